Background: an optimization exercise with open tools, aiming at small area. Do not read the settings as production practice.
Function was checked by simulation only, so behaviour that the tests miss may differ from the original.
Order is by start time. A run may have started before the one above it ended, and the first run may already hold edits.
Not every run is shown, and edits may drop behaviour that the tests do not exercise.
Power figures rest on the tool's default switching activity, not on a simulated workload. The flow treats the clock pin as an ideal source, which a real chip does not have.

==> flow/design.v <==
`timescale 1ns/100ps
module niuCpu (
    input  logic        clk,
    input  logic        reset,
    output logic [31:0] fetchAddr,
    output logic        fetchStrobe,
    input  logic [31:0] fetchData,
    output logic [31:0] dataAddr,
    output logic [31:0] dataWdata,
    output logic        dataWrite,
    input  logic [31:0] dataRdata,
    output logic        halted
);
    logic [4:0] cnt;
    logic [1:0] pass;
    logic       clr;
    logic       halt;
    wire c0  = (cnt == 5'd0);
    wire c31 = (cnt == 5'd31);
    wire run = ~clr & ~halt;
    wire p0  = (pass == 2'd0);
    wire p1  = (pass == 2'd1);
    wire p2  = (pass == 2'd2);
    logic [31:0] ir;
    wire  [4:0]  op  = ir[31:27];
    wire  [4:0]  rx  = ir[26:22];
    wire  [4:0]  ry  = ir[21:17];
    wire  [4:0]  rz  = ir[16:12];
    wire isR   = (op == 5'd0);
    wire isI   = (op == 5'd1) | (op == 5'd2) | (op == 5'd5) | (op == 5'd6) | (op == 5'd7) |
                 (op[4:2] == 3'b010);
    wire isALU = isR | isI;
    wire isLW  = (op == 5'd16);
    wire isSW  = (op == 5'd19);
    wire isBR  = (op[4:2] == 3'b110);
    wire isJAL = (op == 5'd31);
    wire undef = ~(isALU | isLW | isSW | isBR | isJAL);
    wire [4:0] fn = isR ? ir[4:0] : op;
    wire fSub  = isALU & (fn == 5'd0);
    wire fAdd  = isALU & (fn == 5'd1);
    wire fMul  = isALU & (fn == 5'd2);
    wire fNot  = isALU & (fn == 5'd4);
    wire fAnd  = isALU & (fn == 5'd5);
    wire fOr   = isALU & (fn == 5'd6);
    wire fXor  = isALU & (fn == 5'd7);
    wire fShl  = isALU & (fn[4:1] == 4'b0100);
    wire fShr  = isALU & (fn[4:1] == 4'b0101);
    wire fSh   = fShl | fShr;
    wire arith = fn[0];
    wire fCmp  = isALU & (fn[4:2] == 3'b100);
    wire fLong = fMul | fSh | fCmp;      
    wire lastIs2 = fShr | isSW;
    wire lastIs1 = fMul | fShl | fCmp | isBR | isJAL | isLW;
    wire last = lastIs2 ? p2 : (lastIs1 ? p1 : p0);
    assign fetchStrobe = c31 & ((clr & p1) | (run & last));
    always_ff @(posedge clk) begin
        if (fetchStrobe) ir <= fetchData;
    end
    always_ff @(posedge clk or posedge reset) begin
        if (reset) begin
            cnt  <= 5'd0;
            pass <= 2'd0;
            clr  <= 1'b1;
            halt <= 1'b0;
        end else begin
            cnt <= cnt + 5'd1;
            if (c31) begin
                if (clr) begin
                    pass <= p1 ? 2'd0 : 2'd1;
                    if (p1) clr <= 1'b0;
                end else if (run) begin
                    pass <= last ? 2'd0 : pass + 2'd1;
                end
            end
            if (run & p0 & c0 & undef) halt <= 1'b1;
        end
    end
    assign halted = halt;
    logic [31:0] rf [32];
    logic [31:0] head;
    logic        wen;
    logic        wbit;
    wire  [4:0]  wsel = isR ? rz : ry;
    genvar r;
    generate
        for (r = 0; r < 32; r++) begin : g_rf
            wire we = clr | (wen & (wsel == r));
            always_ff @(posedge clk) begin
                rf[r] <= {we ? (wbit & ~clr) : rf[r][0], rf[r][31:1]};
            end
            assign head[r] = rf[r][0];
        end
    endgenerate
    wire xbit = head[rx];
    wire ybit = head[ry];
    wire immb = ir[(cnt > 5'd16) ? 5'd16 : cnt];
    wire bbit = (isR | isBR) ? ybit : immb;
    logic cy, ne, lt;
    wire  sub = fSub | fCmp | isBR;
    wire  bb  = bbit ^ sub;
    wire  cin = c0 ? sub : cy;
    wire  sum = xbit ^ bb ^ cin;
    wire  cout = (xbit & bb) | (xbit & cin) | (bb & cin);
    always_ff @(posedge clk) begin
        cy <= cout;
        if (p0) begin
            ne <= (c0 ? 1'b0 : ne) | (xbit ^ bbit);
            if (c31) lt <= (xbit ^ bbit) ? xbit : sum;
        end
    end
    wire [1:0] cc = isBR ? op[1:0] : ir[1:0];
    logic flag;
    always_comb begin
        case (cc)
            2'd0: flag = ~ne;
            2'd1: flag = ne;
            2'd2: flag = lt;
            default: flag = lt | ~ne;
        endcase
    end
    logic simple;
    always_comb begin
        simple = 1'b0;
        if (fAdd | fSub) simple = sum;
        else if (fNot) simple = ~xbit;
        else if (fAnd) simple = xbit & bbit;
        else if (fOr)  simple = xbit | bbit;
        else if (fXor) simple = xbit ^ bbit;
    end
    logic [4:0] t;
    logic       neg1, ovf, seen;
    wire  tbit = bbit ^ (fShr & ~c0 & neg1);
    always_ff @(posedge clk) begin
        if (p0) begin
            if (cnt < 5'd5) t <= {tbit, t[4:1]};
            neg1 <= (c0 ? 1'b0 : neg1) | bbit;
            ovf  <= (c0 ? 1'b0 : ovf) | (bbit & (cnt >= 5'd5));
        end
    end
    wire tp2 = fShr & (t == 5'd0);
    wire hit = run & fSh & ~ovf & (cnt == t) & (tp2 ? p2 : p1);
    always_ff @(posedge clk) seen <= ~p0 & (seen | hit);
    logic [31:0] A;
    wire aEn = run & ((p0 & (fMul | fSh | isLW | isSW | isJAL)) | (p1 & isJAL));
    wire aIn = (isLW | isSW) ? sum : xbit;
    always_ff @(posedge clk) begin
        if (aEn) A <= {aIn, A[31:1]};
    end
    assign dataAddr = A;
    logic [31:0] S, C;
    wire bj  = run & ((p1 & fMul & bbit) | hit);
    wire sIn = run & ((p1 & isSW) ? ybit : (fShr & arith & A[31] & (seen | ovf)));
    wire [31:0] pp = A & {32{bj}};
    wire [31:0] sUp = {sIn, S[31:1]};
    wire [31:0] sNew = pp ^ sUp ^ C;
    wire [31:0] cNew = (pp & sUp) | (pp & C) | (sUp & C);
    always_ff @(posedge clk) begin
        S <= sNew;
        C <= cNew;
    end
    wire prod = sNew[0];
    assign dataWdata = S;
    assign dataWrite = run & isSW & p2 & c0;
    logic [31:0] pc;
    logic        pcc, imd, pcd;
    wire taken = isBR & flag;
    wire pcAdd = run & ((p0 & (cnt == 5'd1)) | (p1 & taken & imd & ~c0 & ~c31));
    wire pcCin = c31 ? 1'b0 : pcc;
    wire pcSum = pc[0] ^ pcAdd ^ pcCin;
    wire jalPc = run & isJAL & (rx != ry) & ((p0 & c31) | (p1 & ~c31));
    wire pcIn  = clr ? 1'b0 : (jalPc ? A[1] : pcSum);
    always_ff @(posedge clk) begin
        pc  <= {pcIn, pc[31:1]};
        pcc <= pc[0] & (pcAdd | pcCin) | (pcAdd & pcCin);
        imd <= immb;
        pcd <= pc[0];
    end
    assign fetchAddr = pc;
    always_comb begin
        wen  = 1'b0;
        wbit = 1'b0;
        if (run) begin
            if (p0 & isALU & ~fLong) begin
                wen = 1'b1; wbit = simple;
            end else if (p1 & fCmp) begin
                wen = 1'b1; wbit = c0 & flag;
            end else if (p1 & (fMul | fShl)) begin
                wen = 1'b1; wbit = prod;
            end else if (p2 & fShr) begin
                wen = 1'b1; wbit = prod;
            end else if (p1 & isLW) begin
                wen = 1'b1; wbit = dataRdata[cnt];
            end else if (p1 & isJAL) begin
                wen = 1'b1; wbit = pcd;
            end
        end
    end
endmodule
==> flow/run.sh <==
#!/bin/bash
# synth_recipe.tcl (not shown) runs the flow's synth.tcl, then flattens the netlist and writes it again
# the make line also repeats each setting of config.mk as NAME=value (left out here)
make -C /OpenROAD-flow-scripts/flow DESIGN_CONFIG=/design/flow/config.mk WORK_HOME=/design/flow/orfs CLKGATE_MAP_FILE= SYNTH_SCRIPT=/design/flow/synth_recipe.tcl finish
==> flow/config.mk <==
export PLATFORM = sky130hd
export DESIGN_NAME = niuCpu
export DESIGN_NICKNAME = niuCpu
export VERILOG_FILES = /design/flow/design.v
export SDC_FILE = /design/flow/constraint.sdc
export NUM_CORES = 4
export LEC_CHECK = 0
export CAP_MARGIN = 20
export CORE_MARGIN = 2
export CORE_UTILIZATION = 40
export SLEW_MARGIN = 20
==> flow/constraint.sdc <==
create_clock -name core_clock -period 14.0 [get_ports {clk}]
set_input_delay 2.8000 -clock core_clock [delete_from_list [all_inputs] [get_ports {clk}]]
set_output_delay 2.8000 -clock core_clock [all_outputs]
set_load 0.01 [all_outputs]
==> impl_metrics.prom, run 1 <==
# TYPE chip_impl_metric gauge
chip_impl_metric{name="required_worst_endpoint",unit="ps"} 11200
chip_impl_info{name="commonest_non_fill_non_tap_cell_in_the_layout",value="sky130_fd_sc_hd__dfxtp_1"} 1
chip_impl_metric{name="async_reset_ff_frac",unit=""} 0.00746
chip_impl_metric{name="horizontal_die_dimension",unit="µm"} 274
chip_impl_info{name="synth_largest_area_cell",value="sky130_fd_sc_hd__dfxtp_1"} 1
chip_impl_info{name="cp_cell_sequence",value="or4b_4 > o21a_1 > a221oi_2 > o2111a_1 > a2111oi_0 > buf_4 > o31ai_4 > buf_4 > clkdlybuf4s50_1"} 1
chip_impl_info{name="rsz0062_at_grt",value="false"} 1
chip_impl_metric{name="wl_per_cell",unit="µm"} 16.5
chip_impl_metric{name="max_slew.worst_pin.slew",unit="ps"} 859
chip_impl_metric{name="number_of_nets_with_antenna_violations_after_routing",unit=""} 0
chip_impl_metric{name="h-tree-depth",unit=""} 3
chip_impl_metric{name="gpl.final_weighted_congestion",unit=""} 0.820
chip_impl_metric{name="yosys.area.top_type_share",unit=""} 0.772
chip_impl_metric{name="maximum_number_of_pins_on_one_net_before_global_route_repair",unit=""} 43
chip_impl_metric{name="fp.coreArea",unit="µm²"} 72600
chip_impl_metric{name="initial_cell_density_of_the_core",unit=""} 0.402
chip_impl_info{name="ys_dominant_reg_cell",value="sky130_fd_sc_hd__dfxtp_1"} 1
chip_impl_metric{name="num_rows",unit=""} 99
chip_impl_metric{name="critical_path_buf_inv_count",unit=""} 3
chip_impl_metric{name="number_of_buffers_added_by_the_clock_tree_synthesis_step",unit=""} 107
chip_impl_metric{name="dp.final_hpwl",unit="µm"} 31900
chip_impl_metric{name="timing.setup.tns",unit="ps"} 0
chip_impl_metric{name="cp.arrival",unit="ps"} 4430
chip_impl_metric{name="post_synth_inst_count",unit=""} 1743
chip_impl_metric{name="clock_tree.buffer_depth",unit=""} 3
chip_impl_metric{name="worst_setup_hold_path_clk_slew",unit="ps"} 60
chip_impl_metric{name="postCtsSetupBuffers",unit=""} 0
chip_impl_metric{name="number_of_diodes",unit=""} 0
chip_impl_metric{name="maxSlewHeadroom",unit=""} 0.428
chip_impl_metric{name="number_of_antenna_violations_at_the_first_check_in_global_routing",unit=""} 5
chip_impl_metric{name="grt_remaining_overflow",unit=""} 0
chip_impl_metric{name="synth_sequential_area_ratio",unit=""} 0.855
chip_impl_metric{name="route.final.wire_length",unit="µm"} 49900
chip_impl_metric{name="timing.clock.skew",unit="ps"} 43.7
chip_impl_metric{name="fp.dieH",unit="µm"} 274
chip_impl_info{name="kind_of_launch_point_of_the_worst_setup_path",value="register"} 1
chip_impl_info{name="run_status",value="timing/DRC/antenna clean"} 1
chip_impl_metric{name="crit_fanout",unit=""} 33
chip_impl_info{name="timing_worst_setup_path_type",value="reg -> out"} 1
chip_impl_metric{name="ys.warnings.count",unit=""} 2
chip_impl_metric{name="cts_hold_buffers",unit=""} 0
chip_impl_metric{name="final_nets",unit=""} 2092
chip_impl_metric{name="maxClockFrequency",unit="MHz"} 138
chip_impl_metric{name="critPathMaxStageDelay",unit="ps"} 650
chip_impl_metric{name="route.vias.total",unit=""} 13063
chip_impl_metric{name="place.port_buffers",unit=""} 164
chip_impl_metric{name="initialDrtViolationCount",unit=""} 571
chip_impl_metric{name="pin_count",unit=""} 165
chip_impl_metric{name="timing.final.setup_violations",unit=""} 0
chip_impl_metric{name="syn_to_final_growth",unit="%"} 22.2
chip_impl_info{name="clock_tree_from_tritoncts",value="built"} 1
chip_impl_metric{name="detail_route.first_pass.iterations",unit=""} 5
chip_impl_metric{name="detail_route.vias_per_cell",unit=""} 4.31
chip_impl_metric{name="postSynthRegisterBits",unit=""} 1207
chip_impl_info{name="netlist_top_cells_area",value="sky130_fd_sc_hd__dfxtp_1 77%, sky130_fd_sc_hd__edfxtp_1 7.5%, sky130_fd_sc_hd__fa_1 2.3%"} 1
chip_impl_metric{name="fp.dieArea",unit="µm²"} 75100
chip_impl_metric{name="worstSkewPairLatency",unit="ps"} 670
chip_impl_info{name="worst_path_dominant_cell_family",value="buffers and inverters"} 1
chip_impl_info{name="cts.root.buffer_cell",value="sky130_fd_sc_hd__clkbuf_16"} 1
chip_impl_metric{name="cts_resized",unit=""} 0
chip_impl_metric{name="post-route-period-util",unit=""} 0.517
chip_impl_metric{name="synth_nets",unit=""} 1852
chip_impl_metric{name="yosysUniqueCellTypes",unit=""} 73
chip_impl_info{name="timing.critical_path.mode_cell",value="sky130_fd_sc_hd__buf_4"} 1
chip_impl_metric{name="clock-sinks",unit=""} 1207
chip_impl_metric{name="fillCellCount",unit=""} 6139
chip_impl_metric{name="post-route-drc-count",unit=""} 0
chip_impl_info{name="cell_with_the_biggest_individual_delay_on_the_critical_path",value="sky130_fd_sc_hd__or4b_4"} 1
chip_impl_metric{name="total_count_of_hold_check_failures_in_the_final_report",unit=""} 0
chip_impl_metric{name="number_of_global_route_vias_before_repair",unit=""} 13330
chip_impl_info{name="hold_path_class",value="reg -> reg"} 1
chip_impl_info{name="endpoint_class_of_the_critical_path",value="primary output"} 1
chip_impl_metric{name="timing.final.max_slew_violations",unit=""} 0
chip_impl_metric{name="finalCriticalPeriod",unit="ps"} 7230
chip_impl_metric{name="avg_cell_area_syn",unit="µm²"} 16.7
chip_impl_metric{name="final_layout_size_suffix_gt1_frac",unit=""} 0.126
chip_impl_metric{name="cap_viol_max_count",unit=""} 0
chip_impl_metric{name="groute.usage.overall",unit=""} 0.135
chip_impl_metric{name="global_route_wire_length_before_repair",unit="µm"} 77200
chip_impl_metric{name="syn-cell-area",unit="µm²"} 29200
chip_impl_metric{name="number_of_enable_type_register_cells_in_the_synthesized_netlist",unit=""} 73
chip_impl_info{name="layout.cells.most_common_list",value="1125 x sky130_fd_sc_hd__dfxtp_1, 164 x sky130_fd_sc_hd__clkdlybuf4s50_1, 108 x sky130_fd_sc_hd__clkbuf_16"} 1
cell usage after synthesis (6+ instances only):
master / count
sky130_fd_sc_hd__and3_1: 38
sky130_fd_sc_hd__fa_1: 34
sky130_fd_sc_hd__ha_1: 9
sky130_fd_sc_hd__nor4_1: 6
sky130_fd_sc_hd__nor3_1: 14
sky130_fd_sc_hd__edfxtp_1: 73
sky130_fd_sc_hd__mux4_2: 25
sky130_fd_sc_hd__nor2_1: 59
sky130_fd_sc_hd__o21ai_0: 25
sky130_fd_sc_hd__nor2b_1: 8
sky130_fd_sc_hd__buf_2: 9
sky130_fd_sc_hd__dfxtp_1: 1125
sky130_fd_sc_hd__nand3_1: 13
sky130_fd_sc_hd__mux2_2: 32
sky130_fd_sc_hd__mux2i_1: 9
sky130_fd_sc_hd__dfrtp_1: 8
sky130_fd_sc_hd__inv_1: 22
sky130_fd_sc_hd__o21ai_1: 6
sky130_fd_sc_hd__clkbuf_1: 22
sky130_fd_sc_hd__xor2_1: 12
sky130_fd_sc_hd__a21oi_1: 43
sky130_fd_sc_hd__nand2_1: 36
stage by stage:
step / worst slack (ps) / instance area (µm²) / hold slack (ps) / utilization / cells
2_1_floorplan: 6660 / 29200 / 310 / - / 1743
3_3_place_gp: 7370 / 31900 / 310 / 0.440 / 2833
3_5_place_dp: 7410 / 31900 / 312 / 0.440 / 2833
4_1_cts: 6690 / 35600 / 309 / 0.491 / 3031
5_1_grt: 6500 / 35600 / 316 / 0.491 / 3031
6_report: 6770 / 35600 / 308 / 0.491 / 3031
cell type report:
type	instances	area, µm²	area share
inverter	22	82.6	0.00232
tap	959	1200	0.0337
timing repair buffer	174	1720	0.0482
sequential	1207	24900	0.700
multi-input combinational	471	3970	0.111
clock buffer	160	3210	0.0900
clock inverter	38	513	0.0144
cell families (layout without fill, tap and decap cells):
| group | Yosys count | in the layout | synth area share |
|---|---|---|---|
| AO/OA/AOI/OAI | 137 | 137 | 0.0313 |
| XOR/XNOR | 16 | 16 | 0.00480 |
| adder cells (fa/ha/maj) | 43 | 43 | 0.0272 |
| buffers and inverters | 65 | 394 | 0.00940 |
| flip-flops | 1207 | 1207 | 0.855 |
| multiplexers | 70 | 70 | 0.0364 |
| AND/OR/NAND/NOR | 205 | 205 | 0.0358 |
routing by layer:
layer | wire length (µm) | track usage
met5 | 0 | 0
met1 | 23500 | 0.184
met4 | 1420 | 0.0485
met3 | 2390 | 0.0310
met2 | 22600 | 0.210
flip-flops by register name, summed over array words and instances (netlist names), 2 cells and up:
name / count
rf: 1024
A: 32
C: 32
S: 32
ir: 32
pc: 32
cnt: 5
t: 5
pass: 2
path summary, 6_finish.rpt:
path | to | slack (ps) | startpoint | cells after the start
setup / recovery | fetchStrobe | 6770 | ir[30]$_DFFE_PP_ | 9
hold / removal | rf[9][14]$_DFF_P_ | 310 | rf[9][15]$_DFF_P_ | 0
setup reg to reg | rf[4][31]$_DFF_P_ | 8940 | cnt[0]$_DFF_PP0_ | 16
hold reg to reg | rf[9][14]$_DFF_P_ | 310 | rf[9][15]$_DFF_P_ | 0
max in group asynchronous | clr$_DFFE_PP1P_ | 11200 | reset | 2
min in group asynchronous | cnt[0]$_DFF_PP0_ | 2470 | reset | 2
Power of run 1 is not shown: the default activity estimate is doubtful for this run.
==> run 2, diff against run 1 <==
==> flow/flow/run.sh (new file) <==
#!/bin/bash
# Standard layout, with port buffers of the smallest buffer cell and a clock tree
# built from fewer, larger clusters without dummy loads.
set -euo pipefail
export BUFFER_PORTS_ARGS="-buffer_cell sky130_fd_sc_hd__buf_1"
export CTS_ARGS="-sink_clustering_enable -repair_clock_nets -dont_use_dummy_load -buf_list sky130_fd_sc_hd__clkbuf_16 -sink_clustering_size 30 -sink_clustering_max_diameter 80"
bash standard.sh > standard_flow.log 2>&1
==> flow/standard.sh (new file) <==
#!/bin/bash
# synth_recipe.tcl (not shown) runs the flow's synth.tcl, then flattens the netlist and writes it again
# the make line also repeats each setting of config.mk as NAME=value (left out here)
make -C /OpenROAD-flow-scripts/flow DESIGN_CONFIG=/design/flow/config.mk WORK_HOME=/design/flow/orfs CLKGATE_MAP_FILE= SYNTH_SCRIPT=/design/flow/synth_recipe.tcl "${@:-finish}"
removed: flow/run.sh
==> run 2 against run 1 <==
  * Still clean
  * Critical path depth shrank 2
  * Sequential share of layout area is 7.7 points higher
  * First-iteration DRC count is 18% higher
  * Die area did not move
  * Fmax grew 9.4%
  * Non-clock buffer count is 3 lower
  * Cell area decreased by 9.9%
  * Synthesized cell count stayed put
  * Global-route usage fell by 0.94 points
  * Wire length shrank 5.9%
  * Cell count fell by 4.9%
  * Register-to-register slack lost 860 ps
  * Largest cell class unchanged
==> impl_metrics.prom, run 2 <==
# TYPE chip_impl_metric gauge
chip_impl_info{name="netlist_top_cells_area",value="sky130_fd_sc_hd__dfxtp_1 77%, sky130_fd_sc_hd__edfxtp_1 7.5%, sky130_fd_sc_hd__fa_1 2.3%"} 1
chip_impl_metric{name="number_of_global_route_vias_before_repair",unit=""} 12453
chip_impl_metric{name="least_setup_slack_across_all_paths_after_layout",unit="ps"} 7390
chip_impl_metric{name="dp.final_hpwl",unit="µm"} 31000
chip_impl_metric{name="async_reset_ff_frac",unit=""} 0.00746
chip_impl_metric{name="maximum_number_of_pins_on_one_net_before_global_route_repair",unit=""} 43
chip_impl_metric{name="timing.final.max_slew_violations",unit=""} 0
chip_impl_metric{name="fp.coreArea",unit="µm²"} 72600
chip_impl_metric{name="worstRegToRegCells",unit=""} 15
chip_impl_metric{name="horizontal_die_dimension",unit="µm"} 274
chip_impl_metric{name="maxClockFrequency",unit="MHz"} 151
chip_impl_info{name="worst_path_dominant_cell_family",value="compound AO/OA/AOI/OAI gates"} 1
chip_impl_metric{name="crit_fanout",unit=""} 17
chip_impl_metric{name="pin_count",unit=""} 165
chip_impl_metric{name="number_of_buffers_added_by_the_clock_tree_synthesis_step",unit=""} 50
chip_impl_info{name="timing.hold.worst.start",value="rf[12][15]$_DFF_P_"} 1
chip_impl_metric{name="fp.dieArea",unit="µm²"} 75100
chip_impl_metric{name="cap_viol_max_count",unit=""} 0
chip_impl_metric{name="worst-r2r-setup-slack",unit="ps"} 8080
chip_impl_metric{name="maxSlewHeadroom",unit=""} 0.336
chip_impl_info{name="synthMostInstantiatedCell",value="sky130_fd_sc_hd__dfxtp_1"} 1
chip_impl_metric{name="post-route-drc-count",unit=""} 0
chip_impl_metric{name="final_layout_size_suffix_gt1_frac",unit=""} 0.0698
chip_impl_metric{name="largest_register_ff_count",unit=""} 1024
chip_impl_info{name="ys_dominant_reg_cell",value="sky130_fd_sc_hd__dfxtp_1"} 1
chip_impl_metric{name="synth_sequential_area_ratio",unit=""} 0.855
chip_impl_metric{name="timing.setup.tns",unit="ps"} 0
chip_impl_metric{name="groute.usage.overall",unit=""} 0.125
chip_impl_metric{name="grtUsageMet1",unit=""} 0.179
chip_impl_metric{name="dp_worst_setup_slack",unit="ps"} 8060
chip_impl_metric{name="yosys.area.top_type_share",unit=""} 0.772
chip_impl_metric{name="detail_route.vias_per_cell",unit=""} 4.34
chip_impl_metric{name="clock-sinks",unit=""} 1207
chip_impl_metric{name="syn-cell-area",unit="µm²"} 29200
chip_impl_metric{name="yosysUniqueCellTypes",unit=""} 73
chip_impl_info{name="registers.top_by_ff_count",value="rf"} 1
chip_impl_metric{name="cts_hold_buffers",unit=""} 0
chip_impl_metric{name="global_route_wire_length_before_repair",unit="µm"} 72600
chip_impl_metric{name="route.vias.total",unit=""} 12516
chip_impl_metric{name="initialDrtViolationCount",unit=""} 674
chip_impl_metric{name="h-tree-depth",unit=""} 2
chip_impl_metric{name="postCtsSetupBuffers",unit=""} 0
chip_impl_info{name="cp_cell_sequence",value="or4b_4 > o21a_1 > a221oi_2 > o211ai_1 > a2111oi_1 > o31ai_4 > buf_1"} 1
chip_impl_info{name="cts.root.buffer_cell",value="sky130_fd_sc_hd__clkbuf_16"} 1
chip_impl_metric{name="initial_cell_density_of_the_core",unit=""} 0.402
chip_impl_metric{name="route.final.wire_length",unit="µm"} 46900
chip_impl_metric{name="num_rows",unit=""} 99
chip_impl_metric{name="cp.arrival",unit="ps"} 3810
chip_impl_info{name="busiest_layer",value="met2"} 1
chip_impl_info{name="clock_tree_from_tritoncts",value="built"} 1
chip_impl_metric{name="critPathMaxStageDelay",unit="ps"} 750
chip_impl_metric{name="final_core_util",unit=""} 0.442
chip_impl_metric{name="timing.clock.skew",unit="ps"} 107
chip_impl_info{name="timing_worst_setup_path_type",value="reg -> out"} 1
chip_impl_metric{name="post_synth_inst_count",unit=""} 1743
chip_impl_metric{name="post-route-period-util",unit=""} 0.472
chip_impl_info{name="end_point_of_the_most_critical_hold_path",value="rf[12][14]$_DFF_P_"} 1
chip_impl_metric{name="grt.met2_usage",unit=""} 0.191
chip_impl_info{name="synth_top_cells_by_count",value="1125 x sky130_fd_sc_hd__dfxtp_1, 73 x sky130_fd_sc_hd__edfxtp_1, 59 x sky130_fd_sc_hd__nor2_1"} 1
chip_impl_metric{name="number_of_antenna_violations_at_the_first_check_in_global_routing",unit=""} 7
chip_impl_info{name="endpoint_class_of_the_critical_path",value="primary output"} 1
chip_impl_metric{name="detail_route.first_pass.iterations",unit=""} 5
chip_impl_metric{name="timing.final.setup_violations",unit=""} 0
chip_impl_info{name="kind_of_launch_point_of_the_worst_setup_path",value="register"} 1
chip_impl_info{name="commonest_non_fill_non_tap_cell_in_the_layout",value="sky130_fd_sc_hd__dfxtp_1"} 1
chip_impl_metric{name="wl_per_cell",unit="µm"} 16.3
chip_impl_info{name="hold_path_class",value="reg -> reg"} 1
chip_impl_info{name="synth_largest_area_cell",value="sky130_fd_sc_hd__dfxtp_1"} 1
chip_impl_metric{name="synth_nets",unit=""} 1852
chip_impl_metric{name="final_nets",unit=""} 2032
chip_impl_metric{name="number_of_enable_type_register_cells_in_the_synthesized_netlist",unit=""} 73
chip_impl_metric{name="critical_path_buf_inv_count",unit=""} 1
chip_impl_metric{name="place.port_buffers",unit=""} 164
chip_impl_info{name="rsz0062_at_grt",value="false"} 1
chip_impl_metric{name="grt_remaining_overflow",unit=""} 0
chip_impl_metric{name="postSynthRegisterBits",unit=""} 1207
chip_impl_info{name="cell_with_the_biggest_individual_delay_on_the_critical_path",value="sky130_fd_sc_hd__a2111oi_1"} 1
chip_impl_metric{name="required_worst_endpoint",unit="ps"} 11200
chip_impl_info{name="run_status",value="timing/DRC/antenna clean"} 1
chip_impl_metric{name="clock_tree.buffer_depth",unit=""} 3
chip_impl_metric{name="whs_path_depth",unit=""} 0
chip_impl_metric{name="finalCriticalPeriod",unit="ps"} 6610
chip_impl_metric{name="fp.dieH",unit="µm"} 274
chip_impl_metric{name="gpl.final_weighted_congestion",unit=""} 0.808
chip_impl_metric{name="worst_setup_hold_path_clk_slew",unit="ps"} 110
chip_impl_metric{name="worstSkewPairLatency",unit="ps"} 640
chip_impl_info{name="reg2reg_to",value="rf[8][31]$_DFF_P_"} 1
chip_impl_metric{name="groute.layer.met3.usage",unit=""} 0.0216
chip_impl_metric{name="syn_to_final_growth",unit="%"} 10.1
chip_impl_metric{name="ys.warnings.count",unit=""} 2
chip_impl_metric{name="avg_cell_area_syn",unit="µm²"} 16.7
chip_impl_metric{name="cts_resized",unit=""} 0
chip_impl_info{name="critPathLaunch",value="ir[30]$_DFFE_PP_"} 1
chip_impl_metric{name="max_slew.worst_pin.slew",unit="ps"} 995
chip_impl_info{name="regToRegStartpoint",value="cnt[0]$_DFF_PP0_"} 1
chip_impl_metric{name="number_of_nets_with_antenna_violations_after_routing",unit=""} 0
chip_impl_metric{name="total_count_of_hold_check_failures_in_the_final_report",unit=""} 0
chip_impl_info{name="layout.cells.most_common_list",value="1125 x sky130_fd_sc_hd__dfxtp_1, 164 x sky130_fd_sc_hd__buf_1, 73 x sky130_fd_sc_hd__edfxtp_1"} 1
-- run 2: through the flow --
step / area [µm²] / instances / hold WS, ps
2_1_floorplan: 29200 / 1743 / 310
3_3_place_gp: 30900 / 2830 / 310
3_5_place_dp: 30900 / 2830 / 312
4_1_cts: 32100 / 2880 / 256
5_1_grt: 32100 / 2880 / 253
6_report: 32100 / 2881 / 264
-- run 2: layout make-up --
| class | count | area [µm²] |
|---|---|---|
| antenna | 1 | 2.50 |
| clock buffer | 50 | 1250 |
| fill | 6458 | 40500 |
| inverter | 22 | 82.6 |
| multi-input combinational | 471 | 3970 |
| sequential | 1207 | 24900 |
| tap | 959 | 1200 |
| timing repair buffer | 171 | 668 |
-- run 2: worst max-delay path by stage --
stage                              to  slack [ps]  cells after the start
after floorplan           fetchStrobe        6660                      7
after global placement    fetchStrobe        7700                      7
after detailed placement  fetchStrobe        8060                      7
after CTS                 fetchStrobe        7360                      7
after global routing      fetchStrobe        7170                      7
final                     fetchStrobe        7390                      7
-- run 2: routing by layer --
layer	routed length [µm]	vias to the layer above
met3	2030	91
met1	22900	6076
met4	1530	0
met5	0	-
li1	-	6085
met2	20400	264
-- run 2: cells by family after synthesis --
group | count (synthesis) | share of synthesized area
AO/OA/AOI/OAI | 137 | 0.0313
XOR/XNOR | 16 | 0.00480
adder cells (fa/ha/maj) | 43 | 0.0272
buffers and inverters | 65 | 0.00940
flip-flops | 1207 | 0.855
multiplexers | 70 | 0.0364
AND/OR/NAND/NOR | 205 | 0.0358
-- run 2: worst reg2reg max path, cell delays in order, from the launching register on --
cell,delay (ps)
sky130_fd_sc_hd__dfrtp_1,1010
sky130_fd_sc_hd__inv_1,310
sky130_fd_sc_hd__ha_1,320
sky130_fd_sc_hd__nor3b_1,150
sky130_fd_sc_hd__o21ai_0,560
sky130_fd_sc_hd__o21ai_0,390
sky130_fd_sc_hd__o2111a_1,350
sky130_fd_sc_hd__a31o_2,250
sky130_fd_sc_hd__mux2i_2,550
sky130_fd_sc_hd__xor2_1,250
sky130_fd_sc_hd__fa_1,540
sky130_fd_sc_hd__and3_1,200
sky130_fd_sc_hd__o21ai_0,270
sky130_fd_sc_hd__a22oi_2,100
sky130_fd_sc_hd__buf_4,250
sky130_fd_sc_hd__mux2_2,320
Power of run 2 is not shown: the default activity estimate is doubtful for this run.
==> run 3, diff against run 2 <==
--- a/flow/config.mk
+++ b/flow/config.mk
@@ -7,5 +7,5 @@
 export LEC_CHECK = 0
 export CAP_MARGIN = 20
 export CORE_MARGIN = 2
-export CORE_UTILIZATION = 40
+export CORE_UTILIZATION = 65
 export SLEW_MARGIN = 20
==> run 3 against run 2 <==
  * Still clean
  * Count of clock-buffer cells in the layout down 3
  * Synthesized cell count did not move
  * Via count up 1.8%
  * Critical path depth did not move
  * Sequential share of layout area grew 1.3 points
  * Largest cell class unchanged
  * Sequential cell count stayed put
  * Fmax is 1.6% lower
  * Area after synthesis did not move
  * First-iteration DRC count rose by 27%
  * Register-to-register slack improved by 820 ps
  * Core utilization is 27 points higher
  * Cell count shrank 13%
==> impl_metrics.prom, run 3 <==
# TYPE chip_impl_metric gauge
chip_impl_metric{name="syn_to_final_growth",unit="%"} 8.33
chip_impl_metric{name="final_layout_size_suffix_gt1_frac",unit=""} 0.0688
chip_impl_metric{name="share_of_the_synthesized_area_in_compound_gates_ao_oa_aoi_oai",unit=""} 0.0313
chip_impl_metric{name="max_slew.worst_pin.slew",unit="ps"} 959
chip_impl_metric{name="fp.coreArea",unit="µm²"} 44200
chip_impl_info{name="ys_dominant_reg_cell",value="sky130_fd_sc_hd__dfxtp_1"} 1
chip_impl_metric{name="h-tree-depth",unit=""} 2
chip_impl_metric{name="worstSkewPairLatency",unit="ps"} 620
chip_impl_metric{name="worst_setup_hold_path_clk_slew",unit="ps"} 100
chip_impl_info{name="rsz0062_at_grt",value="false"} 1
chip_impl_metric{name="final_nets",unit=""} 2030
chip_impl_metric{name="maximum_number_of_pins_on_one_net_before_global_route_repair",unit=""} 43
chip_impl_metric{name="clock_tree.buffer_depth",unit=""} 3
chip_impl_metric{name="pin_count",unit=""} 165
chip_impl_metric{name="timing.clock.skew",unit="ps"} 99.7
chip_impl_info{name="run_status",value="timing/DRC/antenna clean"} 1
chip_impl_metric{name="number_of_nets_with_antenna_violations_after_routing",unit=""} 0
chip_impl_info{name="timing.hold.worst.start",value="rf[9][23]$_DFF_P_"} 1
chip_impl_metric{name="initialDrtViolationCount",unit=""} 859
chip_impl_metric{name="detail_route.vias_per_cell",unit=""} 5.07
chip_impl_metric{name="gpl.final_weighted_congestion",unit=""} 0.832
chip_impl_info{name="timing_worst_setup_path_type",value="reg -> out"} 1
chip_impl_info{name="largest_family_of_logic_cells_by_synthesized_area",value="multiplexers"} 1
chip_impl_metric{name="simple_gate_fraction_of_synth_area",unit=""} 0.0358
chip_impl_metric{name="yosys.area_share.adder",unit=""} 0.0272
chip_impl_metric{name="fp.dieH",unit="µm"} 216
chip_impl_metric{name="synth_sequential_area_ratio",unit=""} 0.855
chip_impl_metric{name="avg_cell_area_syn",unit="µm²"} 16.7
chip_impl_info{name="commonest_non_fill_non_tap_cell_in_the_layout",value="sky130_fd_sc_hd__dfxtp_1"} 1
chip_impl_metric{name="syn-cell-area",unit="µm²"} 29200
chip_impl_info{name="reg2reg_to",value="rf[21][31]$_DFF_P_"} 1
chip_impl_metric{name="wl_per_cell",unit="µm"} 20.2
chip_impl_metric{name="synth_nets",unit=""} 1852
chip_impl_metric{name="postCtsSetupBuffers",unit=""} 0
chip_impl_metric{name="num_rows",unit=""} 77
chip_impl_info{name="end_point_of_the_most_critical_hold_path",value="rf[9][22]$_DFF_P_"} 1
chip_impl_metric{name="number_of_buffers_added_by_the_clock_tree_synthesis_step",unit=""} 47
chip_impl_metric{name="cp.arrival",unit="ps"} 3920
chip_impl_metric{name="cts_hold_buffers",unit=""} 0
chip_impl_metric{name="yosys.area.top_type_share",unit=""} 0.772
chip_impl_metric{name="horizontal_die_dimension",unit="µm"} 216
chip_impl_metric{name="crit_fanout",unit=""} 17
chip_impl_info{name="synth_largest_area_cell",value="sky130_fd_sc_hd__dfxtp_1"} 1
chip_impl_metric{name="xor_xnor_cell_area_share_of_the_yosys_netlist",unit=""} 0.00480
chip_impl_info{name="hold_path_class",value="reg -> reg"} 1
chip_impl_metric{name="number_of_global_route_vias_before_repair",unit=""} 13312
chip_impl_metric{name="total_count_of_hold_check_failures_in_the_final_report",unit=""} 0
chip_impl_metric{name="number_of_enable_type_register_cells_in_the_synthesized_netlist",unit=""} 73
chip_impl_metric{name="route.vias.total",unit=""} 12740
chip_impl_info{name="clock_tree_from_tritoncts",value="built"} 1
chip_impl_info{name="netlist_top_cells_area",value="sky130_fd_sc_hd__dfxtp_1 77%, sky130_fd_sc_hd__edfxtp_1 7.5%, sky130_fd_sc_hd__fa_1 2.3%"} 1
chip_impl_metric{name="post_synth_inst_count",unit=""} 1743
chip_impl_info{name="synthMostInstantiatedCell",value="sky130_fd_sc_hd__dfxtp_1"} 1
chip_impl_info{name="kind_of_launch_point_of_the_worst_setup_path",value="register"} 1
chip_impl_info{name="synth_top_cells_by_count",value="1125 x sky130_fd_sc_hd__dfxtp_1, 73 x sky130_fd_sc_hd__edfxtp_1, 59 x sky130_fd_sc_hd__nor2_1"} 1
chip_impl_metric{name="cap_viol_max_count",unit=""} 0
chip_impl_metric{name="ys.warnings.count",unit=""} 2
chip_impl_metric{name="grt_remaining_overflow",unit=""} 0
chip_impl_metric{name="timing.setup.tns",unit="ps"} 0
chip_impl_metric{name="fp.dieArea",unit="µm²"} 46600
chip_impl_metric{name="required_worst_endpoint",unit="ps"} 11200
chip_impl_metric{name="maxSlewHeadroom",unit=""} 0.344
chip_impl_metric{name="post-route-drc-count",unit=""} 0
chip_impl_metric{name="groute.usage.overall",unit=""} 0.224
chip_impl_metric{name="worstRegToRegCells",unit=""} 15
chip_impl_metric{name="initial_cell_density_of_the_core",unit=""} 0.660
chip_impl_info{name="layout.cells.most_common_list",value="1125 x sky130_fd_sc_hd__dfxtp_1, 164 x sky130_fd_sc_hd__buf_1, 73 x sky130_fd_sc_hd__edfxtp_1"} 1
chip_impl_metric{name="finalCriticalPeriod",unit="ps"} 6720
chip_impl_metric{name="dp.final_hpwl",unit="µm"} 30500
chip_impl_metric{name="synth_mux_area_frac",unit=""} 0.0364
chip_impl_metric{name="fillCellCount",unit=""} 2642
chip_impl_metric{name="cts_resized",unit=""} 0
chip_impl_info{name="endpoint_class_of_the_critical_path",value="primary output"} 1
chip_impl_metric{name="largest_register_ff_count",unit=""} 1024
chip_impl_metric{name="async_reset_ff_frac",unit=""} 0.00746
chip_impl_metric{name="post-route-period-util",unit=""} 0.480
chip_impl_metric{name="detail_route.first_pass.iterations",unit=""} 5
chip_impl_metric{name="timing.final.max_slew_violations",unit=""} 0
chip_impl_metric{name="worst-r2r-setup-slack",unit="ps"} 8900
chip_impl_metric{name="global_route_wire_length_before_repair",unit="µm"} 78600
chip_impl_metric{name="whs_path_depth",unit=""} 0
chip_impl_metric{name="postSynthRegisterBits",unit=""} 1207
chip_impl_info{name="registers.top_by_ff_count",value="rf"} 1
chip_impl_metric{name="number_of_antenna_violations_at_the_first_check_in_global_routing",unit=""} 1
chip_impl_info{name="cts.root.buffer_cell",value="sky130_fd_sc_hd__clkbuf_16"} 1
chip_impl_metric{name="clock-sinks",unit=""} 1207
chip_impl_metric{name="timing.final.setup_violations",unit=""} 0
chip_impl_info{name="regToRegStartpoint",value="cnt[0]$_DFF_PP0_"} 1
chip_impl_metric{name="place.port_buffers",unit=""} 164
chip_impl_metric{name="route.final.wire_length",unit="µm"} 50800
chip_impl_metric{name="yosysUniqueCellTypes",unit=""} 73
chip_impl_metric{name="maxClockFrequency",unit="MHz"} 149
run 3: changes by cell type in the layout (fill, tap and decap cells not counted), sizes merged:
cell and change:
buf +1, diode +2, clkbuf -3
run 3: final cells by class:
cell class              instances  area [µm²]  share of cell area
well taps                     592         741              0.0234
clock buffers                  47        1180              0.0372
diodes                          3        7.51            0.000238
multi-input cells             471        3970               0.126
inverters                      22        82.6             0.00261
repair buffers                172         676              0.0214
flip-flops and latches       1207       24900               0.789
run 3: worst max path at each step:
stage	slack, ps	endpoint	from	cells after the start
floorplan	6660	fetchStrobe	ir[30]$_DFFE_PP_	7
global placement	7810	fetchStrobe	ir[30]$_DFFE_PP_	7
detailed placement	7910	fetchStrobe	ir[30]$_DFFE_PP_	7
CTS	7270	fetchStrobe	ir[30]$_DFFE_PP_	7
global route	7000	fetchStrobe	ir[30]$_DFFE_PP_	7
finish	7280	fetchStrobe	ir[30]$_DFFE_PP_	7
run 3: cell families after synthesis:
family                   Yosys count
flip-flops                      1207
AND/OR/NAND/NOR                  205
AO/OA/AOI/OAI                    137
multiplexers                      70
buffers and inverters             65
adder cells (fa/ha/maj)           43
XOR/XNOR                          16
run 3: routing by layer:
layer / GRT usage / share of wire / routed length [µm] / up-vias
li1: - / - / - / 6083
met1: 0.307 / 0.45 / 22900 / 6322
met2: 0.374 / 0.49 / 24900 / 259
met3: 0.0314 / 0.035 / 1760 / 76
met4: 0.0692 / 0.024 / 1240 / 0
met5: 0 / 0 / 0 / -
run 3: critical path, stage by stage (launching register included):
cell and delay, ps:
sky130_fd_sc_hd__edfxtp_1 630, sky130_fd_sc_hd__or4b_4 650, sky130_fd_sc_hd__o21a_1 280, sky130_fd_sc_hd__a221oi_2 430, sky130_fd_sc_hd__o211ai_1 120, sky130_fd_sc_hd__a2111oi_0 890
sky130_fd_sc_hd__o31ai_4 160, sky130_fd_sc_hd__buf_1 180
run 3: metrics by stage:
step	hold WS (ps)	util	cells	cell area, µm²	worst slack, ps
6_report	259	0.714	2514	31600	7280
5_1_grt	246	0.714	2511	31600	7000
4_1_cts	251	0.714	2511	31600	7270
3_5_place_dp	312	0.688	2464	30400	7910
3_3_place_gp	310	0.688	2464	30400	7810
2_1_floorplan	310	-	1743	29200	6660
Power of run 3 is not shown: the default activity estimate is doubtful for this run.
==> run 4, diff against run 3 <==
--- a/flow/design.v
+++ b/flow/design.v
@@ -147,19 +147,41 @@
         if (aEn) A <= {aIn, A[31:1]};
     end
     assign dataAddr = A;
-    logic [31:0] S, C;
+    logic [14:0] pLo;
+    logic [31:16] pUp;
+    logic        k, bjd, x0;
     wire bj  = run & ((p1 & fMul & bbit) | hit);
     wire sIn = run & ((p1 & isSW) ? ybit : (fShr & arith & A[31] & (seen | ovf)));
-    wire [31:0] pp = A & {32{bj}};
-    wire [31:0] sUp = {sIn, S[31:1]};
-    wire [31:0] sNew = pp ^ sUp ^ C;
-    wire [31:0] cNew = (pp & sUp) | (pp & C) | (sUp & C);
-    always_ff @(posedge clk) begin
-        S <= sNew;
-        C <= cNew;
-    end
-    wire prod = sNew[0];
-    assign dataWdata = S;
+    wire [31:0] pp = {A[31:16] & {16{bjd}}, A[15:0] & {16{bj}}};
+    logic [32:16] cu;
+    logic [31:16] su;
+    assign cu[16] = k;
+    genvar m;
+    generate
+        for (m = 16; m < 32; m++) begin : g_up
+            assign su[m] = pUp[m] ^ pp[m] ^ cu[m];
+            assign cu[m+1] = (pUp[m] & pp[m]) | (pUp[m] & cu[m]) | (pp[m] & cu[m]);
+        end
+    endgenerate
+    wire [15:0] pin = {su[16], pLo};
+    logic [16:0] cl;
+    logic [15:0] sl;
+    assign cl[0] = 1'b0;
+    generate
+        for (m = 0; m < 16; m++) begin : g_lo
+            assign sl[m] = pin[m] ^ pp[m] ^ cl[m];
+            assign cl[m+1] = (pin[m] & pp[m]) | (pin[m] & cl[m]) | (pp[m] & cl[m]);
+        end
+    endgenerate
+    always_ff @(posedge clk) begin
+        pLo <= sl[15:1];
+        pUp <= {cu[32] | sIn, su[31:17]};
+        k   <= cl[16];
+        bjd <= bj;
+        x0  <= sl[0];
+    end
+    wire prod = sl[0];
+    assign dataWdata = {pUp, pLo, x0};
     assign dataWrite = run & isSW & p2 & c0;
     logic [31:0] pc;
     logic        pcc, imd, pcd;
==> flow/flow/run.sh (replaced) <==
#!/bin/bash
# Standard layout (standard.sh), with two changes: the port buffers
# are the smallest buffer cell, and the clock tree uses clusters of up to 30
# flip-flops on clkbuf_16 buffers, without dummy loads. The whole output of the flow
# goes to standard_flow.log; ORFS keeps each tool's log under orfs/logs/.
set -euo pipefail
export BUFFER_PORTS_ARGS="-buffer_cell sky130_fd_sc_hd__buf_1"
export CTS_ARGS="-sink_clustering_enable -repair_clock_nets -dont_use_dummy_load -buf_list sky130_fd_sc_hd__clkbuf_16 -sink_clustering_size 30 -sink_clustering_max_diameter 80"
bash standard.sh > standard_flow.log 2>&1
--- a/flow/config.mk
+++ b/flow/config.mk
@@ -7,5 +7,5 @@
 export LEC_CHECK = 0
 export CAP_MARGIN = 20
 export CORE_MARGIN = 2
-export CORE_UTILIZATION = 65
+export CORE_UTILIZATION = 70
 export SLEW_MARGIN = 20
==> run 4 against run 3 <==
  * Still clean
  * Register-to-register slack worse by 5100 ps
  * Fmax down 34%
  * Core utilization is 5.0 points higher
  * Worst hold slack better by 25 ps
  * Area after synthesis shrank 0.88%
  * Cell area is 1.2% lower
  * Sequential share of layout area decreased by 0.98 points
  * Via count up 6.4%
  * Worst setup slack got worse by 3500 ps
  * Critical path type is now reg -> reg
  * Highest routed layer unchanged
==> impl_metrics.prom, run 4 <==
# TYPE chip_impl_metric gauge
chip_impl_info{name="clock_tree_from_tritoncts",value="built"} 1
chip_impl_metric{name="number_of_antenna_violations_at_the_first_check_in_global_routing",unit=""} 0
chip_impl_metric{name="place.port_buffers",unit=""} 164
chip_impl_metric{name="syn_to_final_growth",unit="%"} 8.01
chip_impl_info{name="hold_path_class",value="reg -> reg"} 1
chip_impl_metric{name="fp.coreArea",unit="µm²"} 40800
chip_impl_metric{name="timing.setup.tns",unit="ps"} 0
chip_impl_metric{name="finalHoldWorstSlack",unit="ps"} 283
chip_impl_info{name="kind_of_launch_point_of_the_worst_setup_path",value="register"} 1
chip_impl_metric{name="grt_remaining_overflow",unit=""} 0
chip_impl_metric{name="cp.arrival",unit="ps"} 10730
chip_impl_metric{name="global_route_wire_length_before_repair",unit="µm"} 89000
chip_impl_metric{name="postCtsSetupBuffers",unit=""} 0
chip_impl_info{name="synthMostInstantiatedCell",value="sky130_fd_sc_hd__dfxtp_1"} 1
chip_impl_info{name="synth_top_cells_by_count",value="1095 x sky130_fd_sc_hd__dfxtp_1, 73 x sky130_fd_sc_hd__edfxtp_1, 61 x sky130_fd_sc_hd__inv_1"} 1
chip_impl_metric{name="detail_route.first_pass.iterations",unit=""} 8
chip_impl_metric{name="num_rows",unit=""} 74
chip_impl_info{name="layout.cells.most_common_list",value="1095 x sky130_fd_sc_hd__dfxtp_1, 164 x sky130_fd_sc_hd__buf_1, 73 x sky130_fd_sc_hd__edfxtp_1"} 1
chip_impl_metric{name="yosys.area.top_type_share",unit=""} 0.758
chip_impl_info{name="netlist_top_cells_area",value="sky130_fd_sc_hd__dfxtp_1 76%, sky130_fd_sc_hd__edfxtp_1 7.6%, sky130_fd_sc_hd__fa_1 2.3%"} 1
chip_impl_metric{name="dp.final_hpwl",unit="µm"} 33600
chip_impl_metric{name="initial_cell_density_of_the_core",unit=""} 0.708
chip_impl_metric{name="synth_sequential_area_ratio",unit=""} 0.842
chip_impl_metric{name="post-route-cell-area",unit="µm²"} 31200
chip_impl_metric{name="cap_viol_max_count",unit=""} 0
chip_impl_metric{name="initialDrtViolationCount",unit=""} 1266
chip_impl_metric{name="timing.clock.skew",unit="ps"} 105
chip_impl_metric{name="syn-cell-area",unit="µm²"} 28900
chip_impl_metric{name="number_of_buffers_added_by_the_clock_tree_synthesis_step",unit=""} 47
chip_impl_metric{name="maximum_number_of_pins_on_one_net_before_global_route_repair",unit=""} 73
chip_impl_metric{name="worstSkewPairLatency",unit="ps"} 630
chip_impl_metric{name="post-route-period-util",unit=""} 0.729
chip_impl_info{name="timing.critical_path.mode_cell",value="sky130_fd_sc_hd__fa_1"} 1
chip_impl_metric{name="dp_worst_setup_slack",unit="ps"} 3590
chip_impl_metric{name="post_synth_inst_count",unit=""} 1756
chip_impl_metric{name="number_of_enable_type_register_cells_in_the_synthesized_netlist",unit=""} 73
chip_impl_metric{name="final_nets",unit=""} 2032
chip_impl_metric{name="yosysUniqueCellTypes",unit=""} 71
chip_impl_metric{name="finalCriticalPeriod",unit="ps"} 10200
chip_impl_metric{name="max_slew.worst_pin.slew",unit="ps"} 979
chip_impl_metric{name="critical_path_buf_inv_count",unit=""} 1
chip_impl_metric{name="cts_resized",unit=""} 0
chip_impl_metric{name="total_count_of_hold_check_failures_in_the_final_report",unit=""} 0
chip_impl_info{name="commonest_non_fill_non_tap_cell_in_the_layout",value="sky130_fd_sc_hd__dfxtp_1"} 1
chip_impl_metric{name="fp.dieArea",unit="µm²"} 42900
chip_impl_metric{name="groute.usage.overall",unit=""} 0.273
chip_impl_metric{name="worst_setup_hold_path_clk_slew",unit="ps"} 110
chip_impl_metric{name="clock-sinks",unit=""} 1177
chip_impl_info{name="rsz0062_at_grt",value="false"} 1
chip_impl_metric{name="crit_fanout",unit=""} 22
chip_impl_metric{name="critPathMaxStageDelay",unit="ps"} 680
chip_impl_metric{name="maxSlewHeadroom",unit=""} 0.345
chip_impl_metric{name="number_of_global_route_vias_before_repair",unit=""} 14236
chip_impl_metric{name="route.final.wire_length",unit="µm"} 57600
chip_impl_metric{name="cts_hold_buffers",unit=""} 0
chip_impl_info{name="synth_largest_area_cell",value="sky130_fd_sc_hd__dfxtp_1"} 1
chip_impl_metric{name="ys.warnings.count",unit=""} 2
chip_impl_metric{name="placement.cell_area",unit="µm²"} 30000
chip_impl_metric{name="largest_register_ff_count",unit=""} 1024
chip_impl_info{name="ys_dominant_reg_cell",value="sky130_fd_sc_hd__dfxtp_1"} 1
chip_impl_metric{name="least_setup_slack_across_all_paths_after_layout",unit="ps"} 3800
chip_impl_metric{name="postSynthRegisterBits",unit=""} 1177
chip_impl_info{name="cell_with_the_biggest_individual_delay_on_the_critical_path",value="sky130_fd_sc_hd__dfrtp_1"} 1
chip_impl_info{name="run_status",value="timing/DRC/antenna clean"} 1
chip_impl_metric{name="timing.final.max_slew_violations",unit=""} 0
chip_impl_metric{name="pin_count",unit=""} 165
chip_impl_metric{name="post-route-drc-count",unit=""} 0
chip_impl_metric{name="route.vias.total",unit=""} 13559
chip_impl_metric{name="wl_per_cell",unit="µm"} 23.5
chip_impl_metric{name="synth_nets",unit=""} 1865
chip_impl_metric{name="gpl.final_weighted_congestion",unit=""} 0.876
chip_impl_info{name="registers.top_by_ff_count",value="rf"} 1
chip_impl_info{name="cts.root.buffer_cell",value="sky130_fd_sc_hd__clkbuf_16"} 1
chip_impl_info{name="endpoint_class_of_the_critical_path",value="register"} 1
chip_impl_metric{name="clock_tree.buffer_depth",unit=""} 3
chip_impl_metric{name="timing.final.setup_violations",unit=""} 0
chip_impl_info{name="worst_path_dominant_cell_family",value="adder cells"} 1
chip_impl_metric{name="fp.dieH",unit="µm"} 207
chip_impl_metric{name="maxClockFrequency",unit="MHz"} 98.0
chip_impl_metric{name="horizontal_die_dimension",unit="µm"} 207
chip_impl_info{name="timing_worst_setup_path_type",value="reg -> reg"} 1
chip_impl_metric{name="h-tree-depth",unit=""} 2
chip_impl_metric{name="number_of_nets_with_antenna_violations_after_routing",unit=""} 0
chip_impl_metric{name="number_of_diodes",unit=""} 0
chip_impl_metric{name="final_layout_size_suffix_gt1_frac",unit=""} 0.0547
chip_impl_metric{name="async_reset_ff_frac",unit=""} 0.00765
chip_impl_metric{name="detail_route.vias_per_cell",unit=""} 5.53
chip_impl_metric{name="fillCellCount",unit=""} 2088
chip_impl_metric{name="avg_cell_area_syn",unit="µm²"} 16.5
chip_impl_metric{name="required_worst_endpoint",unit="ps"} 14530
==> run 4: cell types whose count changed after synthesis, moves of 28 or more <==
| cell | before | now |
|---|---|---|
| sky130_fd_sc_hd__mux2_2 | 32 | 4 |
| sky130_fd_sc_hd__a31oi_1 | 5 | 46 |
| sky130_fd_sc_hd__inv_1 | 22 | 61 |
| sky130_fd_sc_hd__dfxtp_1 | 1125 | 1095 |
| sky130_fd_sc_hd__a311o_1 | 0 | 32 |
| sky130_fd_sc_hd__o31ai_1 | 5 | 37 |
| sky130_fd_sc_hd__and3_1 | 38 | 8 |
| sky130_fd_sc_hd__a21oi_1 | 43 | 10 |
==> run 4: path summary, 6_finish.rpt <==
| path | endpoint | start | depth (start not counted) | slack (ps) |
|---|---|---|---|---|
| worst max register to register | pLo[14]$_DFF_P_ | cnt[1]$_DFF_PP0_ | 25 | 3800 |
| worst min-delay path | rf[17][24]$_DFF_P_ | rf[17][25]$_DFF_P_ | 0 | 280 |
| worst max-delay path | pLo[14]$_DFF_P_ | cnt[1]$_DFF_PP0_ | 25 | 3800 |
| max in group asynchronous | clr$_DFFE_PP1P_ | reset | 2 | 11460 |
| min in group asynchronous | cnt[4]$_DFF_PP0_ | reset | 2 | 2180 |
| worst min register to register | rf[17][24]$_DFF_P_ | rf[17][25]$_DFF_P_ | 0 | 280 |
==> run 4: metal layers <==
metal | share of wire | track usage | wire length (µm) | vias to the layer above
met2 | 0.51 | 0.470 | 29100 | 615
met1 | 0.40 | 0.353 | 22900 | 6650
met4 | 0.030 | 0.0815 | 1720 | 0
met3 | 0.067 | 0.0543 | 3830 | 120
li1 | - | - | - | 6174
met5 | 0 | 0 | 0 | -
==> run 4: stage by stage <==
step | cells | utilization
after detailed placement | 2405 | 0.735
after global placement | 2405 | 0.735
final | 2453 | 0.765
after global routing | 2453 | 0.765
after CTS | 2452 | 0.764
after floorplan | 1756 | -
==> run 4: kinds of logic after synthesis <==
group,synth area share
mux,0.0245
simple gates,0.0283
flops,0.842
buf+inv,0.0175
compound gates,0.0557
xor+xnor,0.00485
fa+ha+maj,0.0272
==> run 4: cell type report <==
class	instances	area (µm²)	share of cell area
clock buffer	47	1180	0.0377
timing repair buffer	175	718	0.0230
inverter	61	229	0.00733
multi-input combinational	461	4100	0.131
tap	532	666	0.0213
sequential	1177	24300	0.780
==> run 4: worst register-to-register path: cells and delay by family, from the launching register on <==
family / cells / cell delay, ps
DFF: 1 / 680
buffers and inverters: 1 / 190
adders and majority gates: 17 / 7080
and+or+nand+nor: 1 / 420
AOI/OAI and AO/OA: 6 / 1790
Power of run 4 is not shown: the default activity estimate is doubtful for this run.
==> run 5, diff against run 4 <==
--- a/flow/design.v
+++ b/flow/design.v
@@ -12,16 +12,16 @@
     output logic        halted
 );
     logic [4:0] cnt;
-    logic [1:0] pass;
+    logic       pass;    
+    logic       fin;     
     logic       clr;
     logic       halt;
     wire c0  = (cnt == 5'd0);
     wire c31 = (cnt == 5'd31);
     wire run = ~clr & ~halt;
-    wire p0  = (pass == 2'd0);
-    wire p1  = (pass == 2'd1);
-    wire p2  = (pass == 2'd2);
-    logic [31:0] ir;
+    wire p0  = ~fin & ~pass;
+    wire p1  = ~fin & pass;
+    wire [31:0] ir = fetchData;
     wire  [4:0]  op  = ir[31:27];
     wire  [4:0]  rx  = ir[26:22];
     wire  [4:0]  ry  = ir[21:17];
@@ -49,42 +49,62 @@
     wire arith = fn[0];
     wire fCmp  = isALU & (fn[4:2] == 3'b100);
     wire fLong = fMul | fSh | fCmp;      
-    wire lastIs2 = fShr | isSW;
-    wire lastIs1 = fMul | fShl | fCmp | isBR | isJAL | isLW;
-    wire last = lastIs2 ? p2 : (lastIs1 ? p1 : p0);
-    assign fetchStrobe = c31 & ((clr & p1) | (run & last));
-    always_ff @(posedge clk) begin
-        if (fetchStrobe) ir <= fetchData;
-    end
+    wire [4:0] wsel = isR ? rz : ry;
+    wire two  = fLong | isLW | isBR;
+    wire lastWork = two ? p1 : p0;
+    assign fetchStrobe = run & p0 & c0;
     always_ff @(posedge clk or posedge reset) begin
         if (reset) begin
             cnt  <= 5'd0;
-            pass <= 2'd0;
+            pass <= 1'b0;
+            fin  <= 1'b0;
             clr  <= 1'b1;
             halt <= 1'b0;
         end else begin
             cnt <= cnt + 5'd1;
             if (c31) begin
                 if (clr) begin
-                    pass <= p1 ? 2'd0 : 2'd1;
-                    if (p1) clr <= 1'b0;
+                    clr <= 1'b0;
                 end else if (run) begin
-                    pass <= last ? 2'd0 : pass + 2'd1;
+                    if (fin) begin
+                        fin  <= 1'b0;
+                        pass <= 1'b0;
+                    end else if (lastWork) begin
+                        fin <= 1'b1;
+                    end else begin
+                        pass <= 1'b1;
+                    end
                 end
             end
-            if (run & p0 & c0 & undef) halt <= 1'b1;
+            if (fetchStrobe & undef) halt <= 1'b1;
         end
     end
     assign halted = halt;
+    logic [2:0] mode;
+    logic [4:0] mRd;
+    wire taken;
+    always_ff @(posedge clk) begin
+        if (~fin) begin
+            mode <= fShr  ? {2'b10, arith} :
+                    isJAL ? {2'b01, (rx != ry)} :
+                            {2'b00, isBR & taken};
+            mRd  <= wsel;
+        end
+    end
+    wire mSHR = mode[2];
+    wire mArith = mode[2] & mode[0];
+    wire mLink = ~mode[2] & mode[1];
+    wire mJump = ~mode[2] & mode[1] & mode[0];
+    wire mBrT = ~mode[2] & ~mode[1] & mode[0];
     logic [31:0] rf [32];
     logic [31:0] head;
     logic        wen;
     logic        wbit;
-    wire  [4:0]  wsel = isR ? rz : ry;
+    wire  [4:0]  wdst = fin ? mRd : wsel;
     genvar r;
     generate
         for (r = 0; r < 32; r++) begin : g_rf
-            wire we = clr | (wen & (wsel == r));
+            wire we = clr | (wen & (wdst == r));
             always_ff @(posedge clk) begin
                 rf[r] <= {we ? (wbit & ~clr) : rf[r][0], rf[r][31:1]};
             end
@@ -137,12 +157,14 @@
             ovf  <= (c0 ? 1'b0 : ovf) | (bbit & (cnt >= 5'd5));
         end
     end
-    wire tp2 = fShr & (t == 5'd0);
-    wire hit = run & fSh & ~ovf & (cnt == t) & (tp2 ? p2 : p1);
+    wire t0  = (t == 5'd0);
+    wire hit = run & ~ovf & (cnt == t) &
+               ((p1 & fSh & ~(fShr & t0)) | (fin & mSHR & t0));
     always_ff @(posedge clk) seen <= ~p0 & (seen | hit);
     logic [31:0] A;
-    wire aEn = run & ((p0 & (fMul | fSh | isLW | isSW | isJAL)) | (p1 & isJAL));
-    wire aIn = (isLW | isSW) ? sum : xbit;
+    wire aEn = run & ((p0 & (fMul | fSh | isLW | isSW | isJAL | isBR)) |
+                      (fin & (mJump | (mBrT & (cnt >= 5'd2)))));
+    wire aIn = (isLW | isSW) ? sum : (isBR ? immb : xbit);
     always_ff @(posedge clk) begin
         if (aEn) A <= {aIn, A[31:1]};
     end
@@ -151,7 +173,8 @@
     logic [31:16] pUp;
     logic        k, bjd, x0;
     wire bj  = run & ((p1 & fMul & bbit) | hit);
-    wire sIn = run & ((p1 & isSW) ? ybit : (fShr & arith & A[31] & (seen | ovf)));
+    wire sIn = run & ((p0 & isSW) ? ybit :
+                      ((p1 & fShr & arith) | (fin & mArith)) & A[31] & (seen | ovf));
     wire [31:0] pp = {A[31:16] & {16{bjd}}, A[15:0] & {16{bj}}};
     logic [32:16] cu;
     logic [31:16] su;
@@ -182,38 +205,37 @@
     end
     wire prod = sl[0];
     assign dataWdata = {pUp, pLo, x0};
-    assign dataWrite = run & isSW & p2 & c0;
+    assign dataWrite = run & fin & c0 & isSW;
     logic [31:0] pc;
-    logic        pcc, imd, pcd;
-    wire taken = isBR & flag;
-    wire pcAdd = run & ((p0 & (cnt == 5'd1)) | (p1 & taken & imd & ~c0 & ~c31));
-    wire pcCin = c31 ? 1'b0 : pcc;
+    logic        pcc;
+    assign taken = flag;
+    wire pcAdd = mBrT & A[0] & (cnt >= 5'd2);
+    wire pcCin = c0 ? 1'b0 : ((cnt == 5'd2) | pcc);
     wire pcSum = pc[0] ^ pcAdd ^ pcCin;
-    wire jalPc = run & isJAL & (rx != ry) & ((p0 & c31) | (p1 & ~c31));
-    wire pcIn  = clr ? 1'b0 : (jalPc ? A[1] : pcSum);
-    always_ff @(posedge clk) begin
-        pc  <= {pcIn, pc[31:1]};
+    wire pcIn  = clr ? 1'b0 : (mJump ? A[0] : pcSum);
+    always_ff @(posedge clk) begin
+        if (clr | (run & fin)) pc <= {pcIn, pc[31:1]};
         pcc <= pc[0] & (pcAdd | pcCin) | (pcAdd & pcCin);
-        imd <= immb;
-        pcd <= pc[0];
     end
     assign fetchAddr = pc;
     always_comb begin
         wen  = 1'b0;
         wbit = 1'b0;
         if (run) begin
-            if (p0 & isALU & ~fLong) begin
+            if (fin) begin
+                if (mSHR) begin
+                    wen = 1'b1; wbit = prod;
+                end else if (mLink) begin
+                    wen = 1'b1; wbit = pcSum;
+                end
+            end else if (p0 & isALU & ~fLong) begin
                 wen = 1'b1; wbit = simple;
             end else if (p1 & fCmp) begin
                 wen = 1'b1; wbit = c0 & flag;
             end else if (p1 & (fMul | fShl)) begin
                 wen = 1'b1; wbit = prod;
-            end else if (p2 & fShr) begin
-                wen = 1'b1; wbit = prod;
             end else if (p1 & isLW) begin
                 wen = 1'b1; wbit = dataRdata[cnt];
-            end else if (p1 & isJAL) begin
-                wen = 1'b1; wbit = pcd;
             end
         end
     end
==> run 5 against run 4 <==
  * Sequential share of layout area up 0.52 points
  * Global-route usage up 1.6 points
  * Synthesized cell count down 3.2%
  * Wire length up 2.6%
  * Worst hold slack worse by 14 ps
  * Worst setup slack worse by 2000 ps
  * Critical endpoint unchanged
  * Largest cell class unchanged
  * Highest routed layer is now met5
==> impl_metrics.prom, run 5 <==
# TYPE chip_impl_metric gauge
chip_impl_metric{name="crit_fanout",unit=""} 17
chip_impl_metric{name="route.vias.total",unit=""} 13418
chip_impl_info{name="end_point_of_the_most_critical_hold_path",value="rf[1][9]$_DFF_P_"} 1
chip_impl_info{name="ys_dominant_reg_cell",value="sky130_fd_sc_hd__dfxtp_1"} 1
chip_impl_info{name="largest_registers",value="rf (1024), A (32), pc (32)"} 1
chip_impl_metric{name="num_rows",unit=""} 73
chip_impl_info{name="synthMostInstantiatedCell",value="sky130_fd_sc_hd__dfxtp_1"} 1
chip_impl_metric{name="wl_per_cell",unit="µm"} 24.6
chip_impl_metric{name="max_slew.worst_pin.slew",unit="ps"} 1200
chip_impl_info{name="netlist_top_cells_area",value="sky130_fd_sc_hd__dfxtp_1 76%, sky130_fd_sc_hd__edfxtp_1 8.1%, sky130_fd_sc_hd__fa_1 2.4%"} 1
chip_impl_metric{name="place.port_buffers",unit=""} 164
chip_impl_metric{name="cp.arrival",unit="ps"} 12630
chip_impl_metric{name="synth_nets",unit=""} 1805
chip_impl_metric{name="cts_hold_buffers",unit=""} 0
chip_impl_metric{name="finalCriticalPeriod",unit="ps"} 12170
chip_impl_metric{name="postSynthRegisterBits",unit=""} 1151
chip_impl_info{name="clock_tree_from_tritoncts",value="built"} 1
chip_impl_metric{name="postCtsSetupBuffers",unit=""} 0
chip_impl_metric{name="route.final.wire_length",unit="µm"} 59100
chip_impl_metric{name="number_of_enable_type_register_cells_in_the_synthesized_netlist",unit=""} 76
chip_impl_info{name="reg2reg_to",value="pLo[14]$_DFF_P_"} 1
chip_impl_metric{name="timing.final.max_slew_violations",unit=""} 0
chip_impl_metric{name="number_of_global_route_vias_before_repair",unit=""} 13770
chip_impl_metric{name="fp.dieArea",unit="µm²"} 41800
chip_impl_info{name="run_status",value="timing/DRC/antenna clean"} 1
chip_impl_metric{name="ys.warnings.count",unit=""} 2
chip_impl_metric{name="number_of_antenna_violations_at_the_first_check_in_global_routing",unit=""} 12
chip_impl_metric{name="final_layout_size_suffix_gt1_frac",unit=""} 0.0512
chip_impl_metric{name="grt_remaining_overflow",unit=""} 0
chip_impl_metric{name="yosysUniqueCellTypes",unit=""} 81
chip_impl_metric{name="gpl.final_weighted_congestion",unit=""} 0.866
chip_impl_metric{name="fp.dieH",unit="µm"} 204
chip_impl_info{name="kind_of_launch_point_of_the_worst_setup_path",value="input port"} 1
chip_impl_metric{name="horizontal_die_dimension",unit="µm"} 204
chip_impl_info{name="synth_largest_area_cell",value="sky130_fd_sc_hd__dfxtp_1"} 1
chip_impl_info{name="commonest_non_fill_non_tap_cell_in_the_layout",value="sky130_fd_sc_hd__dfxtp_1"} 1
chip_impl_metric{name="detail_route.first_pass.iterations",unit=""} 6
chip_impl_info{name="regToRegStartpoint",value="cnt[0]$_DFF_PP0_"} 1
chip_impl_info{name="synth_top_cells_by_count",value="1066 x sky130_fd_sc_hd__dfxtp_1, 76 x sky130_fd_sc_hd__edfxtp_1, 62 x sky130_fd_sc_hd__nor2_1"} 1
chip_impl_metric{name="async_reset_ff_frac",unit=""} 0.00782
chip_impl_metric{name="worst_setup_hold_path_clk_slew",unit="ps"} 110
chip_impl_metric{name="initialDrtViolationCount",unit=""} 1519
chip_impl_metric{name="timing.final.setup_violations",unit=""} 0
chip_impl_info{name="cell_with_the_biggest_individual_delay_on_the_critical_path",value="sky130_fd_sc_hd__mux4_2"} 1
chip_impl_metric{name="h-tree-depth",unit=""} 2
chip_impl_metric{name="post-route-drc-count",unit=""} 0
chip_impl_info{name="cts.root.buffer_cell",value="sky130_fd_sc_hd__clkbuf_16"} 1
chip_impl_metric{name="syn_to_final_growth",unit="%"} 8.12
chip_impl_metric{name="post_synth_inst_count",unit=""} 1699
chip_impl_metric{name="clock-sinks",unit=""} 1151
chip_impl_metric{name="maximum_number_of_pins_on_one_net_before_global_route_repair",unit=""} 38
chip_impl_metric{name="largest_register_ff_count",unit=""} 1024
chip_impl_metric{name="required_worst_endpoint",unit="ps"} 14460
chip_impl_metric{name="ir_drop",unit="V"} 0.000156
chip_impl_metric{name="worstRegToRegCells",unit=""} 26
chip_impl_metric{name="cap_viol_max_count",unit=""} 0
chip_impl_metric{name="dp.final_hpwl",unit="µm"} 35400
chip_impl_metric{name="number_of_nets_with_antenna_violations_after_routing",unit=""} 0
chip_impl_metric{name="worst-r2r-setup-slack",unit="ps"} 3310
chip_impl_metric{name="syn-cell-area",unit="µm²"} 28100
chip_impl_info{name="hold_path_class",value="reg -> reg"} 1
chip_impl_metric{name="worstSkewPairLatency",unit="ps"} 660
chip_impl_metric{name="initial_cell_density_of_the_core",unit=""} 0.709
chip_impl_metric{name="groute.usage.overall",unit=""} 0.289
chip_impl_metric{name="clock_tree.buffer_depth",unit=""} 3
chip_impl_info{name="endpoint_class_of_the_critical_path",value="register"} 1
chip_impl_metric{name="global_route_wire_length_before_repair",unit="µm"} 88000
chip_impl_metric{name="cts_resized",unit=""} 0
chip_impl_info{name="timing.critical_path.mode_cell",value="sky130_fd_sc_hd__fa_1"} 1
chip_impl_metric{name="fin_cells",unit=""} 2407
chip_impl_metric{name="post-place-cells",unit=""} 2355
chip_impl_metric{name="pin_count",unit=""} 165
chip_impl_info{name="timing.hold.worst.start",value="rf[1][10]$_DFF_P_"} 1
chip_impl_info{name="registers.top_by_ff_count",value="rf"} 1
chip_impl_info{name="rsz0062_at_grt",value="false"} 1
chip_impl_metric{name="maxSlewHeadroom",unit=""} 0.192
chip_impl_metric{name="yosys.area.top_type_share",unit=""} 0.759
chip_impl_info{name="layout.cells.most_common_list",value="1066 x sky130_fd_sc_hd__dfxtp_1, 164 x sky130_fd_sc_hd__buf_1, 76 x sky130_fd_sc_hd__edfxtp_1"} 1
chip_impl_metric{name="avg_cell_area_syn",unit="µm²"} 16.5
chip_impl_metric{name="synth_sequential_area_ratio",unit=""} 0.848
chip_impl_info{name="cp_cell_sequence",value="buf_1 > mux4_2 > mux4_2 > mux2i_1 > a21oi_1 > a31o_2 > a41oi_4 > nor3b_1 > ha_1 > fa_1 > fa_1 > fa_1 > fa_1 > fa_1 > fa_1 > fa_1 > fa_1 > fa_1 > fa_1 > fa_1 > fa_1 > fa_1 > fa_1 > fa_1"} 1
chip_impl_metric{name="timing.setup.tns",unit="ps"} 0
chip_impl_metric{name="critPathMaxStageDelay",unit="ps"} 620
chip_impl_metric{name="number_of_buffers_added_by_the_clock_tree_synthesis_step",unit=""} 45
chip_impl_metric{name="total_count_of_hold_check_failures_in_the_final_report",unit=""} 0
chip_impl_metric{name="final_nets",unit=""} 1984
chip_impl_metric{name="fp.coreArea",unit="µm²"} 39600
chip_impl_metric{name="cellLeakagePower",unit="nW"} 11.6
chip_impl_metric{name="maxClockFrequency",unit="MHz"} 82.2
chip_impl_info{name="timing_worst_setup_path_type",value="in -> reg"} 1
chip_impl_metric{name="timing.clock.skew",unit="ps"} 120
chip_impl_metric{name="whs_path_depth",unit=""} 0
chip_impl_metric{name="detail_route.vias_per_cell",unit=""} 5.57
chip_impl_metric{name="post-route-period-util",unit=""} 0.869
chip_impl_metric{name="power.density_cell_area",unit="nW/µm²"} 160
[run 5: worst max-delay path by stage]
stage / endpoint / startpoint / cells past startpoint
floorplan: pLo[14]$_DFF_P_ / fetchData[18] / 24
global placement: pLo[14]$_DFF_P_ / fetchData[17] / 24
detailed placement: pLo[14]$_DFF_P_ / fetchData[17] / 24
CTS: pLo[14]$_DFF_P_ / fetchData[17] / 24
global route: pLo[14]$_DFF_P_ / fetchData[17] / 24
finish: pLo[14]$_DFF_P_ / fetchData[17] / 24
[run 5: kinds of logic (layout without fill, tap and decap cells)]
group	Yosys count	after routing	synth area share
compound gates	144	144	0.0385
buf+inv	58	235	0.0101
other cells	0	6	0
mux	54	54	0.0274
flops	1151	1151	0.848
simple gates	236	236	0.0440
xor+xnor	16	16	0.00499
fa+ha+maj	40	40	0.0266
[run 5: final cells by class]
cell class | instances | area [µm²]
Timing Repair Buffer | 169 | 673
Sequential cell | 1151 | 23800
Clock buffer | 45 | 1130
Fill cell | 2033 | 9250
Inverter | 21 | 78.8
Tap cell | 525 | 657
Antenna cell | 6 | 15.0
Multi-Input combinational cell | 490 | 3990
[run 5: power breakdown]
| part | total [mW] | switching [mW] | internal [mW] |
|---|---|---|---|
| Clock | 1.50 | 0.922 | 0.581 |
| Combinational | 0.0556 | 0.0347 | 0.0209 |
| Sequential | 3.30 | 0.000225 | 3.30 |
| Total | 4.86 | 0.957 | 3.91 |
[run 5: per-layer routing]
layer | vias to the layer above | global-route usage | wire length, µm
li1 | 5982 | - | -
met4 | 10 | 0.143 | 3130
met2 | 718 | 0.464 | 28000
met1 | 6477 | 0.377 | 23300
met3 | 231 | 0.0603 | 4640
met5 | - | 0 | 61
[run 5: metrics by stage]
step	power, mW	area, µm²	worst slack [ps]	hold WS [ps]	util
final	4.86	30400	1830	270	0.767
after CTS	4.88	30300	1820	272	0.765
after detailed placement	3.43	29200	1290	312	0.737
after floorplan	3.41	28100	2560	310	-
after global routing	4.98	30400	1450	279	0.766
after global placement	3.43	29200	1400	310	0.737
[run 5: critical path: cells and delay by family]
family | cells | cell delay (ps)
adders and majority gates | 16 | 6760
AOI/OAI and AO/OA | 3 | 960
muxes | 3 | 1380
and+or+nand+nor | 1 | 130
buffers and inverters | 1 | 580
==> run 6, diff against run 5 <==
==> flow/flow/run.sh (replaced) <==
#!/bin/bash
# Standard layout (standard.sh), with two changes: the port buffers
# are the smallest buffer cell, and the clock tree uses clusters of up to 30
# flip-flops on clkbuf_16 buffers, without dummy loads. The whole output of the flow
# goes to standard_flow.log; ORFS keeps each tool's log under orfs/logs/.
set -euo pipefail
export BUFFER_PORTS_ARGS="-buffer_cell sky130_fd_sc_hd__buf_1"
export CTS_ARGS="-sink_clustering_enable -repair_clock_nets -dont_use_dummy_load -root_buf sky130_fd_sc_hd__clkbuf_16 -tree_buf sky130_fd_sc_hd__clkbuf_16 -buf_list sky130_fd_sc_hd__clkbuf_8 -sink_clustering_size 20 -sink_clustering_max_diameter 50"
bash standard.sh > standard_flow.log 2>&1
==> run 6 against run 5 <==
  * Largest power group unchanged
  * Core utilization decreased by 0.13 points
  * Sequential share of layout area up 0.13 points
  * Largest cell class unchanged
  * Clock skew fell by 56 ps
  * Clock power fell by 4%
  * Critical path depth is the same
  * Synthesized cell count unchanged
==> impl_metrics.prom, run 6 <==
# TYPE chip_impl_metric gauge
chip_impl_info{name="clock_tree_from_tritoncts",value="built"} 1
chip_impl_metric{name="largest_register_ff_count",unit=""} 1024
chip_impl_metric{name="number_of_buffers_added_by_the_clock_tree_synthesis_step",unit=""} 71
chip_impl_metric{name="detail_route.vias_per_cell",unit=""} 5.43
chip_impl_info{name="kind_of_launch_point_of_the_worst_setup_path",value="input port"} 1
chip_impl_metric{name="groute.usage.overall",unit=""} 0.277
chip_impl_metric{name="final_core_util",unit=""} 0.765
chip_impl_info{name="commonest_non_fill_non_tap_cell_in_the_layout",value="sky130_fd_sc_hd__dfxtp_1"} 1
chip_impl_metric{name="cellLeakagePower",unit="nW"} 11.6
chip_impl_info{name="layout.cells.most_common_list",value="1066 x sky130_fd_sc_hd__dfxtp_1, 164 x sky130_fd_sc_hd__buf_1, 76 x sky130_fd_sc_hd__edfxtp_1"} 1
chip_impl_metric{name="worstSkewPairLatency",unit="ps"} 600
chip_impl_metric{name="gpl.final_weighted_congestion",unit=""} 0.866
chip_impl_metric{name="timing.final.setup_violations",unit=""} 0
chip_impl_metric{name="critPathMaxStageDelay",unit="ps"} 580
chip_impl_metric{name="seqPwrFrac",unit=""} 0.688
chip_impl_metric{name="timing.final.max_slew_violations",unit=""} 0
chip_impl_metric{name="syn-cell-area",unit="µm²"} 28100
chip_impl_metric{name="cts_hold_buffers",unit=""} 0
chip_impl_metric{name="fp.dieArea",unit="µm²"} 41800
chip_impl_metric{name="post-route-cell-area",unit="µm²"} 30300
chip_impl_metric{name="postSynthRegisterBits",unit=""} 1151
chip_impl_metric{name="num_rows",unit=""} 73
chip_impl_metric{name="timing.setup.tns",unit="ps"} 0
chip_impl_metric{name="worstRegToRegCells",unit=""} 26
chip_impl_metric{name="yosysUniqueCellTypes",unit=""} 81
chip_impl_metric{name="post-place-cells",unit=""} 2355
chip_impl_metric{name="fp.coreArea",unit="µm²"} 39600
chip_impl_info{name="timing.hold.worst.start",value="rf[25][30]$_DFF_P_"} 1
chip_impl_metric{name="post-route-drc-count",unit=""} 0
chip_impl_metric{name="fin_cells",unit=""} 2433
chip_impl_info{name="rsz0062_at_grt",value="false"} 1
chip_impl_metric{name="number_of_antenna_violations_at_the_first_check_in_global_routing",unit=""} 5
chip_impl_metric{name="max_slew.worst_pin.slew",unit="ps"} 1140
chip_impl_metric{name="pwr-share-clk",unit=""} 0.300
chip_impl_metric{name="power.density_cell_area",unit="nW/µm²"} 158
chip_impl_info{name="synth_top_cells_by_count",value="1066 x sky130_fd_sc_hd__dfxtp_1, 76 x sky130_fd_sc_hd__edfxtp_1, 62 x sky130_fd_sc_hd__nor2_1"} 1
chip_impl_metric{name="area.sequential",unit="µm²"} 23800
chip_impl_info{name="netlist_top_cells_area",value="sky130_fd_sc_hd__dfxtp_1 76%, sky130_fd_sc_hd__edfxtp_1 8.1%, sky130_fd_sc_hd__fa_1 2.4%"} 1
chip_impl_metric{name="synth_sequential_area_ratio",unit=""} 0.848
chip_impl_metric{name="clock-sinks",unit=""} 1151
chip_impl_metric{name="h-tree-depth",unit=""} 3
chip_impl_info{name="reg2reg_to",value="pLo[14]$_DFF_P_"} 1
chip_impl_metric{name="cp.arrival",unit="ps"} 12560
chip_impl_metric{name="whs_path_depth",unit=""} 0
chip_impl_metric{name="timing.clock.skew",unit="ps"} 64.2
chip_impl_metric{name="async_reset_ff_frac",unit=""} 0.00782
chip_impl_info{name="largest_registers",value="rf (1024), A (32), pc (32)"} 1
chip_impl_metric{name="initialDrtViolationCount",unit=""} 1194
chip_impl_metric{name="ir_drop",unit="V"} 0.000136
chip_impl_metric{name="area_occupied_by_multi_input_gates",unit="µm²"} 3990
chip_impl_metric{name="p_comb_frac",unit=""} 0.011
chip_impl_info{name="cp_cell_sequence",value="buf_1 > mux4_2 > mux4_2 > mux2i_1 > a21oi_1 > a31o_2 > a41oi_4 > nor3b_1 > ha_1 > fa_1 > fa_1 > fa_1 > fa_1 > fa_1 > fa_1 > fa_1 > fa_1 > fa_1 > fa_1 > fa_1 > fa_1 > fa_1 > fa_1 > fa_1"} 1
chip_impl_metric{name="postCtsSetupBuffers",unit=""} 0
chip_impl_metric{name="finalCriticalPeriod",unit="ps"} 12100
chip_impl_metric{name="syn_to_final_growth",unit="%"} 7.94
chip_impl_metric{name="p_int",unit="mW"} 3.85
chip_impl_metric{name="switchingPower",unit="µW"} 957
chip_impl_metric{name="number_of_nets_with_antenna_violations_after_routing",unit=""} 0
chip_impl_info{name="regToRegStartpoint",value="cnt[0]$_DFF_PP0_"} 1
chip_impl_metric{name="ys.warnings.count",unit=""} 2
chip_impl_metric{name="cts_resized",unit=""} 0
chip_impl_info{name="synthMostInstantiatedCell",value="sky130_fd_sc_hd__dfxtp_1"} 1
chip_impl_metric{name="initial_cell_density_of_the_core",unit=""} 0.709
chip_impl_metric{name="route.vias.total",unit=""} 13208
chip_impl_info{name="timing.critical_path.mode_cell",value="sky130_fd_sc_hd__fa_1"} 1
chip_impl_metric{name="crit_fanout",unit=""} 17
chip_impl_info{name="run_status",value="timing/DRC/antenna clean"} 1
chip_impl_metric{name="dp.final_hpwl",unit="µm"} 35400
chip_impl_metric{name="yosys.area.top_type_share",unit=""} 0.759
chip_impl_metric{name="clock_tree.buffer_depth",unit=""} 3
chip_impl_metric{name="total_count_of_hold_check_failures_in_the_final_report",unit=""} 0
chip_impl_metric{name="global_route_wire_length_before_repair",unit="µm"} 84600
chip_impl_metric{name="cap_viol_max_count",unit=""} 0
chip_impl_metric{name="number_of_enable_type_register_cells_in_the_synthesized_netlist",unit=""} 76
chip_impl_metric{name="maxClockFrequency",unit="MHz"} 82.7
chip_impl_metric{name="route.final.wire_length",unit="µm"} 56500
chip_impl_metric{name="worst_setup_hold_path_clk_slew",unit="ps"} 110
chip_impl_metric{name="maxSlewHeadroom",unit=""} 0.240
chip_impl_metric{name="detail_route.first_pass.iterations",unit=""} 7
chip_impl_info{name="registers.top_by_ff_count",value="rf"} 1
chip_impl_metric{name="fp.dieH",unit="µm"} 204
chip_impl_info{name="endpoint_class_of_the_critical_path",value="register"} 1
chip_impl_metric{name="maximum_number_of_pins_on_one_net_before_global_route_repair",unit=""} 38
chip_impl_metric{name="number_of_global_route_vias_before_repair",unit=""} 13861
chip_impl_metric{name="synth_nets",unit=""} 1805
chip_impl_info{name="hold_path_class",value="reg -> reg"} 1
chip_impl_info{name="timing_worst_setup_path_type",value="in -> reg"} 1
chip_impl_metric{name="required_worst_endpoint",unit="ps"} 14470
chip_impl_metric{name="fraction_of_power_spent_switching_nets",unit=""} 0.199
chip_impl_info{name="critPathLaunch",value="fetchData[17]"} 1
chip_impl_metric{name="post_synth_inst_count",unit=""} 1699
chip_impl_metric{name="final_layout_size_suffix_gt1_frac",unit=""} 0.0636
chip_impl_info{name="ys_dominant_reg_cell",value="sky130_fd_sc_hd__dfxtp_1"} 1
chip_impl_metric{name="avg_cell_area_syn",unit="µm²"} 16.5
chip_impl_info{name="cts.root.buffer_cell",value="sky130_fd_sc_hd__clkbuf_16"} 1
chip_impl_metric{name="horizontal_die_dimension",unit="µm"} 204
chip_impl_metric{name="grt_remaining_overflow",unit=""} 0
chip_impl_metric{name="fillCellCount",unit=""} 2013
chip_impl_info{name="synth_largest_area_cell",value="sky130_fd_sc_hd__dfxtp_1"} 1
chip_impl_metric{name="worst-r2r-setup-slack",unit="ps"} 3300
chip_impl_metric{name="final_nets",unit=""} 2010
chip_impl_metric{name="post-route-period-util",unit=""} 0.864
chip_impl_metric{name="pin_count",unit=""} 165
chip_impl_metric{name="placement.cell_area",unit="µm²"} 29200
chip_impl_metric{name="wl_per_cell",unit="µm"} 23.2
chip_impl_info{name="end_point_of_the_most_critical_hold_path",value="rf[25][29]$_DFF_P_"} 1
chip_impl_metric{name="totalPowerFinal",unit="mW"} 4.80
chip_impl_metric{name="place.port_buffers",unit=""} 164
chip_impl_info{name="cell_with_the_biggest_individual_delay_on_the_critical_path",value="sky130_fd_sc_hd__buf_1"} 1
==> run 6: changes by cell type in the layout (fill, tap and decap cells not counted) <==
cell / before / now
sky130_fd_sc_hd__clkbuf_8: 0 / 62
sky130_fd_sc_hd__clkbuf_16: 45 / 9
sky130_fd_sc_hd__nor2_1: 61 / 62
sky130_fd_sc_hd__nor2_2: 3 / 2
==> run 6: cells by family (layout without fill, tap and decap cells) <==
group                      after synthesis  count (layout)  share of synthesized area
buffers and inverters                   58             261                     0.0101
other                                    0               6                          0
adders and majority gates               40              40                     0.0266
muxes                                   54              54                     0.0274
AOI/OAI and AO/OA                      144             144                     0.0385
xor gates and xnor gates                16              16                    0.00499
and+or+nand+nor                        236             236                     0.0440
DFF                                   1151            1151                      0.848
==> run 6: how the worst max path moves through the flow <==
stage	endpoint	slack, ps
after detailed placement	pLo[14]$_DFF_P_	1290
final	pLo[14]$_DFF_P_	1900
after global placement	pLo[14]$_DFF_P_	1400
after global routing	pLo[14]$_DFF_P_	1490
after floorplan	pLo[14]$_DFF_P_	2560
after CTS	pLo[14]$_DFF_P_	1900
==> run 6: through the flow <==
stage / hold slack, ps / setup slack (ps)
floorplan: 310 / 2560
global placement: 310 / 1400
detailed placement: 312 / 1290
CTS: 283 / 1900
global route: 280 / 1490
finish: 281 / 1900
==> run 6: worst max-delay path: cells and delay by family <==
kind | cells | cell delay, ps
compound gates | 3 | 960
buf+inv | 1 | 580
fa+ha+maj | 16 | 6750
simple gates | 1 | 130
mux | 3 | 1320
==> run 6: layer usage <==
| layer | GRT usage | vias up | wire length [µm] |
|---|---|---|---|
| met3 | 0.0525 | 200 | 3350 |
| met4 | 0.144 | 4 | 2840 |
| li1 | - | 6014 | - |
| met1 | 0.350 | 6385 | 22700 |
| met5 | 0.00357 | - | 22 |
| met2 | 0.457 | 605 | 27600 |
==> run 6: cell type report <==
class	instances	area share
antenna	6	0.000495
clock buffer	71	0.0355
inverter	21	0.00260
multi-input combinational	490	0.131
tap	525	0.0217
timing repair buffer	169	0.0222
sequential	1151	0.786
==> run 6: power groups by stage <==
stage	sequential [mW]	combinational (mW)	clock (mW)
2_1_floorplan	3.38	0.0328	0
3_3_place_gp	3.38	0.0551	0
3_5_place_dp	3.38	0.0538	0
4_1_cts	3.30	0.0542	1.47
5_1_grt	3.31	0.0591	1.56
6_report	3.30	0.0548	1.44
==> run 7, diff against run 6 <==
==> flow/flow/run.sh (replaced) <==
#!/bin/bash
# The standard layout (standard.sh) with three changes:
#  - synthesis maps the logic with an area-oriented ABC script
#    (flow/abc_area.script) in place of ORFS's delay-oriented one; everything
#    else in the synthesis, registers included, is the standard synthesis;
#  - the port buffers are the smallest buffer cell;
#  - the clock tree uses clusters of up to 30 flip-flops on clkbuf_16
#    buffers, without dummy loads.
# The flow's whole output goes to standard_flow.log; ORFS keeps each tool's
# log under orfs/logs/.
set -euo pipefail
W=$PWD
sed "s#^  log_cmd abc {\*}\$abc_args#  log_cmd abc -script $W/flow/abc_area.script {*}[lrange \$abc_args 2 end]#" \
    "$FLOW_HOME/scripts/synth.tcl" > "$W/synth_area.tcl"
grep -q "abc_area.script" "$W/synth_area.tcl"
sed "s#^source \$::env(SCRIPTS_DIR)/synth.tcl#source $W/synth_area.tcl#" \
    "$W/synth_recipe.tcl" > "$W/synth_recipe_area.tcl"
grep -q "synth_area.tcl" "$W/synth_recipe_area.tcl"
sed "s#SYNTH_SCRIPT=[^ ]*#SYNTH_SCRIPT=$W/synth_recipe_area.tcl#" "$W/standard.sh" > "$W/standard_area.sh"
grep -q "synth_recipe_area.tcl" "$W/standard_area.sh"
export BUFFER_PORTS_ARGS="-buffer_cell sky130_fd_sc_hd__buf_1"
export CTS_ARGS="-sink_clustering_enable -repair_clock_nets -dont_use_dummy_load -buf_list sky130_fd_sc_hd__clkbuf_16 -sink_clustering_size 30 -sink_clustering_max_diameter 80"
bash "$W/standard_area.sh" > standard_flow.log 2>&1
==> flow/flow/abc_area.script (new file) <==
strash
dc2
dch -f
amap
topo
==> run 7 against run 6 <==
  * Critical endpoint unchanged
  * Worst hold slack improved by 19 ps
  * Non-clock buffer count rose by 1
  * Largest cell class unchanged
  * Still clean on timing, DRC and antenna
  * Sequential share of layout area rose by 1.5 points
  * Synthesized cell count rose by 0.24%
  * Register-to-register slack improved by 540 ps
==> impl_metrics.prom, run 7 <==
# TYPE chip_impl_metric gauge
chip_impl_metric{name="grt_remaining_overflow",unit=""} 0
chip_impl_metric{name="number_of_buffers_added_by_the_clock_tree_synthesis_step",unit=""} 45
chip_impl_metric{name="power.density_cell_area",unit="nW/µm²"} 169
chip_impl_metric{name="critical_path_buf_inv_count",unit=""} 4
chip_impl_metric{name="switchingPower",unit="mW"} 1.05
chip_impl_metric{name="post-route-drc-count",unit=""} 0
chip_impl_info{name="timing.hold.worst.start",value="rf[6][2]$_DFF_P_"} 1
chip_impl_metric{name="pwr-share-clk",unit=""} 0.302
chip_impl_metric{name="number_of_enable_type_register_cells_in_the_synthesized_netlist",unit=""} 76
chip_impl_metric{name="h-tree-depth",unit=""} 2
chip_impl_metric{name="finalCriticalPeriod",unit="ps"} 12040
chip_impl_metric{name="pin_count",unit=""} 165
chip_impl_metric{name="timing.final.setup_violations",unit=""} 0
chip_impl_metric{name="totalPowerFinal",unit="mW"} 5.03
chip_impl_metric{name="seqPwrFrac",unit=""} 0.674
chip_impl_metric{name="dp_worst_setup_slack",unit="ps"} 1670
chip_impl_metric{name="gpl.final_weighted_congestion",unit=""} 0.950
chip_impl_info{name="timing.critical_path.mode_cell",value="sky130_fd_sc_hd__fa_1"} 1
chip_impl_metric{name="detail_route.vias_per_cell",unit=""} 5.71
chip_impl_info{name="netlist_top_cells_area",value="sky130_fd_sc_hd__dfxtp_1 78%, sky130_fd_sc_hd__edfxtp_1 8.4%, sky130_fd_sc_hd__fa_1 2.4%"} 1
chip_impl_metric{name="yosysUniqueCellTypes",unit=""} 39
chip_impl_info{name="hold_path_class",value="reg -> reg"} 1
chip_impl_metric{name="number_of_nets_with_antenna_violations_after_routing",unit=""} 0
chip_impl_metric{name="maxClockFrequency",unit="MHz"} 83.0
chip_impl_metric{name="crit_fanout",unit=""} 16
chip_impl_metric{name="horizontal_die_dimension",unit="µm"} 202
chip_impl_metric{name="place.port_buffers",unit=""} 164
chip_impl_metric{name="total_count_of_hold_check_failures_in_the_final_report",unit=""} 0
chip_impl_metric{name="cts_hold_buffers",unit=""} 0
chip_impl_metric{name="post_synth_inst_count",unit=""} 1703
chip_impl_info{name="timing_worst_setup_path_type",value="in -> reg"} 1
chip_impl_info{name="layout.cells.most_common_list",value="1066 x sky130_fd_sc_hd__dfxtp_1, 164 x sky130_fd_sc_hd__buf_1, 89 x sky130_fd_sc_hd__nor2_1"} 1
chip_impl_info{name="registers.top_by_ff_count",value="rf"} 1
chip_impl_metric{name="clock-sinks",unit=""} 1151
chip_impl_metric{name="maxSlewHeadroom",unit=""} 0.258
chip_impl_metric{name="num_rows",unit=""} 72
chip_impl_metric{name="fp.dieH",unit="µm"} 202
chip_impl_metric{name="synth_nets",unit=""} 1809
chip_impl_info{name="synth_largest_area_cell",value="sky130_fd_sc_hd__dfxtp_1"} 1
chip_impl_metric{name="fp.dieArea",unit="µm²"} 40600
chip_impl_metric{name="largest_register_ff_count",unit=""} 1024
chip_impl_metric{name="synth_sequential_area_ratio",unit=""} 0.873
chip_impl_metric{name="fp.coreArea",unit="µm²"} 38600
chip_impl_metric{name="post-route-period-util",unit=""} 0.860
chip_impl_metric{name="timing.final.max_slew_violations",unit=""} 0
chip_impl_info{name="critPathLaunch",value="fetchData[17]"} 1
chip_impl_metric{name="final_layout_size_suffix_gt1_frac",unit=""} 0.0282
chip_impl_metric{name="fin_cells",unit=""} 2436
chip_impl_metric{name="async_reset_ff_frac",unit=""} 0.00782
chip_impl_metric{name="clock_tree.buffer_depth",unit=""} 3
chip_impl_metric{name="required_worst_endpoint",unit="ps"} 14540
chip_impl_info{name="largest_registers",value="rf (1024), A (32), pc (32)"} 1
chip_impl_metric{name="number_of_global_route_vias_before_repair",unit=""} 14581
chip_impl_metric{name="post-place-cells",unit=""} 2390
chip_impl_metric{name="postSynthRegisterBits",unit=""} 1151
chip_impl_metric{name="finalHoldWorstSlack",unit="ps"} 300
chip_impl_metric{name="worstSkewPairLatency",unit="ps"} 630
chip_impl_metric{name="final_nets",unit=""} 2025
chip_impl_metric{name="least_setup_slack_across_all_paths_after_layout",unit="ps"} 1960
chip_impl_info{name="cell_with_the_biggest_individual_delay_on_the_critical_path",value="sky130_fd_sc_hd__buf_1"} 1
chip_impl_metric{name="wl_per_cell",unit="µm"} 26.1
chip_impl_metric{name="cts_resized",unit=""} 0
chip_impl_metric{name="cp.arrival",unit="ps"} 12580
chip_impl_metric{name="p_int",unit="mW"} 3.98
chip_impl_info{name="clock_tree_from_tritoncts",value="built"} 1
chip_impl_metric{name="fraction_of_power_spent_switching_nets",unit=""} 0.209
chip_impl_metric{name="number_of_antenna_violations_at_the_first_check_in_global_routing",unit=""} 2
chip_impl_metric{name="fillCellCount",unit=""} 1917
chip_impl_info{name="rsz0062_at_grt",value="false"} 1
chip_impl_metric{name="syn-cell-area",unit="µm²"} 27300
chip_impl_metric{name="yosys.area.top_type_share",unit=""} 0.781
chip_impl_metric{name="ir_drop",unit="V"} 0.000146
chip_impl_metric{name="cellLeakagePower",unit="nW"} 11.4
chip_impl_metric{name="global_route_wire_length_before_repair",unit="µm"} 94700
chip_impl_info{name="kind_of_launch_point_of_the_worst_setup_path",value="input port"} 1
chip_impl_info{name="synth_top_cells_by_count",value="1066 x sky130_fd_sc_hd__dfxtp_1, 89 x sky130_fd_sc_hd__nor2_1, 78 x sky130_fd_sc_hd__clkinv_1"} 1
chip_impl_info{name="ys_dominant_reg_cell",value="sky130_fd_sc_hd__dfxtp_1"} 1
chip_impl_info{name="commonest_non_fill_non_tap_cell_in_the_layout",value="sky130_fd_sc_hd__dfxtp_1"} 1
chip_impl_metric{name="detail_route.first_pass.iterations",unit=""} 8
chip_impl_info{name="run_status",value="timing/DRC/antenna clean"} 1
chip_impl_metric{name="route.vias.total",unit=""} 13911
chip_impl_metric{name="syn_to_final_growth",unit="%"} 8.96
chip_impl_metric{name="cap_viol_max_count",unit=""} 0
chip_impl_metric{name="initial_cell_density_of_the_core",unit=""} 0.708
chip_impl_metric{name="max_slew.worst_pin.slew",unit="ps"} 1110
chip_impl_metric{name="avg_cell_area_syn",unit="µm²"} 16.0
chip_impl_metric{name="timing.setup.tns",unit="ps"} 0
chip_impl_metric{name="critPathMaxStageDelay",unit="ps"} 610
chip_impl_info{name="regToRegStartpoint",value="cnt[0]$_DFF_PP0_"} 1
chip_impl_metric{name="p_comb_frac",unit=""} 0.024
chip_impl_metric{name="dp.final_hpwl",unit="µm"} 37600
chip_impl_info{name="cts.root.buffer_cell",value="sky130_fd_sc_hd__clkbuf_16"} 1
chip_impl_metric{name="groute.usage.overall",unit=""} 0.320
chip_impl_metric{name="maximum_number_of_pins_on_one_net_before_global_route_repair",unit=""} 35
chip_impl_metric{name="ys.warnings.count",unit=""} 2
chip_impl_metric{name="route.final.wire_length",unit="µm"} 63700
chip_impl_metric{name="timing.clock.skew",unit="ps"} 110
chip_impl_metric{name="postCtsSetupBuffers",unit=""} 0
chip_impl_metric{name="initialDrtViolationCount",unit=""} 1426
chip_impl_info{name="worst_path_dominant_cell_family",value="adder cells"} 1
chip_impl_metric{name="worst_setup_hold_path_clk_slew",unit="ps"} 110
chip_impl_info{name="synthMostInstantiatedCell",value="sky130_fd_sc_hd__dfxtp_1"} 1
chip_impl_info{name="endpoint_class_of_the_critical_path",value="register"} 1
run 7: kinds of logic after synthesis:
logic type                 synth area share
DFF                                   0.873
buffers and inverters                0.0110
and+or+nand+nor                      0.0362
AOI/OAI and AO/OA                    0.0523
adders and majority gates            0.0274
run 7: stage by stage:
step	area, µm²	util
6_report	29800	0.772
5_1_grt	29800	0.772
4_1_cts	29800	0.772
3_5_place_dp	28600	0.743
3_3_place_gp	28600	0.743
2_1_floorplan	27300	-
run 7: metal layers:
layer | global-route usage | vias to the layer above | wire (µm)
met5 | 0 | - | 11
met3 | 0.0732 | 266 | 5250
li1 | - | 6057 | -
met1 | 0.389 | 6693 | 23800
met2 | 0.537 | 893 | 30800
met4 | 0.164 | 2 | 3810
run 7: worst paths after layout:
kind / endpoint / slack (ps) / cells past startpoint
max reg2reg: pLo[14]$_DFF_P_ / 3840 / 30
min: rf[6][1]$_DFF_P_ / 300 / 0
max in group asynchronous: clr$_DFFE_PP1P_ / 11640 / 2
min reg2reg: rf[6][1]$_DFF_P_ / 300 / 0
min in group asynchronous: fin$_DFFE_PP0P_ / 2090 / 2
max: pLo[14]$_DFF_P_ / 1960 / 28
run 7: power by group through the flow:
stage	clock [mW]	combinational [mW]	sequential, mW
after floorplan	0	0.0524	3.46
after global placement	0	0.103	3.46
after detailed placement	0	0.111	3.46
after CTS	1.52	0.118	3.39
after global routing	1.62	0.128	3.39
final	1.52	0.123	3.39
run 7: final cells by class:
type                       instances  area, µm²  share of cell area
tap                              518        648              0.0218
multi-input combinational        473       3180               0.107
clock buffer                      45       1130              0.0378
inverter                          78        293             0.00984
sequential                      1151      23800               0.801
timing repair buffer             170        661              0.0222
antenna                            1       2.50           0.0000841
==> run 8, diff against run 7 <==
--- a/flow/flow/run.sh
+++ b/flow/flow/run.sh
@@ -4,7 +4,7 @@
 #    (flow/abc_area.script) in place of ORFS's delay-oriented one; everything
 #    else in the synthesis, registers included, is the standard synthesis;
 #  - the port buffers are the smallest buffer cell;
-#  - the clock tree uses clusters of up to 30 flip-flops on clkbuf_16
+#  - the clock tree uses clusters of up to 30 flip-flops (60 um across) on clkbuf_16
 #    buffers, without dummy loads.
 # The flow's whole output goes to standard_flow.log; ORFS keeps each tool's
 # log under orfs/logs/.
@@ -19,5 +19,5 @@
 sed "s#SYNTH_SCRIPT=[^ ]*#SYNTH_SCRIPT=$W/synth_recipe_area.tcl#" "$W/standard.sh" > "$W/standard_area.sh"
 grep -q "synth_recipe_area.tcl" "$W/standard_area.sh"
 export BUFFER_PORTS_ARGS="-buffer_cell sky130_fd_sc_hd__buf_1"
-export CTS_ARGS="-sink_clustering_enable -repair_clock_nets -dont_use_dummy_load -buf_list sky130_fd_sc_hd__clkbuf_16 -sink_clustering_size 30 -sink_clustering_max_diameter 80"
+export CTS_ARGS="-sink_clustering_enable -repair_clock_nets -dont_use_dummy_load -buf_list sky130_fd_sc_hd__clkbuf_16 -sink_clustering_size 30 -sink_clustering_max_diameter 60"
 bash "$W/standard_area.sh" > standard_flow.log 2>&1
==> run 8 against run 7 <==
  * Sequential power is essentially flat
  * Register-to-register slack worse by 30 ps
  * Sequential share of layout area fell by 0.29 points
  * Worst setup slack worse by 100 ps
  * Worst hold slack got worse by 15 ps
  * Sequential cell count unchanged
  * Cell area rose by 0.36%
  * Critical endpoint unchanged
  * Largest cell class unchanged
==> impl_metrics.prom, run 8 <==
# TYPE chip_impl_metric gauge
chip_impl_info{name="run_status",value="timing/DRC/antenna clean"} 1
chip_impl_metric{name="required_worst_endpoint",unit="ps"} 14560
chip_impl_metric{name="synth_sequential_area_ratio",unit=""} 0.873
chip_impl_metric{name="seqPwrFrac",unit=""} 0.664
chip_impl_metric{name="ir_drop",unit="V"} 0.000150
chip_impl_info{name="registers.top_by_ff_count",value="rf"} 1
chip_impl_metric{name="syn-cell-area",unit="µm²"} 27300
chip_impl_info{name="endpoint_class_of_the_critical_path",value="register"} 1
chip_impl_metric{name="number_of_nets_with_antenna_violations_after_routing",unit=""} 0
chip_impl_metric{name="finalCriticalPeriod",unit="ps"} 12150
chip_impl_metric{name="fin_cells",unit=""} 2441
chip_impl_metric{name="post-route-period-util",unit=""} 0.868
chip_impl_info{name="cts.root.buffer_cell",value="sky130_fd_sc_hd__clkbuf_16"} 1
chip_impl_metric{name="post-place-cells",unit=""} 2390
chip_impl_info{name="synth_top_cells_by_count",value="1066 x sky130_fd_sc_hd__dfxtp_1, 89 x sky130_fd_sc_hd__nor2_1, 78 x sky130_fd_sc_hd__clkinv_1"} 1
chip_impl_metric{name="avg_cell_area_syn",unit="µm²"} 16.0
chip_impl_metric{name="num_rows",unit=""} 72
chip_impl_metric{name="max_slew.worst_pin.slew",unit="ps"} 1120
chip_impl_metric{name="final_layout_size_suffix_gt1_frac",unit=""} 0.0307
chip_impl_metric{name="fraction_of_power_spent_switching_nets",unit=""} 0.212
chip_impl_metric{name="number_of_antenna_violations_at_the_first_check_in_global_routing",unit=""} 2
chip_impl_metric{name="fillCellCount",unit=""} 1883
chip_impl_metric{name="syn_to_final_growth",unit="%"} 9.35
chip_impl_info{name="clock_tree_from_tritoncts",value="built"} 1
chip_impl_metric{name="dp_worst_setup_slack",unit="ps"} 1670
chip_impl_metric{name="global_route_wire_length_before_repair",unit="µm"} 95400
chip_impl_metric{name="cap_viol_max_count",unit=""} 0
chip_impl_metric{name="clock_tree.buffer_depth",unit=""} 3
chip_impl_metric{name="initial_cell_density_of_the_core",unit=""} 0.708
chip_impl_metric{name="largest_register_ff_count",unit=""} 1024
chip_impl_info{name="ys_dominant_reg_cell",value="sky130_fd_sc_hd__dfxtp_1"} 1
chip_impl_metric{name="pwr-share-clk",unit=""} 0.312
chip_impl_metric{name="timing.final.max_slew_violations",unit=""} 0
chip_impl_metric{name="timing.clock.skew",unit="ps"} 99.7
chip_impl_metric{name="post-route-drc-count",unit=""} 0
chip_impl_metric{name="worstSkewPairLatency",unit="ps"} 650
chip_impl_metric{name="postCtsSetupBuffers",unit=""} 0
chip_impl_metric{name="number_of_global_route_vias_before_repair",unit=""} 14584
chip_impl_metric{name="number_of_buffers_added_by_the_clock_tree_synthesis_step",unit=""} 49
chip_impl_metric{name="least_setup_slack_across_all_paths_after_layout",unit="ps"} 1850
chip_impl_metric{name="p_comb_frac",unit=""} 0.024
chip_impl_metric{name="detail_route.first_pass.iterations",unit=""} 6
chip_impl_metric{name="horizontal_die_dimension",unit="µm"} 202
chip_impl_metric{name="crit_fanout",unit=""} 16
chip_impl_metric{name="switchingPower",unit="mW"} 1.08
chip_impl_metric{name="yosysUniqueCellTypes",unit=""} 39
chip_impl_metric{name="cp.arrival",unit="ps"} 12710
chip_impl_info{name="kind_of_launch_point_of_the_worst_setup_path",value="input port"} 1
chip_impl_metric{name="h-tree-depth",unit=""} 2
chip_impl_metric{name="async_reset_ff_frac",unit=""} 0.00782
chip_impl_metric{name="maximum_number_of_pins_on_one_net_before_global_route_repair",unit=""} 35
chip_impl_metric{name="post_synth_inst_count",unit=""} 1703
chip_impl_info{name="netlist_top_cells_area",value="sky130_fd_sc_hd__dfxtp_1 78%, sky130_fd_sc_hd__edfxtp_1 8.4%, sky130_fd_sc_hd__fa_1 2.4%"} 1
chip_impl_metric{name="initialDrtViolationCount",unit=""} 1593
chip_impl_metric{name="cellLeakagePower",unit="nW"} 11.5
chip_impl_metric{name="gpl.final_weighted_congestion",unit=""} 0.950
chip_impl_info{name="hold_path_class",value="reg -> reg"} 1
chip_impl_info{name="rsz0062_at_grt",value="false"} 1
chip_impl_info{name="synth_largest_area_cell",value="sky130_fd_sc_hd__dfxtp_1"} 1
chip_impl_metric{name="timing.final.setup_violations",unit=""} 0
chip_impl_metric{name="detail_route.vias_per_cell",unit=""} 5.74
chip_impl_metric{name="clock-sinks",unit=""} 1151
chip_impl_metric{name="pin_count",unit=""} 165
chip_impl_metric{name="cts_resized",unit=""} 0
chip_impl_info{name="synthMostInstantiatedCell",value="sky130_fd_sc_hd__dfxtp_1"} 1
chip_impl_metric{name="finalHoldWorstSlack",unit="ps"} 285
chip_impl_metric{name="grt_remaining_overflow",unit=""} 0
chip_impl_metric{name="maxClockFrequency",unit="MHz"} 82.3
chip_impl_metric{name="final_nets",unit=""} 2030
chip_impl_metric{name="worstRegToRegCells",unit=""} 29
chip_impl_metric{name="total_count_of_hold_check_failures_in_the_final_report",unit=""} 0
chip_impl_metric{name="fp.dieArea",unit="µm²"} 40600
chip_impl_metric{name="postSynthRegisterBits",unit=""} 1151
chip_impl_metric{name="maxSlewHeadroom",unit=""} 0.253
chip_impl_metric{name="dp.final_hpwl",unit="µm"} 37600
chip_impl_metric{name="ys.warnings.count",unit=""} 2
chip_impl_metric{name="wl_per_cell",unit="µm"} 26.5
chip_impl_metric{name="fp.coreArea",unit="µm²"} 38600
chip_impl_metric{name="cts_hold_buffers",unit=""} 0
chip_impl_metric{name="timing.setup.tns",unit="ps"} 0
chip_impl_metric{name="yosys.area.top_type_share",unit=""} 0.781
chip_impl_info{name="largest_registers",value="rf (1024), A (32), pc (32)"} 1
chip_impl_metric{name="synth_nets",unit=""} 1809
chip_impl_metric{name="power.density_cell_area",unit="nW/µm²"} 171
chip_impl_metric{name="groute.usage.overall",unit=""} 0.323
chip_impl_info{name="timing_worst_setup_path_type",value="in -> reg"} 1
chip_impl_info{name="commonest_non_fill_non_tap_cell_in_the_layout",value="sky130_fd_sc_hd__dfxtp_1"} 1
chip_impl_metric{name="fp.dieH",unit="µm"} 202
chip_impl_metric{name="number_of_enable_type_register_cells_in_the_synthesized_netlist",unit=""} 76
chip_impl_metric{name="route.vias.total",unit=""} 14010
chip_impl_metric{name="whs_path_depth",unit=""} 0
chip_impl_metric{name="place.port_buffers",unit=""} 164
chip_impl_info{name="layout.cells.most_common_list",value="1066 x sky130_fd_sc_hd__dfxtp_1, 164 x sky130_fd_sc_hd__buf_1, 89 x sky130_fd_sc_hd__nor2_1"} 1
chip_impl_metric{name="route.final.wire_length",unit="µm"} 64600
chip_impl_metric{name="p_int",unit="mW"} 4.02
chip_impl_metric{name="worst_setup_hold_path_clk_slew",unit="ps"} 120
run 8: cell types whose count changed in the layout (fill, tap and decap cells not counted), sizes merged:
| cell | previous run | this run |
|---|---|---|
| clkbuf | 45 | 50 |
run 8: area by class of cell:
type | instances | area (µm²) | share of cell area
Antenna cell | 1 | 2.50 | 0.0000838
Clock buffer | 49 | 1230 | 0.0410
Inverter | 78 | 293 | 0.00980
Multi-Input combinational cell | 473 | 3180 | 0.107
Sequential cell | 1151 | 23800 | 0.798
Tap cell | 518 | 648 | 0.0217
Timing Repair Buffer | 171 | 668 | 0.0224
run 8: cells by family after synthesis:
group | count (synthesis) | synth area share
compound gates | 223 | 0.0523
fa+ha+maj | 40 | 0.0274
simple gates | 210 | 0.0362
flops | 1151 | 0.873
buf+inv | 79 | 0.0110
run 8: through the flow:
step | util | area, µm² | power, mW
global route | 0.775 | 29900 | 5.21
global placement | 0.743 | 28600 | 3.56
detailed placement | 0.743 | 28600 | 3.57
CTS | 0.774 | 29900 | 5.10
finish | 0.775 | 29900 | 5.11
floorplan | - | 27300 | 3.51
run 8: critical path: stages:
cell,delay (ps)
sky130_fd_sc_hd__buf_1,600
sky130_fd_sc_hd__clkinv_1,570
sky130_fd_sc_hd__a221oi_1,530
sky130_fd_sc_hd__o21ai_0,150
sky130_fd_sc_hd__o21ai_0,140
sky130_fd_sc_hd__a21oi_1,100
sky130_fd_sc_hd__o21ai_0,320
sky130_fd_sc_hd__o21ai_0,260
sky130_fd_sc_hd__clkinv_1,160
sky130_fd_sc_hd__nor2_1,60
sky130_fd_sc_hd__o21ai_1,190
sky130_fd_sc_hd__buf_4,240
sky130_fd_sc_hd__nor2b_1,80
sky130_fd_sc_hd__fa_1,380
sky130_fd_sc_hd__fa_1,420
sky130_fd_sc_hd__fa_1,430
sky130_fd_sc_hd__fa_1,430
sky130_fd_sc_hd__fa_1,430
sky130_fd_sc_hd__fa_1,440
sky130_fd_sc_hd__fa_1,430
sky130_fd_sc_hd__fa_1,430
sky130_fd_sc_hd__fa_1,420
sky130_fd_sc_hd__fa_1,430
sky130_fd_sc_hd__fa_1,430
sky130_fd_sc_hd__fa_1,430
sky130_fd_sc_hd__fa_1,430
sky130_fd_sc_hd__fa_1,430
sky130_fd_sc_hd__fa_1,530
run 8: final timing paths:
kind	from	end	slack, ps
hold / removal	rf[1][20]$_DFF_P_	rf[1][19]$_DFF_P_	290
max in group asynchronous	reset	clr$_DFFE_PP1P_	11630
setup reg to reg	cnt[2]$_DFF_PP0_	pLo[14]$_DFF_P_	3810
min in group asynchronous	reset	cnt[4]$_DFF_PP0_	2070
setup / recovery	fetchData[17]	pLo[14]$_DFF_P_	1850
hold reg to reg	rf[1][20]$_DFF_P_	rf[1][19]$_DFF_P_	290
run 8: metal layers:
layer / GRT usage / vias to the layer above / part of all wire
li1: - / 6076 / -
met1: 0.397 / 6679 / 0.37
met2: 0.531 / 984 / 0.48
met3: 0.0850 / 271 / 0.094
met4: 0.163 / 0 / 0.059
met5: 0 / - / 0
run 8: power by group through the flow:
stage / logic [mW] / clock network [mW] / registers (mW)
floorplan: 0.0524 / 0 / 3.46
global placement: 0.103 / 0 / 3.46
detailed placement: 0.111 / 0 / 3.46
CTS: 0.119 / 1.59 / 3.39
global route: 0.130 / 1.69 / 3.39
finish: 0.125 / 1.59 / 3.39
==> run 9, diff against run 8 <==
--- a/flow/design.v
+++ b/flow/design.v
@@ -81,17 +81,17 @@
     end
     assign halted = halt;
     logic [2:0] mode;
-    logic [4:0] mRd;
     wire taken;
+    wire t0;
     always_ff @(posedge clk) begin
         if (~fin) begin
-            mode <= fShr  ? {2'b10, arith} :
+            mode <= fShr  ? {1'b1, t0, arith} :
                     isJAL ? {2'b01, (rx != ry)} :
                             {2'b00, isBR & taken};
-            mRd  <= wsel;
         end
     end
     wire mSHR = mode[2];
+    wire mT0 = mode[2] & mode[1];
     wire mArith = mode[2] & mode[0];
     wire mLink = ~mode[2] & mode[1];
     wire mJump = ~mode[2] & mode[1] & mode[0];
@@ -100,7 +100,8 @@
     logic [31:0] head;
     logic        wen;
     logic        wbit;
-    wire  [4:0]  wdst = fin ? mRd : wsel;
+    logic [4:0]  sr;
+    wire  [4:0]  wdst = fin ? sr : wsel;
     genvar r;
     generate
         for (r = 0; r < 32; r++) begin : g_rf
@@ -147,19 +148,18 @@
         else if (fOr)  simple = xbit | bbit;
         else if (fXor) simple = xbit ^ bbit;
     end
-    logic [4:0] t;
     logic       neg1, ovf, seen;
     wire  tbit = bbit ^ (fShr & ~c0 & neg1);
     always_ff @(posedge clk) begin
+        if (p0 & (cnt < 5'd5)) sr <= {tbit, sr[4:1]};
+        else if (lastWork & c31) sr <= wsel;
         if (p0) begin
-            if (cnt < 5'd5) t <= {tbit, t[4:1]};
             neg1 <= (c0 ? 1'b0 : neg1) | bbit;
             ovf  <= (c0 ? 1'b0 : ovf) | (bbit & (cnt >= 5'd5));
         end
     end
-    wire t0  = (t == 5'd0);
-    wire hit = run & ~ovf & (cnt == t) &
-               ((p1 & fSh & ~(fShr & t0)) | (fin & mSHR & t0));
+    assign t0 = (sr == 5'd0);
+    wire hit = run & ~ovf & ((p1 & fSh & ~(fShr & t0) & (cnt == sr)) | (fin & mT0 & c0));
     always_ff @(posedge clk) seen <= ~p0 & (seen | hit);
     logic [31:0] A;
     wire aEn = run & ((p0 & (fMul | fSh | isLW | isSW | isJAL | isBR)) |
==> run 9 against run 8 <==
  * Die area decreased by 0.33%
  * Synthesized cell count down 1.3%
  * Worst hold slack improved by 0.81 ps
  * Worst setup slack got worse by 1500 ps
  * Critical path depth stayed put
  * Sequential share of layout area decreased by 0.051 points
  * Power increased by 3.3%
  * Register-to-register slack worse by 1400 ps
  * Highest routed layer unchanged
  * Sequential power up 4%
  * Cell area fell by 0.36%
  * Count of clock-buffer cells in the layout down 1
  * Cell count down 0.82%
  * Still clean
==> impl_metrics.prom, run 9 <==
# TYPE chip_impl_metric gauge
chip_impl_metric{name="post_synth_inst_count",unit=""} 1681
chip_impl_metric{name="cellLeakagePower",unit="nW"} 11.4
chip_impl_info{name="synth_top_cells_by_count",value="1061 x sky130_fd_sc_hd__dfxtp_1, 76 x sky130_fd_sc_hd__clkinv_1, 76 x sky130_fd_sc_hd__edfxtp_1"} 1
chip_impl_metric{name="synth_nets",unit=""} 1787
chip_impl_metric{name="area_occupied_by_multi_input_gates",unit="µm²"} 3190
chip_impl_metric{name="total_count_of_hold_check_failures_in_the_final_report",unit=""} 0
chip_impl_metric{name="post-route-period-util",unit=""} 0.978
chip_impl_metric{name="clock-sinks",unit=""} 1146
chip_impl_info{name="largest_registers",value="rf (1024), A (32), pc (32)"} 1
chip_impl_metric{name="final_core_util",unit=""} 0.772
chip_impl_metric{name="timing.final.max_slew_violations",unit=""} 0
chip_impl_info{name="timing.critical_path.mode_cell",value="sky130_fd_sc_hd__fa_1"} 1
chip_impl_metric{name="number_of_antenna_violations_at_the_first_check_in_global_routing",unit=""} 3
chip_impl_info{name="cell_with_the_biggest_individual_delay_on_the_critical_path",value="sky130_fd_sc_hd__a221oi_1"} 1
chip_impl_metric{name="worst_setup_hold_path_clk_slew",unit="ps"} 110
chip_impl_metric{name="required_worst_endpoint",unit="ps"} 14480
chip_impl_metric{name="groute.usage.overall",unit=""} 0.313
chip_impl_metric{name="number_of_enable_type_register_cells_in_the_synthesized_netlist",unit=""} 76
chip_impl_info{name="layout.cells.most_common_list",value="1061 x sky130_fd_sc_hd__dfxtp_1, 164 x sky130_fd_sc_hd__buf_1, 76 x sky130_fd_sc_hd__edfxtp_1"} 1
chip_impl_info{name="worst_path_dominant_cell_family",value="adder cells"} 1
chip_impl_metric{name="crit_fanout",unit=""} 18
chip_impl_metric{name="route.vias.total",unit=""} 13807
chip_impl_metric{name="global_route_wire_length_before_repair",unit="µm"} 92900
chip_impl_metric{name="number_of_global_route_vias_before_repair",unit=""} 14304
chip_impl_metric{name="postSynthRegisterBits",unit=""} 1146
chip_impl_metric{name="max_slew.worst_pin.slew",unit="ps"} 1180
chip_impl_metric{name="timing.final.setup_violations",unit=""} 0
chip_impl_info{name="endpoint_class_of_the_critical_path",value="register"} 1
chip_impl_metric{name="area.sequential",unit="µm²"} 23700
chip_impl_metric{name="fillCellCount",unit=""} 1938
chip_impl_metric{name="fp.dieArea",unit="µm²"} 40500
chip_impl_metric{name="totalPowerFinal",unit="mW"} 5.28
chip_impl_metric{name="largest_register_ff_count",unit=""} 1024
chip_impl_metric{name="ir_drop",unit="V"} 0.000156
chip_impl_info{name="clock_tree_from_tritoncts",value="built"} 1
chip_impl_info{name="ys_dominant_reg_cell",value="sky130_fd_sc_hd__dfxtp_1"} 1
chip_impl_metric{name="detail_route.first_pass.iterations",unit=""} 5
chip_impl_metric{name="final_layout_size_suffix_gt1_frac",unit=""} 0.0316
chip_impl_metric{name="fp.dieH",unit="µm"} 201
chip_impl_metric{name="maxSlewHeadroom",unit=""} 0.214
chip_impl_metric{name="cap_viol_max_count",unit=""} 0
chip_impl_metric{name="fp.coreArea",unit="µm²"} 38600
chip_impl_metric{name="place.port_buffers",unit=""} 164
chip_impl_metric{name="pin_count",unit=""} 165
chip_impl_metric{name="final_nets",unit=""} 2009
chip_impl_metric{name="finalCriticalPeriod",unit="ps"} 13690
chip_impl_info{name="timing_worst_setup_path_type",value="in -> reg"} 1
chip_impl_info{name="hold_path_class",value="reg -> reg"} 1
chip_impl_metric{name="gpl.final_weighted_congestion",unit=""} 0.924
chip_impl_metric{name="maximum_number_of_pins_on_one_net_before_global_route_repair",unit=""} 35
chip_impl_metric{name="yosysUniqueCellTypes",unit=""} 44
chip_impl_metric{name="initial_cell_density_of_the_core",unit=""} 0.706
chip_impl_metric{name="h-tree-depth",unit=""} 2
chip_impl_metric{name="clock_tree.buffer_depth",unit=""} 3
chip_impl_metric{name="horizontal_die_dimension",unit="µm"} 201
chip_impl_metric{name="route.final.wire_length",unit="µm"} 62800
chip_impl_info{name="synthMostInstantiatedCell",value="sky130_fd_sc_hd__dfxtp_1"} 1
chip_impl_metric{name="maxClockFrequency",unit="MHz"} 73.1
chip_impl_metric{name="post-route-drc-count",unit=""} 0
chip_impl_metric{name="worstSkewPairLatency",unit="ps"} 640
chip_impl_metric{name="grt_remaining_overflow",unit=""} 0
chip_impl_metric{name="number_of_nets_with_antenna_violations_after_routing",unit=""} 0
chip_impl_metric{name="initialDrtViolationCount",unit=""} 1401
chip_impl_metric{name="synth_sequential_area_ratio",unit=""} 0.872
chip_impl_info{name="cts.root.buffer_cell",value="sky130_fd_sc_hd__clkbuf_16"} 1
chip_impl_metric{name="cp.arrival",unit="ps"} 14170
chip_impl_metric{name="syn_to_final_growth",unit="%"} 9.33
chip_impl_metric{name="critical_path_buf_inv_count",unit=""} 4
chip_impl_metric{name="detail_route.vias_per_cell",unit=""} 5.70
chip_impl_metric{name="avg_cell_area_syn",unit="µm²"} 16.2
chip_impl_info{name="run_status",value="timing/DRC/antenna clean"} 1
chip_impl_metric{name="wl_per_cell",unit="µm"} 26.0
chip_impl_metric{name="critPathMaxStageDelay",unit="ps"} 920
chip_impl_metric{name="ys.warnings.count",unit=""} 2
chip_impl_info{name="netlist_top_cells_area",value="sky130_fd_sc_hd__dfxtp_1 78%, sky130_fd_sc_hd__edfxtp_1 8.4%, sky130_fd_sc_hd__fa_1 2.4%"} 1
chip_impl_info{name="synth_largest_area_cell",value="sky130_fd_sc_hd__dfxtp_1"} 1
chip_impl_metric{name="syn-cell-area",unit="µm²"} 27200
chip_impl_metric{name="yosys.area.top_type_share",unit=""} 0.780
chip_impl_metric{name="timing.clock.skew",unit="ps"} 104
chip_impl_metric{name="async_reset_ff_frac",unit=""} 0.00785
chip_impl_info{name="registers.top_by_ff_count",value="rf"} 1
chip_impl_metric{name="num_rows",unit=""} 72
chip_impl_metric{name="dp.final_hpwl",unit="µm"} 36400
chip_impl_info{name="commonest_non_fill_non_tap_cell_in_the_layout",value="sky130_fd_sc_hd__dfxtp_1"} 1
chip_impl_metric{name="number_of_buffers_added_by_the_clock_tree_synthesis_step",unit=""} 48
chip_impl_metric{name="power.density_cell_area",unit="nW/µm²"} 177
chip_impl_info{name="kind_of_launch_point_of_the_worst_setup_path",value="input port"} 1
## run 9: path summary, 6_finish.rpt
| kind | cells after the start | to | startpoint | slack [ps] |
|---|---|---|---|---|
| worst max-delay path | 28 | pLo[14]$_DFF_P_ | fetchData[19] | 310 |
| worst min-delay path | 0 | rf[24][0]$_DFF_P_ | rf[24][1]$_DFF_P_ | 290 |
| worst max register to register | 30 | pLo[14]$_DFF_P_ | cnt[1]$_DFF_PP0_ | 2370 |
| worst min register to register | 0 | rf[24][0]$_DFF_P_ | rf[24][1]$_DFF_P_ | 290 |
| max in group asynchronous | 2 | clr$_DFFE_PP1P_ | reset | 11590 |
| min in group asynchronous | 2 | cnt[2]$_DFF_PP0_ | reset | 2080 |
## run 9: repair_timing
action,CTS,global route
endpoints found under the setup margin,0,2
resized for setup,0,2
hold buffers,0,0
endpoints found under the hold margin,0,0
setup buffers,0,0
## run 9: final cells by class
class                   instances  area share
inverters                      76     0.00971
well taps                     518      0.0218
multi-input cells             458       0.107
clock buffers                  48      0.0404
repair buffers                173      0.0230
flip-flops and latches       1146       0.798
diodes                          2    0.000168
## run 9: cell families (layout without fill, tap and decap cells)
family	count (synthesis)	after routing	synth area share
and+or+nand+nor	195	195	0.0352
AOI/OAI and AO/OA	223	223	0.0542
buffers and inverters	77	297	0.0108
other	0	2	0
adders and majority gates	40	40	0.0275
DFF	1146	1146	0.872
## run 9: stage by stage
stage | hold WS, ps | instances | TNS, ps | setup WS, ps | area, µm²
2_1_floorplan | 310 | 1681 | 0 | 1810 | 27200
3_3_place_gp | 310 | 2371 | 0 | 1160 | 28500
3_5_place_dp | 312 | 2371 | 0 | 901 | 28500
4_1_cts | 289 | 2419 | 0 | 722 | 29700
5_1_grt | 283 | 2420 | -62.4 | -62.4 | 29800
6_report | 286 | 2421 | 0 | 313 | 29800
## run 9: layer usage
layer	vias to the layer above	track usage	wire, µm
met5	-	0	0
li1	6036	-	-
met3	261	0.0651	5140
met2	863	0.511	29800
met4	0	0.165	3700
met1	6647	0.400	24200
## run 9: where the power goes
group / internal, mW / switching (mW)
registers: 3.45 / 0.0682
clock network: 0.618 / 0.935
logic: 0.0527 / 0.156
==> run 10, diff against run 9 <==
--- a/flow/flow/run.sh
+++ b/flow/flow/run.sh
@@ -4,7 +4,7 @@
 #    (flow/abc_area.script) in place of ORFS's delay-oriented one; everything
 #    else in the synthesis, registers included, is the standard synthesis;
 #  - the port buffers are the smallest buffer cell;
-#  - the clock tree uses clusters of up to 30 flip-flops (60 um across) on clkbuf_16
+#  - the clock tree uses clusters of up to 30 flip-flops (70 um across) on clkbuf_16
 #    buffers, without dummy loads.
 # The flow's whole output goes to standard_flow.log; ORFS keeps each tool's
 # log under orfs/logs/.
@@ -19,5 +19,5 @@
 sed "s#SYNTH_SCRIPT=[^ ]*#SYNTH_SCRIPT=$W/synth_recipe_area.tcl#" "$W/standard.sh" > "$W/standard_area.sh"
 grep -q "synth_recipe_area.tcl" "$W/standard_area.sh"
 export BUFFER_PORTS_ARGS="-buffer_cell sky130_fd_sc_hd__buf_1"
-export CTS_ARGS="-sink_clustering_enable -repair_clock_nets -dont_use_dummy_load -buf_list sky130_fd_sc_hd__clkbuf_16 -sink_clustering_size 30 -sink_clustering_max_diameter 60"
+export CTS_ARGS="-sink_clustering_enable -repair_clock_nets -dont_use_dummy_load -buf_list sky130_fd_sc_hd__clkbuf_16 -sink_clustering_size 30 -sink_clustering_max_diameter 70"
 bash "$W/standard_area.sh" > standard_flow.log 2>&1
--- a/flow/config.mk
+++ b/flow/config.mk
@@ -7,5 +7,5 @@
 export LEC_CHECK = 0
 export CAP_MARGIN = 20
 export CORE_MARGIN = 2
-export CORE_UTILIZATION = 70
+export CORE_UTILIZATION = 50
 export SLEW_MARGIN = 20
==> run 10 against run 9 <==
  * Wire length is 27% lower
  * Worst setup slack better by 1300 ps
  * Critical path depth is 3 higher
  * Highest routed layer unchanged
  * Still clean on timing, DRC and antenna
  * Synthesized cell count stayed put
  * Critical path type unchanged
  * Via count is 9.9% lower
  * Combinational power is 9% lower
  * Non-clock buffer count stayed put
==> impl_metrics.prom, run 10 <==
# TYPE chip_impl_metric gauge
chip_impl_metric{name="dp.final_hpwl",unit="µm"} 31400
chip_impl_metric{name="syn_to_final_growth",unit="%"} 10.2
chip_impl_metric{name="timing.final.max_slew_violations",unit=""} 0
chip_impl_metric{name="post_synth_inst_count",unit=""} 1681
chip_impl_metric{name="post-route-drc-count",unit=""} 0
chip_impl_metric{name="worstSkewPairLatency",unit="ps"} 620
chip_impl_metric{name="critPathMaxStageDelay",unit="ps"} 540
chip_impl_info{name="kind_of_launch_point_of_the_worst_setup_path",value="input port"} 1
chip_impl_metric{name="final_layout_size_suffix_gt1_frac",unit=""} 0.0310
chip_impl_metric{name="route.vias.total",unit=""} 12447
chip_impl_info{name="hold_path_class",value="reg -> reg"} 1
chip_impl_metric{name="maximum_number_of_pins_on_one_net_before_global_route_repair",unit=""} 35
chip_impl_metric{name="number_of_buffers_added_by_the_clock_tree_synthesis_step",unit=""} 49
chip_impl_info{name="commonest_non_fill_non_tap_cell_in_the_layout",value="sky130_fd_sc_hd__dfxtp_1"} 1
chip_impl_metric{name="power.density_cell_area",unit="nW/µm²"} 173
chip_impl_info{name="clock_tree_from_tritoncts",value="built"} 1
chip_impl_info{name="timing.hold.worst.start",value="rf[17][19]$_DFF_P_"} 1
chip_impl_metric{name="cellLeakagePower",unit="nW"} 11.4
chip_impl_info{name="cts.root.buffer_cell",value="sky130_fd_sc_hd__clkbuf_16"} 1
chip_impl_metric{name="fp.dieH",unit="µm"} 237
chip_impl_metric{name="critical_path_buf_inv_count",unit=""} 6
chip_impl_metric{name="post-route-cell-area",unit="µm²"} 30000
chip_impl_metric{name="post-place-cells",unit=""} 2549
chip_impl_metric{name="grt_remaining_overflow",unit=""} 0
chip_impl_metric{name="maxClockFrequency",unit="MHz"} 80.8
chip_impl_metric{name="wl_per_cell",unit="µm"} 17.7
chip_impl_metric{name="yosys.area.top_type_share",unit=""} 0.780
chip_impl_metric{name="ir_drop",unit="V"} 0.000132
chip_impl_metric{name="number_of_antenna_violations_at_the_first_check_in_global_routing",unit=""} 3
chip_impl_metric{name="h-tree-depth",unit=""} 2
chip_impl_metric{name="num_rows",unit=""} 85
chip_impl_info{name="registers.top_by_ff_count",value="rf"} 1
chip_impl_metric{name="groute.usage.overall",unit=""} 0.164
chip_impl_metric{name="cp.arrival",unit="ps"} 12910
chip_impl_metric{name="synth_mux_area_frac",unit=""} 0
chip_impl_info{name="timing.critical_path.mode_cell",value="sky130_fd_sc_hd__fa_1"} 1
chip_impl_info{name="largest_family_of_logic_cells_by_synthesized_area",value="compound AO/OA/AOI/OAI gates"} 1
chip_impl_metric{name="worstRegToRegCells",unit=""} 32
chip_impl_info{name="endpoint_class_of_the_critical_path",value="register"} 1
chip_impl_metric{name="avg_cell_area_syn",unit="µm²"} 16.2
chip_impl_metric{name="maxSlewHeadroom",unit=""} 0.390
chip_impl_metric{name="finalHoldWorstSlack",unit="ps"} 281
chip_impl_metric{name="area.sequential",unit="µm²"} 23700
chip_impl_info{name="reg2reg_to",value="pLo[14]$_DFF_P_"} 1
chip_impl_metric{name="ys.warnings.count",unit=""} 2
chip_impl_info{name="synth_top_cells_by_count",value="1061 x sky130_fd_sc_hd__dfxtp_1, 76 x sky130_fd_sc_hd__clkinv_1, 76 x sky130_fd_sc_hd__edfxtp_1"} 1
chip_impl_metric{name="dp_worst_setup_slack",unit="ps"} 959
chip_impl_metric{name="placement.cell_area",unit="µm²"} 28800
chip_impl_info{name="regToRegStartpoint",value="cnt[0]$_DFF_PP0_"} 1
chip_impl_metric{name="synth_sequential_area_ratio",unit=""} 0.872
chip_impl_metric{name="worst-r2r-setup-slack",unit="ps"} 2420
chip_impl_info{name="synthMostInstantiatedCell",value="sky130_fd_sc_hd__dfxtp_1"} 1
chip_impl_metric{name="cts_hold_buffers",unit=""} 0
chip_impl_metric{name="total_count_of_hold_check_failures_in_the_final_report",unit=""} 0
chip_impl_info{name="synth_largest_area_cell",value="sky130_fd_sc_hd__dfxtp_1"} 1
chip_impl_metric{name="crit_fanout",unit=""} 17
chip_impl_metric{name="timing.final.setup_violations",unit=""} 0
chip_impl_info{name="netlist_top_cells_area",value="sky130_fd_sc_hd__dfxtp_1 78%, sky130_fd_sc_hd__edfxtp_1 8.4%, sky130_fd_sc_hd__fa_1 2.4%"} 1
chip_impl_metric{name="timing.setup.tns",unit="ps"} 0
chip_impl_metric{name="xor_xnor_cell_area_share_of_the_yosys_netlist",unit=""} 0
chip_impl_info{name="rsz0062_at_grt",value="false"} 1
chip_impl_metric{name="number_of_nets_with_antenna_violations_after_routing",unit=""} 0
chip_impl_metric{name="async_reset_ff_frac",unit=""} 0.00785
chip_impl_metric{name="yosysUniqueCellTypes",unit=""} 44
chip_impl_metric{name="worst_setup_hold_path_clk_slew",unit="ps"} 100
chip_impl_metric{name="route.final.wire_length",unit="µm"} 45900
chip_impl_metric{name="clock_tree.buffer_depth",unit=""} 3
chip_impl_metric{name="finalCriticalPeriod",unit="ps"} 12380
chip_impl_metric{name="horizontal_die_dimension",unit="µm"} 237
chip_impl_metric{name="max_slew.worst_pin.slew",unit="ps"} 907
chip_impl_info{name="cell_with_the_biggest_individual_delay_on_the_critical_path",value="sky130_fd_sc_hd__fa_1"} 1
chip_impl_metric{name="clock-sinks",unit=""} 1146
chip_impl_info{name="end_point_of_the_most_critical_hold_path",value="rf[17][18]$_DFF_P_"} 1
chip_impl_info{name="worst_path_dominant_cell_family",value="adder cells"} 1
chip_impl_metric{name="syn-cell-area",unit="µm²"} 27200
chip_impl_metric{name="number_of_global_route_vias_before_repair",unit=""} 12232
chip_impl_metric{name="cts_resized",unit=""} 0
chip_impl_info{name="run_status",value="timing/DRC/antenna clean"} 1
chip_impl_metric{name="yosys.area_share.adder",unit=""} 0.0275
chip_impl_metric{name="pin_count",unit=""} 165
chip_impl_metric{name="required_worst_endpoint",unit="ps"} 14530
chip_impl_metric{name="fillCellCount",unit=""} 4329
chip_impl_metric{name="largest_register_ff_count",unit=""} 1024
chip_impl_info{name="ys_dominant_reg_cell",value="sky130_fd_sc_hd__dfxtp_1"} 1
chip_impl_metric{name="place.port_buffers",unit=""} 164
chip_impl_metric{name="fin_cells",unit=""} 2599
chip_impl_metric{name="cap_viol_max_count",unit=""} 0
chip_impl_info{name="timing_worst_setup_path_type",value="in -> reg"} 1
chip_impl_metric{name="detail_route.first_pass.iterations",unit=""} 5
chip_impl_metric{name="fp.dieArea",unit="µm²"} 56300
chip_impl_metric{name="whs_path_depth",unit=""} 0
chip_impl_metric{name="initialDrtViolationCount",unit=""} 682
chip_impl_metric{name="simple_gate_fraction_of_synth_area",unit=""} 0.0352
chip_impl_metric{name="initial_cell_density_of_the_core",unit=""} 0.506
chip_impl_metric{name="final_nets",unit=""} 2010
chip_impl_metric{name="detail_route.vias_per_cell",unit=""} 4.79
chip_impl_metric{name="fp.coreArea",unit="µm²"} 53800
chip_impl_metric{name="synth_nets",unit=""} 1787
chip_impl_metric{name="postCtsSetupBuffers",unit=""} 0
chip_impl_metric{name="timing.clock.skew",unit="ps"} 70.9
chip_impl_metric{name="post-route-period-util",unit=""} 0.884
chip_impl_metric{name="number_of_enable_type_register_cells_in_the_synthesized_netlist",unit=""} 76
chip_impl_metric{name="gpl.final_weighted_congestion",unit=""} 0.861
chip_impl_metric{name="share_of_the_synthesized_area_in_compound_gates_ao_oa_aoi_oai",unit=""} 0.0542
chip_impl_metric{name="global_route_wire_length_before_repair",unit="µm"} 70800
chip_impl_info{name="layout.cells.most_common_list",value="1061 x sky130_fd_sc_hd__dfxtp_1, 164 x sky130_fd_sc_hd__buf_1, 76 x sky130_fd_sc_hd__edfxtp_1, 76 x sky130_fd_sc_hd__clkinv_1, 75 x sky130_fd_sc_hd__nor2_1"} 1
chip_impl_metric{name="area_occupied_by_multi_input_gates",unit="µm²"} 3180
chip_impl_metric{name="postSynthRegisterBits",unit=""} 1146
chip_impl_info{name="largest_registers",value="rf (1024), A (32), pc (32)"} 1
chip_impl_metric{name="least_setup_slack_across_all_paths_after_layout",unit="ps"} 1620
==> run 10: routing by layer <==
metal / global-route usage / wire length (µm) / vias up
met5: 0 / 0 / -
met4: 0.0532 / 1290 / 0
met3: 0.0351 / 2570 / 81
met2: 0.251 / 19600 / 332
met1: 0.234 / 22400 / 5977
li1: - / - / 6057
==> run 10: final cells by class <==
class | instances | share of cell area
inverters | 76 | 0.00951
multi-input cells | 458 | 0.106
clock buffers | 49 | 0.0409
diodes | 1 | 0.0000834
well taps | 696 | 0.0290
flip-flops and latches | 1146 | 0.792
repair buffers | 173 | 0.0228
==> run 10: worst max path at each step <==
stage                      endpoint  cells past startpoint           from  slack (ps)
CTS                 pLo[14]$_DFF_P_                     31  fetchData[27]        1590
global placement    pLo[14]$_DFF_P_                     31  fetchData[27]        1120
global route        pLo[14]$_DFF_P_                     31  fetchData[27]         980
detailed placement  pLo[14]$_DFF_P_                     31  fetchData[27]         960
finish              pLo[14]$_DFF_P_                     31  fetchData[27]        1620
floorplan           pLo[14]$_DFF_P_                     29  fetchData[27]        1810
==> run 10: where the power goes <==
part,leakage [nW],total (mW),switching [mW],internal [mW]
Clock,0.604,1.50,0.871,0.627
Sequential,9.38,3.50,0.0544,3.44
Combinational,1.46,0.190,0.138,0.0521
==> run 10: cells by family (layout without fill, tap and decap cells) <==
| family | Yosys count | count (layout) |
|---|---|---|
| AO/OA/AOI/OAI | 223 | 223 |
| adder cells (fa/ha/maj) | 40 | 40 |
| buffers and inverters | 77 | 298 |
| other | 0 | 1 |
| flip-flops | 1146 | 1146 |
| AND/OR/NAND/NOR | 195 | 195 |
==> run 10: worst register-to-register path: cells and delay by family (launching register included) <==
family                     cells  cell delay (ps)
and+or+nand+nor                4             1130
AOI/OAI and AO/OA              5             1440
adders and majority gates     17             6940
buffers and inverters          6             1630
DFF                            1              380
==> run 10: metrics by stage <==
stage,power (mW),util
6_report,5.19,0.557
3_5_place_dp,3.77,0.535
2_1_floorplan,3.65,-
3_3_place_gp,3.77,0.535
4_1_cts,5.25,0.557
5_1_grt,5.40,0.557
==> run 11, diff against run 10 <==
--- a/flow/design.v
+++ b/flow/design.v
@@ -102,10 +102,12 @@
     logic        wbit;
     logic [4:0]  sr;
     wire  [4:0]  wdst = fin ? sr : wsel;
+    wire [3:0] dLo = (4'b0001 << wdst[1:0]) | {4{clr}};
+    wire [7:0] dHi = ((8'b00000001 << wdst[4:2]) & {8{wen}}) | {8{clr}};
     genvar r;
     generate
         for (r = 0; r < 32; r++) begin : g_rf
-            wire we = clr | (wen & (wdst == r));
+            wire we = dLo[r % 4] & dHi[r / 4];
             always_ff @(posedge clk) begin
                 rf[r] <= {we ? (wbit & ~clr) : rf[r][0], rf[r][31:1]};
             end
--- a/flow/flow/run.sh
+++ b/flow/flow/run.sh
@@ -4,7 +4,7 @@
 #    (flow/abc_area.script) in place of ORFS's delay-oriented one; everything
 #    else in the synthesis, registers included, is the standard synthesis;
 #  - the port buffers are the smallest buffer cell;
-#  - the clock tree uses clusters of up to 30 flip-flops (70 um across) on clkbuf_16
+#  - the clock tree uses clusters of up to 30 flip-flops (80 um across) on clkbuf_16
 #    buffers, without dummy loads.
 # The flow's whole output goes to standard_flow.log; ORFS keeps each tool's
 # log under orfs/logs/.
@@ -19,5 +19,5 @@
 sed "s#SYNTH_SCRIPT=[^ ]*#SYNTH_SCRIPT=$W/synth_recipe_area.tcl#" "$W/standard.sh" > "$W/standard_area.sh"
 grep -q "synth_recipe_area.tcl" "$W/standard_area.sh"
 export BUFFER_PORTS_ARGS="-buffer_cell sky130_fd_sc_hd__buf_1"
-export CTS_ARGS="-sink_clustering_enable -repair_clock_nets -dont_use_dummy_load -buf_list sky130_fd_sc_hd__clkbuf_16 -sink_clustering_size 30 -sink_clustering_max_diameter 70"
+export CTS_ARGS="-sink_clustering_enable -repair_clock_nets -dont_use_dummy_load -buf_list sky130_fd_sc_hd__clkbuf_16 -sink_clustering_size 30 -sink_clustering_max_diameter 80"
 bash "$W/standard_area.sh" > standard_flow.log 2>&1
==> run 11 against run 10 <==
  * Still clean on timing, DRC and antenna
  * Non-clock buffer count shrank 2
  * Power fell by 0.35%
  * Cell area decreased by 0.36%
  * Sequential power is essentially flat
  * Area after synthesis is 0.20% lower
  * Die area decreased by 0.19%
  * Core utilization fell by 0.20 points
  * Register-to-register slack improved by 380 ps
  * Critical path depth increased by 1
==> impl_metrics.prom, run 11 <==
# TYPE chip_impl_metric gauge
chip_impl_info{name="commonest_non_fill_non_tap_cell_in_the_layout",value="sky130_fd_sc_hd__dfxtp_1"} 1
chip_impl_info{name="largest_registers",value="rf (1024), A (32), pc (32)"} 1
chip_impl_metric{name="synth_nets",unit=""} 1798
chip_impl_metric{name="post-route-period-util",unit=""} 0.850
chip_impl_metric{name="horizontal_die_dimension",unit="µm"} 237
chip_impl_info{name="rsz0062_at_grt",value="false"} 1
chip_impl_metric{name="least_setup_slack_across_all_paths_after_layout",unit="ps"} 2100
chip_impl_metric{name="fp.dieArea",unit="µm²"} 56200
chip_impl_metric{name="initial_cell_density_of_the_core",unit=""} 0.505
chip_impl_metric{name="gpl.final_weighted_congestion",unit=""} 0.846
chip_impl_metric{name="async_reset_ff_frac",unit=""} 0.00785
chip_impl_metric{name="wl_per_cell",unit="µm"} 17.6
chip_impl_metric{name="worst_setup_hold_path_clk_slew",unit="ps"} 100
chip_impl_metric{name="dp_worst_setup_slack",unit="ps"} 1450
chip_impl_metric{name="detail_route.first_pass.iterations",unit=""} 6
chip_impl_metric{name="yosysUniqueCellTypes",unit=""} 41
chip_impl_metric{name="groute.usage.overall",unit=""} 0.164
chip_impl_info{name="cell_with_the_biggest_individual_delay_on_the_critical_path",value="sky130_fd_sc_hd__nor2_1"} 1
chip_impl_info{name="synth_top_cells_by_count",value="1061 x sky130_fd_sc_hd__dfxtp_1, 120 x sky130_fd_sc_hd__nor2_1, 78 x sky130_fd_sc_hd__clkinv_1"} 1
chip_impl_metric{name="cap_viol_max_count",unit=""} 0
chip_impl_metric{name="cellLeakagePower",unit="nW"} 11.4
chip_impl_metric{name="number_of_enable_type_register_cells_in_the_synthesized_netlist",unit=""} 76
chip_impl_metric{name="power.density_cell_area",unit="nW/µm²"} 173
chip_impl_metric{name="placement.cell_area",unit="µm²"} 28700
chip_impl_metric{name="required_worst_endpoint",unit="ps"} 14440
chip_impl_metric{name="grt_remaining_overflow",unit=""} 0
chip_impl_info{name="timing_worst_setup_path_type",value="in -> reg"} 1
chip_impl_info{name="regToRegStartpoint",value="cnt[0]$_DFF_PP0_"} 1
chip_impl_metric{name="number_of_nets_with_antenna_violations_after_routing",unit=""} 0
chip_impl_info{name="synthMostInstantiatedCell",value="sky130_fd_sc_hd__dfxtp_1"} 1
chip_impl_metric{name="maxClockFrequency",unit="MHz"} 84.0
chip_impl_metric{name="worstRegToRegCells",unit=""} 33
chip_impl_metric{name="dp.final_hpwl",unit="µm"} 31800
chip_impl_metric{name="global_route_wire_length_before_repair",unit="µm"} 70700
chip_impl_info{name="endpoint_class_of_the_critical_path",value="register"} 1
chip_impl_metric{name="h-tree-depth",unit=""} 2
chip_impl_info{name="layout.cells.most_common_list",value="1061 x sky130_fd_sc_hd__dfxtp_1, 164 x sky130_fd_sc_hd__buf_1, 120 x sky130_fd_sc_hd__nor2_1"} 1
chip_impl_metric{name="route.final.wire_length",unit="µm"} 45900
chip_impl_metric{name="final_layout_size_suffix_gt1_frac",unit=""} 0.0293
chip_impl_info{name="registers.top_by_ff_count",value="rf"} 1
chip_impl_info{name="clock_tree_from_tritoncts",value="built"} 1
chip_impl_info{name="synth_largest_area_cell",value="sky130_fd_sc_hd__dfxtp_1"} 1
chip_impl_metric{name="finalCriticalPeriod",unit="ps"} 11900
chip_impl_info{name="timing.critical_path.mode_cell",value="sky130_fd_sc_hd__fa_1"} 1
chip_impl_metric{name="cp.arrival",unit="ps"} 12340
chip_impl_info{name="hold_path_class",value="reg -> reg"} 1
chip_impl_metric{name="critPathMaxStageDelay",unit="ps"} 480
chip_impl_metric{name="avg_cell_area_syn",unit="µm²"} 16.1
chip_impl_metric{name="number_of_global_route_vias_before_repair",unit=""} 12054
chip_impl_metric{name="route.vias.total",unit=""} 12339
chip_impl_metric{name="post-route-drc-count",unit=""} 0
chip_impl_metric{name="timing.final.setup_violations",unit=""} 0
chip_impl_metric{name="finalHoldWorstSlack",unit="ps"} 313
chip_impl_info{name="ys_dominant_reg_cell",value="sky130_fd_sc_hd__dfxtp_1"} 1
chip_impl_metric{name="crit_fanout",unit=""} 17
chip_impl_metric{name="timing.final.max_slew_violations",unit=""} 0
chip_impl_info{name="netlist_top_cells_area",value="sky130_fd_sc_hd__dfxtp_1 78%, sky130_fd_sc_hd__edfxtp_1 8.4%, sky130_fd_sc_hd__fa_1 2.4%"} 1
chip_impl_metric{name="clock_tree.buffer_depth",unit=""} 3
chip_impl_info{name="run_status",value="timing/DRC/antenna clean"} 1
chip_impl_metric{name="clock-sinks",unit=""} 1146
chip_impl_metric{name="place.port_buffers",unit=""} 164
chip_impl_metric{name="final_nets",unit=""} 2017
chip_impl_metric{name="pin_count",unit=""} 165
chip_impl_info{name="timing.hold.worst.start",value="rf[26][20]$_DFF_P_"} 1
chip_impl_metric{name="fp.coreArea",unit="µm²"} 53800
chip_impl_metric{name="detail_route.vias_per_cell",unit=""} 4.73
chip_impl_metric{name="ir_drop",unit="V"} 0.000112
chip_impl_metric{name="maxSlewHeadroom",unit=""} 0.294
chip_impl_metric{name="ys.warnings.count",unit=""} 2
chip_impl_metric{name="initialDrtViolationCount",unit=""} 674
chip_impl_metric{name="syn_to_final_growth",unit="%"} 10.0
chip_impl_metric{name="syn-cell-area",unit="µm²"} 27200
chip_impl_metric{name="total_count_of_hold_check_failures_in_the_final_report",unit=""} 0
chip_impl_metric{name="num_rows",unit=""} 85
chip_impl_info{name="end_point_of_the_most_critical_hold_path",value="rf[26][19]$_DFF_P_"} 1
chip_impl_metric{name="max_slew.worst_pin.slew",unit="ps"} 1050
chip_impl_metric{name="number_of_antenna_violations_at_the_first_check_in_global_routing",unit=""} 4
chip_impl_metric{name="timing.setup.tns",unit="ps"} 0
chip_impl_metric{name="post-route-cell-area",unit="µm²"} 29900
chip_impl_metric{name="number_of_buffers_added_by_the_clock_tree_synthesis_step",unit=""} 47
chip_impl_info{name="kind_of_launch_point_of_the_worst_setup_path",value="input port"} 1
chip_impl_metric{name="worst-r2r-setup-slack",unit="ps"} 2800
chip_impl_metric{name="largest_register_ff_count",unit=""} 1024
chip_impl_metric{name="worstSkewPairLatency",unit="ps"} 610
chip_impl_metric{name="synth_sequential_area_ratio",unit=""} 0.874
chip_impl_metric{name="totalPowerFinal",unit="mW"} 5.17
chip_impl_metric{name="post_synth_inst_count",unit=""} 1692
chip_impl_metric{name="whs_path_depth",unit=""} 0
chip_impl_metric{name="cts_hold_buffers",unit=""} 0
chip_impl_metric{name="postSynthRegisterBits",unit=""} 1146
chip_impl_info{name="reg2reg_to",value="pLo[14]$_DFF_P_"} 1
chip_impl_metric{name="yosys.area.top_type_share",unit=""} 0.782
chip_impl_metric{name="timing.clock.skew",unit="ps"} 85.5
chip_impl_metric{name="postCtsSetupBuffers",unit=""} 0
chip_impl_metric{name="maximum_number_of_pins_on_one_net_before_global_route_repair",unit=""} 33
chip_impl_metric{name="cts_resized",unit=""} 0
chip_impl_metric{name="fp.dieH",unit="µm"} 237
chip_impl_info{name="cts.root.buffer_cell",value="sky130_fd_sc_hd__clkbuf_16"} 1
==> run 11: cell types whose count changed after synthesis, sizes merged, moves of 8 or more <==
cell	delta
a21oi	+8
o21ai	-31
nand4	-16
a221oi	-8
o22ai	+9
nor2	+45
==> run 11: logic make-up (layout without fill, tap and decap cells) <==
family	after synthesis	count (layout)	share of synthesized area
AO/OA/AOI/OAI	200	200	0.0496
other	0	4	0
adder cells (fa/ha/maj)	40	40	0.0275
buffers and inverters	79	296	0.0111
flip-flops	1146	1146	0.874
AND/OR/NAND/NOR	227	227	0.0378
==> run 11: report_power, final <==
group	internal, mW	switching (mW)	total (mW)
logic	0.0530	0.141	0.194
registers	3.44	0.0552	3.50
clock network	0.604	0.872	1.48
total	4.10	1.07	5.17
==> run 11: area by class of cell <==
cell class	count	area, µm²
inverters	78	293
clock buffers	47	1180
diodes	4	10.0
flip-flops and latches	1146	23700
repair buffers	171	668
well taps	696	871
fillers	4389	23900
multi-input cells	467	3130
==> run 11: worst max path at each step <==
stage                  startpoint              end  slack, ps  cells past startpoint
floorplan           fetchData[27]  pLo[14]$_DFF_P_       2420                     30
global placement    fetchData[27]  pLo[14]$_DFF_P_       1820                     32
detailed placement  fetchData[27]  pLo[14]$_DFF_P_       1450                     32
CTS                 fetchData[27]  pLo[14]$_DFF_P_       2060                     32
global route        fetchData[27]  pLo[14]$_DFF_P_       1280                     32
finish              fetchData[27]  pLo[14]$_DFF_P_       2100                     32
==> run 11: routing by layer <==
metal / wire, µm / part of all wire / vias up / global-route usage
li1: - / - / 5995 / -
met3: 2950 / 0.064 / 71 / 0.0364
met1: 22200 / 0.48 / 5926 / 0.235
met2: 19400 / 0.42 / 347 / 0.246
met4: 1320 / 0.029 / 0 / 0.0635
met5: 0 / 0 / - / 0
==> run 11: metrics by stage <==
stage,cells,utilization
finish,2609,0.555
global route,2607,0.555
floorplan,1692,-
global placement,2558,0.533
detailed placement,2558,0.533
CTS,2605,0.555
==> run 11: worst max-delay path, delay by kind of cell <==
kind | cells | cell delay, ps
AOI/OAI and AO/OA | 3 | 740
adders and majority gates | 16 | 6120
buffers and inverters | 6 | 1280
and+or+nand+nor | 7 | 1390
==> run 12, diff against run 11 <==
--- a/flow/design.v
+++ b/flow/design.v
@@ -116,7 +116,7 @@
     endgenerate
     wire xbit = head[rx];
     wire ybit = head[ry];
-    wire immb = ir[(cnt > 5'd16) ? 5'd16 : cnt];
+    wire immb = cnt[4] ? ir[16] : ir[cnt[3:0]];    
     wire bbit = (isR | isBR) ? ybit : immb;
     logic cy, ne, lt;
     wire  sub = fSub | fCmp | isBR;
@@ -127,8 +127,8 @@
     always_ff @(posedge clk) begin
         cy <= cout;
         if (p0) begin
-            ne <= (c0 ? 1'b0 : ne) | (xbit ^ bbit);
-            if (c31) lt <= (xbit ^ bbit) ? xbit : sum;
+            ne <= (c0 ? 1'b0 : ne) | (fSh ? (bbit & (cnt >= 5'd5)) : (xbit ^ bbit));
+            if (fSh | c31) lt <= fSh ? ((c0 ? 1'b0 : lt) | bbit) : ((xbit ^ bbit) ? xbit : sum);
         end
     end
     wire [1:0] cc = isBR ? op[1:0] : ir[1:0];
@@ -150,15 +150,13 @@
         else if (fOr)  simple = xbit | bbit;
         else if (fXor) simple = xbit ^ bbit;
     end
-    logic       neg1, ovf, seen;
+    logic       seen;
+    wire        neg1 = lt;
+    wire        ovf = ne;
     wire  tbit = bbit ^ (fShr & ~c0 & neg1);
     always_ff @(posedge clk) begin
         if (p0 & (cnt < 5'd5)) sr <= {tbit, sr[4:1]};
         else if (lastWork & c31) sr <= wsel;
-        if (p0) begin
-            neg1 <= (c0 ? 1'b0 : neg1) | bbit;
-            ovf  <= (c0 ? 1'b0 : ovf) | (bbit & (cnt >= 5'd5));
-        end
     end
     assign t0 = (sr == 5'd0);
     wire hit = run & ~ovf & ((p1 & fSh & ~(fShr & t0) & (cnt == sr)) | (fin & mT0 & c0));
==> run 12 against run 11 <==
  * Combinational power fell by 13%
  * First-iteration DRC count fell by 0.30%
  * Sequential cell count fell by 2
  * Critical path type unchanged
==> impl_metrics.prom, run 12 <==
# TYPE chip_impl_metric gauge
chip_impl_info{name="synth_top_cells_by_count",value="1061 x sky130_fd_sc_hd__dfxtp_1, 122 x sky130_fd_sc_hd__nor2_1, 74 x sky130_fd_sc_hd__edfxtp_1"} 1
chip_impl_metric{name="cts_hold_buffers",unit=""} 0
chip_impl_metric{name="ys.warnings.count",unit=""} 2
chip_impl_metric{name="largest_register_ff_count",unit=""} 1024
chip_impl_metric{name="async_reset_ff_frac",unit=""} 0.00787
chip_impl_metric{name="critical_path_buf_inv_count",unit=""} 6
chip_impl_metric{name="worst_setup_hold_path_clk_slew",unit="ps"} 100
chip_impl_info{name="clock_tree_from_tritoncts",value="built"} 1
chip_impl_metric{name="cellLeakagePower",unit="nW"} 11.4
chip_impl_metric{name="required_worst_endpoint",unit="ps"} 14440
chip_impl_metric{name="number_of_antenna_violations_at_the_first_check_in_global_routing",unit=""} 3
chip_impl_metric{name="clock-sinks",unit=""} 1144
chip_impl_info{name="largest_registers",value="rf (1024), A (32), pc (32)"} 1
chip_impl_metric{name="maxClockFrequency",unit="MHz"} 82.3
chip_impl_metric{name="p_comb_frac",unit=""} 0.033
chip_impl_metric{name="critPathMaxStageDelay",unit="ps"} 480
chip_impl_metric{name="power.density_cell_area",unit="nW/µm²"} 172
chip_impl_info{name="layout.cells.most_common_list",value="1061 x sky130_fd_sc_hd__dfxtp_1, 164 x sky130_fd_sc_hd__buf_1, 122 x sky130_fd_sc_hd__nor2_1"} 1
chip_impl_metric{name="timing.final.setup_violations",unit=""} 0
chip_impl_metric{name="timing.critical_path.depth",unit=""} 30
chip_impl_metric{name="number_of_nets_with_antenna_violations_after_routing",unit=""} 0
chip_impl_info{name="worst_path_dominant_cell_family",value="adder cells"} 1
chip_impl_metric{name="worstRegToRegCells",unit=""} 27
chip_impl_metric{name="number_of_buffers_added_by_the_clock_tree_synthesis_step",unit=""} 48
chip_impl_metric{name="maxSlewHeadroom",unit=""} 0.233
chip_impl_metric{name="avg_cell_area_syn",unit="µm²"} 16.1
chip_impl_metric{name="max_slew.worst_pin.slew",unit="ps"} 1140
chip_impl_metric{name="postSynthRegisterBits",unit=""} 1144
chip_impl_metric{name="syn-cell-area",unit="µm²"} 27100
chip_impl_metric{name="timing.setup.tns",unit="ps"} 0
chip_impl_metric{name="number_of_global_route_vias_before_repair",unit=""} 11986
chip_impl_info{name="timing.critical_path.mode_cell",value="sky130_fd_sc_hd__fa_1"} 1
chip_impl_metric{name="postCtsSetupBuffers",unit=""} 0
chip_impl_metric{name="pin_count",unit=""} 165
chip_impl_info{name="commonest_non_fill_non_tap_cell_in_the_layout",value="sky130_fd_sc_hd__dfxtp_1"} 1
chip_impl_info{name="timing_worst_setup_path_type",value="in -> reg"} 1
chip_impl_info{name="netlist_top_cells_area",value="sky130_fd_sc_hd__dfxtp_1 78%, sky130_fd_sc_hd__edfxtp_1 8.2%, sky130_fd_sc_hd__fa_1 2.4%"} 1
chip_impl_metric{name="number_of_enable_type_register_cells_in_the_synthesized_netlist",unit=""} 74
chip_impl_metric{name="place.port_buffers",unit=""} 164
chip_impl_metric{name="global_route_wire_length_before_repair",unit="µm"} 67600
chip_impl_info{name="cell_with_the_biggest_individual_delay_on_the_critical_path",value="sky130_fd_sc_hd__fa_1"} 1
chip_impl_metric{name="timing.final.max_slew_violations",unit=""} 0
chip_impl_info{name="registers.top_by_ff_count",value="rf"} 1
chip_impl_metric{name="final_layout_size_suffix_gt1_frac",unit=""} 0.0310
chip_impl_metric{name="detail_route.vias_per_cell",unit=""} 4.68
chip_impl_info{name="endpoint_class_of_the_critical_path",value="register"} 1
chip_impl_info{name="synthMostInstantiatedCell",value="sky130_fd_sc_hd__dfxtp_1"} 1
chip_impl_metric{name="totalPowerFinal",unit="mW"} 5.12
chip_impl_metric{name="dp.final_hpwl",unit="µm"} 29400
chip_impl_info{name="synth_largest_area_cell",value="sky130_fd_sc_hd__dfxtp_1"} 1
chip_impl_metric{name="route.vias.total",unit=""} 12180
chip_impl_metric{name="post_synth_inst_count",unit=""} 1685
chip_impl_metric{name="crit_fanout",unit=""} 16
chip_impl_metric{name="yosysUniqueCellTypes",unit=""} 43
chip_impl_metric{name="horizontal_die_dimension",unit="µm"} 237
chip_impl_metric{name="initialDrtViolationCount",unit=""} 672
chip_impl_metric{name="yosys.area.top_type_share",unit=""} 0.784
chip_impl_metric{name="maximum_number_of_pins_on_one_net_before_global_route_repair",unit=""} 33
chip_impl_metric{name="h-tree-depth",unit=""} 2
chip_impl_info{name="ys_dominant_reg_cell",value="sky130_fd_sc_hd__dfxtp_1"} 1
chip_impl_metric{name="wl_per_cell",unit="µm"} 16.6
chip_impl_metric{name="finalCriticalPeriod",unit="ps"} 12150
chip_impl_metric{name="fin_cells",unit=""} 2603
chip_impl_metric{name="cap_viol_max_count",unit=""} 0
chip_impl_metric{name="grt_remaining_overflow",unit=""} 0
chip_impl_metric{name="synth_sequential_area_ratio",unit=""} 0.874
chip_impl_metric{name="clock_tree.buffer_depth",unit=""} 3
chip_impl_metric{name="final_nets",unit=""} 2013
chip_impl_metric{name="ir_drop",unit="V"} 0.000135
chip_impl_metric{name="post-place-cells",unit=""} 2552
chip_impl_info{name="cts.root.buffer_cell",value="sky130_fd_sc_hd__clkbuf_16"} 1
chip_impl_metric{name="fp.dieArea",unit="µm²"} 56100
chip_impl_metric{name="route.final.wire_length",unit="µm"} 43200
chip_impl_metric{name="timing.clock.skew",unit="ps"} 101
chip_impl_metric{name="worstSkewPairLatency",unit="ps"} 620
chip_impl_info{name="run_status",value="timing/DRC/antenna clean"} 1
chip_impl_metric{name="synth_nets",unit=""} 1792
chip_impl_info{name="kind_of_launch_point_of_the_worst_setup_path",value="input port"} 1
chip_impl_metric{name="fraction_of_power_spent_switching_nets",unit=""} 0.202
chip_impl_metric{name="fp.dieH",unit="µm"} 237
chip_impl_metric{name="whs_path_depth",unit=""} 0
chip_impl_metric{name="cts_resized",unit=""} 0
chip_impl_metric{name="total_count_of_hold_check_failures_in_the_final_report",unit=""} 0
chip_impl_metric{name="p_int",unit="mW"} 4.09
chip_impl_metric{name="syn_to_final_growth",unit="%"} 10.2
chip_impl_metric{name="gpl.final_weighted_congestion",unit=""} 0.845
chip_impl_metric{name="post-route-drc-count",unit=""} 0
chip_impl_metric{name="num_rows",unit=""} 85
chip_impl_metric{name="groute.usage.overall",unit=""} 0.156
chip_impl_metric{name="post-route-period-util",unit=""} 0.868
chip_impl_metric{name="cp.arrival",unit="ps"} 12600
chip_impl_metric{name="detail_route.first_pass.iterations",unit=""} 5
chip_impl_info{name="rsz0062_at_grt",value="false"} 1
chip_impl_info{name="hold_path_class",value="reg -> reg"} 1
chip_impl_metric{name="fp.coreArea",unit="µm²"} 53700
chip_impl_metric{name="switchingPower",unit="mW"} 1.04
chip_impl_metric{name="pwr-share-clk",unit=""} 0.289
chip_impl_metric{name="initial_cell_density_of_the_core",unit=""} 0.505
chip_impl_metric{name="seqPwrFrac",unit=""} 0.678
==> run 12: cell count changes after synthesis, moves of 3 or more <==
cell,previous run,this run
sky130_fd_sc_hd__a21oi_1,58,50
sky130_fd_sc_hd__o21ai_0,19,22
sky130_fd_sc_hd__a211oi_1,0,3
sky130_fd_sc_hd__nand3_1,7,12
sky130_fd_sc_hd__o221ai_1,18,12
sky130_fd_sc_hd__a22o_1,8,1
sky130_fd_sc_hd__nor3_1,25,15
sky130_fd_sc_hd__o22a_1,1,6
sky130_fd_sc_hd__o22ai_1,37,40
sky130_fd_sc_hd__clkinv_1,78,73
==> run 12: layer usage <==
metal	routed length (µm)	track usage
met3	2230	0.0310
met1	21100	0.225
met2	18500	0.235
met5	22	0
met4	1310	0.0581
==> run 12: layout make-up <==
cell class,count,area [µm²]
fillers,4344,23800
flip-flops and latches,1144,23700
multi-input cells,467,3140
clock buffers,48,1200
well taps,696,871
repair buffers,172,676
inverters,73,274
diodes,3,7.51
==> run 12: final timing paths <==
path                       slack (ps)                 to         startpoint
min in group asynchronous        2120   pass$_DFFE_PP0P_              reset
hold / removal                    280  rf[6][21]$_DFF_P_  rf[6][22]$_DFF_P_
hold reg to reg                   280  rf[6][21]$_DFF_P_  rf[6][22]$_DFF_P_
setup reg to reg                 3800    pLo[14]$_DFF_P_   cnt[2]$_DFF_PP0_
max in group asynchronous       11610    clr$_DFFE_PP1P_              reset
setup / recovery                 1850    pLo[14]$_DFF_P_      fetchData[28]
==> run 12: through the flow <==
| stage | utilization | hold WS [ps] | setup slack (ps) | cell area, µm² |
|---|---|---|---|---|
| 2_1_floorplan | - | 310 | 1800 | 27100 |
| 3_3_place_gp | 0.533 | 310 | 1390 | 28700 |
| 3_5_place_dp | 0.533 | 312 | 1150 | 28700 |
| 4_1_cts | 0.556 | 281 | 1770 | 29900 |
| 5_1_grt | 0.556 | 278 | 1200 | 29900 |
| 6_report | 0.556 | 280 | 1850 | 29900 |
==> run 12: cell families after synthesis <==
group                    count (synthesis)  synth area share
flip-flops                            1144             0.874
AND/OR/NAND/NOR                        230            0.0387
AO/OA/AOI/OAI                          196            0.0488
buffers and inverters                   74            0.0104
adder cells (fa/ha/maj)                 41            0.0281
==> run 12: worst reg2reg max path: cells and delay by family, from the launching register on <==
family / cells / cell delay, ps
adder cells (fa/ha/maj): 15 / 6450
buffers and inverters: 4 / 1230
AO/OA/AOI/OAI: 5 / 1210
AND/OR/NAND/NOR: 3 / 660
flip-flops: 1 / 560
==> run 12: power by group through the flow <==
stage,combinational (mW),sequential [mW],clock [mW]
after floorplan,0.0794,3.55,0
after CTS,0.171,3.48,1.55
after detailed placement,0.171,3.55,0
after global placement,0.171,3.55,0
final,0.169,3.47,1.48
after global routing,0.186,3.49,1.66
==> run 13, diff against run 12 <==
--- a/flow/flow/run.sh
+++ b/flow/flow/run.sh
@@ -19,5 +19,5 @@
 sed "s#SYNTH_SCRIPT=[^ ]*#SYNTH_SCRIPT=$W/synth_recipe_area.tcl#" "$W/standard.sh" > "$W/standard_area.sh"
 grep -q "synth_recipe_area.tcl" "$W/standard_area.sh"
 export BUFFER_PORTS_ARGS="-buffer_cell sky130_fd_sc_hd__buf_1"
-export CTS_ARGS="-sink_clustering_enable -repair_clock_nets -dont_use_dummy_load -buf_list sky130_fd_sc_hd__clkbuf_16 -sink_clustering_size 30 -sink_clustering_max_diameter 80"
+export CTS_ARGS="-sink_clustering_enable -repair_clock_nets -dont_use_dummy_load -buf_list sky130_fd_sc_hd__clkbuf_16 -sink_clustering_size 36 -sink_clustering_max_diameter 70"
 bash "$W/standard_area.sh" > standard_flow.log 2>&1
--- a/flow/config.mk
+++ b/flow/config.mk
@@ -8,4 +8,5 @@
 export CAP_MARGIN = 20
 export CORE_MARGIN = 2
 export CORE_UTILIZATION = 50
+export PLACE_DENSITY = 0.75
 export SLEW_MARGIN = 20
==> run 13 against run 12 <==
  * Cell area fell by 0.49%
  * Critical path depth fell by 1
  * Global-route usage rose by 0.90 points
  * Wire length rose by 7.1%
  * Area after synthesis did not move
  * Fmax fell by 3.1%
  * Sequential share of layout area rose by 0.39 points
  * Worst setup slack got worse by 380 ps
  * Largest cell class unchanged
  * Highest routed layer unchanged
==> impl_metrics.prom, run 13 <==
# TYPE chip_impl_metric gauge
chip_impl_info{name="run_status",value="timing/DRC/antenna clean"} 1
chip_impl_metric{name="global_route_wire_length_before_repair",unit="µm"} 70700
chip_impl_metric{name="post-route-cell-area",unit="µm²"} 29700
chip_impl_info{name="endpoint_class_of_the_critical_path",value="register"} 1
chip_impl_metric{name="pin_count",unit=""} 165
chip_impl_metric{name="least_setup_slack_across_all_paths_after_layout",unit="ps"} 1460
chip_impl_metric{name="worstRegToRegCells",unit=""} 27
chip_impl_metric{name="detail_route.first_pass.iterations",unit=""} 5
chip_impl_info{name="largest_registers",value="rf (1024), A (32), pc (32)"} 1
chip_impl_metric{name="syn_to_final_growth",unit="%"} 9.62
chip_impl_metric{name="route.vias.total",unit=""} 12288
chip_impl_metric{name="max_slew.worst_pin.slew",unit="ps"} 1050
chip_impl_metric{name="timing.final.setup_violations",unit=""} 0
chip_impl_metric{name="fin_cells",unit=""} 2596
chip_impl_metric{name="worst_setup_hold_path_clk_slew",unit="ps"} 110
chip_impl_metric{name="power.density_cell_area",unit="nW/µm²"} 170
chip_impl_metric{name="post_synth_inst_count",unit=""} 1685
chip_impl_metric{name="timing.clock.skew",unit="ps"} 75.4
chip_impl_metric{name="finalCriticalPeriod",unit="ps"} 12540
chip_impl_metric{name="number_of_global_route_vias_before_repair",unit=""} 12243
chip_impl_metric{name="synth_nets",unit=""} 1792
chip_impl_metric{name="syn-cell-area",unit="µm²"} 27100
chip_impl_metric{name="number_of_enable_type_register_cells_in_the_synthesized_netlist",unit=""} 74
chip_impl_info{name="ys_dominant_reg_cell",value="sky130_fd_sc_hd__dfxtp_1"} 1
chip_impl_metric{name="post-place-cells",unit=""} 2553
chip_impl_info{name="timing.hold.worst.start",value="rf[17][24]$_DFF_P_"} 1
chip_impl_info{name="timing.critical_path.mode_cell",value="sky130_fd_sc_hd__fa_1"} 1
chip_impl_metric{name="crit_fanout",unit=""} 16
chip_impl_info{name="commonest_non_fill_non_tap_cell_in_the_layout",value="sky130_fd_sc_hd__dfxtp_1"} 1
chip_impl_metric{name="ys.warnings.count",unit=""} 2
chip_impl_metric{name="h-tree-depth",unit=""} 2
chip_impl_metric{name="async_reset_ff_frac",unit=""} 0.00787
chip_impl_metric{name="timing.setup.tns",unit="ps"} 0
chip_impl_metric{name="fillCellCount",unit=""} 4124
chip_impl_metric{name="timing.final.max_slew_violations",unit=""} 0
chip_impl_metric{name="synth_sequential_area_ratio",unit=""} 0.874
chip_impl_metric{name="required_worst_endpoint",unit="ps"} 14460
chip_impl_info{name="end_point_of_the_most_critical_hold_path",value="rf[17][23]$_DFF_P_"} 1
chip_impl_info{name="synth_largest_area_cell",value="sky130_fd_sc_hd__dfxtp_1"} 1
chip_impl_metric{name="initialDrtViolationCount",unit=""} 699
chip_impl_metric{name="cts_resized",unit=""} 0
chip_impl_metric{name="cp.arrival",unit="ps"} 12990
chip_impl_info{name="rsz0062_at_grt",value="false"} 1
chip_impl_metric{name="cellLeakagePower",unit="nW"} 11.3
chip_impl_info{name="cell_with_the_biggest_individual_delay_on_the_critical_path",value="sky130_fd_sc_hd__o21ai_0"} 1
chip_impl_metric{name="grt_remaining_overflow",unit=""} 0
chip_impl_info{name="synth_top_cells_by_count",value="1061 x sky130_fd_sc_hd__dfxtp_1, 122 x sky130_fd_sc_hd__nor2_1, 74 x sky130_fd_sc_hd__edfxtp_1"} 1
chip_impl_metric{name="final_nets",unit=""} 2008
chip_impl_metric{name="cap_viol_max_count",unit=""} 0
chip_impl_metric{name="wl_per_cell",unit="µm"} 17.8
chip_impl_metric{name="totalPowerFinal",unit="mW"} 5.06
chip_impl_info{name="kind_of_launch_point_of_the_worst_setup_path",value="input port"} 1
chip_impl_metric{name="whs_path_depth",unit=""} 0
chip_impl_metric{name="cts_hold_buffers",unit=""} 0
chip_impl_metric{name="groute.usage.overall",unit=""} 0.165
chip_impl_info{name="regToRegStartpoint",value="cnt[2]$_DFF_PP0_"} 1
chip_impl_metric{name="gpl.final_weighted_congestion",unit=""} 0.874
chip_impl_metric{name="num_rows",unit=""} 85
chip_impl_metric{name="avg_cell_area_syn",unit="µm²"} 16.1
chip_impl_metric{name="number_of_antenna_violations_at_the_first_check_in_global_routing",unit=""} 3
chip_impl_info{name="layout.cells.most_common_list",value="1061 x sky130_fd_sc_hd__dfxtp_1, 164 x sky130_fd_sc_hd__buf_1, 122 x sky130_fd_sc_hd__nor2_1"} 1
chip_impl_metric{name="horizontal_die_dimension",unit="µm"} 237
chip_impl_info{name="reg2reg_to",value="pLo[14]$_DFF_P_"} 1
chip_impl_metric{name="worstSkewPairLatency",unit="ps"} 610
chip_impl_metric{name="fp.coreArea",unit="µm²"} 53700
chip_impl_metric{name="post-route-period-util",unit=""} 0.896
chip_impl_metric{name="number_of_buffers_added_by_the_clock_tree_synthesis_step",unit=""} 42
chip_impl_info{name="hold_path_class",value="reg -> reg"} 1
chip_impl_metric{name="placement.cell_area",unit="µm²"} 28700
chip_impl_metric{name="maxSlewHeadroom",unit=""} 0.292
chip_impl_metric{name="postSynthRegisterBits",unit=""} 1144
chip_impl_metric{name="final_core_util",unit=""} 0.553
chip_impl_metric{name="largest_register_ff_count",unit=""} 1024
chip_impl_metric{name="yosysUniqueCellTypes",unit=""} 43
chip_impl_info{name="synthMostInstantiatedCell",value="sky130_fd_sc_hd__dfxtp_1"} 1
chip_impl_info{name="timing_worst_setup_path_type",value="in -> reg"} 1
chip_impl_metric{name="maximum_number_of_pins_on_one_net_before_global_route_repair",unit=""} 37
chip_impl_metric{name="yosys.area.top_type_share",unit=""} 0.784
chip_impl_info{name="registers.top_by_ff_count",value="rf"} 1
chip_impl_metric{name="maxClockFrequency",unit="MHz"} 79.8
chip_impl_metric{name="post-route-drc-count",unit=""} 0
chip_impl_metric{name="dp_worst_setup_slack",unit="ps"} 881
chip_impl_metric{name="clock_tree.buffer_depth",unit=""} 3
chip_impl_info{name="cts.root.buffer_cell",value="sky130_fd_sc_hd__clkbuf_16"} 1
chip_impl_metric{name="number_of_nets_with_antenna_violations_after_routing",unit=""} 0
chip_impl_metric{name="detail_route.vias_per_cell",unit=""} 4.73
chip_impl_metric{name="critPathMaxStageDelay",unit="ps"} 490
chip_impl_metric{name="total_count_of_hold_check_failures_in_the_final_report",unit=""} 0
chip_impl_info{name="clock_tree_from_tritoncts",value="built"} 1
chip_impl_metric{name="clock-sinks",unit=""} 1144
chip_impl_metric{name="fp.dieArea",unit="µm²"} 56100
chip_impl_metric{name="route.final.wire_length",unit="µm"} 46300
chip_impl_metric{name="worst-r2r-setup-slack",unit="ps"} 3480
chip_impl_metric{name="finalHoldWorstSlack",unit="ps"} 238
chip_impl_metric{name="dp.final_hpwl",unit="µm"} 31300
chip_impl_metric{name="fp.dieH",unit="µm"} 237
chip_impl_metric{name="final_layout_size_suffix_gt1_frac",unit=""} 0.0284
chip_impl_metric{name="place.port_buffers",unit=""} 164
chip_impl_metric{name="postCtsSetupBuffers",unit=""} 0
chip_impl_info{name="netlist_top_cells_area",value="sky130_fd_sc_hd__dfxtp_1 78%, sky130_fd_sc_hd__edfxtp_1 8.2%, sky130_fd_sc_hd__fa_1 2.4%"} 1
chip_impl_metric{name="initial_cell_density_of_the_core",unit=""} 0.505
chip_impl_metric{name="ir_drop",unit="V"} 0.000112
run 13: cell counts after synthesis:
Identical to the previous run, type by type.
run 13: layout make-up:
type | instances | area [µm²] | area share
inverters | 73 | 274 | 0.00922
clock buffers | 42 | 1050 | 0.0354
flip-flops and latches | 1144 | 23700 | 0.797
repair buffers | 173 | 683 | 0.0230
multi-input cells | 467 | 3140 | 0.106
well taps | 696 | 871 | 0.0293
diodes | 1 | 2.50 | 0.0000842
run 13: how the worst max path moves through the flow:
| stage | start | end | slack (ps) | cells past startpoint |
|---|---|---|---|---|
| floorplan | fetchData[30] | pLo[14]$_DFF_P_ | 1800 | 28 |
| global placement | fetchData[30] | pLo[14]$_DFF_P_ | 1130 | 29 |
| CTS | fetchData[28] | pLo[14]$_DFF_P_ | 1490 | 29 |
| detailed placement | fetchData[28] | pLo[14]$_DFF_P_ | 880 | 29 |
| finish | fetchData[28] | pLo[14]$_DFF_P_ | 1460 | 29 |
| global route | fetchData[30] | pLo[14]$_DFF_P_ | 880 | 29 |
run 13: worst max-delay path: cells and delay by family:
kind	cells	cell delay, ps
AO/OA/AOI/OAI	3	1030
AND/OR/NAND/NOR	6	1550
buffers and inverters	5	1080
adder cells (fa/ha/maj)	15	6520
run 13: routing by layer:
layer | vias to the layer above | wire length [µm] | GRT usage
met5 | - | 27 | 0
met4 | 4 | 1100 | 0.0451
met3 | 71 | 2550 | 0.0360
met2 | 314 | 20800 | 0.264
met1 | 5927 | 21800 | 0.229
li1 | 5972 | - | -
run 13: logic make-up after synthesis:
logic type,Yosys count,synth area share
AO/OA/AOI/OAI,196,0.0488
adder cells (fa/ha/maj),41,0.0281
buffers and inverters,74,0.0104
flip-flops,1144,0.874
AND/OR/NAND/NOR,230,0.0387
run 13: report_power, final:
group | internal [mW] | switching, mW
sequential | 3.43 | 0.0524
clock | 0.544 | 0.867
combinational | 0.0484 | 0.123
total | 4.02 | 1.04
==> run 14, diff against run 13 <==
--- a/flow/flow/run.sh
+++ b/flow/flow/run.sh
@@ -19,5 +19,5 @@
 sed "s#SYNTH_SCRIPT=[^ ]*#SYNTH_SCRIPT=$W/synth_recipe_area.tcl#" "$W/standard.sh" > "$W/standard_area.sh"
 grep -q "synth_recipe_area.tcl" "$W/standard_area.sh"
 export BUFFER_PORTS_ARGS="-buffer_cell sky130_fd_sc_hd__buf_1"
-export CTS_ARGS="-sink_clustering_enable -repair_clock_nets -dont_use_dummy_load -buf_list sky130_fd_sc_hd__clkbuf_16 -sink_clustering_size 36 -sink_clustering_max_diameter 70"
+export CTS_ARGS="-sink_clustering_enable -repair_clock_nets -dont_use_dummy_load -buf_list sky130_fd_sc_hd__clkbuf_16 -sink_clustering_size 30 -sink_clustering_max_diameter 80"
 bash "$W/standard_area.sh" > standard_flow.log 2>&1
--- a/flow/config.mk
+++ b/flow/config.mk
@@ -8,5 +8,5 @@
 export CAP_MARGIN = 20
 export CORE_MARGIN = 2
 export CORE_UTILIZATION = 50
-export PLACE_DENSITY = 0.75
+export PLACE_DENSITY = 0.85
 export SLEW_MARGIN = 20
==> run 14 against run 13 <==
  * Still clean
  * Clock power is 4% higher
  * Sequential cell count stayed put
  * Sequential power hardly changed
  * Synthesized cell count stayed put
  * Clock skew is 15 ps lower
  * Worst hold slack better by 33 ps
  * Fmax is 0.56% higher
  * Highest routed layer unchanged
==> impl_metrics.prom, run 14 <==
# TYPE chip_impl_metric gauge
chip_impl_metric{name="initialDrtViolationCount",unit=""} 800
chip_impl_metric{name="finalCriticalPeriod",unit="ps"} 12470
chip_impl_info{name="registers.top_by_ff_count",value="rf"} 1
chip_impl_info{name="run_status",value="timing/DRC/antenna clean"} 1
chip_impl_metric{name="dp.final_hpwl",unit="µm"} 34000
chip_impl_metric{name="initial_cell_density_of_the_core",unit=""} 0.505
chip_impl_metric{name="post-route-cell-area",unit="µm²"} 29800
chip_impl_metric{name="clock-sinks",unit=""} 1144
chip_impl_info{name="ys_dominant_reg_cell",value="sky130_fd_sc_hd__dfxtp_1"} 1
chip_impl_info{name="hold_path_class",value="reg -> reg"} 1
chip_impl_metric{name="cts_resized",unit=""} 0
chip_impl_metric{name="required_worst_endpoint",unit="ps"} 14490
chip_impl_metric{name="fp.dieH",unit="µm"} 237
chip_impl_metric{name="timing.final.setup_violations",unit=""} 0
chip_impl_metric{name="number_of_antenna_violations_at_the_first_check_in_global_routing",unit=""} 4
chip_impl_metric{name="ir_drop",unit="V"} 0.000101
chip_impl_metric{name="worst-r2r-setup-slack",unit="ps"} 2990
chip_impl_metric{name="number_of_global_route_vias_before_repair",unit=""} 12690
chip_impl_info{name="synth_top_cells_by_count",value="1061 x sky130_fd_sc_hd__dfxtp_1, 122 x sky130_fd_sc_hd__nor2_1, 74 x sky130_fd_sc_hd__edfxtp_1"} 1
chip_impl_metric{name="yosys.area.top_type_share",unit=""} 0.784
chip_impl_metric{name="final_layout_size_suffix_gt1_frac",unit=""} 0.0295
chip_impl_metric{name="clock_tree.buffer_depth",unit=""} 3
chip_impl_metric{name="avg_cell_area_syn",unit="µm²"} 16.1
chip_impl_info{name="cts.root.buffer_cell",value="sky130_fd_sc_hd__clkbuf_16"} 1
chip_impl_metric{name="place.port_buffers",unit=""} 164
chip_impl_info{name="largest_registers",value="rf (1024), A (32), pc (32)"} 1
chip_impl_metric{name="async_reset_ff_frac",unit=""} 0.00787
chip_impl_metric{name="postCtsSetupBuffers",unit=""} 0
chip_impl_metric{name="pin_count",unit=""} 165
chip_impl_metric{name="fin_cells",unit=""} 2600
chip_impl_metric{name="synth_nets",unit=""} 1792
chip_impl_metric{name="post-route-drc-count",unit=""} 0
chip_impl_metric{name="gpl.final_weighted_congestion",unit=""} 0.948
chip_impl_metric{name="timing.final.max_slew_violations",unit=""} 0
chip_impl_metric{name="number_of_enable_type_register_cells_in_the_synthesized_netlist",unit=""} 74
chip_impl_metric{name="final_nets",unit=""} 2010
chip_impl_metric{name="num_rows",unit=""} 85
chip_impl_metric{name="h-tree-depth",unit=""} 2
chip_impl_metric{name="route.vias.total",unit=""} 12525
chip_impl_metric{name="worstSkewPairLatency",unit="ps"} 610
chip_impl_metric{name="power.density_cell_area",unit="nW/µm²"} 172
chip_impl_info{name="synth_largest_area_cell",value="sky130_fd_sc_hd__dfxtp_1"} 1
chip_impl_metric{name="timing.setup.tns",unit="ps"} 0
chip_impl_metric{name="route.final.wire_length",unit="µm"} 49500
chip_impl_info{name="timing_worst_setup_path_type",value="in -> reg"} 1
chip_impl_metric{name="maximum_number_of_pins_on_one_net_before_global_route_repair",unit=""} 33
chip_impl_metric{name="post-route-period-util",unit=""} 0.891
chip_impl_metric{name="post_synth_inst_count",unit=""} 1685
chip_impl_metric{name="detail_route.vias_per_cell",unit=""} 4.82
chip_impl_info{name="rsz0062_at_grt",value="false"} 1
chip_impl_metric{name="syn_to_final_growth",unit="%"} 9.95
chip_impl_metric{name="cp.arrival",unit="ps"} 12960
chip_impl_info{name="timing.critical_path.mode_cell",value="sky130_fd_sc_hd__fa_1"} 1
chip_impl_info{name="synthMostInstantiatedCell",value="sky130_fd_sc_hd__dfxtp_1"} 1
chip_impl_metric{name="largest_register_ff_count",unit=""} 1024
chip_impl_metric{name="maxClockFrequency",unit="MHz"} 80.2
chip_impl_metric{name="postSynthRegisterBits",unit=""} 1144
chip_impl_metric{name="wl_per_cell",unit="µm"} 19.0
chip_impl_info{name="commonest_non_fill_non_tap_cell_in_the_layout",value="sky130_fd_sc_hd__dfxtp_1"} 1
chip_impl_metric{name="cts_hold_buffers",unit=""} 0
chip_impl_info{name="endpoint_class_of_the_critical_path",value="register"} 1
chip_impl_metric{name="cap_viol_max_count",unit=""} 0
chip_impl_metric{name="number_of_nets_with_antenna_violations_after_routing",unit=""} 0
chip_impl_metric{name="crit_fanout",unit=""} 17
chip_impl_metric{name="detail_route.first_pass.iterations",unit=""} 5
chip_impl_metric{name="ys.warnings.count",unit=""} 2
chip_impl_info{name="layout.cells.most_common_list",value="1061 x sky130_fd_sc_hd__dfxtp_1, 164 x sky130_fd_sc_hd__buf_1, 122 x sky130_fd_sc_hd__nor2_1"} 1
chip_impl_info{name="cell_with_the_biggest_individual_delay_on_the_critical_path",value="sky130_fd_sc_hd__o21ai_0"} 1
chip_impl_metric{name="synth_sequential_area_ratio",unit=""} 0.874
chip_impl_metric{name="global_route_wire_length_before_repair",unit="µm"} 74700
chip_impl_info{name="netlist_top_cells_area",value="sky130_fd_sc_hd__dfxtp_1 78%, sky130_fd_sc_hd__edfxtp_1 8.2%, sky130_fd_sc_hd__fa_1 2.4%"} 1
chip_impl_metric{name="cellLeakagePower",unit="nW"} 11.4
chip_impl_metric{name="maxSlewHeadroom",unit=""} 0.411
chip_impl_info{name="kind_of_launch_point_of_the_worst_setup_path",value="input port"} 1
chip_impl_metric{name="max_slew.worst_pin.slew",unit="ps"} 876
chip_impl_metric{name="total_count_of_hold_check_failures_in_the_final_report",unit=""} 0
chip_impl_metric{name="yosysUniqueCellTypes",unit=""} 43
chip_impl_metric{name="fp.dieArea",unit="µm²"} 56100
chip_impl_metric{name="placement.cell_area",unit="µm²"} 28600
chip_impl_metric{name="horizontal_die_dimension",unit="µm"} 237
chip_impl_metric{name="groute.usage.overall",unit=""} 0.176
chip_impl_metric{name="critPathMaxStageDelay",unit="ps"} 490
chip_impl_metric{name="post-place-cells",unit=""} 2551
chip_impl_metric{name="grt_remaining_overflow",unit=""} 0
chip_impl_metric{name="final_core_util",unit=""} 0.555
chip_impl_info{name="clock_tree_from_tritoncts",value="built"} 1
chip_impl_metric{name="fp.coreArea",unit="µm²"} 53700
chip_impl_metric{name="worst_setup_hold_path_clk_slew",unit="ps"} 110
chip_impl_metric{name="number_of_buffers_added_by_the_clock_tree_synthesis_step",unit=""} 46
chip_impl_metric{name="timing.clock.skew",unit="ps"} 60.3
chip_impl_metric{name="syn-cell-area",unit="µm²"} 27100
run 14: cell counts after synthesis:
No cell type changed its count.
run 14: metal layers:
layer / routed length (µm) / vias to the layer above / track usage / share of wire
met4: 1660 / 2 / 0.0667 / 0.034
li1: - / 5971 / - / -
met5: 13 / - / 0 / 0.00026
met2: 22900 / 451 / 0.293 / 0.46
met1: 21600 / 5996 / 0.227 / 0.44
met3: 3350 / 105 / 0.0393 / 0.068
run 14: worst paths after layout:
path | startpoint | to | cells after the start
min in group asynchronous | reset | cnt[0]$_DFF_PP0_ | 2
max in group asynchronous | reset | clr$_DFFE_PP1P_ | 2
hold reg to reg | rf[4][6]$_DFF_P_ | rf[4][5]$_DFF_P_ | 0
hold / removal | rf[4][6]$_DFF_P_ | rf[4][5]$_DFF_P_ | 0
setup reg to reg | cnt[1]$_DFF_PP0_ | pLo[14]$_DFF_P_ | 28
setup / recovery | fetchData[28] | pLo[14]$_DFF_P_ | 30
run 14: cell type report:
class                   count  area [µm²]
multi-input cells         467        3140
inverters                  73         274
repair buffers            171         668
well taps                 696         871
clock buffers              46        1150
fillers                  4106       23900
diodes                      3        7.51
flip-flops and latches   1144       23700
run 14: logic make-up after synthesis:
logic type               Yosys count  synth area share
AND/OR/NAND/NOR                  230            0.0387
buffers and inverters             74            0.0104
AO/OA/AOI/OAI                    196            0.0488
adder cells (fa/ha/maj)           41            0.0281
flip-flops                      1144             0.874
run 14: critical path: cells and delay by family:
kind,cells,cell delay [ps]
simple gates,6,1460
buf+inv,5,1020
fa+ha+maj,16,6780
compound gates,3,890
run 14: report_power, final:
group          leakage (nW)  internal, mW  switching [mW]
Sequential             9.37          3.43          0.0555
Clock                 0.567         0.592           0.878
Combinational          1.45        0.0487           0.130
Total                  11.4          4.07            1.06
run 14: through the flow:
step                hold WS, ps  worst slack [ps]  total power, mW
finish                      271              1530             5.13
global route                282              1020             5.30
CTS                         281              1570             5.17
detailed placement          312               946             3.73
global placement            310              1290             3.72
floorplan                   310              1800             3.62
==> run 15, diff against run 14 <==
--- a/flow/config.mk
+++ b/flow/config.mk
@@ -8,5 +8,5 @@
 export CAP_MARGIN = 20
 export CORE_MARGIN = 2
 export CORE_UTILIZATION = 50
-export PLACE_DENSITY = 0.85
+export PLACE_DENSITY = 0.75
 export SLEW_MARGIN = 20
==> run 15 against run 14 <==
  * Area after synthesis is the same
  * First-iteration DRC count shrank 11%
  * Combinational power shrank 3%
  * Sequential power is essentially flat
  * Clock skew grew 9.3 ps
  * Clock power is essentially flat
  * Highest routed layer unchanged
  * Critical endpoint unchanged
  * Cell count is essentially flat
  * Register-to-register slack gained 640 ps
  * Global-route usage shrank 1.3 points
  * Wire length shrank 7.3%
  * Core utilization is essentially flat
  * Cell area is essentially flat
==> impl_metrics.prom, run 15 <==
# TYPE chip_impl_metric gauge
chip_impl_metric{name="gpl.final_weighted_congestion",unit=""} 0.874
chip_impl_metric{name="post-route-cell-area",unit="µm²"} 29800
chip_impl_metric{name="cts_resized",unit=""} 0
chip_impl_metric{name="yosys.area_share.adder",unit=""} 0.0281
chip_impl_info{name="clock_tree_from_tritoncts",value="built"} 1
chip_impl_metric{name="initial_cell_density_of_the_core",unit=""} 0.505
chip_impl_metric{name="power.density_cell_area",unit="nW/µm²"} 171
chip_impl_info{name="timing.critical_path.mode_cell",value="sky130_fd_sc_hd__fa_1"} 1
chip_impl_metric{name="number_of_buffers_added_by_the_clock_tree_synthesis_step",unit=""} 45
chip_impl_metric{name="cellLeakagePower",unit="nW"} 11.4
chip_impl_info{name="hold_path_class",value="reg -> reg"} 1
chip_impl_metric{name="postCtsSetupBuffers",unit=""} 0
chip_impl_metric{name="clock_tree.buffer_depth",unit=""} 3
chip_impl_metric{name="number_of_enable_type_register_cells_in_the_synthesized_netlist",unit=""} 74
chip_impl_info{name="run_status",value="timing/DRC/antenna clean"} 1
chip_impl_metric{name="detail_route.vias_per_cell",unit=""} 4.75
chip_impl_info{name="ys_dominant_reg_cell",value="sky130_fd_sc_hd__dfxtp_1"} 1
chip_impl_metric{name="h-tree-depth",unit=""} 2
chip_impl_metric{name="maxSlewHeadroom",unit=""} 0.295
chip_impl_metric{name="fp.dieArea",unit="µm²"} 56100
chip_impl_metric{name="number_of_nets_with_antenna_violations_after_routing",unit=""} 0
chip_impl_metric{name="final_nets",unit=""} 2011
chip_impl_metric{name="placement.cell_area",unit="µm²"} 28700
chip_impl_metric{name="final_layout_size_suffix_gt1_frac",unit=""} 0.0300
chip_impl_metric{name="fp.dieH",unit="µm"} 237
chip_impl_metric{name="post-route-drc-count",unit=""} 0
chip_impl_metric{name="postSynthRegisterBits",unit=""} 1144
chip_impl_metric{name="synth_sequential_area_ratio",unit=""} 0.874
chip_impl_metric{name="wl_per_cell",unit="µm"} 17.7
chip_impl_metric{name="worst_setup_hold_path_clk_slew",unit="ps"} 100
chip_impl_metric{name="timing.setup.tns",unit="ps"} 0
chip_impl_metric{name="syn-cell-area",unit="µm²"} 27100
chip_impl_metric{name="timing.final.max_slew_violations",unit=""} 0
chip_impl_info{name="cts.root.buffer_cell",value="sky130_fd_sc_hd__clkbuf_16"} 1
chip_impl_metric{name="synth_nets",unit=""} 1792
chip_impl_metric{name="yosysUniqueCellTypes",unit=""} 43
chip_impl_info{name="rsz0062_at_grt",value="false"} 1
chip_impl_metric{name="simple_gate_fraction_of_synth_area",unit=""} 0.0387
chip_impl_metric{name="totalPowerFinal",unit="mW"} 5.10
chip_impl_info{name="kind_of_launch_point_of_the_worst_setup_path",value="input port"} 1
chip_impl_info{name="endpoint_class_of_the_critical_path",value="register"} 1
chip_impl_info{name="cell_with_the_biggest_individual_delay_on_the_critical_path",value="sky130_fd_sc_hd__o21ai_0"} 1
chip_impl_metric{name="finalCriticalPeriod",unit="ps"} 12490
chip_impl_metric{name="yosys.area.top_type_share",unit=""} 0.784
chip_impl_info{name="synth_top_cells_by_count",value="1061 x sky130_fd_sc_hd__dfxtp_1, 122 x sky130_fd_sc_hd__nor2_1, 74 x sky130_fd_sc_hd__edfxtp_1"} 1
chip_impl_info{name="largest_registers",value="rf (1024), A (32), pc (32)"} 1
chip_impl_info{name="timing_worst_setup_path_type",value="in -> reg"} 1
chip_impl_info{name="commonest_non_fill_non_tap_cell_in_the_layout",value="sky130_fd_sc_hd__dfxtp_1"} 1
chip_impl_metric{name="route.vias.total",unit=""} 12349
chip_impl_metric{name="syn_to_final_growth",unit="%"} 9.90
chip_impl_metric{name="number_of_antenna_violations_at_the_first_check_in_global_routing",unit=""} 2
chip_impl_metric{name="worstSkewPairLatency",unit="ps"} 600
chip_impl_metric{name="async_reset_ff_frac",unit=""} 0.00787
chip_impl_metric{name="post_synth_inst_count",unit=""} 1685
chip_impl_metric{name="clock-sinks",unit=""} 1144
chip_impl_info{name="netlist_top_cells_area",value="sky130_fd_sc_hd__dfxtp_1 78%, sky130_fd_sc_hd__edfxtp_1 8.2%, sky130_fd_sc_hd__fa_1 2.4%"} 1
chip_impl_metric{name="cap_viol_max_count",unit=""} 0
chip_impl_metric{name="avg_cell_area_syn",unit="µm²"} 16.1
chip_impl_metric{name="area_occupied_by_multi_input_gates",unit="µm²"} 3140
chip_impl_metric{name="critPathMaxStageDelay",unit="ps"} 500
chip_impl_metric{name="dp_worst_setup_slack",unit="ps"} 881
chip_impl_metric{name="pin_count",unit=""} 165
chip_impl_metric{name="horizontal_die_dimension",unit="µm"} 237
chip_impl_metric{name="maximum_number_of_pins_on_one_net_before_global_route_repair",unit=""} 33
chip_impl_metric{name="maxClockFrequency",unit="MHz"} 80.1
chip_impl_metric{name="timing.final.setup_violations",unit=""} 0
chip_impl_metric{name="synth_mux_area_frac",unit=""} 0
chip_impl_info{name="registers.top_by_ff_count",value="rf"} 1
chip_impl_metric{name="post-route-period-util",unit=""} 0.892
chip_impl_metric{name="initialDrtViolationCount",unit=""} 712
chip_impl_metric{name="number_of_global_route_vias_before_repair",unit=""} 12349
chip_impl_metric{name="ir_drop",unit="V"} 0.000138
chip_impl_metric{name="area.sequential",unit="µm²"} 23700
chip_impl_metric{name="finalHoldWorstSlack",unit="ps"} 314
chip_impl_metric{name="share_of_the_synthesized_area_in_compound_gates_ao_oa_aoi_oai",unit=""} 0.0488
chip_impl_metric{name="num_rows",unit=""} 85
chip_impl_metric{name="place.port_buffers",unit=""} 164
chip_impl_metric{name="xor_xnor_cell_area_share_of_the_yosys_netlist",unit=""} 0
chip_impl_info{name="synthMostInstantiatedCell",value="sky130_fd_sc_hd__dfxtp_1"} 1
chip_impl_metric{name="largest_register_ff_count",unit=""} 1024
chip_impl_info{name="layout.cells.most_common_list",value="1061 x sky130_fd_sc_hd__dfxtp_1, 164 x sky130_fd_sc_hd__buf_1, 122 x sky130_fd_sc_hd__nor2_1"} 1
chip_impl_metric{name="total_count_of_hold_check_failures_in_the_final_report",unit=""} 0
chip_impl_metric{name="fillCellCount",unit=""} 4125
chip_impl_metric{name="ys.warnings.count",unit=""} 2
chip_impl_metric{name="route.final.wire_length",unit="µm"} 45900
chip_impl_metric{name="global_route_wire_length_before_repair",unit="µm"} 70500
chip_impl_metric{name="dp.final_hpwl",unit="µm"} 31300
chip_impl_info{name="synth_largest_area_cell",value="sky130_fd_sc_hd__dfxtp_1"} 1
chip_impl_metric{name="groute.usage.overall",unit=""} 0.164
chip_impl_metric{name="least_setup_slack_across_all_paths_after_layout",unit="ps"} 1510
chip_impl_metric{name="required_worst_endpoint",unit="ps"} 14470
chip_impl_metric{name="grt_remaining_overflow",unit=""} 0
chip_impl_metric{name="fp.coreArea",unit="µm²"} 53700
chip_impl_metric{name="timing.clock.skew",unit="ps"} 69.6
chip_impl_metric{name="detail_route.first_pass.iterations",unit=""} 5
chip_impl_metric{name="crit_fanout",unit=""} 16
chip_impl_metric{name="cts_hold_buffers",unit=""} 0
chip_impl_metric{name="cp.arrival",unit="ps"} 12960
chip_impl_info{name="largest_family_of_logic_cells_by_synthesized_area",value="compound AO/OA/AOI/OAI gates"} 1
chip_impl_metric{name="max_slew.worst_pin.slew",unit="ps"} 1050
## run 15: cell counts after synthesis
No cell type changed its count.
## run 15: layer usage
layer  global-route usage  up-vias  wire length, µm
met1                0.228     5944            21600
met3               0.0294       85             2500
li1                     -     5978                -
met5                    0        -                8
met2                0.261      340            20400
met4               0.0562        2             1400
## run 15: through the flow
stage,cells,utilization
global placement,2553,0.534
detailed placement,2553,0.534
global route,2598,0.555
CTS,2598,0.555
floorplan,1685,-
finish,2599,0.555
## run 15: path summary, 6_finish.rpt
| path | startpoint | endpoint | slack [ps] | cells after the start |
|---|---|---|---|---|
| worst max-delay path | fetchData[27] | pLo[14]$_DFF_P_ | 1510 | 29 |
| worst min-delay path | rf[12][19]$_DFF_P_ | rf[12][18]$_DFF_P_ | 310 | 0 |
| worst max register to register | cnt[2]$_DFF_PP0_ | pLo[14]$_DFF_P_ | 3630 | 27 |
| worst min register to register | rf[12][19]$_DFF_P_ | rf[12][18]$_DFF_P_ | 310 | 0 |
| max in group asynchronous | reset | clr$_DFFE_PP1P_ | 11610 | 2 |
| min in group asynchronous | reset | cnt[0]$_DFF_PP0_ | 2110 | 2 |
## run 15: kinds of logic after synthesis
family / Yosys count
simple gates: 230
compound gates: 196
buf+inv: 74
fa+ha+maj: 41
flops: 1144
## run 15: power breakdown
group	switching, mW	internal, mW	leakage (nW)
combinational	0.123	0.0484	1.46
sequential	0.0519	3.42	9.37
clock	0.875	0.580	0.555
## run 15: layout make-up
class,count,share of cell area
diodes,1,0.0000840
clock buffers,45,0.0378
inverters,73,0.00920
multi-input cells,467,0.105
flip-flops and latches,1144,0.795
well taps,696,0.0292
repair buffers,173,0.0229
## run 15: critical path: cells and delay by family
kind                     cells  cell delay, ps
buffers and inverters        5            1080
AO/OA/AOI/OAI                3            1010
adder cells (fa/ha/maj)     15            6520
AND/OR/NAND/NOR              6            1540

-- port drivers added, routing unchanged --
The flow's constraints put no driver on any port. The routed layouts listed below were extracted and timed again, unchanged, in two steps. Step 1, drivers: a clkbuf_16 drives clk and a buf_2 each remaining input, both assumed. Step 2 also shifts input and output timing later by t, the mid clock arrival at the registers, as if the neighbouring blocks saw the same clock. Slacks: ideal ports / drivers / drivers and shift; pairs: ideal ports / drivers.
| run | shift t [ns] | slack for setup (ns) | latest minus earliest clock arrival (ns) |
|---|---|---|---|
| run 1 | 0.702 | 6.768 / 6.710 / 7.412 | 0.044 / 0.044 |
| run 2 | 0.650 | 7.389 / 7.328 / 7.978 | 0.107 / 0.108 |
| run 3 | 0.632 | 7.281 / 7.222 / 7.854 | 0.103 / 0.102 |
| run 4 | 0.637 | 3.798 / 3.798 / 3.798 | 0.106 / 0.106 |
| run 5 | 0.657 | 1.832 / 1.797 / 1.140 | 0.120 / 0.120 |
| run 6 | 0.622 | 1.904 / 1.863 / 1.241 | 0.076 / 0.076 |
| run 7 | 0.644 | 1.956 / 1.994 / 1.349 | 0.111 / 0.111 |
| run 8 | 0.663 | 1.852 / 1.880 / 1.217 | 0.110 / 0.110 |
| run 9 | 0.649 | 0.313 / 0.306 / -0.343 | 0.106 / 0.106 |
| run 10 | 0.635 | 1.621 / 1.647 / 1.012 | 0.072 / 0.072 |
| run 11 | 0.621 | 2.102 / 2.133 / 1.512 | 0.086 / 0.087 |
| run 12 | 0.621 | 1.845 / 1.866 / 1.245 | 0.101 / 0.101 |
| run 13 | 0.623 | 1.462 / 1.491 / 0.868 | 0.088 / 0.087 |
| run 14 | 0.635 | 1.531 / 1.564 / 0.930 | 0.061 / 0.061 |
| run 15 | 0.619 | 1.509 / 1.535 / 0.916 | 0.076 / 0.075 |
With both steps, setup timing fails in run 9, where it was met with ideal ports. For run 5, which loses most, drivers alone change the setup slack by -0.035 ns; drivers and shift together by -0.692 ns.
